What follows belongs to an exercise in optimizing a design on an open flow for small area; a production flow would make more cautious choices.
RTL that was checked went through simulation tests only; none was proved equivalent to the original.
The runs stand in the order in which they began. Some may have run side by side, so a run need not build on the results above it, and the first need not be the original design.
The series may have gaps, and a smaller design here may also do less where the tests do not look.
No functional check of the RTL was part of runs 4 to 7.
Power and IR drop assume default switching activity. No driver is modelled on the clock port, so clocking that relies on it looks cheaper here than on a real chip.

--- flow/design.v ---
package led_scan_pkg;
    localparam int N_ROWS = 16;
    localparam int N_COLS = 16;
    typedef logic [N_ROWS-1:0][N_COLS-1:0] pixel_frame_t;
    typedef enum logic {
        S_BLANK = 1'b0,
        S_DRIVE = 1'b1
    } scan_state_e;
    function automatic int unsigned max_u(input int unsigned a, input int unsigned b);
        max_u = (a > b) ? a : b;
    endfunction
endpackage
import led_scan_pkg::*;
module led_frame_buffer
(
    input  logic              clk,
    input  logic              RST,
    input  logic [led_scan_pkg::N_ROWS-1:0][led_scan_pkg::N_COLS-1:0] red_i,
    input  logic [led_scan_pkg::N_ROWS-1:0][led_scan_pkg::N_COLS-1:0] grn_i,
    input  logic              valid_i,
    output logic              ready_o,
    input  logic              swap_i,
    input  logic [3:0]        row_idx_i,
    output logic [led_scan_pkg::N_COLS-1:0] red_row_o,
    output logic [led_scan_pkg::N_COLS-1:0] grn_row_o
);
    logic [led_scan_pkg::N_ROWS-1:0][led_scan_pkg::N_COLS-1:0] staging_red_q;
    logic [led_scan_pkg::N_ROWS-1:0][led_scan_pkg::N_COLS-1:0] staging_grn_q;
    logic [led_scan_pkg::N_ROWS-1:0][led_scan_pkg::N_COLS-1:0] shadow_red_q;
    logic [led_scan_pkg::N_ROWS-1:0][led_scan_pkg::N_COLS-1:0] shadow_grn_q;
    logic         pending_q;
    always_ff @(posedge clk) begin
        if (RST) begin
            staging_red_q <= '0;
            staging_grn_q <= '0;
            shadow_red_q  <= '0;
            shadow_grn_q  <= '0;
            pending_q     <= 1'b0;
        end else if (valid_i && !pending_q) begin
            staging_red_q <= red_i;
            staging_grn_q <= grn_i;
            pending_q     <= 1'b1;
        end else if (swap_i && pending_q) begin
            shadow_red_q  <= staging_red_q;
            shadow_grn_q  <= staging_grn_q;
            pending_q     <= 1'b0;
        end
    end
    assign ready_o   = !pending_q;
    assign red_row_o = shadow_red_q[row_idx_i];
    assign grn_row_o = shadow_grn_q[row_idx_i];
endmodule
import led_scan_pkg::*;
module led_matrix_scanner
#(
    parameter int unsigned DWELL_CYCLES = 2048,
    parameter int unsigned BLANK_CYCLES = 16
) (
    input  logic                 clk,
    input  logic                 RST,
    input  logic                 enable,
    input  logic [led_scan_pkg::N_ROWS*led_scan_pkg::N_COLS-1:0] RedPixels,
    input  logic [led_scan_pkg::N_ROWS*led_scan_pkg::N_COLS-1:0] GrnPixels,
    input  logic                 frame_valid,
    output logic                 frame_ready,
    output logic [led_scan_pkg::N_ROWS-1:0] row_sel,
    output logic [3:0]           row_idx,
    output logic [led_scan_pkg::N_COLS-1:0] red_col,
    output logic [led_scan_pkg::N_COLS-1:0] grn_col,
    output logic                 frame_start
);
    localparam int unsigned CNT_W = $clog2(((DWELL_CYCLES > BLANK_CYCLES) ? DWELL_CYCLES : BLANK_CYCLES) + 1);
    localparam logic [CNT_W-1:0] BLANK_LAST = CNT_W'(BLANK_CYCLES - 1);
    localparam logic [CNT_W-1:0] DWELL_LAST = CNT_W'(DWELL_CYCLES - 1);
    led_scan_pkg::scan_state_e state_q;
    logic [CNT_W-1:0]   cnt_q;
    logic [CNT_W-1:0]   cnt_d;
    logic [3:0]         row_q;
    logic [3:0]         row_d;
    logic               blank_done;
    logic               dwell_done;
    logic               swap;
    logic [N_COLS-1:0]  red_row;
    logic [N_COLS-1:0]  grn_row;
    always_comb begin
        cnt_d      = cnt_q + CNT_W'(1);
        row_d      = row_q + 4'd1;
        blank_done = (state_q == S_BLANK) && (cnt_q == BLANK_LAST);
        dwell_done = (state_q == S_DRIVE) && (cnt_q == DWELL_LAST);
        swap       = enable && dwell_done && (row_q == 4'd15);
    end
    always_ff @(posedge clk) begin
        if (RST) begin
            state_q <= S_BLANK;
            cnt_q   <= '0;
            row_q   <= '0;
        end else if (!enable) begin
            state_q <= S_BLANK;
            cnt_q   <= '0;
        end else begin
            unique case (state_q)
                S_BLANK: begin
                    if (blank_done) begin
                        state_q <= S_DRIVE;
                        cnt_q   <= '0;
                    end else begin
                        cnt_q   <= cnt_d;
                    end
                end
                S_DRIVE: begin
                    if (dwell_done) begin
                        state_q <= S_BLANK;
                        cnt_q   <= '0;
                        row_q   <= row_d;
                    end else begin
                        cnt_q   <= cnt_d;
                    end
                end
                default: begin
                    state_q <= S_BLANK;
                    cnt_q   <= '0;
                end
            endcase
        end
    end
    led_frame_buffer u_frame_buffer (
        .clk       (clk),
        .RST       (RST),
        .red_i     (RedPixels),
        .grn_i     (GrnPixels),
        .valid_i   (frame_valid),
        .ready_o   (frame_ready),
        .swap_i    (swap),
        .row_idx_i (row_q),
        .red_row_o (red_row),
        .grn_row_o (grn_row)
    );
    always_comb begin
        row_sel     = '0;
        red_col     = '0;
        grn_col     = '0;
        frame_start = 1'b0;
        if (state_q == S_DRIVE) begin
            row_sel     = N_ROWS'(1) << row_q;
            red_col     = red_row;
            grn_col     = grn_row;
            frame_start = (cnt_q == '0) && (row_q == 4'd0);
        end
    end
    assign row_idx = row_q;
endmodule
--- flow/run.sh ---
#!/bin/bash
# synth_recipe.tcl (not shown) runs the flow's synth.tcl, then flattens the netlist and writes it again
# the make line also repeats each setting of config.mk as NAME=value (left out here)
make -C /OpenROAD-flow-scripts/flow DESIGN_CONFIG=/design/flow/config.mk WORK_HOME=/design/flow/orfs CLKGATE_MAP_FILE= SYNTH_SCRIPT=/design/flow/synth_recipe.tcl finish
--- flow/config.mk ---
export PLATFORM = sky130hd
export DESIGN_NAME = led_matrix_scanner
export DESIGN_NICKNAME = led_matrix_scanner
export VERILOG_FILES = /design/flow/design.v
export SDC_FILE = /design/flow/constraint.sdc
export NUM_CORES = 4
export LEC_CHECK = 0
export CAP_MARGIN = 20
export CORE_MARGIN = 2
export CORE_UTILIZATION = 40
export SLEW_MARGIN = 20
--- flow/constraint.sdc ---
create_clock -name core_clock -period 6.0 [get_ports {clk}]
set_input_delay 1.2000 -clock core_clock [delete_from_list [all_inputs] [get_ports {clk}]]
set_output_delay 1.2000 -clock core_clock [all_outputs]
set_load 0.01 [all_outputs]
==> flow_metrics.tcl, run 1 <==
set metrics [dict create \
    cts_tree "done" \
    synthTopCellsByArea "dfxtp_1 50%, a21oi_1 12%, nand2_1 9.6%" \
    fin_ws_ns 1.12 \
    final_max_slew_viol_count 0 \
    syn-num-nets 5578 \
    cp-start-kind "register" \
    skew_ns 0.0218 \
    max_stage_delay_ns 0.69 \
    yosysTopAreaCellShare 0.503 \
    area_growth_pct 23.8 \
    die_area_sq_um 106000 \
    core-area_sq_um 103000 \
    fin_hold_ws_ns 0.454 \
    cts_hold_buf 0 \
    cp-end-kind "primary output" \
    place_congestion 0.908 \
    setup_tns_ns 0 \
    slew-limit-headroom 0.150 \
    cts.sinks 1042 \
    cap_viol_max_count 0 \
    avgSynthCellArea_sq_um 8.21 \
    io_pins 570 \
    hold_viol 0 \
    worst-setup-path-type "reg -> out" \
    rows 118 \
    cts_made_buffers 110 \
    routedWlPerCell_um 22.4 \
    worstSkewPairLatency_ns 0.70 \
    viasPerCell 5.67 \
    grt_pass1_wl_mm 225 \
    grt_pass1_vias 35500 \
    initial_core_util 0.402 \
    setup_viol 0 \
    max_slew.worst_pin.slew_ns 1.27 \
    layout_commonest_cell "nand2_1" \
    synth_cell_types 32 \
    synth_area_sq_um 41500 \
    post-route-period-util 0.813 \
    die_x_um 326 \
    yosys.area.top_type "dfxtp_1" \
    cts_root_buffer "clkbuf_16" \
    hp-class "reg -> reg" \
    critPathRequiredTime_ns 4.80 \
    path_clk_slew_ns 0.07 \
    multiInputGateArea_sq_um 18600 \
    io_buffer_count 569 \
    layout-drive-gt1-share 0.0616 \
    synth_cells 5054 \
    fmax_mhz 205 \
    cts_max_level 3 \
    cpMaxStageDelayCell "buf_4" \
    rsz0062_at_grt "false" \
    regArea_sq_um 20900 \
    fin_nets 5801 \
    seq_area_frac_synth 0.503 \
    fin_util 0.497 \
    dr.pass1.iters 6 \
    antenna_left 0 \
    powerDensity_nw_per_um2 295 \
    first_iter_violations 4433 \
    clk_path_buf_depth 3 \
    yosysWarnings 2 \
    grt_start_max_net_pins 258 \
    cts.repair.resized 0 \
    layout_min_cycle_time_ns 4.88 \
    die_h_um 326 \
    path_cells "buf_4, mux4_2, a22oi_1, o211ai_1, clkdlybuf4s50_1" \
    post_cts_buffers 0 \
    drc 0 \
    grt_overflow 0 \
    dp_hpwl_mm 99.5 \
    cp.arrival_ns 3.68 \
    cp_max_fo 50 \
    irDropWorstVdd_uv 281 \
    status "complete, no violations" \
    drt-total-wl_mm 151 \
    mostFrequentLayoutCells "1065 x nand2_1, 1040 x dfxtp_1, 1024 x a21oi_1" \
    grt_antenna_before_repair 17 \
    num_vias 38200 \
    ys_ff_latch 1042 \
    fill_cells 9974 \
    track_usage 0.272 \
    cellLeakagePower_nw 16.7 \
    dp_slack_ns 1.87 \
]
==> per-stage QoR <==
stage               power, mW  instance area [sq um]  cells
finish                   15.1                  51300   6742
global route             15.6                  51300   6740
CTS                      15.2                  51300   6734
detailed placement       8.33                  47600   6544
global placement         8.32                  47600   6544
floorplan                7.76                  41500   5054
==> final cells by class <==
class	count	area share
inverter	8	0.000585
clock buffer	163	0.0640
timing repair buffer	622	0.125
sequential	1042	0.407
tap	1380	0.0336
antenna	7	0.000341
multi-input combinational	3493	0.363
clock inverter	27	0.00704
==> cells by family after synthesis <==
family,count (synthesis),synth area share
adder cells (fa/ha/maj),8,0.00241
AND/OR/NAND/NOR,1677,0.171
multiplexers,163,0.0683
buffers and inverters,519,0.0497
AO/OA/AOI/OAI,1634,0.203
flip-flops,1042,0.503
XOR/XNOR,11,0.00232
==> worst paths after layout <==
kind,start,depth (start not counted),slack (ns),endpoint
worst max-delay path,row_q[1]$_SDFFE_PP0P_,5,1.12,grn_col[14]
worst min-delay path,u_frame_buffer.staging_grn_q[100]$_SDFFE_PP0P_,2,0.45,u_frame_buffer.staging_grn_q[100]$_SDFFE_PP0P_
worst max register to register,row_q[1]$_SDFFE_PP0P_,7,2.12,u_frame_buffer.shadow_red_q[110]$_SDFFE_PP0P_
worst min register to register,u_frame_buffer.staging_grn_q[100]$_SDFFE_PP0P_,2,0.45,u_frame_buffer.staging_grn_q[100]$_SDFFE_PP0P_
==> worst max-delay path: cells and delay by family (launching register included) <==
family,cells,cell delay [ns]
buf+inv,2,1.36
flops,1,0.61
compound gates,2,0.59
mux,1,0.34
==> cell usage after synthesis <==
master,n
nand2_1,1066
dfxtp_1,1042
a21oi_1,1024
nand3_1,549
o21ai_0,512
clkbuf_1,380
mux4_2,96
buf_2,79
mux2i_1,66
a22oi_1,64
buf_1,48
o211ai_1,33
nor2_1,20
and3_1,16
ha_1,8
inv_1,8
xnor2_1,6
nor2b_1,5
xor2_1,5
and2_1,4
buf_4,4
nor4_1,4
nand4_1,3
and4_1,2
nor3_1,2
nor3b_1,2
a21boi_0,1
mux2_2,1
nand4b_1,1
nor4_2,1
or3_1,1
or4_1,1
==> metal layers <==
metal	GRT usage	part of all wire	vias up
met1	0.406	0.47	18600
met2	0.389	0.42	1370
li1	-	-	18000
met3	0.0623	0.081	201
met5	0	0.00052	-
met4	0.0770	0.027	12
==> report_power, final <==
group	total, mW	internal, mW	switching [mW]
sequential	7.23	7.11	0.116
clock	6.96	4.10	2.86
combinational	0.948	0.447	0.501
total	15.1	11.7	3.47
==> flip-flops by register name, indices dropped and copies added (netlist names) <==
signal                        flops
row_q                             4
state_q                           1
cnt_q                            12
u_frame_buffer.staging_red_q    256
u_frame_buffer.pending_q          1
u_frame_buffer.shadow_red_q     256
u_frame_buffer.shadow_grn_q     256
u_frame_buffer.staging_grn_q    256
==> run 2, diff against run 1 <==
--- a/flow/design.v
+++ b/flow/design.v
@@ -21,6 +21,7 @@
     output logic              ready_o,
     input  logic              swap_i,
     input  logic [3:0]        row_idx_i,
+    output logic              shown_o,
     output logic [led_scan_pkg::N_COLS-1:0] red_row_o,
     output logic [led_scan_pkg::N_COLS-1:0] grn_row_o
 );
@@ -28,27 +29,53 @@
     logic [led_scan_pkg::N_ROWS-1:0][led_scan_pkg::N_COLS-1:0] staging_grn_q;
     logic [led_scan_pkg::N_ROWS-1:0][led_scan_pkg::N_COLS-1:0] shadow_red_q;
     logic [led_scan_pkg::N_ROWS-1:0][led_scan_pkg::N_COLS-1:0] shadow_grn_q;
+    logic [led_scan_pkg::N_COLS-1:0] row_red_q;
+    logic [led_scan_pkg::N_COLS-1:0] row_grn_q;
+    logic [3:0]   tap_q;
     logic         pending_q;
+    logic         shown_q;
+    logic         load;
+    assign load = swap_i && pending_q;
+    always_ff @(posedge clk) begin
+        if (!RST && valid_i && !pending_q) begin
+            staging_red_q <= red_i;
+            staging_grn_q <= grn_i;
+        end
+    end
     always_ff @(posedge clk) begin
         if (RST) begin
-            staging_red_q <= '0;
-            staging_grn_q <= '0;
-            shadow_red_q  <= '0;
-            shadow_grn_q  <= '0;
-            pending_q     <= 1'b0;
+            pending_q <= 1'b0;
+            shown_q   <= 1'b0;
         end else if (valid_i && !pending_q) begin
-            staging_red_q <= red_i;
-            staging_grn_q <= grn_i;
-            pending_q     <= 1'b1;
-        end else if (swap_i && pending_q) begin
-            shadow_red_q  <= staging_red_q;
-            shadow_grn_q  <= staging_grn_q;
-            pending_q     <= 1'b0;
+            pending_q <= 1'b1;
+        end else if (load) begin
+            pending_q <= 1'b0;
+            shown_q   <= 1'b1;
+        end
+    end
+    always_ff @(posedge clk) begin
+        if (load) begin
+            shadow_red_q <= staging_red_q;
+            shadow_grn_q <= staging_grn_q;
+        end else begin
+            shadow_red_q <= {shadow_red_q[0], shadow_red_q[led_scan_pkg::N_ROWS-1:1]};
+            shadow_grn_q <= {shadow_grn_q[0], shadow_grn_q[led_scan_pkg::N_ROWS-1:1]};
+        end
+    end
+    always_ff @(posedge clk) begin
+        if (RST || load) tap_q <= 4'd0;
+        else             tap_q <= tap_q + 4'd1;
+    end
+    always_ff @(posedge clk) begin
+        if (tap_q == row_idx_i) begin
+            row_red_q <= shadow_red_q[0];
+            row_grn_q <= shadow_grn_q[0];
         end
     end
     assign ready_o   = !pending_q;
-    assign red_row_o = shadow_red_q[row_idx_i];
-    assign grn_row_o = shadow_grn_q[row_idx_i];
+    assign shown_o   = shown_q;
+    assign red_row_o = row_red_q;
+    assign grn_row_o = row_grn_q;
 endmodule
 import led_scan_pkg::*;
 module led_matrix_scanner
@@ -82,6 +109,7 @@
     logic               swap;
     logic [N_COLS-1:0]  red_row;
     logic [N_COLS-1:0]  grn_row;
+    logic               shown;
     always_comb begin
         cnt_d      = cnt_q + CNT_W'(1);
         row_d      = row_q + 4'd1;
@@ -132,6 +160,7 @@
         .ready_o   (frame_ready),
         .swap_i    (swap),
         .row_idx_i (row_q),
+        .shown_o   (shown),
         .red_row_o (red_row),
         .grn_row_o (grn_row)
     );
@@ -142,8 +171,8 @@
         frame_start = 1'b0;
         if (state_q == S_DRIVE) begin
             row_sel     = N_ROWS'(1) << row_q;
-            red_col     = red_row;
-            grn_col     = grn_row;
+            red_col     = shown ? red_row : '0;
+            grn_col     = shown ? grn_row : '0;
             frame_start = (cnt_q == '0) && (row_q == 4'd0);
         end
     end
==> flow_metrics.tcl, run 2 <==
set metrics [dict create \
    status "complete, no violations" \
    num_vias 16900 \
    irDropWorstVdd_uv 236 \
    async_flop_share 0 \
    worstSetupStartpoint "state_q$_SDFF_PP0_" \
    synth_cell_types 36 \
    skew_ns 0.0369 \
    yosysTopAreaCellShare 0.449 \
    finalPower_mw 15.5 \
    reg2reg_from "cnt_q[0]$_SDFF_PP0_" \
    path_clk_slew_ns 0.06 \
    dp_hpwl_mm 61.8 \
    drt-total-wl_mm 85.2 \
    synth_common_cells "544 x edfxtp_1, 535 x dfxtp_1, 469 x mux2_4" \
    avgSynthCellArea_sq_um 20.1 \
    cp-start-kind "register" \
    synthTopCellsByArea "edfxtp_1 45%, dfxtp_1 29%, mux2_4 19%" \
    core-area_sq_um 90000 \
    hold_viol 0 \
    post_cts_buffers 0 \
    r2r.worst_path.cells 7 \
    synth_area_sq_um 36400 \
    cts_tree "done" \
    die_h_um 306 \
    cpMaxStageDelayCell "dfxtp_1" \
    powerDensity_nw_per_um2 329 \
    io_buffer_count 569 \
    yosys.area.top_type "edfxtp_1" \
    fin_nets 2977 \
    cts_made_buffers 110 \
    path_cells "buf_4, nor3b_1, and2_1, nand3_1, nor4b_1, clkdlybuf4s50_1" \
    worst-setup-path-type "reg -> out" \
    layout_min_cycle_time_ns 4.54 \
    cap_viol_max_count 0 \
    route.met3.wl_mm 5.36 \
    cts.repair.resized 0 \
    place_congestion 0.800 \
    final_max_slew_viol_count 0 \
    first_iter_violations 1016 \
    r2r_slack_ns 2.55 \
    synth_edf_count 544 \
    track_usage 0.180 \
    antenna_left 0 \
    seq_area_frac_synth 0.743 \
    cts_max_level 3 \
    cts_root_buffer "clkbuf_16" \
    slew-limit-headroom 0.324 \
    cts.sinks 1079 \
    wl_met1_mm 33.7 \
    synth_most_common_cell "edfxtp_1" \
    mostFrequentLayoutCells "569 x clkdlybuf4s50_1, 544 x edfxtp_1, 535 x dfxtp_1" \
    drc 0 \
    grt_pass1_wl_mm 121 \
    regArea_sq_um 27000 \
    grt_overflow 0 \
    grt_antenna_before_repair 47 \
    synth_cells 1809 \
    cp_num_cells 6 \
    fill_cells 7227 \
    grt_pass1_vias 18000 \
    viasPerCell 4.50 \
    cp.arrival_ns 3.34 \
    rsz0062_at_grt "false" \
    max_slew.worst_pin.slew_ns 1.01 \
    design_area_sq_um 47000 \
    initial_core_util 0.404 \
    dr.max_layer_used "met5" \
    io_pins 570 \
    multiInputGateArea_sq_um 8510 \
    rows 110 \
    holdPathStages 1 \
    dr.pass1.iters 4 \
    ys_ff_latch 1079 \
    placed_cell_area_sq_um 43200 \
    hp-class "reg -> reg" \
    critPathRequiredTime_ns 4.80 \
    routedWlPerCell_um 22.7 \
    wl_met2_mm 43.5 \
    worstSetupEndpoint "frame_start" \
    fmax_mhz 220 \
    cp_max_fo 30 \
    die_x_um 306 \
    worstSkewPairLatency_ns 0.68 \
    critPathTopFamily "buffers and inverters" \
    max_stage_delay_ns 0.67 \
    syn-num-nets 2334 \
    cts_hold_buf 0 \
    grt_start_max_net_pins 103 \
    crit_buf_inv 2 \
    area_growth_pct 29.2 \
    post-route-period-util 0.756 \
    place_inst 3516 \
    cp-end-kind "primary output" \
    layout-drive-gt1-share 0.286 \
    yosysWarnings 2 \
    fin_util 0.522 \
    layout_commonest_cell "clkdlybuf4s50_1" \
    ys.flop_type "edfxtp_1" \
    die_area_sq_um 93400 \
    fin_hold_ws_ns 0.423 \
    cellLeakagePower_nw 19.0 \
    r2r-end "u_frame_buffer.shadow_red_q[130]$_DFF_P_" \
    clk_path_buf_depth 3 \
    setup_viol 0 \
    final_cells 3749 \
]
[run 2: cell count changes after synthesis, sizes merged, moves of 20 or more]
cell	before	now
a21oi	1024	2
a22oi	64	0
and3	16	36
buf	131	57
clkbuf	380	11
dfxtp	1042	535
edfxtp	0	544
mux2	1	513
mux2i	66	1
mux4	96	0
nand2	1066	7
nand3	549	8
o211ai	33	0
o21ai	512	0
[run 2: metrics by stage]
step | TNS, ns | setup slack [ns]
final | 0 | 1.46
after global routing | 0 | 1.16
after CTS | 0 | 1.32
after detailed placement | 0 | 1.75
after global placement | 0 | 1.81
after floorplan | -4418.99 | -8.63
[run 2: layer usage]
layer / GRT usage / vias to the layer above
li1: - / 7971
met1: 0.208 / 8256
met2: 0.313 / 456
met3: 0.0560 / 166
met4: 0.0660 / 40
met5: 0 / -
[run 2: cell families after synthesis]
logic type / count (synthesis) / share of synthesized area
simple gates: 110 / 0.0177
mux: 514 / 0.207
buf+inv: 76 / 0.0236
compound gates: 4 / 0.000688
fa+ha+maj: 9 / 0.00310
flops: 1079 / 0.743
xor+xnor: 17 / 0.00409
[run 2: report_power, final]
group	total, mW	leakage [nW]	internal (mW)	switching, mW
sequential	7.97	9.38	7.93	0.0442
clock	7.02	1.89	4.19	2.83
combinational	0.471	7.69	0.312	0.159
[run 2: worst min path at each step]
stage	from	endpoint	slack (ns)
after floorplan	u_frame_buffer.shadow_grn_q[15]$_DFF_P_	u_frame_buffer.row_grn_q[15]$_DFFE_PN_	0.40
after global placement	u_frame_buffer.shadow_grn_q[3]$_DFF_P_	u_frame_buffer.row_grn_q[3]$_DFFE_PN_	0.42
after detailed placement	u_frame_buffer.shadow_grn_q[4]$_DFF_P_	u_frame_buffer.row_grn_q[4]$_DFFE_PN_	0.42
after CTS	u_frame_buffer.shadow_grn_q[28]$_DFF_P_	u_frame_buffer.shadow_grn_q[12]$_DFF_P_	0.41
after global routing	u_frame_buffer.shadow_grn_q[4]$_DFF_P_	u_frame_buffer.row_grn_q[4]$_DFFE_PN_	0.44
final	u_frame_buffer.shadow_grn_q[28]$_DFF_P_	u_frame_buffer.shadow_grn_q[12]$_DFF_P_	0.42
[run 2: cell type report]
class | instances | area share
Antenna cell | 24 | 0.00128
Clock buffer | 159 | 0.0689
Clock inverter | 50 | 0.0122
Inverter | 8 | 0.000639
Multi-Input combinational cell | 654 | 0.181
Sequential cell | 1079 | 0.575
Tap cell | 1176 | 0.0313
Timing Repair Buffer | 599 | 0.130
==> run 3, diff against run 2 <==
==> flow/flow/run.sh (new file) <==
#!/bin/bash
# Own layout flow: the standard synthesis, then an area re-map of the combinational logic
# (registers untouched), then the standard layout with port buffers of the smallest buffer.
set -euo pipefail
W=$PWD
F=$W/flow
R=$W/orfs/results/$FLOW_PLATFORM/led_matrix_scanner/base
LIB=$FLOW_HOME/platforms/$FLOW_PLATFORM/lib/sky130_fd_sc_hd__tt_025C_1v80.lib
YOSYS=$FLOW_HOME/../tools/install/yosys/bin/yosys

bash standard.sh synth > $W/log_synth.txt 2>&1

cp $R/1_2_yosys.v $W/std_1_2_yosys.v
DU=""
for c in $(sed -n '/DONT_USE_CELLS/,/^$/p' $FLOW_HOME/platforms/$FLOW_PLATFORM/config.mk | tr -d '\\' | grep -o 'sky130_fd_sc_hd__[A-Za-z0-9_]*'); do
  DU="$DU -dont_use $c"
done
sed -e "s#@LIB@#$LIB#g" -e "s#@IN@#$W/std_1_2_yosys.v#" -e "s#@OUT@#$W/remap.v#" \
    -e "s#@TOP@#$FLOW_TOP#g" -e "s#@DONTUSE@#$DU#" -e "s#@SCRIPT@#$F/abc_area.script#" \
    $F/remap.ys > $W/remap.ys
$YOSYS -s $W/remap.ys > $W/log_remap.txt 2>&1
cp $W/remap.v $R/1_2_yosys.v
rm -f $R/1_synth.odb $R/1_synth.sdc

bash standard.sh "BUFFER_PORTS_ARGS=-buffer_cell sky130_fd_sc_hd__buf_1" finish > $W/log_layout.txt 2>&1
==> flow/flow/abc_area.script (new file) <==
strash
dch
amap
topo
==> flow/flow/remap.ys (new file) <==
# Re-map the combinational logic of the standard synthesis netlist for area. The registers
# (and tie cells) stay the very same instances; only the logic between them is re-mapped.
read_liberty -ignore_miss_func @LIB@
read_verilog @IN@
hierarchy -top @TOP@
setattr -mod -set keep_hierarchy 1 sky130_fd_sc_hd__df* sky130_fd_sc_hd__edf* sky130_fd_sc_hd__sdf* sky130_fd_sc_hd__dl* sky130_fd_sc_hd__conb_1
flatten -wb
opt_clean -purge
delete t:$scopeinfo
stat
abc -liberty @LIB@ @DONTUSE@ -script @SCRIPT@
opt_clean -purge
stat -liberty @LIB@
select @TOP@
write_verilog -selected -noattr -noexpr -nohex -nodec @OUT@
==> flow/standard.sh (new file) <==
#!/bin/bash
# synth_recipe.tcl (not shown) runs the flow's synth.tcl, then flattens the netlist and writes it again
# the make line also repeats each setting of config.mk as NAME=value (left out here)
make -C /OpenROAD-flow-scripts/flow DESIGN_CONFIG=/design/flow/config.mk WORK_HOME=/design/flow/orfs CLKGATE_MAP_FILE= SYNTH_SCRIPT=/design/flow/synth_recipe.tcl "${@:-finish}"
removed: flow/run.sh
==> flow_metrics.tcl, run 3 <==
set metrics [dict create \
    cpMaxStageDelayCell "inv_8" \
    setup_viol 0 \
    reg2reg_from "cnt_q[0]$_SDFF_PP0_" \
    r2r.worst_path.cells 14 \
    core-area_sq_um 80300 \
    final_max_slew_viol_count 0 \
    rows 104 \
    path_clk_slew_ns 0.06 \
    dp_hpwl_mm 47.0 \
    grt_pass1_vias 18400 \
    worst-setup-path-type "reg -> reg" \
    cap_viol_max_count 0 \
    status "complete, no violations" \
    max_stage_delay_ns 0.71 \
    regArea_sq_um 27000 \
    cts_root_buffer "clkbuf_16" \
    io_buffer_count 569 \
    grt_start_max_net_pins 220 \
    routedWlPerCell_um 20.0 \
    cts_max_level 3 \
    fin_hold_ws_ns 0.430 \
    first_iter_violations 1095 \
    fmax_mhz 233 \
    layout_commonest_cell "buf_1" \
    clockPowerShare 0.449 \
    finalPower_mw 14.9 \
    dp_slack_ns 1.50 \
    critPathRequiredTime_ns 6.57 \
    whs_endpoint "u_frame_buffer.row_red_q[9]$_DFFE_PN_" \
    holdPathStages 0 \
    worstHoldStart "u_frame_buffer.shadow_red_q[9]$_DFF_P_" \
    switching_share 0.199 \
    irDropWorstVdd_uv 255 \
    place_congestion 0.813 \
    cp_max_fo 102 \
    antenna_left 0 \
    cts_made_buffers 105 \
    grt_pass1_wl_mm 107 \
    avgSynthCellArea_sq_um 18.5 \
    drc 0 \
    r2r_slack_ns 1.72 \
    post-route-period-util 0.714 \
    syn-num-nets 2262 \
    fill_cells 6736 \
    worstSkewPairLatency_ns 0.66 \
    die_area_sq_um 83100 \
    fin_ws_ns 1.72 \
    final_cells 3611 \
    clk_path_buf_depth 3 \
    max_slew.worst_pin.slew_ns 1.15 \
    grt_overflow 0 \
    cp-end-kind "register" \
    synth_cells 1746 \
    cts_tree "done" \
    p_comb_frac 0.017 \
    hp-class "reg -> reg" \
    drt-total-wl_mm 72.3 \
    synth_area_sq_um 32300 \
    cellLeakagePower_nw 13.9 \
    internal_power_mw 12.0 \
    initial_core_util 0.402 \
    cts.sinks 1079 \
    fin_nets 2969 \
    viasPerCell 4.94 \
    track_usage 0.169 \
    post_cts_buffers 0 \
    die_h_um 288 \
    rsz0062_at_grt "false" \
    die_x_um 288 \
    layout_min_cycle_time_ns 4.28 \
    seqPwrFrac 0.533 \
    yosysWarnings 2 \
    io_pins 570 \
    num_vias 17800 \
    slew-limit-headroom 0.234 \
    skew_ns 0.0265 \
    mostFrequentLayoutCells "569 x buf_1, 544 x edfxtp_1, 535 x dfxtp_1" \
    place_inst 3406 \
    cts.repair.resized 0 \
    area_growth_pct 23.3 \
    powerDensity_nw_per_um2 375 \
    grt_antenna_before_repair 11 \
    cts_hold_buf 0 \
    cp-start-kind "register" \
    multiInputGateArea_sq_um 5250 \
    switchingPower_mw 2.97 \
    fin_util 0.496 \
    cp.arrival_ns 4.86 \
    path_cells "and3_1, nand2_1, nor2b_1, and3_1, nand2_1, clkinv_1, nand4_1, nor4_4, clkinv_2, nor3_4, nand2_8, inv_8, buf_4, a22o_1" \
    layout-drive-gt1-share 0.0794 \
    r2r-end "u_frame_buffer.shadow_red_q[129]$_DFF_P_" \
    dr.pass1.iters 5 \
    hold_viol 0 \
]
run 3: cell type report:
type / instances / share of cell area
Antenna cell: 6 / 0.000377
Multi-Input combinational cell: 649 / 0.132
Inverter: 18 / 0.00258
Tap cell: 1060 / 0.0333
Clock inverter: 47 / 0.0147
Clock buffer: 152 / 0.0758
Sequential cell: 1079 / 0.679
Timing Repair Buffer: 600 / 0.0626
run 3: worst max-delay path by stage:
| stage | start | to | slack [ns] | cells after the start |
|---|---|---|---|---|
| after floorplan | enable | u_frame_buffer.shadow_grn_q[0]$_DFF_P_ | -6.24 | 7 |
| after global placement | enable | u_frame_buffer.shown_q$_SDFFE_PP0P_ | 1.54 | 10 |
| after detailed placement | enable | u_frame_buffer.shadow_red_q[129]$_DFF_P_ | 1.50 | 9 |
| after CTS | cnt_q[0]$_SDFF_PP0_ | u_frame_buffer.shadow_red_q[154]$_DFF_P_ | 1.64 | 14 |
| after global routing | cnt_q[0]$_SDFF_PP0_ | u_frame_buffer.shadow_red_q[198]$_DFF_P_ | 1.28 | 14 |
| final | cnt_q[0]$_SDFF_PP0_ | u_frame_buffer.shadow_red_q[129]$_DFF_P_ | 1.72 | 14 |
run 3: layer usage:
metal / vias up / GRT usage / part of all wire
met3: 133 / 0.0387 / 0.054
met4: 12 / 0.0595 / 0.027
met1: 8816 / 0.207 / 0.40
li1: 8406 / - / -
met2: 466 / 0.292 / 0.51
met5: - / 0 / 0.0011
run 3: metrics by stage:
step / cell area (sq um) / TNS [ns]
final: 39800 / 0
after global routing: 39800 / 0
after CTS: 39800 / 0
after detailed placement: 36200 / 0
after global placement: 36200 / 0
after floorplan: 32400 / -3218.23
run 3: power groups by stage:
stage | Clock, mW | Combinational (mW) | Sequential, mW
6_report | 6.72 | 0.258 | 7.97
5_1_grt | 7.16 | 0.285 | 7.98
4_1_cts | 6.87 | 0.267 | 7.97
3_5_place_dp | 0 | 0.265 | 8.13
3_3_place_gp | 0 | 0.255 | 8.12
2_1_floorplan | 0 | 0.0708 | 8.14
run 3: critical path: cells and delay by family, from the launching register on:
| kind | cells | cell delay, ns |
|---|---|---|
| flip-flops | 1 | 0.35 |
| AO/OA/AOI/OAI | 1 | 0.19 |
| buffers and inverters | 4 | 1.41 |
| AND/OR/NAND/NOR | 9 | 2.13 |
==> run 4, diff against run 3 <==
--- a/flow/design.v
+++ b/flow/design.v
@@ -31,22 +31,19 @@
     logic [led_scan_pkg::N_ROWS-1:0][led_scan_pkg::N_COLS-1:0] shadow_grn_q;
     logic [led_scan_pkg::N_COLS-1:0] row_red_q;
     logic [led_scan_pkg::N_COLS-1:0] row_grn_q;
-    logic [3:0]   tap_q;
+    logic [3:0]   staging_tap_q;
+    logic [3:0]   shadow_tap_q;
     logic         pending_q;
     logic         shown_q;
+    logic         capture;
     logic         load;
-    assign load = swap_i && pending_q;
-    always_ff @(posedge clk) begin
-        if (!RST && valid_i && !pending_q) begin
-            staging_red_q <= red_i;
-            staging_grn_q <= grn_i;
-        end
-    end
+    assign capture = !RST && valid_i && !pending_q;
+    assign load    = swap_i && pending_q;
     always_ff @(posedge clk) begin
         if (RST) begin
             pending_q <= 1'b0;
             shown_q   <= 1'b0;
-        end else if (valid_i && !pending_q) begin
+        end else if (capture) begin
             pending_q <= 1'b1;
         end else if (load) begin
             pending_q <= 1'b0;
@@ -54,22 +51,33 @@
         end
     end
     always_ff @(posedge clk) begin
-        if (load) begin
-            shadow_red_q <= staging_red_q;
-            shadow_grn_q <= staging_grn_q;
+        if (capture) begin
+            staging_red_q <= ~red_i;
+            staging_grn_q <= ~grn_i;
         end else begin
-            shadow_red_q <= {shadow_red_q[0], shadow_red_q[led_scan_pkg::N_ROWS-1:1]};
-            shadow_grn_q <= {shadow_grn_q[0], shadow_grn_q[led_scan_pkg::N_ROWS-1:1]};
+            staging_red_q <= ~{staging_red_q[0], staging_red_q[led_scan_pkg::N_ROWS-1:1]};
+            staging_grn_q <= ~{staging_grn_q[0], staging_grn_q[led_scan_pkg::N_ROWS-1:1]};
         end
     end
     always_ff @(posedge clk) begin
-        if (RST || load) tap_q <= 4'd0;
-        else             tap_q <= tap_q + 4'd1;
+        if (load) begin
+            shadow_red_q <= ~staging_red_q;
+            shadow_grn_q <= ~staging_grn_q;
+        end else begin
+            shadow_red_q <= ~{shadow_red_q[0], shadow_red_q[led_scan_pkg::N_ROWS-1:1]};
+            shadow_grn_q <= ~{shadow_grn_q[0], shadow_grn_q[led_scan_pkg::N_ROWS-1:1]};
+        end
     end
     always_ff @(posedge clk) begin
-        if (tap_q == row_idx_i) begin
-            row_red_q <= shadow_red_q[0];
-            row_grn_q <= shadow_grn_q[0];
+        if (capture) staging_tap_q <= 4'd0;
+        else         staging_tap_q <= staging_tap_q + 4'd1;
+        if (load)    shadow_tap_q  <= staging_tap_q;
+        else         shadow_tap_q  <= shadow_tap_q + 4'd1;
+    end
+    always_ff @(posedge clk) begin
+        if (shadow_tap_q == row_idx_i) begin
+            row_red_q <= shadow_red_q[0] ^ {led_scan_pkg::N_COLS{row_idx_i[0]}};
+            row_grn_q <= shadow_grn_q[0] ^ {led_scan_pkg::N_COLS{row_idx_i[0]}};
         end
     end
     assign ready_o   = !pending_q;
==> flow_metrics.tcl, run 4 <==
set metrics [dict create \
    worst-setup-path-type "reg -> reg" \
    fill_cells 6504 \
    max_slew.worst_pin.slew_ns 1.18 \
    cts_made_buffers 104 \
    regArea_sq_um 22000 \
    post-route-period-util 0.661 \
    final_cells 4100 \
    cap_viol_max_count 0 \
    max_stage_delay_ns 0.98 \
    synth_cells 2337 \
    hold_viol 0 \
    cpMaxStageDelayCell "dfxtp_4" \
    track_usage 0.200 \
    slew-limit-headroom 0.212 \
    mostFrequentLayoutCells "1050 x dfxtp_1, 1032 x o22ai_1, 569 x buf_1" \
    cp-start-kind "register" \
    fin_nets 3550 \
    grt_overflow 0 \
    cts.repair.resized 0 \
    cellLeakagePower_nw 13.4 \
    io_pins 570 \
    hp-class "reg -> reg" \
    irDropWorstVdd_uv 281 \
    skew_ns 0.0288 \
    cp.arrival_ns 4.44 \
    path_clk_slew_ns 0.06 \
    die_area_sq_um 76000 \
    drt-total-wl_mm 80.3 \
    antenna_left 0 \
    switching_share 0.220 \
    yosysWarnings 2 \
    status "complete, no violations" \
    rsz0062_at_grt "false" \
    cts_root_buffer "clkbuf_16" \
    syn-num-nets 2853 \
    synth_area_sq_um 29500 \
    num_vias 22700 \
    layout_min_cycle_time_ns 3.97 \
    grt_pass1_wl_mm 121 \
    final_max_slew_viol_count 0 \
    clockPowerShare 0.424 \
    routedWlPerCell_um 19.6 \
    internal_power_mw 12.2 \
    cts.sinks 1083 \
    place_inst 3887 \
    drc 0 \
    setup_tns_ns 0 \
    critPathRequiredTime_ns 6.47 \
    initial_core_util 0.404 \
    first_iter_violations 1452 \
    area_growth_pct 24.9 \
    fin_hold_ws_ns 0.407 \
    die_h_um 276 \
    switchingPower_mw 3.45 \
    place_congestion 0.809 \
    avgSynthCellArea_sq_um 12.6 \
    core-area_sq_um 73000 \
    cts_max_level 3 \
    grt_start_max_net_pins 205 \
    fmax_mhz 252 \
    post_cts_buffers 0 \
    multiInputGateArea_sq_um 7480 \
    cp-end-kind "register" \
    path_cells "nand3_1, nor4_4, buf_12, buf_4, o22ai_1" \
    clk_path_buf_depth 3 \
    grt_pass1_vias 22400 \
    io_buffer_count 569 \
    dp_hpwl_mm 50.0 \
    dr.pass1.iters 7 \
    cts_hold_buf 0 \
    powerDensity_nw_per_um2 426 \
    worstSkewPairLatency_ns 0.65 \
    layout-drive-gt1-share 0.0634 \
    viasPerCell 5.53 \
    layout_commonest_cell "dfxtp_1" \
    grt_antenna_before_repair 40 \
    die_x_um 276 \
    r2r_slack_ns 2.03 \
    setup_viol 0 \
    rows 99 \
    cp_max_fo 152 \
    cts_tree "done" \
    seqPwrFrac 0.525 \
    p_comb_frac 0.050 \
]
## run 4: changes by cell type in the layout (fill, tap and decap cells not counted), moves of 8 or more
cell	change
a21oi_1	+34
a22o_1	-512
buf_4	-8
clkbuf_8	+12
dfxtp_1	+515
diode_2	+14
edfxtp_1	-512
nor2_1	+35
o22ai_1	+1029
## run 4: worst paths after layout
| path | endpoint | start | cells past startpoint |
|---|---|---|---|
| worst max-delay path | u_frame_buffer.shadow_red_q[203]$_DFF_P_ | row_q[0]$_SDFFE_PP0P_ | 5 |
| worst min-delay path | u_frame_buffer.shadow_red_q[166]$_DFF_P_ | u_frame_buffer.shadow_red_q[182]$_DFF_P_ | 1 |
| worst min register to register | u_frame_buffer.shadow_red_q[166]$_DFF_P_ | u_frame_buffer.shadow_red_q[182]$_DFF_P_ | 1 |
| worst max register to register | u_frame_buffer.shadow_red_q[203]$_DFF_P_ | row_q[0]$_SDFFE_PP0P_ | 5 |
## run 4: layout make-up
type / instances / area share
well taps: 959 / 0.0326
inverters: 23 / 0.00275
diodes: 20 / 0.00136
flip-flops and latches: 1083 / 0.597
repair buffers: 591 / 0.0655
multi-input cells: 1231 / 0.203
clock buffers: 163 / 0.0868
clock inverters: 30 / 0.0108
## run 4: stage by stage
step	area [sq um]	power, mW	util	worst slack [ns]
2_1_floorplan	29500	8.89	-	-23.15
5_1_grt	36800	16.3	0.505	1.87
3_3_place_gp	33200	9.13	0.455	2.29
4_1_cts	36800	15.8	0.504	2.15
3_5_place_dp	33200	9.18	0.455	2.19
6_report	36900	15.7	0.505	2.03
## run 4: per-layer routing
| layer | vias up | global-route usage | wire (um) |
|---|---|---|---|
| met5 | - | 0 | 254 |
| met1 | 11000 | 0.240 | 32600 |
| li1 | 10800 | - | - |
| met4 | 42 | 0.0879 | 2540 |
| met2 | 640 | 0.333 | 39300 |
| met3 | 192 | 0.0561 | 5520 |
## run 4: power by group through the flow
stage	sequential [mW]	clock [mW]	combinational, mW
after floorplan	8.32	0	0.573
after global placement	8.38	0	0.752
after detailed placement	8.40	0	0.781
after CTS	8.25	6.79	0.786
after global routing	8.32	7.09	0.859
final	8.25	6.66	0.787
## run 4: critical path, delay by kind of cell (launching register included)
kind | cells | cell delay (ns)
AOI/OAI and AO/OA | 1 | 0.17
DFF | 1 | 0.98
and+or+nand+nor | 2 | 0.83
buffers and inverters | 2 | 1.44
==> run 5, diff against run 4 <==
--- a/flow/config.mk
+++ b/flow/config.mk
@@ -8,4 +8,5 @@
 export CAP_MARGIN = 20
 export CORE_MARGIN = 2
 export CORE_UTILIZATION = 40
+export CTS_BUF_LIST = sky130_fd_sc_hd__clkbuf_4
 export SLEW_MARGIN = 20
==> flow_metrics.tcl, run 5 <==
set metrics [dict create \
    final_max_slew_viol_count 0 \
    cts.sinks 1083 \
    grt_start_max_net_pins 205 \
    final_cells 4375 \
    multiInputGateArea_sq_um 7480 \
    regArea_sq_um 22000 \
    reg2reg_from "cnt_q[1]$_SDFF_PP0_" \
    avgSynthCellArea_sq_um 12.6 \
    viasPerCell 5.45 \
    io_buffer_count 569 \
    antenna_left 0 \
    status "complete, no violations" \
    layout-drive-gt1-share 0.136 \
    switching_share 0.233 \
    dr.pass1.iters 5 \
    cts_root_buffer "clkbuf_4" \
    cap_viol_max_count 0 \
    crit_buf_inv 2 \
    max_slew.worst_pin.slew_ns 1.27 \
    syn-num-nets 2853 \
    critPathRequiredTime_ns 4.80 \
    worstSetupStartpoint "row_q[0]$_SDFFE_PP0P_" \
    r2r_slack_ns 2.05 \
    fin_hold_ws_ns 0.294 \
    r2r.worst_path.cells 9 \
    grt.met1_usage 0.236 \
    layout_min_cycle_time_ns 4.12 \
    routedWlPerCell_um 18.8 \
    die_area_sq_um 76000 \
    worstSetupEndpoint "row_sel[6]" \
    synth_area_sq_um 29500 \
    die_x_um 276 \
    cp_max_fo 71 \
    dp_hpwl_mm 50.0 \
    drc 0 \
    clk_path_buf_depth 4 \
    worst-setup-path-type "reg -> out" \
    place_inst 3887 \
    cts_max_level 5 \
    top_usage_layer "met2" \
    switchingPower_mw 3.53 \
    cpMaxStageDelayCell "dfxtp_4" \
    slew-limit-headroom 0.153 \
    fin_nets 3736 \
    grt_overflow 0 \
    r2r-end "u_frame_buffer.shadow_red_q[203]$_DFF_P_" \
    internal_power_mw 11.7 \
    powerDensity_nw_per_um2 414 \
    worstSkewPairLatency_ns 1.09 \
    yosysWarnings 2 \
    path_clk_slew_ns 0.07 \
    cts_made_buffers 290 \
    fmax_mhz 243 \
    area_growth_pct 24.3 \
    p_comb_frac 0.052 \
    cellLeakagePower_nw 13.7 \
    gr-usage-met2 0.337 \
    dp_slack_ns 2.19 \
    met3_usage 0.0797 \
    initial_core_util 0.404 \
    rsz0062_at_grt "false" \
    cp.arrival_ns 2.92 \
    critPathTopFamily "flip-flops" \
    mostFrequentLayoutCells "1050 x dfxtp_1, 1032 x o22ai_1, 569 x buf_1" \
    io_pins 570 \
    irDropWorstVdd_uv 214 \
    cts_hold_buf 0 \
    cp_num_cells 4 \
    cp-start-kind "register" \
    cp-end-kind "primary output" \
    hp-class "in -> reg" \
    synth_cells 2337 \
    clockPowerShare 0.405 \
    grt_antenna_before_repair 38 \
    drt-total-wl_mm 82.3 \
    layout_commonest_cell "dfxtp_1" \
    first_iter_violations 1486 \
    path_cells "clkinv_1, nand2_1, nor3_1, buf_1" \
    cts.repair.resized 0 \
    finalPower_mw 15.2 \
    grt_pass1_wl_mm 125 \
    skew_ns 0.126 \
    rows 99 \
    num_vias 23800 \
    setup_tns_ns 0 \
    die_h_um 276 \
    cts_tree "done" \
    post-route-period-util 0.687 \
    fin_ws_ns 1.88 \
    grt_pass1_vias 24100 \
    fill_cells 6703 \
    core-area_sq_um 73000 \
    post_cts_buffers 0 \
    setup_viol 0 \
    max_stage_delay_ns 0.96 \
    hold_viol 0 \
    track_usage 0.207 \
    place_congestion 0.809 \
    seqPwrFrac 0.543 \
]
==> run 5: metrics by stage <==
| step | util | instance area (sq um) |
|---|---|---|
| after floorplan | - | 29500 |
| after global placement | 0.455 | 33200 |
| after detailed placement | 0.455 | 33200 |
| after CTS | 0.502 | 36600 |
| after global routing | 0.503 | 36700 |
| final | 0.503 | 36700 |
==> run 5: routing by layer <==
metal	vias up	share of wire	wire length, um
met5	-	0.0029	242
met3	174	0.077	6350
met2	768	0.49	40500
li1	11300	-	-
met1	11500	0.40	32900
met4	38	0.027	2250
==> run 5: area by class of cell <==
| cell class | instances | area share |
|---|---|---|
| timing repair buffer | 591 | 0.0658 |
| antenna | 20 | 0.00136 |
| clock inverter | 55 | 0.00917 |
| inverter | 23 | 0.00276 |
| tap | 959 | 0.0327 |
| clock buffer | 413 | 0.0845 |
| sequential | 1083 | 0.600 |
| multi-input combinational | 1231 | 0.204 |
==> run 5: worst min path at each step <==
stage	start	end	slack [ns]	cells after the start
4_1_cts	RedPixels[120]	u_frame_buffer.staging_red_q[120]$_DFF_P_	0.15	2
5_1_grt	GrnPixels[10]	u_frame_buffer.staging_grn_q[10]$_DFF_P_	0.18	2
2_1_floorplan	u_frame_buffer.staging_tap_q[0]$_SDFF_PP0_	u_frame_buffer.staging_tap_q[0]$_SDFF_PP0_	0.40	1
3_3_place_gp	u_frame_buffer.staging_tap_q[0]$_SDFF_PP0_	u_frame_buffer.staging_tap_q[0]$_SDFF_PP0_	0.41	1
3_5_place_dp	u_frame_buffer.shadow_red_q[33]$_DFF_P_	u_frame_buffer.shadow_red_q[17]$_DFF_P_	0.42	1
6_report	GrnPixels[88]	u_frame_buffer.staging_grn_q[88]$_DFF_P_	0.29	2
==> run 5: power by group through the flow <==
stage | Sequential [mW] | Combinational (mW) | Clock [mW]
after floorplan | 8.32 | 0.573 | 0
after global placement | 8.38 | 0.752 | 0
after detailed placement | 8.40 | 0.781 | 0
after CTS | 8.24 | 0.787 | 6.35
after global routing | 8.32 | 0.858 | 6.76
final | 8.24 | 0.787 | 6.15
==> run 6, diff against run 5 <==
--- a/flow/config.mk
+++ b/flow/config.mk
@@ -8,5 +8,7 @@
 export CAP_MARGIN = 20
 export CORE_MARGIN = 2
 export CORE_UTILIZATION = 40
-export CTS_BUF_LIST = sky130_fd_sc_hd__clkbuf_4
+export CTS_BUF_LIST = sky130_fd_sc_hd__clkbuf_8
+export CTS_CLUSTER_DIAMETER = 50
+export CTS_CLUSTER_SIZE = 16
 export SLEW_MARGIN = 20
==> flow_metrics.tcl, run 6 <==
set metrics [dict create \
    status "complete, no violations" \
    grt_pass1_wl_mm 120 \
    initial_core_util 0.404 \
    post_cts_buffers 0 \
    die_area_sq_um 76000 \
    routedWlPerCell_um 19.5 \
    rsz0062_at_grt "false" \
    skew_ns 0.0555 \
    num_vias 22500 \
    p_comb_frac 0.058 \
    post-route-period-util 0.653 \
    yosysWarnings 2 \
    hp-class "reg -> reg" \
    cts_made_buffers 98 \
    max_slew.worst_pin.slew_ns 1.30 \
    layout_commonest_cell "dfxtp_1" \
    cp.arrival_ns 4.45 \
    cts_max_level 3 \
    die_h_um 276 \
    place_congestion 0.809 \
    r2r.worst_path.cells 5 \
    mostFrequentLayoutCells "1050 x dfxtp_1, 1032 x o22ai_1, 569 x buf_1" \
    path_clk_slew_ns 0.10 \
    hold_viol 0 \
    path_cells "nand3_1, nor4_4, buf_12, buf_4, o22ai_1" \
    cp-end-kind "register" \
    die_x_um 276 \
    synth_area_sq_um 29500 \
    core-area_sq_um 73000 \
    setup_tns_ns 0 \
    dr.pass1.iters 7 \
    area_growth_pct 19.9 \
    fill_cells 6711 \
    cts_root_buffer "clkbuf_8" \
    dp_hpwl_mm 50.0 \
    viasPerCell 5.51 \
    cts_hold_buf 0 \
    cp-start-kind "register" \
    cts.sinks 1083 \
    grt_pass1_vias 22100 \
    max_stage_delay_ns 0.98 \
    worst-setup-path-type "reg -> reg" \
    slew-limit-headroom 0.132 \
    drt-total-wl_mm 79.4 \
    cap_viol_max_count 0 \
    switching_share 0.240 \
    cp_num_cells 5 \
    clk_path_buf_depth 3 \
    grt_antenna_before_repair 39 \
    critPathTopFamily "buffers and inverters" \
    layout-drive-gt1-share 0.0610 \
    grt_start_max_net_pins 205 \
    final_max_slew_viol_count 0 \
    crit_buf_inv 2 \
    worstSkewPairLatency_ns 0.72 \
    syn-num-nets 2853 \
    cellLeakagePower_nw 12.8 \
    seqPwrFrac 0.603 \
    internal_power_mw 10.4 \
    grt_overflow 0 \
    switchingPower_mw 3.27 \
    rows 99 \
    layout_min_cycle_time_ns 3.92 \
    holdPathStages 1 \
    avgSynthCellArea_sq_um 12.6 \
    fin_nets 3544 \
    io_buffer_count 569 \
    first_iter_violations 1359 \
    clockPowerShare 0.339 \
    powerDensity_nw_per_um2 386 \
    critPathRequiredTime_ns 6.53 \
    irDropWorstVdd_uv 294 \
    drc 0 \
    cpMaxStageDelayCell "dfxtp_4" \
    io_pins 570 \
    synth_cells 2337 \
    placed_cell_area_sq_um 33200 \
    antenna_left 0 \
    cts.repair.resized 0 \
    cp_max_fo 152 \
    fmax_mhz 255 \
    track_usage 0.198 \
    design_area_sq_um 35400 \
    setup_viol 0 \
    cts_tree "done" \
]
==> run 6: worst paths after layout <==
check	from	end	slack, ns
max reg2reg	row_q[0]$_SDFFE_PP0P_	u_frame_buffer.shadow_red_q[203]$_DFF_P_	2.08
min reg2reg	u_frame_buffer.shadow_red_q[208]$_DFF_P_	u_frame_buffer.shadow_red_q[192]$_DFF_P_	0.38
min	u_frame_buffer.shadow_red_q[208]$_DFF_P_	u_frame_buffer.shadow_red_q[192]$_DFF_P_	0.38
max	row_q[0]$_SDFFE_PP0P_	u_frame_buffer.shadow_red_q[203]$_DFF_P_	2.08
==> run 6: layout make-up <==
class | count | area (sq um) | share of cell area
Sequential cell | 1083 | 22000 | 0.622
Multi-Input combinational cell | 1231 | 7480 | 0.212
Timing Repair Buffer | 591 | 2410 | 0.0682
Clock buffer | 99 | 1360 | 0.0385
Tap cell | 959 | 1200 | 0.0339
Clock inverter | 73 | 759 | 0.0215
Inverter | 23 | 101 | 0.00287
Antenna cell | 19 | 47.5 | 0.00134
==> run 6: per-stage QoR <==
stage	utilization	total power [mW]	hold WS, ns	std cells	worst slack, ns
floorplan	-	8.89	0.396	2337	-23.15
global placement	0.455	9.13	0.409	3887	2.29
detailed placement	0.455	9.18	0.416	3887	2.19
CTS	0.484	13.8	0.374	4059	2.06
global route	0.485	14.2	0.398	4076	1.89
finish	0.485	13.6	0.377	4078	2.08
==> run 6: power groups by stage <==
stage          registers (mW)  clock network [mW]  logic (mW)
2_1_floorplan            8.32                   0       0.573
5_1_grt                  8.32                5.05       0.857
6_report                 8.23                4.62       0.785
3_5_place_dp             8.40                   0       0.781
3_3_place_gp             8.38                   0       0.752
4_1_cts                  8.23                4.75       0.786
==> run 6: metal layers <==
layer	GRT usage	wire, um
met5	0	277
met4	0.0797	2160
met3	0.0562	5410
met2	0.328	39000
met1	0.241	32600
==> run 7, diff against run 6 <==
--- a/flow/config.mk
+++ b/flow/config.mk
@@ -8,7 +8,7 @@
 export CAP_MARGIN = 20
 export CORE_MARGIN = 2
 export CORE_UTILIZATION = 40
-export CTS_BUF_LIST = sky130_fd_sc_hd__clkbuf_8
-export CTS_CLUSTER_DIAMETER = 50
-export CTS_CLUSTER_SIZE = 16
+export CTS_BUF_LIST = sky130_fd_sc_hd__clkbuf_16
+export CTS_CLUSTER_DIAMETER = 60
+export CTS_CLUSTER_SIZE = 25
 export SLEW_MARGIN = 20
==> flow_metrics.tcl, run 7 <==
set metrics [dict create \
    status "complete, no violations" \
    rows 99 \
    hp-class "reg -> reg" \
    cp-start-kind "register" \
    worst-setup-path-type "reg -> reg" \
    initial_core_util 0.404 \
    fin_nets 3513 \
    dp_hpwl_mm 50.0 \
    seqPwrFrac 0.583 \
    syn-num-nets 2853 \
    area_growth_pct 20.7 \
    cap_viol_max_count 0 \
    dr.pass1.iters 5 \
    core-area_sq_um 73000 \
    clk_path_buf_depth 3 \
    clockPowerShare 0.361 \
    worstSkewPairLatency_ns 0.63 \
    cp.arrival_ns 4.38 \
    cts.sinks 1083 \
    powerDensity_nw_per_um2 396 \
    grt_start_max_net_pins 205 \
    io_pins 570 \
    grt_pass1_wl_mm 119 \
    switchingPower_mw 3.32 \
    mostFrequentLayoutCells "1050 x dfxtp_1, 1032 x o22ai_1, 569 x buf_1" \
    post_cts_buffers 0 \
    drc 0 \
    layout_min_cycle_time_ns 3.85 \
    grt_antenna_before_repair 39 \
    fill_cells 6652 \
    cts.repair.resized 0 \
    antenna_left 0 \
    cts_root_buffer "clkbuf_16" \
    r2r_slack_ns 2.15 \
    cts_hold_buf 0 \
    synth_cells 2337 \
    r2r-end "u_frame_buffer.shadow_grn_q[22]$_DFF_P_" \
    worstSetupEndpoint "u_frame_buffer.shadow_grn_q[22]$_DFF_P_" \
    cp-end-kind "register" \
    routedWlPerCell_um 19.6 \
    critPathRequiredTime_ns 6.52 \
    viasPerCell 5.52 \
    hold_viol 0 \
    cts_max_level 3 \
    yosysWarnings 2 \
    num_vias 22200 \
    cellLeakagePower_nw 12.9 \
    slew-limit-headroom 0.252 \
    final_max_slew_viol_count 0 \
    die_h_um 276 \
    internal_power_mw 10.8 \
    die_area_sq_um 76000 \
    skew_ns 0.0377 \
    switching_share 0.236 \
    cp_max_fo 152 \
    worstSetupStartpoint "row_q[0]$_SDFFE_PP0P_" \
    track_usage 0.196 \
    drt-total-wl_mm 79.0 \
    first_iter_violations 1391 \
    irDropWorstVdd_uv 242 \
    io_buffer_count 569 \
    place_inst 3887 \
    cts_made_buffers 67 \
    reg2reg_from "row_q[0]$_SDFFE_PP0P_" \
    layout-drive-gt1-share 0.0466 \
    fmax_mhz 259 \
    cts_tree "done" \
    setup_tns_ns 0 \
    grt_overflow 0 \
    grt_pass1_vias 21900 \
    final_cells 4026 \
    setup_viol 0 \
    die_x_um 276 \
    r2r.worst_path.cells 6 \
    avgSynthCellArea_sq_um 12.6 \
    path_clk_slew_ns 0.09 \
    place_congestion 0.809 \
    post-route-period-util 0.642 \
    rsz0062_at_grt "false" \
    synth_area_sq_um 29500 \
    max_slew.worst_pin.slew_ns 1.12 \
    holdPathStages 1 \
    p_comb_frac 0.056 \
    layout_commonest_cell "dfxtp_1" \
]
## run 7: changes by cell type in the layout (fill, tap and decap cells not counted), moves of 6 or more
cell and change:
inv_6 -8, clkbuf_16 +70, inv_16 +6, inv_1 -7, clkinvlp_4 -8, clkbuf_8 -99
## run 7: worst min-delay path by stage
stage / from / to / slack, ns
2_1_floorplan: u_frame_buffer.staging_tap_q[0]$_SDFF_PP0_ / u_frame_buffer.staging_tap_q[0]$_SDFF_PP0_ / 0.40
3_3_place_gp: u_frame_buffer.staging_tap_q[0]$_SDFF_PP0_ / u_frame_buffer.staging_tap_q[0]$_SDFF_PP0_ / 0.41
3_5_place_dp: u_frame_buffer.shadow_red_q[33]$_DFF_P_ / u_frame_buffer.shadow_red_q[17]$_DFF_P_ / 0.42
4_1_cts: u_frame_buffer.shadow_red_q[182]$_DFF_P_ / u_frame_buffer.shadow_red_q[166]$_DFF_P_ / 0.40
5_1_grt: u_frame_buffer.shadow_red_q[182]$_DFF_P_ / u_frame_buffer.shadow_red_q[166]$_DFF_P_ / 0.42
6_report: u_frame_buffer.shadow_red_q[182]$_DFF_P_ / u_frame_buffer.shadow_red_q[166]$_DFF_P_ / 0.39
## run 7: per-stage QoR
step | instance area (sq um) | hold slack, ns | utilization | worst slack (ns) | power, mW
floorplan | 29500 | 0.396 | - | -23.15 | 8.89
global placement | 33200 | 0.409 | 0.455 | 2.29 | 9.13
detailed placement | 33200 | 0.416 | 0.455 | 2.19 | 9.18
CTS | 35600 | 0.401 | 0.488 | 2.16 | 14.3
global route | 35600 | 0.420 | 0.488 | 1.92 | 14.7
finish | 35600 | 0.394 | 0.488 | 2.15 | 14.1
## run 7: routing by layer
layer / wire length (um) / track usage
met1: 32400 / 0.240
met2: 38900 / 0.327
met3: 5370 / 0.0537
met4: 2140 / 0.0792
met5: 253 / 0
## run 7: power groups by stage
stage / clock, mW / combinational (mW) / sequential (mW)
global placement: 0 / 0.752 / 8.38
floorplan: 0 / 0.573 / 8.32
detailed placement: 0 / 0.781 / 8.40
global route: 5.50 / 0.858 / 8.32
finish: 5.10 / 0.784 / 8.23
CTS: 5.23 / 0.786 / 8.23
## run 7: final cells by class
type | instances | area, sq um | area share
Sequential cell | 1083 | 22000 | 0.618
Multi-Input combinational cell | 1231 | 7480 | 0.210
Timing Repair Buffer | 591 | 2410 | 0.0677
Clock buffer | 70 | 1750 | 0.0492
Tap cell | 959 | 1200 | 0.0337
Clock inverter | 50 | 623 | 0.0175
Inverter | 23 | 101 | 0.00284
Antenna cell | 19 | 47.5 | 0.00133
## run 7: critical path, cell delays in order (launching register included)
cell     delay (ns)
dfxtp_4        0.98
nand3_1        0.42
nor4_4         0.42
buf_12         0.48
inv_8          0.40
buf_4          0.54
o22ai_1        0.23
==> run 8, diff against run 7 <==
--- a/flow/design.v
+++ b/flow/design.v
@@ -25,20 +25,29 @@
     output logic [led_scan_pkg::N_COLS-1:0] red_row_o,
     output logic [led_scan_pkg::N_COLS-1:0] grn_row_o
 );
-    logic [led_scan_pkg::N_ROWS-1:0][led_scan_pkg::N_COLS-1:0] staging_red_q;
-    logic [led_scan_pkg::N_ROWS-1:0][led_scan_pkg::N_COLS-1:0] staging_grn_q;
-    logic [led_scan_pkg::N_ROWS-1:0][led_scan_pkg::N_COLS-1:0] shadow_red_q;
-    logic [led_scan_pkg::N_ROWS-1:0][led_scan_pkg::N_COLS-1:0] shadow_grn_q;
-    logic [led_scan_pkg::N_COLS-1:0] row_red_q;
-    logic [led_scan_pkg::N_COLS-1:0] row_grn_q;
+    localparam int NR = led_scan_pkg::N_ROWS;
+    localparam int NC = led_scan_pkg::N_COLS;
+    logic [NR-1:0][NC-1:0] staging_red_q;
+    logic [NR-1:0][NC-1:0] staging_grn_q;
+    logic [NR-1:0][NC-1:0] shadow_red_q;
+    logic [NR-1:0][NC-1:0] shadow_grn_q;
+    logic [NC-1:0] row_red_q;
+    logic [NC-1:0] row_grn_q;
     logic [3:0]   staging_tap_q;
     logic [3:0]   shadow_tap_q;
     logic         pending_q;
     logic         shown_q;
+    logic         fill_q;
+    logic         even_inv_q;
+    logic         odd_inv_q;
+    logic         staging_inv;
     logic         capture;
     logic         load;
-    assign capture = !RST && valid_i && !pending_q;
-    assign load    = swap_i && pending_q;
+    logic         fill;
+    assign capture     = !RST && valid_i && !pending_q;
+    assign load        = swap_i && pending_q;
+    assign fill        = load || fill_q;
+    assign staging_inv = !staging_tap_q[0];
     always_ff @(posedge clk) begin
         if (RST) begin
             pending_q <= 1'b0;
@@ -55,18 +64,29 @@
             staging_red_q <= ~red_i;
             staging_grn_q <= ~grn_i;
         end else begin
-            staging_red_q <= ~{staging_red_q[0], staging_red_q[led_scan_pkg::N_ROWS-1:1]};
-            staging_grn_q <= ~{staging_grn_q[0], staging_grn_q[led_scan_pkg::N_ROWS-1:1]};
-        end
-    end
-    always_ff @(posedge clk) begin
-        if (load) begin
-            shadow_red_q <= ~staging_red_q;
-            shadow_grn_q <= ~staging_grn_q;
-        end else begin
-            shadow_red_q <= ~{shadow_red_q[0], shadow_red_q[led_scan_pkg::N_ROWS-1:1]};
-            shadow_grn_q <= ~{shadow_grn_q[0], shadow_grn_q[led_scan_pkg::N_ROWS-1:1]};
-        end
+            staging_red_q <= ~{staging_red_q[0], staging_red_q[NR-1:1]};
+            staging_grn_q <= ~{staging_grn_q[0], staging_grn_q[NR-1:1]};
+        end
+    end
+    always_ff @(posedge clk) begin
+        for (int r = 0; r < NR; r += 2) begin
+            if (fill) begin
+                shadow_red_q[r] <= ~staging_red_q[r];
+                shadow_grn_q[r] <= ~staging_grn_q[r];
+            end else begin
+                shadow_red_q[r] <= ~shadow_red_q[r+1];
+                shadow_grn_q[r] <= ~shadow_grn_q[r+1];
+            end
+        end
+        for (int r = 1; r < NR; r += 2) begin
+            shadow_red_q[r] <= shadow_red_q[(r+1) % NR];
+            shadow_grn_q[r] <= shadow_grn_q[(r+1) % NR];
+        end
+    end
+    always_ff @(posedge clk) begin
+        fill_q     <= load;
+        even_inv_q <= fill ? !staging_inv : !odd_inv_q;
+        odd_inv_q  <= even_inv_q;
     end
     always_ff @(posedge clk) begin
         if (capture) staging_tap_q <= 4'd0;
@@ -76,8 +96,8 @@
     end
     always_ff @(posedge clk) begin
         if (shadow_tap_q == row_idx_i) begin
-            row_red_q <= shadow_red_q[0] ^ {led_scan_pkg::N_COLS{row_idx_i[0]}};
-            row_grn_q <= shadow_grn_q[0] ^ {led_scan_pkg::N_COLS{row_idx_i[0]}};
+            row_red_q <= shadow_red_q[0] ^ {NC{even_inv_q}};
+            row_grn_q <= shadow_grn_q[0] ^ {NC{even_inv_q}};
         end
     end
     assign ready_o   = !pending_q;
--- a/flow/config.mk
+++ b/flow/config.mk
@@ -8,7 +8,7 @@
 export CAP_MARGIN = 20
 export CORE_MARGIN = 2
 export CORE_UTILIZATION = 40
-export CTS_BUF_LIST = sky130_fd_sc_hd__clkbuf_16
-export CTS_CLUSTER_DIAMETER = 60
-export CTS_CLUSTER_SIZE = 25
+export CTS_BUF_LIST = sky130_fd_sc_hd__clkbuf_8
+export CTS_CLUSTER_DIAMETER = 50
+export CTS_CLUSTER_SIZE = 20
 export SLEW_MARGIN = 20
==> flow_metrics.tcl, run 8 <==
set metrics [dict create \
    place_congestion 0.837 \
    cts_hold_buf 0 \
    cts.sinks 1086 \
    worst-setup-path-type "reg -> reg" \
    post_cts_buffers 0 \
    first_iter_violations 1142 \
    cp-end-kind "register" \
    io_pins 570 \
    die_h_um 268 \
    switching_share 0.255 \
    finalPower_mw 13.7 \
    clockPowerShare 0.343 \
    initial_core_util 0.406 \
    cts_made_buffers 93 \
    crit_buf_inv 3 \
    grt_start_max_net_pins 187 \
    seqPwrFrac 0.603 \
    cellLeakagePower_nw 12.6 \
    dp_hpwl_mm 45.9 \
    rsz0062_at_grt "false" \
    viasPerCell 5.16 \
    dr.pass1.iters 5 \
    mostFrequentLayoutCells "1053 x dfxtp_1, 777 x o22ai_1, 569 x buf_1" \
    cap_viol_max_count 0 \
    slew-limit-headroom 0.257 \
    syn-num-nets 2600 \
    yosysWarnings 2 \
    die_x_um 268 \
    io_buffer_count 569 \
    hp-class "reg -> reg" \
    powerDensity_nw_per_um2 404 \
    area_growth_pct 20.8 \
    num_vias 19600 \
    cts_max_level 3 \
    drt-total-wl_mm 71.0 \
    cts.repair.resized 0 \
    hold_viol 0 \
    path_cells "and3_1, nand2_1, nor2b_1, and3_1, nand2_1, or4_4, nor2_4, clkinv_2, nor3_4, nor2_4, buf_4, buf_4, o22ai_1" \
    core-area_sq_um 68900 \
    cts_tree "done" \
    antenna_left 0 \
    internal_power_mw 10.2 \
    max_slew.worst_pin.slew_ns 1.11 \
    skew_ns 0.0400 \
    grt_pass1_vias 19400 \
    fmax_mhz 240 \
    layout-drive-gt1-share 0.0702 \
    synth_area_sq_um 28000 \
    drc 0 \
    rows 96 \
    routedWlPerCell_um 18.7 \
    status "complete, no violations" \
    critPathRequiredTime_ns 6.53 \
    track_usage 0.188 \
    synth_cells 2084 \
    cp_max_fo 78 \
    cp.arrival_ns 4.70 \
    max_stage_delay_ns 0.79 \
    final_max_slew_viol_count 0 \
    post-route-period-util 0.695 \
    die_area_sq_um 72100 \
    layout_min_cycle_time_ns 4.17 \
    avgSynthCellArea_sq_um 13.4 \
    worstSkewPairLatency_ns 0.71 \
    switchingPower_mw 3.48 \
    placed_cell_area_sq_um 31600 \
    design_area_sq_um 33800 \
    p_comb_frac 0.054 \
    grt_pass1_wl_mm 106 \
    path_clk_slew_ns 0.11 \
    critPathTopFamily "simple AND/OR/NAND/NOR gates" \
    clk_path_buf_depth 3 \
    cp-start-kind "register" \
    grt_overflow 0 \
    fill_cells 6354 \
    irDropWorstVdd_uv 301 \
    grt_antenna_before_repair 23 \
    setup_viol 0 \
    fin_nets 3282 \
    layout_commonest_cell "dfxtp_1" \
    cpMaxStageDelayCell "nor2_4" \
    cts_root_buffer "clkbuf_8" \
]
[run 8: path summary, 6_finish.rpt]
check / startpoint / to / slack, ns / depth (start not counted)
worst min register to register: u_frame_buffer.shadow_red_q[172]$_DFF_P_ / u_frame_buffer.shadow_red_q[156]$_DFF_P_ / 0.31 / 0
worst min-delay path: u_frame_buffer.shadow_red_q[172]$_DFF_P_ / u_frame_buffer.shadow_red_q[156]$_DFF_P_ / 0.31 / 0
worst max register to register: cnt_q[2]$_SDFF_PP0_ / u_frame_buffer.shadow_grn_q[34]$_DFF_P_ / 1.83 / 13
worst max-delay path: cnt_q[2]$_SDFF_PP0_ / u_frame_buffer.shadow_grn_q[34]$_DFF_P_ / 1.83 / 13
[run 8: power by group through the flow]
stage / sequential, mW / combinational (mW) / clock, mW
after detailed placement: 8.40 / 0.736 / 0
final: 8.23 / 0.739 / 4.68
after global routing: 8.29 / 0.816 / 5.08
after floorplan: 8.25 / 0.505 / 0
after CTS: 8.24 / 0.741 / 4.80
after global placement: 8.39 / 0.709 / 0
[run 8: cell type report]
cell class	instances	area, sq um	area share
flip-flops and latches	1086	22100	0.653
multi-input cells	973	5880	0.174
repair buffers	587	2350	0.0694
clock buffers	96	1320	0.0391
well taps	931	1160	0.0345
clock inverters	80	872	0.0258
inverters	25	110	0.00326
diodes	15	37.5	0.00111
[run 8: layer usage]
layer,GRT usage,vias to the layer above,part of all wire
li1,-,9490,-
met1,0.240,9375,0.43
met2,0.304,547,0.47
met3,0.0496,149,0.063
met4,0.0757,18,0.030
met5,0,-,0.0016
[run 8: stage by stage]
stage	cells	utilization	setup WS (ns)	hold WS, ns	TNS, ns
after floorplan	2084	-	-8.01	0.310	-5167.11
after global placement	3602	0.458	1.73	0.310	0
after detailed placement	3602	0.458	1.63	0.312	0
after CTS	3778	0.490	1.88	0.298	0
after global routing	3788	0.490	1.52	0.306	0
final	3793	0.490	1.83	0.310	0
==> run 9, diff against run 8 <==
--- a/flow/config.mk
+++ b/flow/config.mk
@@ -10,5 +10,5 @@
 export CORE_UTILIZATION = 40
 export CTS_BUF_LIST = sky130_fd_sc_hd__clkbuf_8
 export CTS_CLUSTER_DIAMETER = 50
-export CTS_CLUSTER_SIZE = 20
+export CTS_CLUSTER_SIZE = 16
 export SLEW_MARGIN = 20
==> flow_metrics.tcl, run 9 <==
set metrics [dict create \
    layout_min_cycle_time_ns 4.12 \
    cts_made_buffers 93 \
    avgSynthCellArea_sq_um 13.4 \
    synth_cells 2084 \
    layout-drive-gt1-share 0.0620 \
    slew-limit-headroom 0.253 \
    cap_viol_max_count 0 \
    first_iter_violations 1223 \
    cts_max_level 3 \
    antenna_left 0 \
    fmax_mhz 243 \
    grt_antenna_before_repair 21 \
    r2r_slack_ns 1.88 \
    final_cells 3780 \
    cpMaxStageDelayCell "nor2_4" \
    fill_cells 6393 \
    cts.repair.resized 0 \
    place_inst 3602 \
    fin_hold_ws_ns 0.308 \
    cp_num_cells 13 \
    cts.sinks 1086 \
    mostFrequentLayoutCells "1053 x dfxtp_1, 777 x o22ai_1, 569 x buf_1" \
    fin_nets 3282 \
    critPathRequiredTime_ns 6.53 \
    holdPathStages 0 \
    die_area_sq_um 72100 \
    setup_viol 0 \
    layout_commonest_cell "dfxtp_1" \
    post-route-period-util 0.686 \
    routedWlPerCell_um 18.8 \
    rows 96 \
    cts_root_buffer "clkbuf_8" \
    cp_max_fo 78 \
    cts_hold_buf 0 \
    hold_viol 0 \
    yosysWarnings 2 \
    post_cts_buffers 0 \
    core-area_sq_um 68900 \
    clk_path_buf_depth 3 \
    reg2reg_from "cnt_q[2]$_SDFF_PP0_" \
    cellLeakagePower_nw 12.5 \
    worstSkewPairLatency_ns 0.70 \
    r2r.worst_path.cells 13 \
    die_h_um 268 \
    status "complete, no violations" \
    max_stage_delay_ns 0.78 \
    dr.pass1.iters 5 \
    num_vias 19400 \
    whs_endpoint "u_frame_buffer.shadow_red_q[156]$_DFF_P_" \
    worstHoldStart "u_frame_buffer.shadow_red_q[172]$_DFF_P_" \
    finalPower_mw 13.4 \
    dp_hpwl_mm 45.9 \
    drt-total-wl_mm 70.9 \
    r2r-end "u_frame_buffer.shadow_red_q[195]$_DFF_P_" \
    final_max_slew_viol_count 0 \
    rsz0062_at_grt "false" \
    track_usage 0.188 \
    critPathTopFamily "simple AND/OR/NAND/NOR gates" \
    grt_pass1_vias 19400 \
    io_buffer_count 569 \
    synth_area_sq_um 28000 \
    area_growth_pct 20.2 \
    cp-end-kind "register" \
    drc 0 \
    place_congestion 0.837 \
    crit_buf_inv 3 \
    path_clk_slew_ns 0.09 \
    initial_core_util 0.406 \
    grt_overflow 0 \
    powerDensity_nw_per_um2 400 \
    grt_start_max_net_pins 187 \
    placed_cell_area_sq_um 31600 \
    skew_ns 0.0340 \
    io_pins 570 \
    cts_tree "done" \
    max_slew.worst_pin.slew_ns 1.12 \
    grt_pass1_wl_mm 106 \
    cp.arrival_ns 4.65 \
    viasPerCell 5.14 \
    die_x_um 268 \
    hp-class "reg -> reg" \
    design_area_sq_um 33600 \
    path_cells "and3_1, nand2_1, nor2b_1, and3_1, nand2_1, or4_4, nor2_4, clkinv_2, nor3_4, nor2_4, buf_4, buf_4, o22ai_1" \
    cp-start-kind "register" \
    syn-num-nets 2600 \
    worst-setup-path-type "reg -> reg" \
    irDropWorstVdd_uv 285 \
]
## run 9: power by group
| part | switching, mW | internal (mW) |
|---|---|---|
| combinational | 0.340 | 0.401 |
| clock | 2.50 | 1.98 |
| sequential | 0.332 | 7.90 |
| total | 3.17 | 10.3 |
## run 9: how the worst max path moves through the flow
stage / to / start
after floorplan: u_frame_buffer.staging_tap_q[3]$_SDFF_PP0_ / frame_valid
after global placement: u_frame_buffer.shadow_grn_q[137]$_DFF_P_ / enable
after detailed placement: u_frame_buffer.shadow_red_q[195]$_DFF_P_ / enable
after CTS: u_frame_buffer.shadow_red_q[195]$_DFF_P_ / cnt_q[2]$_SDFF_PP0_
after global routing: u_frame_buffer.shadow_grn_q[226]$_DFF_P_ / cnt_q[2]$_SDFF_PP0_
final: u_frame_buffer.shadow_red_q[195]$_DFF_P_ / cnt_q[2]$_SDFF_PP0_
## run 9: area by class of cell
cell class	count	area [sq um]	share of cell area
timing repair buffer	587	2350	0.0698
tap	931	1160	0.0346
sequential	1086	22100	0.656
inverter	25	110	0.00327
multi-input combinational	973	5880	0.175
clock inverter	66	659	0.0196
clock buffer	100	1380	0.0409
antenna	12	30.0	0.000893
## run 9: metrics by stage
stage,TNS [ns],utilization,setup slack (ns)
finish,0,0.488,1.88
CTS,0,0.487,1.88
detailed placement,0,0.458,1.63
global placement,0,0.458,1.73
global route,0,0.488,1.51
floorplan,-5167.11,-,-8.01
## run 9: layer usage
metal | up-vias | global-route usage | wire length [um]
met5 | - | 0 | 114
met2 | 538 | 0.306 | 33800
met4 | 18 | 0.0650 | 1800
met3 | 135 | 0.0540 | 4520
met1 | 9280 | 0.240 | 30600
li1 | 9469 | - | -
==> run 10, diff against run 9 <==
--- a/flow/flow/run.sh
+++ b/flow/flow/run.sh
@@ -22,4 +22,5 @@
 cp $W/remap.v $R/1_2_yosys.v
 rm -f $R/1_synth.odb $R/1_synth.sdc
 
-bash standard.sh "BUFFER_PORTS_ARGS=-buffer_cell sky130_fd_sc_hd__buf_1" finish > $W/log_layout.txt 2>&1
+CTS="-sink_clustering_enable -repair_clock_nets -dont_use_dummy_load -buf_list sky130_fd_sc_hd__clkbuf_8 -sink_clustering_size 16 -sink_clustering_max_diameter 50"
+bash standard.sh "BUFFER_PORTS_ARGS=-buffer_cell sky130_fd_sc_hd__buf_1" "CTS_ARGS=$CTS" finish > $W/log_layout.txt 2>&1
--- a/flow/config.mk
+++ b/flow/config.mk
@@ -8,7 +8,4 @@
 export CAP_MARGIN = 20
 export CORE_MARGIN = 2
 export CORE_UTILIZATION = 40
-export CTS_BUF_LIST = sky130_fd_sc_hd__clkbuf_8
-export CTS_CLUSTER_DIAMETER = 50
-export CTS_CLUSTER_SIZE = 16
 export SLEW_MARGIN = 20
==> flow_metrics.tcl, run 10 <==
set metrics [dict create \
    cp_max_fo 78 \
    area_growth_pct 17.5 \
    synth_area_sq_um 28000 \
    post-route-period-util 0.690 \
    r2r_slack_ns 1.86 \
    layout_commonest_cell "dfxtp_1" \
    cts_tree "done" \
    cts_made_buffers 93 \
    cp-end-kind "register" \
    whs_endpoint "u_frame_buffer.shadow_grn_q[116]$_DFF_P_" \
    track_usage 0.187 \
    fin_hold_ws_ns 0.286 \
    cp.arrival_ns 4.62 \
    cts_max_level 3 \
    r2r-end "u_frame_buffer.shadow_grn_q[137]$_DFF_P_" \
    final_max_slew_viol_count 0 \
    fin_util 0.477 \
    layout-drive-gt1-share 0.0445 \
    first_iter_violations 1110 \
    worst-setup-path-type "reg -> reg" \
    yosysWarnings 2 \
    io_buffer_count 569 \
    status "complete, no violations" \
    avgSynthCellArea_sq_um 13.4 \
    cp-start-kind "register" \
    dr.pass1.iters 5 \
    fmax_mhz 242 \
    hold_viol 0 \
    routedWlPerCell_um 19.0 \
    path_clk_slew_ns 0.09 \
    powerDensity_nw_per_um2 380 \
    skew_ns 0.0962 \
    fill_cells 6438 \
    dp_hpwl_mm 45.9 \
    worstHoldStart "u_frame_buffer.shadow_grn_q[132]$_DFF_P_" \
    cpMaxStageDelayCell "nor2_4" \
    reg2reg_from "cnt_q[2]$_SDFF_PP0_" \
    viasPerCell 5.20 \
    die_h_um 268 \
    rows 96 \
    syn-num-nets 2600 \
    worstSkewPairLatency_ns 0.71 \
    rsz0062_at_grt "false" \
    grt_start_max_net_pins 187 \
    hp-class "reg -> reg" \
    drt-total-wl_mm 70.4 \
    critPathRequiredTime_ns 6.48 \
    multiInputGateArea_sq_um 5880 \
    fin_nets 3282 \
    mostFrequentLayoutCells "1053 x dfxtp_1, 777 x o22ai_1, 569 x buf_1" \
    synth_cells 2084 \
    irDropWorstVdd_uv 237 \
    place_congestion 0.837 \
    max_stage_delay_ns 0.79 \
    layout_min_cycle_time_ns 4.14 \
    drc 0 \
    max_slew.worst_pin.slew_ns 1.12 \
    core-area_sq_um 68900 \
    setup_tns_ns 0 \
    path_cells "and3_1, nand2_1, nor2b_1, and3_1, nand2_1, or4_4, nor2_4, clkinv_2, nor3_4, nor2_4, buf_4, buf_4, o22ai_1" \
    die_area_sq_um 72100 \
    r2r.worst_path.cells 13 \
    holdPathStages 0 \
    cellLeakagePower_nw 12.1 \
    regArea_sq_um 22100 \
    clk_path_buf_depth 3 \
    cts_hold_buf 0 \
    cts_root_buffer "clkbuf_8" \
    cap_viol_max_count 0 \
    grt_pass1_vias 19300 \
    io_pins 570 \
    die_x_um 268 \
    num_vias 19300 \
    post_cts_buffers 0 \
    grt_pass1_wl_mm 106 \
    cts.sinks 1086 \
    grt_overflow 0 \
    initial_core_util 0.406 \
    slew-limit-headroom 0.256 \
    antenna_left 0 \
    dp_slack_ns 1.63 \
    setup_viol 0 \
    grt_antenna_before_repair 22 \
    cts.repair.resized 0 \
    fin_ws_ns 1.86 \
]
[run 10: through the flow]
step	total power [mW]	instance area (sq um)	std cells
6_report	12.5	32900	3708
5_1_grt	13.0	32900	3704
4_1_cts	12.6	32800	3695
3_5_place_dp	9.13	31600	3602
3_3_place_gp	9.10	31600	3602
2_1_floorplan	8.76	28000	2084
[run 10: critical path, delay by kind of cell (launching register included)]
family	cells	cell delay, ns
flops	1	0.33
buf+inv	3	1.52
simple gates	9	1.83
compound gates	1	0.16
[run 10: routing by layer]
layer	up-vias	routed length [um]	global-route usage
li1	9389	-	-
met1	9194	30200	0.238
met2	545	33400	0.304
met3	138	4680	0.0543
met4	18	2000	0.0683
met5	-	115	0
[run 10: worst max-delay path by stage]
stage                         from                                          to
4_1_cts        cnt_q[0]$_SDFF_PP0_    u_frame_buffer.shadow_red_q[195]$_DFF_P_
3_3_place_gp                enable    u_frame_buffer.shadow_grn_q[137]$_DFF_P_
2_1_floorplan          frame_valid  u_frame_buffer.staging_tap_q[3]$_SDFF_PP0_
5_1_grt        cnt_q[2]$_SDFF_PP0_    u_frame_buffer.shadow_grn_q[226]$_DFF_P_
3_5_place_dp                enable    u_frame_buffer.shadow_red_q[195]$_DFF_P_
6_report       cnt_q[2]$_SDFF_PP0_    u_frame_buffer.shadow_grn_q[137]$_DFF_P_
[run 10: layout make-up]
cell class,instances,share of cell area
Sequential cell,1086,0.671
Multi-Input combinational cell,973,0.179
Timing Repair Buffer,587,0.0713
Clock buffer,93,0.0389
Tap cell,931,0.0354
Inverter,25,0.00335
Antenna cell,13,0.000989
[run 10: where the power goes]
| part | internal (mW) | switching, mW |
|---|---|---|
| clock | 1.38 | 2.14 |
| sequential | 7.90 | 0.331 |
| combinational | 0.401 | 0.339 |
==> run 11, diff against run 10 <==
--- a/flow/flow/run.sh
+++ b/flow/flow/run.sh
@@ -22,5 +22,5 @@
 cp $W/remap.v $R/1_2_yosys.v
 rm -f $R/1_synth.odb $R/1_synth.sdc
 
-CTS="-sink_clustering_enable -repair_clock_nets -dont_use_dummy_load -buf_list sky130_fd_sc_hd__clkbuf_8 -sink_clustering_size 16 -sink_clustering_max_diameter 50"
+CTS="-sink_clustering_enable -repair_clock_nets -dont_use_dummy_load -buf_list sky130_fd_sc_hd__clkbuf_8 -sink_clustering_size 20 -sink_clustering_max_diameter 60"
 bash standard.sh "BUFFER_PORTS_ARGS=-buffer_cell sky130_fd_sc_hd__buf_1" "CTS_ARGS=$CTS" finish > $W/log_layout.txt 2>&1
==> flow_metrics.tcl, run 11 <==
set metrics [dict create \
    design_area_sq_um 32600 \
    regArea_sq_um 22100 \
    dr.pass1.iters 5 \
    drt-total-wl_mm 70.0 \
    layout_commonest_cell "dfxtp_1" \
    multiInputGateArea_sq_um 5880 \
    grt_antenna_before_repair 22 \
    cts_hold_buf 0 \
    yosysWarnings 2 \
    powerDensity_nw_per_um2 371 \
    irDropWorstVdd_uv 250 \
    cpMaxStageDelayCell "nor2_4" \
    die_area_sq_um 72100 \
    max_stage_delay_ns 0.79 \
    fmax_mhz 242 \
    die_x_um 268 \
    syn-num-nets 2600 \
    skew_ns 0.0950 \
    cts.repair.resized 0 \
    critPathTopFamily "simple AND/OR/NAND/NOR gates" \
    antenna_left 0 \
    io_buffer_count 569 \
    cp.arrival_ns 4.60 \
    placed_cell_area_sq_um 31600 \
    path_clk_slew_ns 0.12 \
    cellLeakagePower_nw 11.9 \
    reg2reg_from "cnt_q[2]$_SDFF_PP0_" \
    final_cells 3684 \
    hp-class "reg -> reg" \
    initial_core_util 0.406 \
    track_usage 0.186 \
    r2r_slack_ns 1.86 \
    layout_min_cycle_time_ns 4.14 \
    num_vias 19200 \
    cts.sinks 1086 \
    fill_cells 6440 \
    place_inst 3602 \
    cp_max_fo 78 \
    place_congestion 0.837 \
    status "complete, no violations" \
    drc 0 \
    setup_viol 0 \
    io_pins 570 \
    grt_pass1_vias 19100 \
    hold_viol 0 \
    rows 96 \
    clk_path_buf_depth 3 \
    worst-setup-path-type "reg -> reg" \
    first_iter_violations 1055 \
    die_h_um 268 \
    fin_util 0.472 \
    mostFrequentLayoutCells "1053 x dfxtp_1, 777 x o22ai_1, 569 x buf_1" \
    cts_tree "done" \
    path_cells "and3_1, nand2_1, nor2b_1, and3_1, nand2_1, or4_4, nor2_4, clkinv_2, nor3_4, nor2_4, buf_4, buf_4, o22ai_1" \
    crit_buf_inv 3 \
    area_growth_pct 16.3 \
    final_max_slew_viol_count 0 \
    dp_hpwl_mm 45.9 \
    cap_viol_max_count 0 \
    cp_num_cells 13 \
    grt_overflow 0 \
    cp-start-kind "register" \
    grt_pass1_wl_mm 105 \
    post-route-period-util 0.690 \
    cts_made_buffers 69 \
    cp-end-kind "register" \
    worstSetupEndpoint "u_frame_buffer.shadow_grn_q[137]$_DFF_P_" \
    synth_cells 2084 \
    r2r.worst_path.cells 13 \
    layout-drive-gt1-share 0.0361 \
    worstSkewPairLatency_ns 0.67 \
    critPathRequiredTime_ns 6.46 \
    worstSetupStartpoint "cnt_q[2]$_SDFF_PP0_" \
    max_slew.worst_pin.slew_ns 1.10 \
    core-area_sq_um 68900 \
    grt_start_max_net_pins 187 \
    slew-limit-headroom 0.264 \
    fin_hold_ws_ns 0.268 \
    setup_tns_ns 0 \
    avgSynthCellArea_sq_um 13.4 \
    r2r-end "u_frame_buffer.shadow_grn_q[137]$_DFF_P_" \
    routedWlPerCell_um 19.0 \
    cts_max_level 3 \
    rsz0062_at_grt "false" \
    cts_root_buffer "clkbuf_8" \
    post_cts_buffers 0 \
    synth_area_sq_um 28000 \
    viasPerCell 5.21 \
    fin_nets 3258 \
]
run 11: layout make-up:
cell class / instances / area share
Tap cell: 931 / 0.0358
Sequential cell: 1086 / 0.678
Timing Repair Buffer: 587 / 0.0721
Clock buffer: 69 / 0.0292
Antenna cell: 13 / 0.000999
Inverter: 25 / 0.00338
Multi-Input combinational cell: 973 / 0.181
run 11: how the worst min path moves through the flow:
| stage | startpoint | end | depth (start not counted) |
|---|---|---|---|
| after global placement | u_frame_buffer.shadow_grn_q[64]$_DFF_P_ | u_frame_buffer.shadow_grn_q[48]$_DFF_P_ | 0 |
| final | u_frame_buffer.shadow_grn_q[175]$_DFF_P_ | u_frame_buffer.shadow_grn_q[159]$_DFF_P_ | 0 |
| after detailed placement | u_frame_buffer.shadow_grn_q[137]$_DFF_P_ | u_frame_buffer.shadow_grn_q[121]$_DFF_P_ | 0 |
| after global routing | u_frame_buffer.shadow_grn_q[175]$_DFF_P_ | u_frame_buffer.shadow_grn_q[159]$_DFF_P_ | 0 |
| after CTS | u_frame_buffer.shadow_grn_q[192]$_DFF_P_ | u_frame_buffer.shadow_grn_q[176]$_DFF_P_ | 0 |
| after floorplan | u_frame_buffer.shadow_grn_q[128]$_DFF_P_ | u_frame_buffer.shadow_grn_q[112]$_DFF_P_ | 0 |
run 11: power breakdown:
part	total [mW]	switching [mW]	internal (mW)
Clock	3.10	2.06	1.04
Sequential	8.23	0.330	7.90
Combinational	0.738	0.337	0.401
run 11: worst register-to-register path, cell delays in order (launching register included):
cell and delay (ns):
dfxtp_1 0.34, and3_1 0.21, nand2_1 0.12, nor2b_1 0.08, and3_1 0.19, nand2_1 0.16, or4_4 0.18, nor2_4 0.04
clkinv_2 0.07, nor3_4 0.07, nor2_4 0.79, buf_4 0.65, buf_4 0.83, o22ai_1 0.27
run 11: layer usage:
metal / GRT usage / vias up / routed length, um
met5: 0 / - / 101
met4: 0.0749 / 16 / 2300
met3: 0.0466 / 147 / 4310
met2: 0.300 / 519 / 33000
met1: 0.238 / 9180 / 30200
li1: - / 9334 / -
run 11: through the flow:
step / total power [mW] / worst slack, ns
5_1_grt: 12.6 / 1.53
6_report: 12.1 / 1.86
3_3_place_gp: 9.10 / 1.73
2_1_floorplan: 8.76 / -8.01
3_5_place_dp: 9.13 / 1.63
4_1_cts: 12.2 / 1.88
==> run 12, diff against run 11 <==
--- a/flow/design.v
+++ b/flow/design.v
@@ -124,59 +124,32 @@
     output logic [led_scan_pkg::N_COLS-1:0] grn_col,
     output logic                 frame_start
 );
-    localparam int unsigned CNT_W = $clog2(((DWELL_CYCLES > BLANK_CYCLES) ? DWELL_CYCLES : BLANK_CYCLES) + 1);
-    localparam logic [CNT_W-1:0] BLANK_LAST = CNT_W'(BLANK_CYCLES - 1);
-    localparam logic [CNT_W-1:0] DWELL_LAST = CNT_W'(DWELL_CYCLES - 1);
-    led_scan_pkg::scan_state_e state_q;
-    logic [CNT_W-1:0]   cnt_q;
-    logic [CNT_W-1:0]   cnt_d;
+    localparam int unsigned SLOT  = BLANK_CYCLES + DWELL_CYCLES;
+    localparam int unsigned POS_W = $clog2(SLOT);
+    localparam logic [POS_W-1:0] POS_LAST  = POS_W'(SLOT - 1);
+    localparam logic [POS_W-1:0] POS_DRIVE = POS_W'(BLANK_CYCLES);
+    logic [POS_W-1:0]   pos_q;
     logic [3:0]         row_q;
-    logic [3:0]         row_d;
-    logic               blank_done;
-    logic               dwell_done;
+    logic               driving;
+    logic               slot_done;
     logic               swap;
     logic [N_COLS-1:0]  red_row;
     logic [N_COLS-1:0]  grn_row;
     logic               shown;
-    always_comb begin
-        cnt_d      = cnt_q + CNT_W'(1);
-        row_d      = row_q + 4'd1;
-        blank_done = (state_q == S_BLANK) && (cnt_q == BLANK_LAST);
-        dwell_done = (state_q == S_DRIVE) && (cnt_q == DWELL_LAST);
-        swap       = enable && dwell_done && (row_q == 4'd15);
-    end
+    assign slot_done = (pos_q & POS_LAST) == POS_LAST;
+    assign driving   = pos_q >= POS_DRIVE;
+    assign swap      = enable && slot_done && (row_q == 4'd15);
     always_ff @(posedge clk) begin
         if (RST) begin
-            state_q <= S_BLANK;
-            cnt_q   <= '0;
-            row_q   <= '0;
+            pos_q <= '0;
+            row_q <= '0;
         end else if (!enable) begin
-            state_q <= S_BLANK;
-            cnt_q   <= '0;
+            pos_q <= '0;
+        end else if (slot_done) begin
+            pos_q <= '0;
+            row_q <= row_q + 4'd1;
         end else begin
-            unique case (state_q)
-                S_BLANK: begin
-                    if (blank_done) begin
-                        state_q <= S_DRIVE;
-                        cnt_q   <= '0;
-                    end else begin
-                        cnt_q   <= cnt_d;
-                    end
-                end
-                S_DRIVE: begin
-                    if (dwell_done) begin
-                        state_q <= S_BLANK;
-                        cnt_q   <= '0;
-                        row_q   <= row_d;
-                    end else begin
-                        cnt_q   <= cnt_d;
-                    end
-                end
-                default: begin
-                    state_q <= S_BLANK;
-                    cnt_q   <= '0;
-                end
-            endcase
+            pos_q <= pos_q + POS_W'(1);
         end
     end
     led_frame_buffer u_frame_buffer (
@@ -197,11 +170,11 @@
         red_col     = '0;
         grn_col     = '0;
         frame_start = 1'b0;
-        if (state_q == S_DRIVE) begin
+        if (driving) begin
             row_sel     = N_ROWS'(1) << row_q;
             red_col     = shown ? red_row : '0;
             grn_col     = shown ? grn_row : '0;
-            frame_start = (cnt_q == '0) && (row_q == 4'd0);
+            frame_start = (pos_q == POS_DRIVE) && (row_q == 4'd0);
         end
     end
     assign row_idx = row_q;
--- a/flow/flow/run.sh
+++ b/flow/flow/run.sh
@@ -22,5 +22,5 @@
 cp $W/remap.v $R/1_2_yosys.v
 rm -f $R/1_synth.odb $R/1_synth.sdc
 
-CTS="-sink_clustering_enable -repair_clock_nets -dont_use_dummy_load -buf_list sky130_fd_sc_hd__clkbuf_8 -sink_clustering_size 20 -sink_clustering_max_diameter 60"
+CTS="-sink_clustering_enable -repair_clock_nets -dont_use_dummy_load -buf_list sky130_fd_sc_hd__clkbuf_8 -sink_clustering_size 16 -sink_clustering_max_diameter 50"
 bash standard.sh "BUFFER_PORTS_ARGS=-buffer_cell sky130_fd_sc_hd__buf_1" "CTS_ARGS=$CTS" finish > $W/log_layout.txt 2>&1
==> flow_metrics.tcl, run 12 <==
set metrics [dict create \
    worst-setup-path-type "reg -> out" \
    hp-class "reg -> reg" \
    die_area_sq_um 72000 \
    drt-total-wl_mm 69.3 \
    core-area_sq_um 68800 \
    yosysWarnings 2 \
    fill_cells 6288 \
    grt_pass1_wl_mm 104 \
    path_clk_slew_ns 0.09 \
    place_inst 3596 \
    r2r-end "u_frame_buffer.shadow_grn_q[32]$_DFF_P_" \
    cts_hold_buf 0 \
    drc 0 \
    grt_antenna_before_repair 15 \
    cp_max_fo 17 \
    fin_hold_ws_ns 0.243 \
    first_iter_violations 1029 \
    cts_made_buffers 89 \
    mostFrequentLayoutCells "1052 x dfxtp_1, 774 x o22ai_1, 569 x buf_1" \
    cts_root_buffer "clkbuf_8" \
    viasPerCell 5.18 \
    layout-drive-gt1-share 0.0418 \
    r2r_slack_ns 2.79 \
    syn-num-nets 2594 \
    skew_ns 0.117 \
    routedWlPerCell_um 18.8 \
    post-route-period-util 0.650 \
    grt_overflow 0 \
    cellLeakagePower_nw 12.1 \
    worstHoldStart "u_frame_buffer.shadow_grn_q[231]$_DFF_P_" \
    cap_viol_max_count 0 \
    track_usage 0.184 \
    die_x_um 268 \
    num_vias 19100 \
    io_pins 570 \
    status "complete, no violations" \
    initial_core_util 0.406 \
    setup_viol 0 \
    dr.pass1.iters 6 \
    max_slew.worst_pin.slew_ns 1.09 \
    layout_min_cycle_time_ns 3.90 \
    cts.repair.resized 0 \
    worstSkewPairLatency_ns 0.71 \
    holdPathStages 0 \
    fin_util 0.476 \
    rsz0062_at_grt "false" \
    setup_tns_ns 0 \
    grt_pass1_vias 19300 \
    fmax_mhz 256 \
    powerDensity_nw_per_um2 378 \
    final_cells 3691 \
    dp_slack_ns 2.37 \
    final_max_slew_viol_count 0 \
    io_buffer_count 569 \
    critPathRequiredTime_ns 4.80 \
    synth_cells 2078 \
    dp_hpwl_mm 45.7 \
    synth_area_sq_um 27900 \
    irDropWorstVdd_uv 225 \
    layout_commonest_cell "dfxtp_1" \
    cp-start-kind "register" \
    fin_ws_ns 2.10 \
    avgSynthCellArea_sq_um 13.4 \
    hold_viol 0 \
    cts.sinks 1085 \
    die_h_um 268 \
    cp-end-kind "primary output" \
    cp.arrival_ns 2.70 \
    clk_path_buf_depth 3 \
    antenna_left 0 \
    grt_start_max_net_pins 192 \
    place_congestion 0.812 \
    whs_endpoint "u_frame_buffer.shadow_grn_q[215]$_DFF_P_" \
    cts_max_level 3 \
    r2r.worst_path.cells 12 \
    fin_nets 3272 \
    cts_tree "done" \
    post_cts_buffers 0 \
    slew-limit-headroom 0.272 \
    rows 96 \
    reg2reg_from "pos_q[0]$_SDFF_PP0_" \
    area_growth_pct 17.3 \
]
## run 12: cell count changes in the layout (fill, tap and decap cells not counted), sizes merged, moves of 3 or more
| cell | delta |
|---|---|
| nor3 | -6 |
| diode | -7 |
| o22ai | -3 |
| clkinv | -4 |
| nand3 | -4 |
| o21ai | +3 |
| clkbuf | +20 |
| or3 | +5 |
| nand2 | +4 |
## run 12: stage by stage
step,area [sq um],power [mW]
after floorplan,28000,8.76
after global placement,31500,9.11
after detailed placement,31500,9.14
after CTS,32800,12.5
after global routing,32800,12.9
final,32800,12.4
## run 12: worst max-delay path: stages (launching register included)
cell	delay, ns
dfxtp_1	0.33
nor3_1	0.20
nand3_1	0.21
o21ai_4	0.63
buf_4	0.42
nor2b_1	0.09
buf_1	0.19
## run 12: worst max path at each step
| stage | startpoint | endpoint | slack [ns] | depth (start not counted) |
|---|---|---|---|---|
| detailed placement | enable | u_frame_buffer.shadow_grn_q[12]$_DFF_P_ | 2.37 | 10 |
| global placement | enable | u_frame_buffer.shadow_grn_q[107]$_DFF_P_ | 2.46 | 10 |
| global route | pos_q[7]$_SDFF_PP0_ | grn_col[13] | 1.83 | 6 |
| finish | pos_q[7]$_SDFF_PP0_ | grn_col[3] | 2.10 | 6 |
| floorplan | frame_valid | u_frame_buffer.staging_grn_q[0]$_DFF_P_ | -11.96 | 4 |
| CTS | pos_q[7]$_SDFF_PP0_ | grn_col[7] | 1.95 | 6 |
## run 12: report_power, final
| part | total, mW | switching [mW] | internal (mW) |
|---|---|---|---|
| sequential | 8.24 | 0.337 | 7.90 |
| clock | 3.43 | 2.10 | 1.32 |
| combinational | 0.739 | 0.335 | 0.405 |
| total | 12.4 | 2.77 | 9.63 |
## run 12: layer usage
metal / up-vias / GRT usage / part of all wire
met3: 142 / 0.0517 / 0.069
met2: 571 / 0.311 / 0.48
li1: 9335 / - / -
met4: 16 / 0.0601 / 0.026
met1: 9070 / 0.228 / 0.42
met5: - / 0 / 0.0015
## run 12: cell type report
cell class	count	area [sq um]	area share
Multi-Input combinational cell	972	5870	0.179
Tap cell	931	1160	0.0355
Clock buffer	89	1220	0.0374
Inverter	21	93.8	0.00286
Sequential cell	1085	22000	0.672
Timing Repair Buffer	587	2370	0.0723
Antenna cell	6	15.0	0.000458
==> run 13, diff against run 12 <==
--- a/flow/config.mk
+++ b/flow/config.mk
@@ -7,5 +7,5 @@
 export LEC_CHECK = 0
 export CAP_MARGIN = 20
 export CORE_MARGIN = 2
-export CORE_UTILIZATION = 40
+export CORE_UTILIZATION = 60
 export SLEW_MARGIN = 20
==> flow_metrics.tcl, run 13 <==
set metrics [dict create \
    status "complete, no violations" \
    mostFrequentLayoutCells "1052 x dfxtp_1, 774 x o22ai_1, 569 x buf_1" \
    io_buffer_count 569 \
    rows 79 \
    first_iter_violations 1296 \
    path_clk_slew_ns 0.10 \
    r2r.worst_path.cells 12 \
    avgSynthCellArea_sq_um 13.4 \
    cp.arrival_ns 2.44 \
    grt_start_max_net_pins 258 \
    track_usage 0.270 \
    yosysWarnings 2 \
    grt_antenna_before_repair 28 \
    holdPathStages 0 \
    critPathTopFamily "buffers and inverters" \
    cts_root_buffer "clkbuf_8" \
    drc 0 \
    worstSkewPairLatency_ns 0.69 \
    cts_tree "done" \
    setup_viol 0 \
    cellLeakagePower_nw 12.0 \
    grt_pass1_vias 18300 \
    layout-drive-gt1-share 0.0365 \
    syn-num-nets 2594 \
    layout_commonest_cell "dfxtp_1" \
    powerDensity_nw_per_um2 379 \
    drt-total-wl_mm 68.1 \
    place_inst 3267 \
    placed_cell_area_sq_um 31100 \
    hold_viol 0 \
    cp-start-kind "register" \
    synth_cells 2078 \
    slew-limit-headroom 0.223 \
    cp_num_cells 6 \
    cp-end-kind "primary output" \
    dp_hpwl_mm 44.1 \
    setup_tns_ns 0 \
    grt_pass1_wl_mm 100 \
    cp_max_fo 32 \
    die_x_um 220 \
    cts.repair.resized 0 \
    cts.sinks 1085 \
    hp-class "reg -> reg" \
    viasPerCell 5.69 \
    synth_area_sq_um 27900 \
    skew_ns 0.0625 \
    met3_usage 0.0787 \
    fin_nets 3257 \
    path_cells "nor3_1, nand3_1, o21ai_4, buf_4, nor2b_1, buf_1" \
    area_growth_pct 15.4 \
    gr-usage-met2 0.424 \
    io_pins 570 \
    critPathRequiredTime_ns 4.80 \
    max_slew.worst_pin.slew_ns 1.16 \
    post_cts_buffers 0 \
    irDropWorstVdd_uv 243 \
    final_cells 3364 \
    place_congestion 0.807 \
    fmax_mhz 275 \
    crit_buf_inv 2 \
    top_usage_layer "met2" \
    core-area_sq_um 46300 \
    cts_max_level 3 \
    max_stage_delay_ns 0.47 \
    final_max_slew_viol_count 0 \
    worst-setup-path-type "reg -> out" \
    initial_core_util 0.604 \
    routedWlPerCell_um 20.3 \
    cts_hold_buf 0 \
    dr.pass1.iters 7 \
    grt_overflow 0 \
    cts_made_buffers 78 \
    antenna_left 0 \
    cpMaxStageDelayCell "buf_4" \
    clk_path_buf_depth 3 \
    cap_viol_max_count 0 \
    rsz0062_at_grt "false" \
    layout_min_cycle_time_ns 3.64 \
    design_area_sq_um 32200 \
    die_area_sq_um 48300 \
    num_vias 19200 \
    fill_cells 3513 \
    post-route-period-util 0.607 \
    die_h_um 220 \
    grt.met1_usage 0.354 \
]
-- run 13: path summary, 6_finish.rpt --
path,startpoint,to,slack (ns)
setup / recovery,pos_q[7]$_SDFF_PP0_,red_col[0],2.36
hold / removal,u_frame_buffer.shadow_red_q[101]$_DFF_P_,u_frame_buffer.shadow_red_q[85]$_DFF_P_,0.31
setup reg to reg,pos_q[0]$_SDFF_PP0_,u_frame_buffer.shadow_red_q[201]$_DFF_P_,2.71
hold reg to reg,u_frame_buffer.shadow_red_q[101]$_DFF_P_,u_frame_buffer.shadow_red_q[85]$_DFF_P_,0.31
-- run 13: worst reg2reg max path: stages (launching register included) --
cell	delay (ns)
dfxtp_1	0.34
and2_0	0.20
nand2_1	0.11
nor2_1	0.21
nand3_1	0.14
nor2_1	0.17
nand2_1	0.13
nor4_1	0.22
buf_4	0.23
nor2_4	0.08
inv_8	0.53
buf_12	0.64
o22ai_1	0.19
-- run 13: final cells by class --
type                    count  area, sq um  area share
diodes                     18         45.0     0.00140
clock buffers              78         1070      0.0333
inverters                  21         93.8     0.00291
multi-input cells         972         5870       0.182
flip-flops and latches   1085        22000       0.684
well taps                 607          759      0.0236
repair buffers            583         2360      0.0732
-- run 13: power breakdown --
group / total, mW / switching (mW) / internal (mW)
Clock: 3.23 / 2.06 / 1.17
Combinational: 0.732 / 0.327 / 0.404
Sequential: 8.26 / 0.358 / 7.90
-- run 13: layer usage --
metal  vias to the layer above  routed length, um  part of all wire
met3                       150               5120             0.075
met2                       608              31600              0.46
li1                       9325                  -                 -
met1                      9048              29100              0.43
met4                        20               2170             0.032
met5                         -                118            0.0017
-- run 13: stage by stage --
step	hold slack, ns	worst slack (ns)	util	total power [mW]
after CTS	0.321	2.27	0.696	12.3
after global routing	0.326	2.18	0.697	12.7
final	0.312	2.36	0.697	12.2
after global placement	0.310	2.38	0.672	9.10
after floorplan	0.310	-11.96	-	8.76
after detailed placement	0.312	2.38	0.672	9.14
==> run 14, diff against run 13 <==
--- a/flow/flow/run.sh
+++ b/flow/flow/run.sh
@@ -22,5 +22,5 @@
 cp $W/remap.v $R/1_2_yosys.v
 rm -f $R/1_synth.odb $R/1_synth.sdc
 
-CTS="-sink_clustering_enable -repair_clock_nets -dont_use_dummy_load -buf_list sky130_fd_sc_hd__clkbuf_8 -sink_clustering_size 16 -sink_clustering_max_diameter 50"
+CTS="-sink_clustering_enable -repair_clock_nets -dont_use_dummy_load -buf_list sky130_fd_sc_hd__clkbuf_8 -sink_clustering_size 18 -sink_clustering_max_diameter 60"
 bash standard.sh "BUFFER_PORTS_ARGS=-buffer_cell sky130_fd_sc_hd__buf_1" "CTS_ARGS=$CTS" finish > $W/log_layout.txt 2>&1
--- a/flow/config.mk
+++ b/flow/config.mk
@@ -7,5 +7,5 @@
 export LEC_CHECK = 0
 export CAP_MARGIN = 20
 export CORE_MARGIN = 2
-export CORE_UTILIZATION = 60
+export CORE_UTILIZATION = 40
 export SLEW_MARGIN = 20
==> flow_metrics.tcl, run 14 <==
set metrics [dict create \
    status "complete, no violations" \
    place_congestion 0.812 \
    syn-num-nets 2594 \
    layout_min_cycle_time_ns 3.89 \
    gr-usage-met2 0.310 \
    cp-start-kind "register" \
    multiInputGateArea_sq_um 5870 \
    io_pins 570 \
    synth_area_sq_um 27900 \
    mostFrequentLayoutCells "1052 x dfxtp_1, 774 x o22ai_1, 569 x buf_1" \
    worstSkewPairLatency_ns 0.69 \
    skew_ns 0.0850 \
    viasPerCell 5.18 \
    critPathRequiredTime_ns 4.80 \
    path_clk_slew_ns 0.10 \
    drc 0 \
    layout-drive-gt1-share 0.0362 \
    fill_cells 6296 \
    num_vias 19000 \
    yosysWarnings 2 \
    cts_made_buffers 73 \
    cp.arrival_ns 2.69 \
    r2r_slack_ns 2.80 \
    drt-total-wl_mm 69.2 \
    worst-setup-path-type "reg -> out" \
    slew-limit-headroom 0.240 \
    grt_pass1_vias 19100 \
    clk_path_buf_depth 3 \
    powerDensity_nw_per_um2 372 \
    die_h_um 268 \
    synth_cells 2078 \
    grt_start_max_net_pins 192 \
    irDropWorstVdd_uv 249 \
    fin_ws_ns 2.11 \
    cts_root_buffer "clkbuf_8" \
    regArea_sq_um 22000 \
    final_max_slew_viol_count 0 \
    track_usage 0.183 \
    cts.sinks 1085 \
    cts_max_level 3 \
    cts_tree "done" \
    top_usage_layer "met2" \
    cap_viol_max_count 0 \
    layout_commonest_cell "dfxtp_1" \
    area_growth_pct 16.6 \
    grt_antenna_before_repair 15 \
    post_cts_buffers 0 \
    antenna_left 0 \
    cp_max_fo 17 \
    post-route-period-util 0.649 \
    die_area_sq_um 72000 \
    grt.met1_usage 0.228 \
    fin_nets 3256 \
    dp_slack_ns 2.37 \
    setup_viol 0 \
    cts_hold_buf 0 \
    io_buffer_count 569 \
    cts.repair.resized 0 \
    dp_hpwl_mm 45.7 \
    cp-end-kind "primary output" \
    first_iter_violations 1095 \
    rows 96 \
    routedWlPerCell_um 18.8 \
    initial_core_util 0.406 \
    hold_viol 0 \
    met3_usage 0.0465 \
    core-area_sq_um 68800 \
    grt_pass1_wl_mm 104 \
    fmax_mhz 257 \
    rsz0062_at_grt "false" \
    max_slew.worst_pin.slew_ns 1.14 \
    fin_util 0.473 \
    grt_overflow 0 \
    avgSynthCellArea_sq_um 13.4 \
    dr.pass1.iters 6 \
    cellLeakagePower_nw 12.0 \
    die_x_um 268 \
    hp-class "reg -> reg" \
]
-- run 14: cell count changes in the layout (fill, tap and decap cells not counted) --
cell      before  now
clkbuf_8      78   73
buf_4          5   10
diode_2       18    7
buf_16         1    0
-- run 14: metal layers --
metal	share of wire	vias up
met5	0.0015	-
met4	0.024	16
met3	0.068	125
met2	0.48	520
met1	0.42	9069
li1	-	9315
-- run 14: worst paths after layout --
kind / from / end / depth (start not counted)
worst max-delay path: pos_q[7]$_SDFF_PP0_ / grn_col[7] / 6
worst min register to register: u_frame_buffer.shadow_grn_q[66]$_DFF_P_ / u_frame_buffer.shadow_grn_q[50]$_DFF_P_ / 0
worst max register to register: pos_q[0]$_SDFF_PP0_ / u_frame_buffer.shadow_grn_q[231]$_DFF_P_ / 12
worst min-delay path: u_frame_buffer.shadow_grn_q[66]$_DFF_P_ / u_frame_buffer.shadow_grn_q[50]$_DFF_P_ / 0
-- run 14: worst max-delay path, cell delays in order, from the launching register on --
cell and delay [ns]:
dfxtp_1 0.34, nor3_1 0.20, nand3_1 0.21, o21ai_4 0.62
buf_4 0.42, nor2b_1 0.13, buf_1 0.15
-- run 14: per-stage QoR --
step	power (mW)	std cells	hold slack, ns	setup TNS [ns]	instance area, sq um
6_report	12.1	3676	0.263	0	32600
5_1_grt	12.6	3675	0.273	0	32600
4_1_cts	12.3	3669	0.277	0	32500
3_5_place_dp	9.14	3596	0.312	0	31500
3_3_place_gp	9.11	3596	0.310	0	31500
2_1_floorplan	8.76	2078	0.310	-7229.31	28000
-- run 14: layout make-up --
cell class,instances,area share
sequential,1085,0.677
multi-input combinational,972,0.180
timing repair buffer,587,0.0728
tap,931,0.0358
clock buffer,73,0.0309
inverter,21,0.00288
antenna,7,0.000538
-- run 14: power by group --
group          internal (mW)  switching [mW]  total, mW
clock network           1.10            2.06       3.16
registers               7.90           0.337       8.24
logic                  0.405           0.335      0.740
total                   9.40            2.73       12.1
==> run 15, diff against run 14 <==
--- a/flow/flow/run.sh
+++ b/flow/flow/run.sh
@@ -22,5 +22,5 @@
 cp $W/remap.v $R/1_2_yosys.v
 rm -f $R/1_synth.odb $R/1_synth.sdc
 
-CTS="-sink_clustering_enable -repair_clock_nets -dont_use_dummy_load -buf_list sky130_fd_sc_hd__clkbuf_8 -sink_clustering_size 18 -sink_clustering_max_diameter 60"
+CTS="-sink_clustering_enable -repair_clock_nets -dont_use_dummy_load -buf_list sky130_fd_sc_hd__clkbuf_8 -sink_clustering_size 18 -sink_clustering_max_diameter 50"
 bash standard.sh "BUFFER_PORTS_ARGS=-buffer_cell sky130_fd_sc_hd__buf_1" "CTS_ARGS=$CTS" finish > $W/log_layout.txt 2>&1
--- a/flow/config.mk
+++ b/flow/config.mk
@@ -7,5 +7,5 @@
 export LEC_CHECK = 0
 export CAP_MARGIN = 20
 export CORE_MARGIN = 2
-export CORE_UTILIZATION = 40
+export CORE_UTILIZATION = 60
 export SLEW_MARGIN = 20
==> flow_metrics.tcl, run 15 <==
set metrics [dict create \
    hold_viol 0 \
    cp-start-kind "register" \
    reg2reg_from "pos_q[0]$_SDFF_PP0_" \
    drc 0 \
    rows 79 \
    switching_share 0.225 \
    skew_ns 0.0615 \
    grt_start_max_net_pins 258 \
    hp-class "reg -> reg" \
    initial_core_util 0.604 \
    cts_made_buffers 72 \
    io_pins 570 \
    grt_overflow 0 \
    cpMaxStageDelayCell "buf_4" \
    cts.sinks 1085 \
    r2r.worst_path.cells 12 \
    first_iter_violations 1296 \
    p_comb_frac 0.060 \
    routedWlPerCell_um 20.3 \
    io_buffer_count 569 \
    fin_ws_ns 2.36 \
    clockPowerShare 0.258 \
    irDropWorstVdd_uv 290 \
    cp-end-kind "primary output" \
    post_cts_buffers 0 \
    die_h_um 220 \
    worstSkewPairLatency_ns 0.67 \
    drt-total-wl_mm 68.1 \
    path_cells "nor3_1, nand3_1, o21ai_4, buf_4, nor2b_1, buf_1" \
    cellLeakagePower_nw 12.0 \
    cts_hold_buf 0 \
    place_inst 3267 \
    cts_max_level 3 \
    layout-drive-gt1-share 0.0344 \
    critPathRequiredTime_ns 4.80 \
    setup_tns_ns 0 \
    post-route-period-util 0.607 \
    path_clk_slew_ns 0.11 \
    powerDensity_nw_per_um2 377 \
    clk_path_buf_depth 3 \
    setup_viol 0 \
    cap_viol_max_count 0 \
    r2r_slack_ns 2.72 \
    grt_pass1_vias 18300 \
    grt_antenna_before_repair 29 \
    cp.arrival_ns 2.44 \
    track_usage 0.269 \
    worstSetupEndpoint "red_col[0]" \
    grt_pass1_wl_mm 99.9 \
    final_max_slew_viol_count 0 \
    core-area_sq_um 46300 \
    status "complete, no violations" \
    syn-num-nets 2594 \
    mostFrequentLayoutCells "1052 x dfxtp_1, 774 x o22ai_1, 569 x buf_1" \
    cts_tree "done" \
    max_slew.worst_pin.slew_ns 1.27 \
    layout_min_cycle_time_ns 3.64 \
    die_area_sq_um 48300 \
    die_x_um 220 \
    worstSetupStartpoint "pos_q[7]$_SDFF_PP0_" \
    num_vias 19200 \
    yosysWarnings 2 \
    rsz0062_at_grt "false" \
    dp_slack_ns 2.38 \
    internal_power_mw 9.39 \
    worst-setup-path-type "reg -> out" \
    fmax_mhz 275 \
    cts_root_buffer "clkbuf_8" \
    antenna_left 0 \
    r2r-end "u_frame_buffer.shadow_grn_q[10]$_DFF_P_" \
    max_stage_delay_ns 0.47 \
    dr.pass1.iters 7 \
    slew-limit-headroom 0.153 \
    avgSynthCellArea_sq_um 13.4 \
    layout_commonest_cell "dfxtp_1" \
    place_congestion 0.807 \
    cp_max_fo 32 \
    area_growth_pct 15.1 \
    synth_area_sq_um 27900 \
    synth_cells 2078 \
    dp_hpwl_mm 44.1 \
    cts.repair.resized 0 \
    switchingPower_mw 2.73 \
    final_cells 3361 \
    fin_util 0.695 \
    viasPerCell 5.72 \
    fin_nets 3251 \
    seqPwrFrac 0.682 \
]
-- run 15: how the worst min path moves through the flow --
stage	from	endpoint	slack (ns)	cells after the start
3_5_place_dp	u_frame_buffer.shadow_grn_q[197]$_DFF_P_	u_frame_buffer.shadow_grn_q[181]$_DFF_P_	0.31	0
6_report	u_frame_buffer.shadow_grn_q[45]$_DFF_P_	u_frame_buffer.shadow_grn_q[29]$_DFF_P_	0.31	0
4_1_cts	u_frame_buffer.shadow_red_q[74]$_DFF_P_	u_frame_buffer.shadow_red_q[58]$_DFF_P_	0.32	0
5_1_grt	u_frame_buffer.shadow_grn_q[44]$_DFF_P_	u_frame_buffer.shadow_grn_q[28]$_DFF_P_	0.31	0
2_1_floorplan	u_frame_buffer.shadow_grn_q[128]$_DFF_P_	u_frame_buffer.shadow_grn_q[112]$_DFF_P_	0.31	0
3_3_place_gp	u_frame_buffer.shadow_red_q[227]$_DFF_P_	u_frame_buffer.shadow_red_q[211]$_DFF_P_	0.31	0
-- run 15: worst max-delay path: cells and delay by family (launching register included) --
family	cells	cell delay, ns
AO/OA/AOI/OAI	1	0.18
AND/OR/NAND/NOR	3	0.53
flip-flops	1	0.35
buffers and inverters	2	0.72
-- run 15: stage by stage --
step | hold WS, ns | power (mW) | cell area [sq um]
6_report | 0.314 | 12.1 | 32200
5_1_grt | 0.309 | 12.6 | 32200
4_1_cts | 0.317 | 12.2 | 32100
3_5_place_dp | 0.312 | 9.14 | 31100
3_3_place_gp | 0.310 | 9.10 | 31100
2_1_floorplan | 0.310 | 8.76 | 28000
-- run 15: metal layers --
layer | track usage | part of all wire
met5 | 0 | 0.0017
met4 | 0.119 | 0.031
met3 | 0.0693 | 0.074
met2 | 0.419 | 0.46
met1 | 0.356 | 0.43
-- run 15: area by class of cell --
| class | count | area (sq um) |
|---|---|---|
| clock buffers | 72 | 991 |
| repair buffers | 583 | 2360 |
| well taps | 607 | 759 |
| multi-input cells | 972 | 5870 |
| flip-flops and latches | 1085 | 22000 |
| diodes | 21 | 52.6 |
| inverters | 21 | 93.8 |
| fillers | 3521 | 14100 |
-- run 15: power groups by stage --
stage          logic [mW]  clock network (mW)  registers [mW]
2_1_floorplan       0.508                   0            8.25
4_1_cts             0.730                3.19            8.26
5_1_grt             0.809                3.46            8.32
3_3_place_gp        0.691                   0            8.41
3_5_place_dp        0.724                   0            8.42
6_report            0.733                3.13            8.26
==> run 16, diff against run 15 <==
--- a/flow/flow/run.sh
+++ b/flow/flow/run.sh
@@ -22,5 +22,5 @@
 cp $W/remap.v $R/1_2_yosys.v
 rm -f $R/1_synth.odb $R/1_synth.sdc
 
-CTS="-sink_clustering_enable -repair_clock_nets -dont_use_dummy_load -buf_list sky130_fd_sc_hd__clkbuf_8 -sink_clustering_size 18 -sink_clustering_max_diameter 50"
+CTS="-sink_clustering_enable -repair_clock_nets -dont_use_dummy_load -buf_list sky130_fd_sc_hd__clkbuf_8 -sink_clustering_size 20 -sink_clustering_max_diameter 50"
 bash standard.sh "BUFFER_PORTS_ARGS=-buffer_cell sky130_fd_sc_hd__buf_1" "CTS_ARGS=$CTS" finish > $W/log_layout.txt 2>&1
--- a/flow/config.mk
+++ b/flow/config.mk
@@ -7,5 +7,5 @@
 export LEC_CHECK = 0
 export CAP_MARGIN = 20
 export CORE_MARGIN = 2
-export CORE_UTILIZATION = 60
+export CORE_UTILIZATION = 70
 export SLEW_MARGIN = 20
==> flow_metrics.tcl, run 16 <==
set metrics [dict create \
    clk_path_buf_depth 3 \
    dp_hpwl_mm 44.2 \
    initial_core_util 0.706 \
    grt_antenna_before_repair 17 \
    whs_endpoint "u_frame_buffer.shadow_grn_q[218]$_DFF_P_" \
    holdPathStages 0 \
    final_cells 3261 \
    status "complete, no violations" \
    cp_max_fo 175 \
    synth_area_sq_um 27900 \
    place_inst 3187 \
    first_iter_violations 1537 \
    dp_slack_ns 1.96 \
    cts.sinks 1085 \
    multiInputGateArea_sq_um 5870 \
    viasPerCell 5.97 \
    r2r_slack_ns 2.29 \
    hp-class "reg -> reg" \
    fill_cells 2474 \
    path_cells "and2_0, nand2_1, nor2_1, nand3_1, nor2_1, nand2_1, nor4_1, buf_4, nor2_4, buf_12, inv_8, buf_4, o22ai_1" \
    die_area_sq_um 41500 \
    synth_cells 2078 \
    rsz0062_at_grt "false" \
    worstHoldStart "u_frame_buffer.shadow_grn_q[234]$_DFF_P_" \
    irDropWorstVdd_uv 288 \
    final_max_slew_viol_count 0 \
    fin_ws_ns 2.29 \
    layout-drive-gt1-share 0.0308 \
    dr.pass1.iters 5 \
    max_stage_delay_ns 0.66 \
    grt_pass1_vias 18700 \
    post_cts_buffers 0 \
    fmax_mhz 269 \
    drt-total-wl_mm 66.6 \
    cp.arrival_ns 4.27 \
    rows 73 \
    r2r.worst_path.cells 13 \
    antenna_left 0 \
    regArea_sq_um 22000 \
    die_h_um 204 \
    fin_nets 3241 \
    cts_made_buffers 61 \
    max_slew.worst_pin.slew_ns 0.953 \
    design_area_sq_um 31900 \
    cts_max_level 2 \
    yosysWarnings 2 \
    cts.repair.resized 0 \
    skew_ns 0.0607 \
    setup_viol 0 \
    path_clk_slew_ns 0.12 \
    cap_viol_max_count 0 \
    fin_util 0.806 \
    grt_start_max_net_pins 194 \
    powerDensity_nw_per_um2 373 \
    r2r-end "u_frame_buffer.shadow_red_q[72]$_DFF_P_" \
    cellLeakagePower_nw 11.9 \
    routedWlPerCell_um 20.4 \
    post-route-period-util 0.619 \
    placed_cell_area_sq_um 31000 \
    worst-setup-path-type "reg -> reg" \
    mostFrequentLayoutCells "1052 x dfxtp_1, 774 x o22ai_1, 569 x buf_1" \
    core-area_sq_um 39500 \
    cts_tree "done" \
    layout_commonest_cell "dfxtp_1" \
    place_congestion 0.858 \
    grt_overflow 0 \
    io_pins 570 \
    cts_hold_buf 0 \
    die_x_um 204 \
    track_usage 0.311 \
    cts_root_buffer "clkbuf_8" \
    cpMaxStageDelayCell "inv_8" \
    reg2reg_from "pos_q[0]$_SDFF_PP0_" \
    hold_viol 0 \
    area_growth_pct 14.1 \
    num_vias 19500 \
    slew-limit-headroom 0.364 \
    critPathRequiredTime_ns 6.55 \
    finalPower_mw 11.9 \
    cp-end-kind "register" \
    syn-num-nets 2594 \
    grt_pass1_wl_mm 100 \
    worstSkewPairLatency_ns 0.70 \
    layout_min_cycle_time_ns 3.71 \
    io_buffer_count 569 \
    drc 0 \
    avgSynthCellArea_sq_um 13.4 \
    cp-start-kind "register" \
]
run 16: cell count changes in the layout (fill, tap and decap cells not counted), sizes merged:
cell,before,now
buf,583,584
clkbuf,72,61
diode,21,13
run 16: worst max-delay path: cells and delay by family, from the launching register on:
kind	cells	cell delay (ns)
buf+inv	4	1.67
compound gates	1	0.14
flops	1	0.35
simple gates	8	1.29
run 16: cell type report:
cell class / count / share of cell area
Timing Repair Buffer: 584 / 0.0733
Sequential cell: 1085 / 0.692
Clock buffer: 61 / 0.0263
Tap cell: 525 / 0.0206
Antenna cell: 13 / 0.00102
Inverter: 21 / 0.00294
Multi-Input combinational cell: 972 / 0.184
run 16: worst max-delay path by stage:
stage,start,end,slack (ns),depth (start not counted)
floorplan,frame_valid,u_frame_buffer.staging_grn_q[0]$_DFF_P_,-11.96,4
global placement,enable,u_frame_buffer.shadow_red_q[41]$_DFF_P_,1.99,11
detailed placement,enable,u_frame_buffer.shadow_red_q[72]$_DFF_P_,1.96,11
CTS,pos_q[8]$_SDFF_PP0_,grn_col[3],2.38,6
global route,pos_q[0]$_SDFF_PP0_,u_frame_buffer.shadow_red_q[193]$_DFF_P_,1.91,13
finish,pos_q[0]$_SDFF_PP0_,u_frame_buffer.shadow_red_q[72]$_DFF_P_,2.29,13
run 16: power breakdown:
group / leakage (nW) / switching [mW] / internal [mW]
combinational: 2.31 / 0.339 / 0.403
sequential: 9.16 / 0.363 / 7.90
clock: 0.439 / 1.97 / 0.914
total: 11.9 / 2.67 / 9.22
run 16: stage by stage:
| stage | setup TNS, ns | hold WS, ns |
|---|---|---|
| after floorplan | -7229.31 | 0.310 |
| after global placement | 0 | 0.310 |
| after detailed placement | 0 | 0.312 |
| after CTS | 0 | 0.309 |
| after global routing | 0 | 0.315 |
| final | 0 | 0.309 |
run 16: metal layers:
layer | wire [um] | track usage | part of all wire | vias to the layer above
li1 | - | - | - | 9298
met1 | 27400 | 0.408 | 0.41 | 9280
met2 | 31400 | 0.500 | 0.47 | 732
met3 | 5090 | 0.0687 | 0.076 | 162
met4 | 2640 | 0.137 | 0.040 | 10
met5 | 69 | 0 | 0.0010 | -
==> run 17, diff against run 16 <==
--- a/flow/design.v
+++ b/flow/design.v
@@ -94,16 +94,20 @@
         if (load)    shadow_tap_q  <= staging_tap_q;
         else         shadow_tap_q  <= shadow_tap_q + 4'd1;
     end
+    logic tap_at_0;
+    logic tap_at_2;
+    assign tap_at_0 = shadow_tap_q == row_idx_i;
+    assign tap_at_2 = shadow_tap_q + 4'd2 == row_idx_i;
     always_ff @(posedge clk) begin
-        if (shadow_tap_q == row_idx_i) begin
-            row_red_q <= shadow_red_q[0] ^ {NC{even_inv_q}};
-            row_grn_q <= shadow_grn_q[0] ^ {NC{even_inv_q}};
+        if (!even_inv_q && (tap_at_0 || tap_at_2)) begin
+            row_red_q <= ~(tap_at_2 ? shadow_red_q[2] : shadow_red_q[0]);
+            row_grn_q <= ~(tap_at_2 ? shadow_grn_q[2] : shadow_grn_q[0]);
         end
     end
     assign ready_o   = !pending_q;
     assign shown_o   = shown_q;
-    assign red_row_o = row_red_q;
-    assign grn_row_o = row_grn_q;
+    assign red_row_o = ~row_red_q;
+    assign grn_row_o = ~row_grn_q;
 endmodule
 import led_scan_pkg::*;
 module led_matrix_scanner
--- a/flow/flow/run.sh
+++ b/flow/flow/run.sh
@@ -22,5 +22,5 @@
 cp $W/remap.v $R/1_2_yosys.v
 rm -f $R/1_synth.odb $R/1_synth.sdc
 
-CTS="-sink_clustering_enable -repair_clock_nets -dont_use_dummy_load -buf_list sky130_fd_sc_hd__clkbuf_8 -sink_clustering_size 20 -sink_clustering_max_diameter 50"
+CTS="-sink_clustering_enable -repair_clock_nets -dont_use_dummy_load -buf_list sky130_fd_sc_hd__clkbuf_8 -sink_clustering_size 18 -sink_clustering_max_diameter 50"
 bash standard.sh "BUFFER_PORTS_ARGS=-buffer_cell sky130_fd_sc_hd__buf_1" "CTS_ARGS=$CTS" finish > $W/log_layout.txt 2>&1
==> flow_metrics.tcl, run 17 <==
set metrics [dict create \
    status "complete, no violations" \
    critPathTopFamily "buffers and inverters" \
    p_comb_frac 0.061 \
    grt_antenna_before_repair 26 \
    setup_viol 0 \
    max_slew.worst_pin.slew_ns 1.10 \
    cts_tree "done" \
    setup_tns_ns 0 \
    cts.repair.resized 0 \
    area_growth_pct 14.9 \
    skew_ns 0.0662 \
    clockPowerShare 0.257 \
    avgSynthCellArea_sq_um 13.5 \
    die_x_um 203 \
    internal_power_mw 9.36 \
    design_area_sq_um 32000 \
    cp_max_fo 33 \
    critPathRequiredTime_ns 6.29 \
    cts_made_buffers 71 \
    switching_share 0.224 \
    num_vias 19600 \
    die_h_um 203 \
    switchingPower_mw 2.71 \
    layout_commonest_cell "dfxtp_1" \
    post-route-period-util 0.669 \
    irDropWorstVdd_uv 329 \
    dr.pass1.iters 5 \
    syn-num-nets 2571 \
    fin_nets 3228 \
    crit_buf_inv 4 \
    track_usage 0.322 \
    drc 0 \
    core-area_sq_um 39500 \
    layout_min_cycle_time_ns 4.01 \
    place_inst 3163 \
    die_area_sq_um 41400 \
    cts_root_buffer "clkbuf_8" \
    layout-drive-gt1-share 0.0358 \
    io_buffer_count 569 \
    viasPerCell 6.00 \
    antenna_left 0 \
    rows 73 \
    hp-class "reg -> reg" \
    final_max_slew_viol_count 0 \
    first_iter_violations 1761 \
    grt_pass1_wl_mm 103 \
    synth_cells 2055 \
    dp_hpwl_mm 45.5 \
    cap_viol_max_count 0 \
    cts_max_level 3 \
    drt-total-wl_mm 68.7 \
    rsz0062_at_grt "false" \
    path_cells "clkinv_1, o21ai_0, nor2_1, a2111oi_0, o211ai_1, buf_4, inv_2, nor2_1, nor2_4, buf_4" \
    cp.arrival_ns 4.30 \
    cts.sinks 1085 \
    initial_core_util 0.705 \
    worst-setup-path-type "reg -> reg" \
    clk_path_buf_depth 3 \
    grt_overflow 0 \
    worstSkewPairLatency_ns 0.67 \
    max_stage_delay_ns 0.60 \
    io_pins 570 \
    cp-end-kind "register" \
    fmax_mhz 249 \
    cellLeakagePower_nw 12.0 \
    finalPower_mw 12.1 \
    powerDensity_nw_per_um2 378 \
    cts_hold_buf 0 \
    hold_viol 0 \
    yosysWarnings 2 \
    place_congestion 0.908 \
    grt_start_max_net_pins 258 \
    post_cts_buffers 0 \
    cp-start-kind "register" \
    placed_cell_area_sq_um 30900 \
    cpMaxStageDelayCell "inv_2" \
    path_clk_slew_ns 0.10 \
    slew-limit-headroom 0.266 \
    seqPwrFrac 0.682 \
    synth_area_sq_um 27800 \
    grt_pass1_vias 19000 \
    mostFrequentLayoutCells "1053 x dfxtp_1, 807 x o22ai_1, 569 x buf_1" \
    final_cells 3265 \
    routedWlPerCell_um 21.1 \
    fill_cells 2448 \
    fin_hold_ws_ns 0.282 \
]
-- run 17: stage by stage --
step,setup WS [ns],utilization
5_1_grt,1.64,0.810
3_3_place_gp,2.04,0.783
6_report,1.99,0.810
4_1_cts,2.06,0.808
3_5_place_dp,1.89,0.783
2_1_floorplan,-8.01,-
-- run 17: layer usage --
layer | global-route usage | part of all wire
met1 | 0.417 | 0.41
met2 | 0.518 | 0.47
met5 | 0 | 0.00067
met3 | 0.0735 | 0.073
met4 | 0.154 | 0.045
-- run 17: final cells by class --
cell class,instances,area [sq um],share of cell area
Tap cell,525,657,0.0205
Timing Repair Buffer,584,2340,0.0733
Multi-Input combinational cell,945,5760,0.180
Antenna cell,30,75.1,0.00235
Sequential cell,1085,22000,0.689
Clock buffer,71,977,0.0306
Inverter,25,114,0.00356
-- run 17: power groups by stage --
stage | registers (mW) | clock network, mW | logic, mW
after floorplan | 8.24 | 0 | 0.505
after global placement | 8.37 | 0 | 0.678
after detailed placement | 8.39 | 0 | 0.723
after CTS | 8.23 | 3.12 | 0.728
after global routing | 8.30 | 3.38 | 0.805
final | 8.24 | 3.10 | 0.735
-- run 17: path summary, 6_finish.rpt --
kind                                       startpoint                                  endpoint  slack [ns]  cells past startpoint
max                             row_q[3]$_SDFFE_PP0P_    u_frame_buffer.row_grn_q[13]$_DFFE_PP_        1.99                     10
min          u_frame_buffer.shadow_red_q[130]$_DFF_P_  u_frame_buffer.shadow_red_q[114]$_DFF_P_        0.28                      0
max reg2reg                     row_q[3]$_SDFFE_PP0P_    u_frame_buffer.row_grn_q[13]$_DFFE_PP_        1.99                     10
min reg2reg  u_frame_buffer.shadow_red_q[130]$_DFF_P_  u_frame_buffer.shadow_red_q[114]$_DFF_P_        0.28                      0
==> run 18, diff against run 17 <==
--- a/flow/flow/run.sh
+++ b/flow/flow/run.sh
@@ -22,5 +22,5 @@
 cp $W/remap.v $R/1_2_yosys.v
 rm -f $R/1_synth.odb $R/1_synth.sdc
 
-CTS="-sink_clustering_enable -repair_clock_nets -dont_use_dummy_load -buf_list sky130_fd_sc_hd__clkbuf_8 -sink_clustering_size 18 -sink_clustering_max_diameter 50"
+CTS="-sink_clustering_enable -repair_clock_nets -dont_use_dummy_load -buf_list sky130_fd_sc_hd__clkbuf_8 -sink_clustering_size 20 -sink_clustering_max_diameter 50"
 bash standard.sh "BUFFER_PORTS_ARGS=-buffer_cell sky130_fd_sc_hd__buf_1" "CTS_ARGS=$CTS" finish > $W/log_layout.txt 2>&1
==> flow_metrics.tcl, run 18 <==
set metrics [dict create \
    io_buffer_count 569 \
    clk_path_buf_depth 3 \
    fmax_mhz 249 \
    placed_cell_area_sq_um 30900 \
    slew-limit-headroom 0.265 \
    num_vias 19500 \
    dp_hpwl_mm 45.5 \
    cts_max_level 3 \
    drt-total-wl_mm 68.5 \
    area_growth_pct 14.6 \
    drc 0 \
    hp-class "reg -> reg" \
    avgSynthCellArea_sq_um 13.5 \
    die_x_um 203 \
    cp-end-kind "register" \
    post_cts_buffers 0 \
    first_iter_violations 1627 \
    layout_min_cycle_time_ns 4.02 \
    layout_commonest_cell "dfxtp_1" \
    initial_core_util 0.705 \
    final_max_slew_viol_count 0 \
    powerDensity_nw_per_um2 376 \
    cap_viol_max_count 0 \
    cp_max_fo 33 \
    fin_ws_ns 1.98 \
    cts.repair.resized 0 \
    worstHoldStart "u_frame_buffer.shadow_grn_q[103]$_DFF_P_" \
    cts_root_buffer "clkbuf_8" \
    track_usage 0.321 \
    reg2reg_from "row_q[3]$_SDFFE_PP0P_" \
    setup_viol 0 \
    cp.arrival_ns 4.30 \
    rsz0062_at_grt "false" \
    hold_viol 0 \
    grt_overflow 0 \
    r2r.worst_path.cells 10 \
    fill_cells 2453 \
    antenna_left 0 \
    status "complete, no violations" \
    cp-start-kind "register" \
    place_congestion 0.908 \
    worst-setup-path-type "reg -> reg" \
    irDropWorstVdd_uv 331 \
    yosysWarnings 2 \
    io_pins 570 \
    synth_area_sq_um 27800 \
    rows 73 \
    die_h_um 203 \
    grt_pass1_vias 18900 \
    path_clk_slew_ns 0.11 \
    viasPerCell 6.00 \
    max_slew.worst_pin.slew_ns 1.10 \
    cts_made_buffers 66 \
    fin_nets 3223 \
    setup_tns_ns 0 \
    critPathRequiredTime_ns 6.29 \
    mostFrequentLayoutCells "1053 x dfxtp_1, 807 x o22ai_1, 569 x buf_1" \
    dr.pass1.iters 5 \
    die_area_sq_um 41400 \
    synth_cells 2055 \
    grt_antenna_before_repair 24 \
    cts_tree "done" \
    dp_slack_ns 1.89 \
    routedWlPerCell_um 21.0 \
    skew_ns 0.0468 \
    cts_hold_buf 0 \
    grt_pass1_wl_mm 103 \
    r2r_slack_ns 1.98 \
    grt_start_max_net_pins 258 \
    r2r-end "u_frame_buffer.row_grn_q[13]$_DFFE_PP_" \
    cts.sinks 1085 \
    whs_endpoint "u_frame_buffer.shadow_grn_q[87]$_DFF_P_" \
    cellLeakagePower_nw 12.0 \
    core-area_sq_um 39500 \
    layout-drive-gt1-share 0.0340 \
    worstSkewPairLatency_ns 0.65 \
    post-route-period-util 0.669 \
    syn-num-nets 2571 \
    design_area_sq_um 31900 \
    holdPathStages 0 \
]
[run 18: per-stage QoR]
stage | hold WS [ns] | cells | util | power (mW)
finish | 0.293 | 3255 | 0.808 | 12.0
global route | 0.292 | 3249 | 0.808 | 12.4
CTS | 0.292 | 3229 | 0.806 | 12.0
detailed placement | 0.312 | 3163 | 0.783 | 9.12
global placement | 0.310 | 3163 | 0.783 | 9.05
floorplan | 0.310 | 2055 | - | 8.75
[run 18: cell type report]
cell class              instances  area, sq um  area share
repair buffers                584         2340      0.0735
multi-input cells             945         5760       0.181
inverters                      25          114     0.00357
well taps                     525          657      0.0206
clock buffers                  66          908      0.0285
flip-flops and latches       1085        22000       0.691
diodes                         25         62.6     0.00196
[run 18: worst max-delay path, stage by stage, from the launching register on]
cell and delay (ns):
dfxtp_1 0.49, clkinv_1 0.27, o21ai_0 0.37, nor2_1 0.07, a2111oi_0 0.35, o211ai_1 0.16
buf_4 0.31, inv_2 0.60, nor2_1 0.18, nor2_4 0.42, buf_4 0.40
[run 18: how the worst max path moves through the flow]
stage	end	from	depth (start not counted)	slack [ns]
after floorplan	u_frame_buffer.staging_tap_q[3]$_SDFF_PP0_	frame_valid	3	-8.01
after global placement	u_frame_buffer.staging_grn_q[107]$_DFF_P_	RST	6	2.04
after detailed placement	u_frame_buffer.staging_grn_q[171]$_DFF_P_	RST	6	1.89
after CTS	u_frame_buffer.row_grn_q[13]$_DFFE_PP_	row_q[3]$_SDFFE_PP0P_	10	2.04
after global routing	u_frame_buffer.row_grn_q[13]$_DFFE_PP_	row_q[3]$_SDFFE_PP0P_	10	1.67
final	u_frame_buffer.row_grn_q[13]$_DFFE_PP_	row_q[3]$_SDFFE_PP0P_	10	1.98
[run 18: power breakdown]
part           internal, mW  switching [mW]
registers              7.89           0.346
logic                 0.400           0.334
clock network          1.00            2.01
total                  9.29            2.69
[run 18: layer usage]
layer  track usage  part of all wire  vias to the layer above
met5             0           0.00067                        -
met4         0.155             0.043                        6
met3        0.0709             0.071                      153
met2         0.512              0.47                      711
met1         0.419              0.41                     9364
li1              -                 -                     9297
==> run 19, diff against run 18 <==
--- a/flow/flow/run.sh
+++ b/flow/flow/run.sh
@@ -22,5 +22,5 @@
 cp $W/remap.v $R/1_2_yosys.v
 rm -f $R/1_synth.odb $R/1_synth.sdc
 
-CTS="-sink_clustering_enable -repair_clock_nets -dont_use_dummy_load -buf_list sky130_fd_sc_hd__clkbuf_8 -sink_clustering_size 20 -sink_clustering_max_diameter 50"
+CTS="-sink_clustering_enable -repair_clock_nets -dont_use_dummy_load -buf_list sky130_fd_sc_hd__clkbuf_8 -sink_clustering_size 18 -sink_clustering_max_diameter 50"
 bash standard.sh "BUFFER_PORTS_ARGS=-buffer_cell sky130_fd_sc_hd__buf_1" "CTS_ARGS=$CTS" finish > $W/log_layout.txt 2>&1
--- a/flow/config.mk
+++ b/flow/config.mk
@@ -5,7 +5,7 @@
 export SDC_FILE = /design/flow/constraint.sdc
 export NUM_CORES = 4
 export LEC_CHECK = 0
-export CAP_MARGIN = 20
+export CAP_MARGIN = 0
 export CORE_MARGIN = 2
 export CORE_UTILIZATION = 70
-export SLEW_MARGIN = 20
+export SLEW_MARGIN = 0
==> flow_metrics.tcl, run 19 <==
set metrics [dict create \
    path_clk_slew_ns 0.10 \
    hp-class "reg -> reg" \
    post-route-period-util 0.664 \
    crit_buf_inv 4 \
    cts.sinks 1085 \
    design_area_sq_um 31900 \
    cp_num_cells 10 \
    num_vias 19600 \
    dp_slack_ns 1.89 \
    cp-start-kind "register" \
    critPathTopFamily "buffers and inverters" \
    cp.arrival_ns 4.27 \
    cp-end-kind "register" \
    layout_commonest_cell "dfxtp_1" \
    place_congestion 0.908 \
    irDropWorstVdd_uv 328 \
    cpMaxStageDelayCell "inv_2" \
    path_cells "clkinv_1, o21ai_0, nor2_1, a2111oi_0, o211ai_1, buf_4, inv_2, nor2_1, nor2_4, buf_4" \
    setup_tns_ns 0 \
    drt-total-wl_mm 68.7 \
    max_stage_delay_ns 0.60 \
    hold_viol 0 \
    area_growth_pct 14.8 \
    max_slew.worst_pin.slew_ns 1.19 \
    dp_hpwl_mm 45.5 \
    grt_overflow 0 \
    r2r_slack_ns 2.02 \
    regArea_sq_um 22000 \
    cts_max_level 3 \
    io_pins 570 \
    grt_pass1_vias 19000 \
    viasPerCell 6.02 \
    r2r.worst_path.cells 10 \
    core-area_sq_um 39500 \
    synth_area_sq_um 27800 \
    status "complete, no violations" \
    fmax_mhz 251 \
    cts.repair.resized 0 \
    holdPathStages 0 \
    die_area_sq_um 41400 \
    first_iter_violations 1754 \
    drc 0 \
    cts_tree "done" \
    layout_min_cycle_time_ns 3.98 \
    post_cts_buffers 0 \
    avgSynthCellArea_sq_um 13.5 \
    antenna_left 0 \
    fin_util 0.809 \
    final_max_slew_viol_count 0 \
    critPathRequiredTime_ns 6.29 \
    track_usage 0.322 \
    cellLeakagePower_nw 12.0 \
    io_buffer_count 569 \
    fin_ws_ns 2.02 \
    yosysWarnings 2 \
    layout-drive-gt1-share 0.0354 \
    finalPower_mw 12.1 \
    skew_ns 0.0652 \
    die_x_um 203 \
    fill_cells 2450 \
    cap_viol_max_count 0 \
    synth_cells 2055 \
    worst-setup-path-type "reg -> reg" \
    slew-limit-headroom 0.205 \
    cp_max_fo 33 \
    syn-num-nets 2571 \
    dr.pass1.iters 5 \
    placed_cell_area_sq_um 30900 \
    grt_start_max_net_pins 258 \
    rsz0062_at_grt "false" \
    fin_nets 3227 \
    setup_viol 0 \
    powerDensity_nw_per_um2 378 \
    cts_made_buffers 71 \
    cts_root_buffer "clkbuf_8" \
    clk_path_buf_depth 3 \
    die_h_um 203 \
    initial_core_util 0.705 \
    cts_hold_buf 0 \
    worstSkewPairLatency_ns 0.67 \
    mostFrequentLayoutCells "1053 x dfxtp_1, 807 x o22ai_1, 569 x buf_1" \
    multiInputGateArea_sq_um 5760 \
    grt_antenna_before_repair 26 \
    grt_pass1_wl_mm 103 \
    rows 73 \
    routedWlPerCell_um 21.1 \
]
[run 19: final cells by class]
| cell class | count | area share |
|---|---|---|
| Timing Repair Buffer | 583 | 0.0725 |
| Antenna cell | 29 | 0.00227 |
| Clock buffer | 71 | 0.0306 |
| Inverter | 25 | 0.00356 |
| Sequential cell | 1085 | 0.690 |
| Multi-Input combinational cell | 945 | 0.180 |
| Tap cell | 525 | 0.0206 |
[run 19: worst paths after layout]
| path | end | startpoint |
|---|---|---|
| worst max-delay path | u_frame_buffer.row_grn_q[13]$_DFFE_PP_ | row_q[3]$_SDFFE_PP0P_ |
| worst min-delay path | u_frame_buffer.shadow_red_q[114]$_DFF_P_ | u_frame_buffer.shadow_red_q[130]$_DFF_P_ |
| worst max register to register | u_frame_buffer.row_grn_q[13]$_DFFE_PP_ | row_q[3]$_SDFFE_PP0P_ |
| worst min register to register | u_frame_buffer.shadow_red_q[114]$_DFF_P_ | u_frame_buffer.shadow_red_q[130]$_DFF_P_ |
[run 19: per-stage QoR]
stage	hold WS, ns	std cells
detailed placement	0.312	3163
global route	0.296	3254
floorplan	0.310	2055
CTS	0.284	3234
finish	0.284	3263
global placement	0.310	3163
[run 19: where the power goes]
part           switching [mW]  total, mW  internal, mW
clock network            2.02       3.09          1.07
registers               0.347       8.24          7.89
logic                   0.335      0.735         0.400
[run 19: metal layers]
layer  track usage  wire length, um  share of wire
met5             0               46        0.00067
met4         0.154             3050          0.044
met3        0.0735             4900          0.071
met2         0.518            32600           0.47
met1         0.417            28200           0.41
==> run 20, diff against run 19 <==
--- a/flow/flow/run.sh
+++ b/flow/flow/run.sh
@@ -22,5 +22,5 @@
 cp $W/remap.v $R/1_2_yosys.v
 rm -f $R/1_synth.odb $R/1_synth.sdc
 
-CTS="-sink_clustering_enable -repair_clock_nets -dont_use_dummy_load -buf_list sky130_fd_sc_hd__clkbuf_8 -sink_clustering_size 18 -sink_clustering_max_diameter 50"
+CTS="-sink_clustering_enable -repair_clock_nets -dont_use_dummy_load -buf_list sky130_fd_sc_hd__clkbuf_8 -sink_clustering_size 18 -sink_clustering_max_diameter 45"
 bash standard.sh "BUFFER_PORTS_ARGS=-buffer_cell sky130_fd_sc_hd__buf_1" "CTS_ARGS=$CTS" finish > $W/log_layout.txt 2>&1
--- a/flow/config.mk
+++ b/flow/config.mk
@@ -5,7 +5,7 @@
 export SDC_FILE = /design/flow/constraint.sdc
 export NUM_CORES = 4
 export LEC_CHECK = 0
-export CAP_MARGIN = 0
+export CAP_MARGIN = 20
 export CORE_MARGIN = 2
-export CORE_UTILIZATION = 70
-export SLEW_MARGIN = 0
+export CORE_UTILIZATION = 75
+export SLEW_MARGIN = 20
==> flow_metrics.tcl, run 20 <==
set metrics [dict create \
    cp-end-kind "register" \
    synth_cells 2055 \
    routedWlPerCell_um 22.2 \
    die_area_sq_um 38700 \
    cts_tree "done" \
    hold_viol 0 \
    setup_tns_ns 0 \
    design_area_sq_um 31900 \
    post-route-period-util 0.651 \
    slew-limit-headroom 0.272 \
    mostFrequentLayoutCells "1053 x dfxtp_1, 807 x o22ai_1, 569 x buf_1" \
    setup_viol 0 \
    clk_path_buf_depth 3 \
    fmax_mhz 256 \
    cp_max_fo 33 \
    r2r_slack_ns 2.10 \
    final_max_slew_viol_count 0 \
    cellLeakagePower_nw 12.0 \
    grt_start_max_net_pins 203 \
    worst-setup-path-type "reg -> reg" \
    path_clk_slew_ns 0.10 \
    cts_hold_buf 0 \
    hp-class "reg -> reg" \
    cts_max_level 3 \
    drc 0 \
    io_buffer_count 569 \
    cp.arrival_ns 4.16 \
    num_vias 20100 \
    track_usage 0.356 \
    finalPower_mw 12.1 \
    critPathRequiredTime_ns 6.26 \
    layout_commonest_cell "dfxtp_1" \
    grt_pass1_vias 19400 \
    grt_overflow 0 \
    skew_ns 0.0691 \
    cts.sinks 1085 \
    r2r-end "u_frame_buffer.row_red_q[0]$_DFFE_PP_" \
    avgSynthCellArea_sq_um 13.5 \
    grt_pass1_wl_mm 106 \
    die_h_um 197 \
    worstSetupStartpoint "row_q[3]$_SDFFE_PP0P_" \
    reg2reg_from "row_q[3]$_SDFFE_PP0P_" \
    fill_cells 1843 \
    rows 70 \
    synth_area_sq_um 27800 \
    fin_nets 3230 \
    worstSkewPairLatency_ns 0.67 \
    post_cts_buffers 0 \
    irDropWorstVdd_uv 307 \
    worstSetupEndpoint "u_frame_buffer.row_red_q[0]$_DFFE_PP_" \
    cap_viol_max_count 0 \
    rsz0062_at_grt "false" \
    grt_antenna_before_repair 37 \
    powerDensity_nw_per_um2 380 \
    yosysWarnings 2 \
    io_pins 570 \
    cts.repair.resized 0 \
    initial_core_util 0.760 \
    area_growth_pct 14.7 \
    r2r.worst_path.cells 10 \
    placed_cell_area_sq_um 30800 \
    viasPerCell 6.23 \
    antenna_left 0 \
    layout_min_cycle_time_ns 3.90 \
    max_slew.worst_pin.slew_ns 1.09 \
    dr.pass1.iters 7 \
    core-area_sq_um 36600 \
    first_iter_violations 1405 \
    die_x_um 197 \
    status "complete, no violations" \
    cts_root_buffer "clkbuf_8" \
    drt-total-wl_mm 71.3 \
    dp_hpwl_mm 46.6 \
    layout-drive-gt1-share 0.0365 \
    syn-num-nets 2571 \
    cts_made_buffers 72 \
    place_congestion 0.862 \
    cp-start-kind "register" \
]
==> run 20: layer usage <==
metal,global-route usage,wire length (um),vias up
met5,0,57,-
met4,0.201,3770,8
met3,0.0820,5440,202
met2,0.566,33800,920
met1,0.454,28200,9587
li1,-,-,9336
==> run 20: worst max-delay path, cell delays in order, from the launching register on <==
cell	delay, ns
dfxtp_1	0.51
clkinv_1	0.27
o21ai_0	0.39
nor2_1	0.10
a2111oi_0	0.32
o211ai_1	0.16
buf_4	0.31
inv_2	0.66
nor2_1	0.18
nor2_4	0.12
buf_4	0.49
==> run 20: how the worst min path moves through the flow <==
stage / slack (ns) / end / cells past startpoint / start
after global routing: 0.31 / u_frame_buffer.shadow_grn_q[52]$_DFF_P_ / 0 / u_frame_buffer.shadow_grn_q[68]$_DFF_P_
after CTS: 0.30 / u_frame_buffer.shadow_grn_q[52]$_DFF_P_ / 0 / u_frame_buffer.shadow_grn_q[68]$_DFF_P_
final: 0.31 / u_frame_buffer.shadow_grn_q[52]$_DFF_P_ / 0 / u_frame_buffer.shadow_grn_q[68]$_DFF_P_
after global placement: 0.31 / u_frame_buffer.shadow_grn_q[86]$_DFF_P_ / 0 / u_frame_buffer.shadow_grn_q[102]$_DFF_P_
after detailed placement: 0.31 / u_frame_buffer.shadow_grn_q[208]$_DFF_P_ / 0 / u_frame_buffer.shadow_grn_q[224]$_DFF_P_
after floorplan: 0.31 / u_frame_buffer.shadow_grn_q[112]$_DFF_P_ / 0 / u_frame_buffer.shadow_grn_q[128]$_DFF_P_
==> run 20: cell type report <==
type	instances	area, sq um	share of cell area
flip-flops and latches	1085	22000	0.691
multi-input cells	945	5760	0.181
repair buffers	585	2330	0.0729
clock buffers	72	991	0.0311
well taps	468	586	0.0183
inverters	25	114	0.00357
diodes	37	92.6	0.00290
==> run 20: through the flow <==
| stage | std cells | hold slack, ns | utilization | setup WS, ns |
|---|---|---|---|---|
| floorplan | 2055 | 0.310 | - | -8.01 |
| global placement | 3108 | 0.310 | 0.842 | 2.15 |
| detailed placement | 3108 | 0.312 | 0.842 | 2.02 |
| CTS | 3180 | 0.302 | 0.869 | 2.13 |
| global route | 3210 | 0.312 | 0.871 | 1.84 |
| finish | 3217 | 0.308 | 0.872 | 2.10 |
==> run 20: report_power, final <==
part           total (mW)  switching, mW  internal [mW]
sequential           8.24          0.353           7.89
combinational       0.753          0.354          0.400
clock                3.12           2.03           1.09
total                12.1           2.74           9.38
==> run 21, diff against run 20 <==
--- a/flow/flow/run.sh
+++ b/flow/flow/run.sh
@@ -22,5 +22,5 @@
 cp $W/remap.v $R/1_2_yosys.v
 rm -f $R/1_synth.odb $R/1_synth.sdc
 
-CTS="-sink_clustering_enable -repair_clock_nets -dont_use_dummy_load -buf_list sky130_fd_sc_hd__clkbuf_8 -sink_clustering_size 18 -sink_clustering_max_diameter 45"
+CTS="-sink_clustering_enable -repair_clock_nets -dont_use_dummy_load -buf_list sky130_fd_sc_hd__clkbuf_16 -sink_clustering_size 34 -sink_clustering_max_diameter 60"
 bash standard.sh "BUFFER_PORTS_ARGS=-buffer_cell sky130_fd_sc_hd__buf_1" "CTS_ARGS=$CTS" finish > $W/log_layout.txt 2>&1
--- a/flow/config.mk
+++ b/flow/config.mk
@@ -7,5 +7,5 @@
 export LEC_CHECK = 0
 export CAP_MARGIN = 20
 export CORE_MARGIN = 2
-export CORE_UTILIZATION = 75
+export CORE_UTILIZATION = 70
 export SLEW_MARGIN = 20
==> flow_metrics.tcl, run 21 <==
set metrics [dict create \
    grt_pass1_vias 18900 \
    io_pins 570 \
    worst-setup-path-type "reg -> reg" \
    initial_core_util 0.705 \
    rsz0062_at_grt "false" \
    cp.arrival_ns 4.23 \
    cts.sinks 1085 \
    yosysWarnings 2 \
    drt-total-wl_mm 69.2 \
    mostFrequentLayoutCells "1053 x dfxtp_1, 807 x o22ai_1, 569 x buf_1" \
    hold_viol 0 \
    status "complete, no violations" \
    crit_buf_inv 4 \
    irDropWorstVdd_uv 321 \
    layout-drive-gt1-share 0.0257 \
    post-route-period-util 0.659 \
    rows 73 \
    cellLeakagePower_nw 12.1 \
    layout_commonest_cell "dfxtp_1" \
    path_cells "clkinv_1, o21ai_0, nor2_1, a2111oi_0, o211ai_1, buf_4, inv_2, nor2_1, nor2_4, buf_4" \
    cts.repair.resized 0 \
    antenna_left 0 \
    area_growth_pct 15.3 \
    placed_cell_area_sq_um 30900 \
    dr.pass1.iters 6 \
    die_area_sq_um 41400 \
    first_iter_violations 1693 \
    die_x_um 203 \
    max_stage_delay_ns 0.62 \
    slew-limit-headroom 0.198 \
    path_clk_slew_ns 0.12 \
    core-area_sq_um 39500 \
    fmax_mhz 253 \
    cts_made_buffers 43 \
    cts_root_buffer "clkbuf_16" \
    powerDensity_nw_per_um2 383 \
    synth_cells 2055 \
    cp-start-kind "register" \
    dp_slack_ns 1.89 \
    viasPerCell 6.05 \
    critPathRequiredTime_ns 6.28 \
    hp-class "reg -> reg" \
    track_usage 0.323 \
    cp-end-kind "register" \
    io_buffer_count 569 \
    fill_cells 2416 \
    synth_area_sq_um 27800 \
    clk_path_buf_depth 3 \
    worstSkewPairLatency_ns 0.61 \
    fin_util 0.813 \
    cp_max_fo 33 \
    grt_overflow 0 \
    critPathTopFamily "buffers and inverters" \
    cpMaxStageDelayCell "inv_2" \
    die_h_um 203 \
    avgSynthCellArea_sq_um 13.5 \
    max_slew.worst_pin.slew_ns 1.20 \
    grt_antenna_before_repair 29 \
    cap_viol_max_count 0 \
    grt_pass1_wl_mm 103 \
    finalPower_mw 12.3 \
    setup_viol 0 \
    num_vias 19600 \
    grt_start_max_net_pins 258 \
    design_area_sq_um 32100 \
    skew_ns 0.0587 \
    final_max_slew_viol_count 0 \
    place_congestion 0.908 \
    cts_max_level 2 \
    syn-num-nets 2571 \
    layout_min_cycle_time_ns 3.95 \
    fin_ws_ns 2.05 \
    dp_hpwl_mm 45.5 \
    setup_tns_ns 0 \
    post_cts_buffers 0 \
    routedWlPerCell_um 21.4 \
    fin_nets 3200 \
    cts_hold_buf 0 \
    cts_tree "done" \
    drc 0 \
]
## run 21: path summary, 6_finish.rpt
check / start / to / slack [ns] / depth (start not counted)
hold reg to reg: u_frame_buffer.shadow_red_q[130]$_DFF_P_ / u_frame_buffer.shadow_red_q[114]$_DFF_P_ / 0.29 / 0
hold / removal: u_frame_buffer.shadow_red_q[130]$_DFF_P_ / u_frame_buffer.shadow_red_q[114]$_DFF_P_ / 0.29 / 0
setup / recovery: row_q[3]$_SDFFE_PP0P_ / u_frame_buffer.row_grn_q[5]$_DFFE_PP_ / 2.05 / 10
setup reg to reg: row_q[3]$_SDFFE_PP0P_ / u_frame_buffer.row_grn_q[5]$_DFFE_PP_ / 2.05 / 10
## run 21: report_power, final
part | switching [mW] | internal (mW)
clock | 2.01 | 1.30
combinational | 0.338 | 0.400
sequential | 0.348 | 7.89
total | 2.70 | 9.59
## run 21: layout make-up
cell class | count | area, sq um | share of cell area
diodes | 31 | 77.6 | 0.00242
clock buffers | 43 | 1080 | 0.0336
inverters | 25 | 114 | 0.00355
multi-input cells | 945 | 5760 | 0.180
flip-flops and latches | 1085 | 22000 | 0.687
well taps | 525 | 657 | 0.0205
repair buffers | 584 | 2340 | 0.0731
## run 21: stage by stage
| stage | std cells | hold slack (ns) |
|---|---|---|
| final | 3238 | 0.292 |
| after floorplan | 2055 | 0.310 |
| after detailed placement | 3163 | 0.312 |
| after global routing | 3230 | 0.305 |
| after CTS | 3206 | 0.300 |
| after global placement | 3163 | 0.310 |
## run 21: metal layers
| layer | up-vias | wire [um] | global-route usage |
|---|---|---|---|
| met5 | - | 60 | 0 |
| met4 | 8 | 3150 | 0.161 |
| met1 | 9430 | 28200 | 0.419 |
| met2 | 720 | 33200 | 0.524 |
| li1 | 9262 | - | - |
| met3 | 156 | 4610 | 0.0604 |
==> run 22, diff against run 21 <==
--- a/flow/flow/run.sh
+++ b/flow/flow/run.sh
@@ -22,5 +22,5 @@
 cp $W/remap.v $R/1_2_yosys.v
 rm -f $R/1_synth.odb $R/1_synth.sdc
 
-CTS="-sink_clustering_enable -repair_clock_nets -dont_use_dummy_load -buf_list sky130_fd_sc_hd__clkbuf_16 -sink_clustering_size 34 -sink_clustering_max_diameter 60"
+CTS="-sink_clustering_enable -repair_clock_nets -dont_use_dummy_load -buf_list sky130_fd_sc_hd__clkbuf_16 -sink_clustering_size 30 -sink_clustering_max_diameter 55"
 bash standard.sh "BUFFER_PORTS_ARGS=-buffer_cell sky130_fd_sc_hd__buf_1" "CTS_ARGS=$CTS" finish > $W/log_layout.txt 2>&1
==> flow_metrics.tcl, run 22 <==
set metrics [dict create \
    path_clk_slew_ns 0.10 \
    cp-end-kind "register" \
    synth_cells 2055 \
    grt.met1_usage 0.413 \
    mostFrequentLayoutCells "1053 x dfxtp_1, 807 x o22ai_1, 569 x buf_1" \
    layout-drive-gt1-share 0.0279 \
    drc 0 \
    num_vias 19600 \
    cts_hold_buf 0 \
    routedWlPerCell_um 21.5 \
    layout_min_cycle_time_ns 3.97 \
    core-area_sq_um 39500 \
    clk_path_buf_depth 3 \
    max_slew.worst_pin.slew_ns 1.13 \
    slew-limit-headroom 0.249 \
    avgSynthCellArea_sq_um 13.5 \
    grt_start_max_net_pins 258 \
    grt_overflow 0 \
    final_cells 3245 \
    fin_util 0.817 \
    synth_area_sq_um 27800 \
    rows 73 \
    rsz0062_at_grt "false" \
    fin_nets 3206 \
    post_cts_buffers 0 \
    gr-usage-met2 0.530 \
    fill_cells 2372 \
    syn-num-nets 2571 \
    worst-setup-path-type "reg -> reg" \
    cap_viol_max_count 0 \
    hp-class "reg -> reg" \
    cp.arrival_ns 4.24 \
    cts_tree "done" \
    post-route-period-util 0.662 \
    met3_usage 0.0655 \
    irDropWorstVdd_uv 319 \
    grt_pass1_wl_mm 104 \
    worstSkewPairLatency_ns 0.62 \
    cp-start-kind "register" \
    die_x_um 203 \
    place_inst 3163 \
    grt_antenna_before_repair 27 \
    dp_hpwl_mm 45.5 \
    r2r_slack_ns 2.03 \
    cts_made_buffers 49 \
    top_usage_layer "met2" \
    placed_cell_area_sq_um 30900 \
    status "complete, no violations" \
    io_pins 570 \
    viasPerCell 6.04 \
    hold_viol 0 \
    first_iter_violations 1627 \
    drt-total-wl_mm 69.7 \
    cts.repair.resized 0 \
    area_growth_pct 15.8 \
    die_h_um 203 \
    powerDensity_nw_per_um2 387 \
    track_usage 0.326 \
    io_buffer_count 569 \
    design_area_sq_um 32200 \
    cts.sinks 1085 \
    setup_viol 0 \
    cts_root_buffer "clkbuf_16" \
    dp_slack_ns 1.89 \
    antenna_left 0 \
    layout_commonest_cell "dfxtp_1" \
    cp_max_fo 33 \
    fin_ws_ns 2.03 \
    final_max_slew_viol_count 0 \
    cts_max_level 2 \
    cellLeakagePower_nw 12.1 \
    critPathRequiredTime_ns 6.26 \
    yosysWarnings 2 \
    dr.pass1.iters 7 \
    place_congestion 0.908 \
    grt_pass1_vias 19200 \
    die_area_sq_um 41400 \
    fmax_mhz 252 \
    initial_core_util 0.705 \
    setup_tns_ns 0 \
    skew_ns 0.0542 \
]
==> run 22: path summary, 6_finish.rpt <==
kind / start / endpoint / cells past startpoint
max: row_q[3]$_SDFFE_PP0P_ / u_frame_buffer.row_red_q[14]$_DFFE_PP_ / 10
min: u_frame_buffer.shadow_grn_q[205]$_DFF_P_ / u_frame_buffer.shadow_grn_q[189]$_DFF_P_ / 0
max reg2reg: row_q[3]$_SDFFE_PP0P_ / u_frame_buffer.row_red_q[14]$_DFFE_PP_ / 10
min reg2reg: u_frame_buffer.shadow_grn_q[205]$_DFF_P_ / u_frame_buffer.shadow_grn_q[189]$_DFF_P_ / 0
==> run 22: power breakdown <==
group	switching, mW	internal (mW)	total (mW)	leakage [nW]
clock network	2.04	1.46	3.50	0.604
registers	0.350	7.89	8.24	9.16
logic	0.341	0.400	0.741	2.36
total	2.73	9.76	12.5	12.1
==> run 22: metal layers <==
layer,vias up,routed length [um],share of wire
met5,-,39,0.00056
met4,6,3280,0.047
met3,166,4530,0.065
met2,717,33500,0.48
met1,9447,28400,0.41
li1,9275,-,-
==> run 22: metrics by stage <==
stage	hold slack, ns	power (mW)
2_1_floorplan	0.310	8.75
3_3_place_gp	0.310	9.05
3_5_place_dp	0.312	9.12
4_1_cts	0.302	12.5
5_1_grt	0.302	12.9
6_report	0.301	12.5
==> run 22: area by class of cell <==
class / instances / area, sq um / share of cell area
well taps: 525 / 657 / 0.0204
inverters: 25 / 114 / 0.00353
repair buffers: 584 / 2340 / 0.0727
diodes: 32 / 80.1 / 0.00248
flip-flops and latches: 1085 / 22000 / 0.684
multi-input cells: 945 / 5760 / 0.179
clock buffers: 49 / 1230 / 0.0381
==> run 22: critical path, stage by stage (launching register included) <==
cell	delay, ns
dfxtp_1	0.48
clkinv_1	0.27
o21ai_0	0.37
nor2_1	0.06
a2111oi_0	0.34
o211ai_1	0.17
buf_4	0.31
inv_2	0.62
nor2_1	0.18
nor2_4	0.42
buf_4	0.40
==> run 23, diff against run 22 <==
--- a/flow/flow/run.sh
+++ b/flow/flow/run.sh
@@ -22,5 +22,5 @@
 cp $W/remap.v $R/1_2_yosys.v
 rm -f $R/1_synth.odb $R/1_synth.sdc
 
-CTS="-sink_clustering_enable -repair_clock_nets -dont_use_dummy_load -buf_list sky130_fd_sc_hd__clkbuf_16 -sink_clustering_size 30 -sink_clustering_max_diameter 55"
+CTS="-sink_clustering_enable -repair_clock_nets -dont_use_dummy_load -buf_list sky130_fd_sc_hd__clkbuf_8 -sink_clustering_size 19 -sink_clustering_max_diameter 45"
 bash standard.sh "BUFFER_PORTS_ARGS=-buffer_cell sky130_fd_sc_hd__buf_1" "CTS_ARGS=$CTS" finish > $W/log_layout.txt 2>&1
--- a/flow/config.mk
+++ b/flow/config.mk
@@ -7,5 +7,5 @@
 export LEC_CHECK = 0
 export CAP_MARGIN = 20
 export CORE_MARGIN = 2
-export CORE_UTILIZATION = 70
+export CORE_UTILIZATION = 75
 export SLEW_MARGIN = 20
==> flow_metrics.tcl, run 23 <==
set metrics [dict create \
    status "complete, no violations" \
    post_cts_buffers 0 \
    grt.met1_usage 0.458 \
    fmax_mhz 252 \
    fill_cells 1828 \
    routedWlPerCell_um 22.4 \
    cp-end-kind "register" \
    initial_core_util 0.760 \
    powerDensity_nw_per_um2 380 \
    fin_nets 3229 \
    cts_tree "done" \
    setup_viol 0 \
    skew_ns 0.0592 \
    dp_hpwl_mm 46.6 \
    clk_path_buf_depth 3 \
    viasPerCell 6.26 \
    avgSynthCellArea_sq_um 13.5 \
    rsz0062_at_grt "false" \
    grt_antenna_before_repair 31 \
    cts_made_buffers 71 \
    die_h_um 197 \
    io_pins 570 \
    rows 70 \
    drt-total-wl_mm 71.9 \
    critPathRequiredTime_ns 6.27 \
    grt_overflow 0 \
    regArea_sq_um 22000 \
    placed_cell_area_sq_um 30800 \
    slew-limit-headroom 0.275 \
    holdPathStages 0 \
    cts.repair.resized 0 \
    track_usage 0.358 \
    hp-class "reg -> reg" \
    grt_start_max_net_pins 203 \
    syn-num-nets 2571 \
    core-area_sq_um 36600 \
    worstSkewPairLatency_ns 0.67 \
    mostFrequentLayoutCells "1053 x dfxtp_1, 807 x o22ai_1, 569 x buf_1" \
    first_iter_violations 1414 \
    drc 0 \
    cap_viol_max_count 0 \
    multiInputGateArea_sq_um 5760 \
    met3_usage 0.0816 \
    cts.sinks 1085 \
    gr-usage-met2 0.576 \
    cp-start-kind "register" \
    yosysWarnings 2 \
    r2r.worst_path.cells 10 \
    cts_hold_buf 0 \
    cp_max_fo 33 \
    design_area_sq_um 31900 \
    place_congestion 0.862 \
    grt_pass1_vias 19500 \
    layout_commonest_cell "dfxtp_1" \
    cts_root_buffer "clkbuf_8" \
    grt_pass1_wl_mm 106 \
    reg2reg_from "row_q[3]$_SDFFE_PP0P_" \
    worstHoldStart "u_frame_buffer.shadow_red_q[108]$_DFF_P_" \
    io_buffer_count 569 \
    path_clk_slew_ns 0.10 \
    cp.arrival_ns 4.25 \
    post-route-period-util 0.662 \
    die_area_sq_um 38700 \
    irDropWorstVdd_uv 312 \
    area_growth_pct 14.6 \
    antenna_left 0 \
    fin_hold_ws_ns 0.304 \
    max_slew.worst_pin.slew_ns 1.09 \
    cts_max_level 3 \
    cellLeakagePower_nw 12.0 \
    synth_area_sq_um 27800 \
    worst-setup-path-type "reg -> reg" \
    final_max_slew_viol_count 0 \
    synth_cells 2055 \
    dr.pass1.iters 5 \
    num_vias 20100 \
    top_usage_layer "met2" \
    worstSetupStartpoint "row_q[3]$_SDFFE_PP0P_" \
    die_x_um 197 \
    layout-drive-gt1-share 0.0361 \
    layout_min_cycle_time_ns 3.97 \
    hold_viol 0 \
]
[run 23: cell type report]
class / instances / area share
flip-flops and latches: 1085 / 0.691
multi-input cells: 945 / 0.181
repair buffers: 585 / 0.0729
clock buffers: 71 / 0.0306
well taps: 468 / 0.0184
inverters: 25 / 0.00357
diodes: 32 / 0.00251
[run 23: worst max-delay path: stages, from the launching register on]
cell and delay, ns:
dfxtp_1 0.50, clkinv_1 0.27, o21ai_0 0.38, nor2_1 0.10, a2111oi_0 0.36, o211ai_1 0.19
buf_4 0.34, inv_2 0.65, nor2_1 0.18, nor2_4 0.12, buf_4 0.50
[run 23: power breakdown]
group / internal [mW] / switching, mW
Combinational: 0.400 / 0.353
Clock: 1.07 / 2.04
Sequential: 7.89 / 0.352
[run 23: layer usage]
layer  part of all wire  routed length (um)
met4              0.050                3570
met5            0.00092                  66
met1               0.39               27900
met3              0.082                5910
met2               0.48               34400
[run 23: final timing paths]
check,end,slack (ns)
max,u_frame_buffer.row_red_q[2]$_DFFE_PP_,2.03
min,u_frame_buffer.shadow_red_q[92]$_DFF_P_,0.30
max reg2reg,u_frame_buffer.row_red_q[2]$_DFFE_PP_,2.03
min reg2reg,u_frame_buffer.shadow_red_q[92]$_DFF_P_,0.30
[run 23: through the flow]
step | util | instances | worst slack (ns) | TNS, ns | total power, mW
floorplan | - | 2055 | -8.01 | -5158.43 | 8.75
global placement | 0.842 | 3108 | 2.15 | 0 | 9.06
detailed placement | 0.842 | 3108 | 2.02 | 0 | 9.13
CTS | 0.869 | 3179 | 2.04 | 0 | 12.1
global route | 0.870 | 3202 | 1.75 | 0 | 12.5
finish | 0.871 | 3211 | 2.03 | 0 | 12.1
==> run 24, diff against run 23 <==
--- a/flow/flow/run.sh
+++ b/flow/flow/run.sh
@@ -1,6 +1,16 @@
 #!/bin/bash
-# Own layout flow: the standard synthesis, then an area re-map of the combinational logic
-# (registers untouched), then the standard layout with port buffers of the smallest buffer.
+# Own layout flow:
+#  1. the standard synthesis, unchanged (standard.sh synth);
+#  2. an area re-map of its combinational logic with Yosys/ABC (remap.ys, abc_area.script):
+#     every register (and tie cell) stays the same instance with the same name and cell type,
+#     only the logic between them is mapped again, for area (ABC amap);
+#  3. the standard layout (standard.sh finish) on that netlist, with two changes:
+#     - every input and output port still gets a buffer, but of the smallest buffer cell
+#       (buf_1) instead of the one buffer_ports picks by default;
+#     - clock tree: clkbuf_8 only, sink clusters of at most 18 registers within 50 um, and no
+#       dummy loads; the clock still reaches every register through buffers.
+# Each tool's full output goes to a log of its own here: log_synth.txt, log_remap.txt,
+# log_layout.txt (and ORFS's own logs under orfs/logs).
 set -euo pipefail
 W=$PWD
 F=$W/flow
@@ -22,5 +32,5 @@
 cp $W/remap.v $R/1_2_yosys.v
 rm -f $R/1_synth.odb $R/1_synth.sdc
 
-CTS="-sink_clustering_enable -repair_clock_nets -dont_use_dummy_load -buf_list sky130_fd_sc_hd__clkbuf_8 -sink_clustering_size 19 -sink_clustering_max_diameter 45"
+CTS="-sink_clustering_enable -repair_clock_nets -dont_use_dummy_load -buf_list sky130_fd_sc_hd__clkbuf_8 -sink_clustering_size 18 -sink_clustering_max_diameter 50"
 bash standard.sh "BUFFER_PORTS_ARGS=-buffer_cell sky130_fd_sc_hd__buf_1" "CTS_ARGS=$CTS" finish > $W/log_layout.txt 2>&1
--- a/flow/config.mk
+++ b/flow/config.mk
@@ -7,5 +7,5 @@
 export LEC_CHECK = 0
 export CAP_MARGIN = 20
 export CORE_MARGIN = 2
-export CORE_UTILIZATION = 75
+export CORE_UTILIZATION = 70
 export SLEW_MARGIN = 20
==> flow_metrics.tcl, run 24 <==
set metrics [dict create \
    status "complete, no violations" \
    grt_start_max_net_pins 258 \
    grt_overflow 0 \
    switchingPower_mw 2.71 \
    viasPerCell 6.00 \
    cap_viol_max_count 0 \
    worst-setup-path-type "reg -> reg" \
    clockPowerShare 0.257 \
    cp-end-kind "register" \
    grt_pass1_vias 19000 \
    core-area_sq_um 39500 \
    initial_core_util 0.705 \
    irDropWorstVdd_uv 329 \
    setup_viol 0 \
    cts.sinks 1085 \
    finalPower_mw 12.1 \
    cts_max_level 3 \
    yosysWarnings 2 \
    setup_tns_ns 0 \
    internal_power_mw 9.36 \
    grt_antenna_before_repair 26 \
    grt_pass1_wl_mm 103 \
    die_area_sq_um 41400 \
    final_cells 3265 \
    layout-drive-gt1-share 0.0358 \
    die_x_um 203 \
    place_congestion 0.908 \
    io_buffer_count 569 \
    placed_cell_area_sq_um 30900 \
    cts.repair.resized 0 \
    layout_min_cycle_time_ns 4.01 \
    mostFrequentLayoutCells "1053 x dfxtp_1, 807 x o22ai_1, 569 x buf_1" \
    avgSynthCellArea_sq_um 13.5 \
    cp_max_fo 33 \
    drt-total-wl_mm 68.7 \
    post_cts_buffers 0 \
    slew-limit-headroom 0.266 \
    cp-start-kind "register" \
    area_growth_pct 14.9 \
    first_iter_violations 1761 \
    track_usage 0.322 \
    routedWlPerCell_um 21.1 \
    post-route-period-util 0.669 \
    clk_path_buf_depth 3 \
    path_clk_slew_ns 0.10 \
    critPathRequiredTime_ns 6.29 \
    cellLeakagePower_nw 12.0 \
    hp-class "reg -> reg" \
    layout_commonest_cell "dfxtp_1" \
    seqPwrFrac 0.682 \
    dr.pass1.iters 5 \
    fill_cells 2448 \
    cts_made_buffers 71 \
    antenna_left 0 \
    final_max_slew_viol_count 0 \
    cts_hold_buf 0 \
    place_inst 3163 \
    num_vias 19600 \
    fmax_mhz 249 \
    max_slew.worst_pin.slew_ns 1.10 \
    cts_tree "done" \
    skew_ns 0.0662 \
    switching_share 0.224 \
    die_h_um 203 \
    design_area_sq_um 32000 \
    io_pins 570 \
    cts_root_buffer "clkbuf_8" \
    dp_hpwl_mm 45.5 \
    rsz0062_at_grt "false" \
    fin_util 0.810 \
    cp.arrival_ns 4.30 \
    synth_area_sq_um 27800 \
    fin_nets 3228 \
    powerDensity_nw_per_um2 378 \
    rows 73 \
    syn-num-nets 2571 \
    p_comb_frac 0.061 \
    drc 0 \
    hold_viol 0 \
    worstSkewPairLatency_ns 0.67 \
    synth_cells 2055 \
]
run 24: final timing paths:
check | start | slack (ns) | end | depth (start not counted)
setup reg to reg | row_q[3]$_SDFFE_PP0P_ | 1.99 | u_frame_buffer.row_grn_q[13]$_DFFE_PP_ | 10
setup / recovery | row_q[3]$_SDFFE_PP0P_ | 1.99 | u_frame_buffer.row_grn_q[13]$_DFFE_PP_ | 10
hold reg to reg | u_frame_buffer.shadow_red_q[130]$_DFF_P_ | 0.28 | u_frame_buffer.shadow_red_q[114]$_DFF_P_ | 0
hold / removal | u_frame_buffer.shadow_red_q[130]$_DFF_P_ | 0.28 | u_frame_buffer.shadow_red_q[114]$_DFF_P_ | 0
run 24: power by group through the flow:
stage               registers (mW)  clock network (mW)  logic, mW
finish                        8.24                3.10      0.735
global route                  8.30                3.38      0.805
CTS                           8.23                3.12      0.728
detailed placement            8.39                   0      0.723
global placement              8.37                   0      0.678
floorplan                     8.24                   0      0.505
run 24: worst max-delay path: stages, from the launching register on:
cell,delay [ns]
dfxtp_1,0.49
clkinv_1,0.26
o21ai_0,0.38
nor2_1,0.07
a2111oi_0,0.36
o211ai_1,0.15
buf_4,0.31
inv_2,0.60
nor2_1,0.18
nor2_4,0.43
buf_4,0.40
run 24: area by class of cell:
class / count / area, sq um / area share
diodes: 30 / 75.1 / 0.00235
clock buffers: 71 / 977 / 0.0306
inverters: 25 / 114 / 0.00356
multi-input cells: 945 / 5760 / 0.180
flip-flops and latches: 1085 / 22000 / 0.689
well taps: 525 / 657 / 0.0205
repair buffers: 584 / 2340 / 0.0733
run 24: per-stage QoR:
step / worst slack, ns / hold WS [ns]
after detailed placement: 1.89 / 0.312
final: 1.99 / 0.282
after CTS: 2.06 / 0.284
after floorplan: -8.01 / 0.310
after global routing: 1.64 / 0.296
after global placement: 2.04 / 0.310
run 24: routing by layer:
metal	vias to the layer above	global-route usage	share of wire
met1	9377	0.417	0.41
met5	-	0	0.00067
met3	163	0.0735	0.073
met4	6	0.154	0.045
li1	9310	-	-
met2	733	0.518	0.47

==> port drivers added, routing unchanged <==
The flow's constraints put no driver on any port. The routed layouts listed below were extracted and timed again, unchanged, in two steps. Step 1: set_driving_cell puts a clkbuf_16 on clk and a buf_2 on each other input, an assumption about the parent block. Step 2 times the ports against the registers' clock, not the clock port: input delays grow and output delays shrink by t, the midpoint of the rising clock arrivals with the driver on. Slacks: ideal / step 1 / step 2; pairs: ideal / step 1.
| run | shift t [ns] | setup slack, ns | clock arrival spread, ns |
|---|---|---|---|
| run 1 | 0.764 | 1.123 / 1.054 / 1.818 | 0.027 / 0.027 |
| run 2 | 0.728 | 1.463 / 1.393 / 1.763 | 0.040 / 0.041 |
| run 3 | 0.704 | 1.716 / 1.716 / 1.510 | 0.032 / 0.032 |
| run 4 | 0.704 | 2.034 / 2.034 / 2.034 | 0.040 / 0.041 |
| run 5 | 1.085 | 1.880 / 1.817 / 2.052 | 0.130 / 0.129 |
| run 6 | 0.750 | 2.085 / 2.085 / 2.085 | 0.061 / 0.061 |
| run 7 | 0.669 | 2.146 / 2.146 / 2.146 | 0.045 / 0.045 |
| run 8 | 0.743 | 1.829 / 1.829 / 1.539 | 0.050 / 0.050 |
| run 9 | 0.750 | 1.881 / 1.881 / 1.592 | 0.049 / 0.049 |
| run 10 | 0.717 | 1.859 / 1.859 / 1.560 | 0.114 / 0.114 |
| run 11 | 0.681 | 1.861 / 1.861 / 1.561 | 0.101 / 0.100 |
| run 12 | 0.712 | 2.100 / 2.044 / 2.298 | 0.123 / 0.124 |
| run 13 | 0.713 | 2.358 / 2.301 / 2.262 | 0.062 / 0.062 |
| run 14 | 0.699 | 2.105 / 2.050 / 2.307 | 0.101 / 0.101 |
| run 15 | 0.699 | 2.358 / 2.302 / 2.272 | 0.061 / 0.061 |
| run 16 | 0.724 | 2.285 / 2.285 / 1.859 | 0.061 / 0.061 |
| run 17 | 0.687 | 1.988 / 1.988 / 1.777 | 0.066 / 0.066 |
| run 18 | 0.680 | 1.984 / 1.984 / 1.842 | 0.053 / 0.054 |
| run 19 | 0.689 | 2.015 / 2.015 / 1.781 | 0.065 / 0.066 |
| run 20 | 0.686 | 2.096 / 2.096 / 1.884 | 0.069 / 0.069 |
| run 21 | 0.643 | 2.048 / 2.048 / 1.775 | 0.058 / 0.059 |
| run 22 | 0.647 | 2.028 / 2.028 / 1.843 | 0.056 / 0.055 |
| run 23 | 0.689 | 2.028 / 2.028 / 1.913 | 0.062 / 0.062 |
| run 24 | 0.687 | 1.988 / 1.988 / 1.777 | 0.066 / 0.066 |
After both steps every run listed still meets setup and hold. For run 16, which loses most, drivers alone change the setup slack by 0.000 ns; drivers and shift together by -0.426 ns.
